Background: an optimization exercise with open tools, aiming at small area, a short achievable clock period and few clock cycles per item. Do not read the settings as production practice.
RTL that was checked went through simulation tests only; none was proved equivalent to the original.
The runs stand in the order in which they began. Some may have run side by side, so a run need not build on the results above it, and the first need not be the original design.
Not every run is shown, and edits may drop behaviour that the tests do not exercise.
Only the layout flow was run in runs 2 to 4, 6, 7 and 9 to 15; the RTL was not checked for function there.
Power figures rest on the tool's default switching activity, not on a simulated workload.

### flow/run.sh
#!/bin/bash
# synth_recipe.tcl (not shown) runs the flow's synth.tcl, then flattens the netlist and writes it again
# the make line also repeats each setting of config.mk as NAME=value (left out here)
make -C /OpenROAD-flow-scripts/flow DESIGN_CONFIG=/design/flow/config.mk WORK_HOME=/design/flow/orfs CLKGATE_MAP_FILE= SYNTH_SCRIPT=/design/flow/synth_recipe.tcl finish
### flow/config.mk
export PLATFORM = sky130hd
export DESIGN_NAME = resp_stream_parser
export DESIGN_NICKNAME = resp_stream_parser
export VERILOG_FILES = /design/flow/design.v
export SDC_FILE = /design/flow/constraint.sdc
export NUM_CORES = 4
export LEC_CHECK = 0
export CAP_MARGIN = 20
export CORE_MARGIN = 2
export CORE_UTILIZATION = 40
export SLEW_MARGIN = 20
### flow/constraint.sdc
create_clock -name core_clock -period 8.5 [get_ports {clk}]
set_input_delay 1.7000 -clock core_clock [delete_from_list [all_inputs] [get_ports {clk}]]
set_output_delay 1.7000 -clock core_clock [all_outputs]
set_load 0.01 [all_outputs]
### flow/design.v
`timescale 1ns / 1ps
package rsp_pkg;
	localparam int MAX_DEPTH_DEF  = 16;
	localparam int COUNT_BITS_DEF = 32;
	localparam logic [2:0] EV_IGNORE = 3'd0;
	localparam logic [2:0] EV_FRAME  = 3'd1;
	localparam logic [2:0] EV_DATA   = 3'd2;
	localparam logic [2:0] EV_VALUE  = 3'd3;
	localparam logic [2:0] EV_ERROR  = 3'd4;
	localparam logic [2:0] K_INT   = 3'd0;
	localparam logic [2:0] K_STR   = 3'd1;
	localparam logic [2:0] K_ERR   = 3'd2;
	localparam logic [2:0] K_BULK  = 3'd3;
	localparam logic [2:0] K_NULL  = 3'd4;
	localparam logic [2:0] K_ARRAY = 3'd5;
	localparam logic [2:0] E_NONE     = 3'd0;
	localparam logic [2:0] E_TOKEN    = 3'd1;
	localparam logic [2:0] E_MARKER   = 3'd2;
	localparam logic [2:0] E_DEEP     = 3'd3;
	localparam logic [2:0] E_OVERFLOW = 3'd4;
	localparam logic [7:0] CH_CR     = 8'h0D;
	localparam logic [7:0] CH_LF     = 8'h0A;
	localparam logic [7:0] CH_COLON  = 8'h3A;
	localparam logic [7:0] CH_PLUS   = 8'h2B;
	localparam logic [7:0] CH_MINUS  = 8'h2D;
	localparam logic [7:0] CH_DOLLAR = 8'h24;
	localparam logic [7:0] CH_USCORE = 8'h5F;
	localparam logic [7:0] CH_STAR   = 8'h2A;
	localparam logic [7:0] CH_ZERO   = 8'h30;
	localparam logic [7:0] CH_NINE   = 8'h39;
	localparam logic [63:0] INT_POS_LIM = 64'h7FFF_FFFF_FFFF_FFFF;
	localparam logic [63:0] INT_NEG_LIM = 64'h8000_0000_0000_0000;
	typedef enum logic [3:0] {
		PH_MARK,
		PH_INT_START,
		PH_INT_BODY,
		PH_COUNT,
		PH_STR,
		PH_NUL_CR,
		PH_LINE_LF,
		PH_BULK_DATA,
		PH_BULK_CR,
		PH_BULK_LF,
		PH_DONE
	} phase_t;
	typedef struct packed {
		logic en;
		logic clear;
		logic push;
		logic close;
	} stk_cmd_t;
	typedef struct packed {
		logic full;
		logic empty_close;
	} stk_stat_t;
endpackage
`timescale 1ns / 1ps
module rsp_digit (
	input  logic [7:0]  data,
	input  logic [63:0] acc,
	input  logic [63:0] lim,
	output logic        is_digit,
	output logic [63:0] acc_next,
	output logic        over
);
	logic [3:0]  dval;
	logic [67:0] prod;
	assign is_digit = (data >= rsp_pkg::CH_ZERO) && (data <= rsp_pkg::CH_NINE);
	assign dval     = 4'(data - rsp_pkg::CH_ZERO);
	assign prod     = ({4'b0, acc} << 3) + ({4'b0, acc} << 1) + {64'b0, dval};
	assign over     = prod > {4'b0, lim};
	assign acc_next = prod[63:0];
endmodule
`timescale 1ns / 1ps
module rsp_stack #(
	parameter int MAX_DEPTH  = rsp_pkg::MAX_DEPTH_DEF,
	parameter int COUNT_BITS = rsp_pkg::COUNT_BITS_DEF,
	localparam int PTR_W     = $clog2(MAX_DEPTH + 1),
	localparam int IDX_W     = (MAX_DEPTH > 1) ? $clog2(MAX_DEPTH) : 1
) (
	input  logic                  clk,
	input  logic                  arst_n,
	input  rsp_pkg::stk_cmd_t     cmd,
	input  logic [COUNT_BITS-1:0] push_val,
	output logic [PTR_W-1:0]      depth,
	output rsp_pkg::stk_stat_t    stat
);
	logic [PTR_W-1:0]      ptr_q;
	logic [PTR_W-1:0]      ptr_n;
	logic [COUNT_BITS-1:0] cnt_q [MAX_DEPTH];
	logic                  one_q [MAX_DEPTH];
	logic                  found;
	logic [IDX_W-1:0]      sel;
	logic [IDX_W-1:0]      pidx;
	assign depth = cmd.clear ? '0 : ptr_q;
	assign pidx  = depth[IDX_W-1:0];
	always_comb begin
		found = 1'b0;
		sel   = '0;
		for (int i = 0; i < MAX_DEPTH; i++) begin
			if ((PTR_W'(i) < depth) && !one_q[i]) begin
				found = 1'b1;
				sel   = IDX_W'(i);
			end
		end
	end
	assign stat.full        = depth >= PTR_W'(MAX_DEPTH);
	assign stat.empty_close = !found;
	always_comb begin
		ptr_n = depth;
		if (cmd.push) begin
			ptr_n = depth + PTR_W'(1);
		end else if (cmd.close) begin
			ptr_n = found ? (PTR_W'(sel) + PTR_W'(1)) : '0;
		end
	end
	always_ff @(posedge clk or negedge arst_n) begin
		if (!arst_n) begin
			ptr_q <= '0;
		end else if (cmd.en) begin
			ptr_q <= ptr_n;
		end
	end
	always_ff @(posedge clk) begin
		if (cmd.en && cmd.push) begin
			cnt_q[pidx] <= push_val;
			one_q[pidx] <= push_val == COUNT_BITS'(1);
		end else if (cmd.en && cmd.close && found) begin
			cnt_q[sel] <= cnt_q[sel] - COUNT_BITS'(1);
			one_q[sel] <= cnt_q[sel] == COUNT_BITS'(2);
		end
	end
endmodule
`timescale 1ns / 1ps
module resp_stream_parser #(
	parameter int MAX_DEPTH  = rsp_pkg::MAX_DEPTH_DEF,
	parameter int COUNT_BITS = rsp_pkg::COUNT_BITS_DEF
) (
	input  logic         clk,
	input  logic         arst_n,
	input  logic         s_tvalid,
	output logic         s_tready,
	input  logic [7:0]   s_tdata,   
	input  logic [0:0]   s_tuser,   
	output logic         m_tvalid,
	input  logic         m_tready,
	output logic [111:0] m_tdata,   
	output logic [5:0]   m_tuser,   
	output logic         m_tlast    
);
	localparam int PTR_W = $clog2(MAX_DEPTH + 1);
	localparam logic [63:0] COUNT_MAX = 64'((65'(1) << COUNT_BITS) - 65'(1));
	logic adv;
	logic valid_s1, valid_s2;
	logic [7:0] data_s1;
	logic start_s1;
	rsp_pkg::phase_t phase_q;
	rsp_pkg::phase_t phase_n;
	rsp_pkg::phase_t ph_c;
	logic [2:0]            kind_q, kind_c, kind_n;
	logic [63:0]           acc_q, acc_c, acc_n;
	logic                  neg_q, neg_c, neg_n;
	logic                  dig_q, dig_c, dig_n;
	logic [COUNT_BITS-1:0] bulk_q, bulk_c, bulk_n;
	logic [31:0]           off_q, off_c;
	logic                  err_q, err_c, err_n;
	logic [2:0]            ecode_q, ecode_c, ecode_n;
	logic [2:0]         ev;
	logic [2:0]         res_code;
	logic [7:0]         res_payload;
	logic signed [63:0] res_number;
	logic               res_done;
	logic [2:0]         res_kind;
	logic [2:0]         ev_s2, kind_s2, code_s2;
	logic [7:0]         payload_s2;
	logic signed [63:0] number_s2;
	logic [4:0]         depth_s2;
	logic               done_s2;
	logic [31:0]        off_s2;
	logic [63:0]      lim;
	logic             is_digit, over;
	logic [63:0]      acc_next;
	rsp_pkg::stk_cmd_t         stk_cmd;
	rsp_pkg::stk_stat_t        stk_stat;
	logic [PTR_W-1:0] stk_depth;
	assign adv      = valid_s1 && (!valid_s2 || m_tready);
	assign s_tready = !valid_s1 || adv;
	always_ff @(posedge clk or negedge arst_n) begin
		if (!arst_n) begin
			valid_s1 <= 1'b0;
		end else if (s_tvalid && s_tready) begin
			valid_s1 <= 1'b1;
		end else if (adv) begin
			valid_s1 <= 1'b0;
		end
	end
	always_ff @(posedge clk) begin
		if (s_tvalid && s_tready) begin
			data_s1  <= s_tdata;
			start_s1 <= s_tuser[0];
		end
	end
	always_comb begin
		ph_c    = start_s1 ? rsp_pkg::PH_MARK : phase_q;
		kind_c  = start_s1 ? rsp_pkg::K_INT : kind_q;
		acc_c   = start_s1 ? '0 : acc_q;
		neg_c   = start_s1 ? 1'b0 : neg_q;
		dig_c   = start_s1 ? 1'b0 : dig_q;
		bulk_c  = start_s1 ? '0 : bulk_q;
		off_c   = start_s1 ? '0 : off_q;
		err_c   = start_s1 ? 1'b0 : err_q;
		ecode_c = start_s1 ? rsp_pkg::E_NONE : ecode_q;
	end
	assign lim = (ph_c == rsp_pkg::PH_COUNT) ? COUNT_MAX : (neg_c ? rsp_pkg::INT_NEG_LIM : rsp_pkg::INT_POS_LIM);
	rsp_digit u_digit (
		.data     (data_s1),
		.acc      (acc_c),
		.lim      (lim),
		.is_digit (is_digit),
		.acc_next (acc_next),
		.over     (over)
	);
	rsp_stack #(
		.MAX_DEPTH  (MAX_DEPTH),
		.COUNT_BITS (COUNT_BITS)
	) u_stack (
		.clk      (clk),
		.arst_n   (arst_n),
		.cmd      (stk_cmd),
		.push_val (acc_c[COUNT_BITS-1:0]),
		.depth    (stk_depth),
		.stat     (stk_stat)
	);
	always_comb begin
		phase_n       = ph_c;
		kind_n        = kind_c;
		acc_n         = acc_c;
		neg_n         = neg_c;
		dig_n         = dig_c;
		bulk_n        = bulk_c;
		err_n         = err_c;
		ecode_n       = ecode_c;
		ev            = rsp_pkg::EV_FRAME;
		res_code      = rsp_pkg::E_NONE;
		res_payload   = 8'd0;
		res_number    = 64'sd0;
		res_done      = 1'b0;
		stk_cmd.en    = adv;
		stk_cmd.clear = start_s1;
		stk_cmd.push  = 1'b0;
		stk_cmd.close = 1'b0;
		if (err_c) begin
			ev       = rsp_pkg::EV_IGNORE;
			res_code = ecode_c;
		end else begin
			case (ph_c)
				rsp_pkg::PH_MARK: begin
					acc_n = '0;
					neg_n = 1'b0;
					dig_n = 1'b0;
					case (data_s1)
						rsp_pkg::CH_COLON: begin
							kind_n  = rsp_pkg::K_INT;
							phase_n = rsp_pkg::PH_INT_START;
						end
						rsp_pkg::CH_PLUS: begin
							kind_n  = rsp_pkg::K_STR;
							phase_n = rsp_pkg::PH_STR;
						end
						rsp_pkg::CH_MINUS: begin
							kind_n  = rsp_pkg::K_ERR;
							phase_n = rsp_pkg::PH_STR;
						end
						rsp_pkg::CH_DOLLAR: begin
							kind_n  = rsp_pkg::K_BULK;
							phase_n = rsp_pkg::PH_COUNT;
						end
						rsp_pkg::CH_USCORE: begin
							kind_n  = rsp_pkg::K_NULL;
							phase_n = rsp_pkg::PH_NUL_CR;
						end
						rsp_pkg::CH_STAR: begin
							kind_n  = rsp_pkg::K_ARRAY;
							phase_n = rsp_pkg::PH_COUNT;
						end
						default: begin
							ev       = rsp_pkg::EV_ERROR;
							res_code = rsp_pkg::E_MARKER;
						end
					endcase
				end
				rsp_pkg::PH_INT_START, rsp_pkg::PH_INT_BODY: begin
					if ((ph_c == rsp_pkg::PH_INT_START) &&
					    ((data_s1 == rsp_pkg::CH_PLUS) || (data_s1 == rsp_pkg::CH_MINUS))) begin
						neg_n   = data_s1 == rsp_pkg::CH_MINUS;
						phase_n = rsp_pkg::PH_INT_BODY;
					end else if (is_digit) begin
						acc_n   = over ? lim : acc_next;
						dig_n   = 1'b1;
						phase_n = rsp_pkg::PH_INT_BODY;
					end else if ((data_s1 == rsp_pkg::CH_CR) && ((ph_c == rsp_pkg::PH_INT_START) || dig_c)) begin
						phase_n = rsp_pkg::PH_LINE_LF;
					end else begin
						ev       = rsp_pkg::EV_ERROR;
						res_code = rsp_pkg::E_TOKEN;
					end
				end
				rsp_pkg::PH_COUNT: begin
					if (is_digit) begin
						if (over) begin
							ev       = rsp_pkg::EV_ERROR;
							res_code = rsp_pkg::E_OVERFLOW;
						end else begin
							acc_n = acc_next;
						end
					end else if (data_s1 == rsp_pkg::CH_CR) begin
						phase_n = rsp_pkg::PH_LINE_LF;
					end else begin
						ev       = rsp_pkg::EV_ERROR;
						res_code = rsp_pkg::E_TOKEN;
					end
				end
				rsp_pkg::PH_STR: begin
					if (data_s1 == rsp_pkg::CH_CR) begin
						phase_n = rsp_pkg::PH_LINE_LF;
					end else if (data_s1 == rsp_pkg::CH_LF) begin
						ev       = rsp_pkg::EV_ERROR;
						res_code = rsp_pkg::E_TOKEN;
					end else begin
						ev          = rsp_pkg::EV_DATA;
						res_payload = data_s1;
					end
				end
				rsp_pkg::PH_NUL_CR, rsp_pkg::PH_BULK_CR: begin
					if (data_s1 == rsp_pkg::CH_CR) begin
						phase_n = (ph_c == rsp_pkg::PH_NUL_CR) ? rsp_pkg::PH_LINE_LF : rsp_pkg::PH_BULK_LF;
					end else begin
						ev       = rsp_pkg::EV_ERROR;
						res_code = rsp_pkg::E_TOKEN;
					end
				end
				rsp_pkg::PH_BULK_DATA: begin
					ev          = rsp_pkg::EV_DATA;
					res_payload = data_s1;
					bulk_n      = bulk_c - COUNT_BITS'(1);
					if (bulk_c == COUNT_BITS'(1)) begin
						phase_n = rsp_pkg::PH_BULK_CR;
					end
				end
				rsp_pkg::PH_LINE_LF, rsp_pkg::PH_BULK_LF: begin
					if (data_s1 != rsp_pkg::CH_LF) begin
						ev       = rsp_pkg::EV_ERROR;
						res_code = rsp_pkg::E_TOKEN;
					end else if ((ph_c == rsp_pkg::PH_LINE_LF) && (kind_c == rsp_pkg::K_BULK)) begin
						bulk_n  = acc_c[COUNT_BITS-1:0];
						phase_n = (acc_c == 64'd0) ? rsp_pkg::PH_BULK_CR : rsp_pkg::PH_BULK_DATA;
					end else if ((ph_c == rsp_pkg::PH_LINE_LF) && (kind_c == rsp_pkg::K_ARRAY) &&
					             (acc_c != 64'd0)) begin
						if (stk_stat.full) begin
							ev       = rsp_pkg::EV_ERROR;
							res_code = rsp_pkg::E_DEEP;
						end else begin
							stk_cmd.push = 1'b1;
							ev           = rsp_pkg::EV_VALUE;
							res_number   = acc_c;
							phase_n      = rsp_pkg::PH_MARK;
						end
					end else begin
						ev = rsp_pkg::EV_VALUE;
						if (kind_c == rsp_pkg::K_INT) begin
							res_number = neg_c ? (64'd0 - acc_c) : acc_c;
						end else if ((kind_c == rsp_pkg::K_BULK) || (kind_c == rsp_pkg::K_ARRAY)) begin
							res_number = acc_c;
						end
						stk_cmd.close = 1'b1;
						res_done      = stk_stat.empty_close;
						phase_n       = stk_stat.empty_close ? rsp_pkg::PH_DONE : rsp_pkg::PH_MARK;
					end
				end
				rsp_pkg::PH_DONE: begin
					ev = rsp_pkg::EV_IGNORE;
				end
				default: begin
					ev = rsp_pkg::EV_IGNORE;
				end
			endcase
			if (ev == rsp_pkg::EV_ERROR) begin
				err_n   = 1'b1;
				ecode_n = res_code;
			end
		end
		res_kind = ((ev == rsp_pkg::EV_FRAME) || (ev == rsp_pkg::EV_DATA) || (ev == rsp_pkg::EV_VALUE)) ? kind_n : rsp_pkg::K_INT;
	end
	always_ff @(posedge clk or negedge arst_n) begin
		if (!arst_n) begin
			phase_q <= rsp_pkg::PH_MARK;
		end else if (adv) begin
			phase_q <= phase_n;
		end
	end
	always_ff @(posedge clk or negedge arst_n) begin
		if (!arst_n) begin
			kind_q  <= rsp_pkg::K_INT;
			acc_q   <= '0;
			neg_q   <= 1'b0;
			dig_q   <= 1'b0;
			bulk_q  <= '0;
			off_q   <= '0;
			err_q   <= 1'b0;
			ecode_q <= rsp_pkg::E_NONE;
		end else if (adv) begin
			kind_q  <= kind_n;
			acc_q   <= acc_n;
			neg_q   <= neg_n;
			dig_q   <= dig_n;
			bulk_q  <= bulk_n;
			off_q   <= off_c + 32'd1;
			err_q   <= err_n;
			ecode_q <= ecode_n;
		end
	end
	always_ff @(posedge clk or negedge arst_n) begin
		if (!arst_n) begin
			valid_s2 <= 1'b0;
		end else if (adv) begin
			valid_s2 <= 1'b1;
		end else if (m_tready) begin
			valid_s2 <= 1'b0;
		end
	end
	always_ff @(posedge clk) begin
		if (adv) begin
			ev_s2      <= ev;
			kind_s2    <= res_kind;
			code_s2    <= res_code;
			payload_s2 <= res_payload;
			number_s2  <= res_number;
			depth_s2   <= 5'(stk_depth);
			done_s2    <= res_done;
			off_s2     <= off_c;
		end
	end
	assign m_tvalid = valid_s2;
	assign m_tdata  = {off_s2, code_s2, depth_s2, number_s2, payload_s2};
	assign m_tuser  = {kind_s2, ev_s2};
	assign m_tlast  = done_s2;
endmodule
==> impl_metrics.tcl, run 1 <==
set metrics [dict create \
    cp.required_ns 9.11 \
    syn_area_per_cell_sq_um 10.3 \
    fmax_ghz 0.124 \
    root_buffer "clkbuf_16" \
    antenna_found_initial 3 \
    power_frac_seq_pct 41.8 \
    wl_um 155000 \
    diodes 0 \
    critical-path-top-delay-family "compound AO/OA/AOI/OAI gates" \
    rows 123 \
    ys_async_sr_fraction_pct 18.4 \
    path_buf_inv 4 \
    powerDensity_mw_per_mm2 214 \
    multiInputGateArea_sq_mm 0.0205 \
    vias_per_cell 6.18 \
    p_int_uw 7510 \
    yosysWarnings 2 \
    vias 37600 \
    placed_cells 5907 \
    crit_path_max_fanout 18 \
    clk_latency_ns 0.70 \
    grt_max_degree 148 \
    cap_viol_max_count 0 \
    dieArea_sq_mm 0.116 \
    track_usage_pct 26.1 \
    numCtsBuffers 90 \
    crit_arrival_ns 8.67 \
    tightest_slew_ns 1.18 \
    instances_no_fill 6073 \
    netlist_instances 4390 \
    seq_area_sq_mm 0.0234 \
    cp_common_cell "buf_4" \
    place_congestion 0.953 \
    ctsHoldBuffers 0 \
    die_w_um 340 \
    netlist_top_cells_area "edfxtp_1 44%, dfrtp_1 8.2%, ha_1 5.5%" \
    grt_pass1_vias 35100 \
    fp.coreArea_sq_mm 0.112 \
    h-tree-depth 3 \
    synth_nets 4602 \
    critical-path-max-stage-delay_ns 0.59 \
    overflow 0 \
    ys_ff_latch 804 \
    critPathLaunchType "flop" \
    crit_path_end_kind "flop" \
    fill_cells 10400 \
    syn_to_final_growth_pct 14.8 \
    pwr-share-clk_pct 34.5 \
    p_switching_uw 3590 \
    antenna_left 0 \
    ir_drop_mv 0.163 \
    synthFlopType "edfxtp_1" \
    postLayoutCoreUtil_pct 46.2 \
    synth_cell_type_count 111 \
    cts_tree "done" \
    setup-violations-final 0 \
    fin_skew_ns 0.0390 \
    syn_area_sq_mm 0.0452 \
    cpMaxStageDelayCell "or4_1" \
    synth_top_cell_by_area "edfxtp_1" \
    ctsLongestPathBuffers 3 \
    synth_edf_count 656 \
    status "finished clean" \
    dpl.hpwl_um 104000 \
    crit_type "reg2reg" \
    period_minus_slack_ns 8.06 \
    finalHoldViolCount 0 \
    timing.final.crit_share_pct 94.8 \
    die_h_um 340 \
    grt_pass1_wl_um 231000 \
    cts.clk_slew.worst_paths_ns 0.06 \
    dr.first_iter.drc_count 4306 \
    drc 0 \
    combPwrFrac_pct 23.6 \
    maxSlewHeadroom_pct 21.5 \
    start_util_pct 40.2 \
    avgRoutedWirePerCell_um 25.5 \
    drt-pass1-iter-count 6 \
    final_layout_size_suffix_gt1_share_pct 10.2 \
    clock-sinks 804 \
    swShare_pct 32.4 \
    io_pins 134 \
    p_leak_uw 0.0196 \
    rsz0062_at_grt "no" \
    netlist.area_leader.share_pct 43.6 \
    nNetsFinal 4715 \
    io_buffer_count 133 \
    drv_slew 0 \
    hold_class "reg2reg" \
    yosysSeqAreaShare_pct 51.8 \
    setup_tns_ns 0 \
]
[layer usage]
metal / share of wire (%) / GRT usage, % / vias to the layer above
li1: - / - / 16800
met5: 0.022 / 0 / -
met2: 45 / 40.3 / 1946
met4: 4.2 / 10.3 / 4
met1: 42 / 36.4 / 18500
met3: 9.0 / 4.75 / 354
[worst register-to-register path: cells and delay by family (launching register included)]
kind | cells | cell delay, ns
xor gates and xnor gates | 1 | 0.17
DFF | 1 | 0.45
AOI/OAI and AO/OA | 12 | 3.01
adders and majority gates | 3 | 0.91
buffers and inverters | 4 | 0.78
and+or+nand+nor | 11 | 2.71
[power groups by stage]
stage / clock [uW] / sequential, uW / combinational, uW
6_report: 3840 / 4650 / 2630
5_1_grt: 4030 / 4660 / 2820
4_1_cts: 3880 / 4640 / 2570
3_5_place_dp: 0 / 4720 / 2550
3_3_place_gp: 0 / 4720 / 2540
2_1_floorplan: 0 / 4660 / 1630
[metrics by stage]
| step | setup WS (ns) | hold WS [ns] | total power, uW | area, sq um |
|---|---|---|---|---|
| global placement | 0.245 | 0.454 | 7270 | 48900 |
| CTS | 0.0183 | 0.475 | 11100 | 51800 |
| detailed placement | -0.131 | 0.463 | 7280 | 48900 |
| finish | 0.441 | 0.473 | 11100 | 51900 |
| floorplan | 0.0266 | 0.442 | 6290 | 45200 |
| global route | 0.0354 | 0.511 | 11500 | 51900 |
[cells in the mapped netlist, types with 14 or more instances]
cell type / n
edfxtp_1: 656
nor2_1: 321
mux2_2: 24
and2_1: 25
clkbuf_1: 197
xnor2_1: 71
nor2b_1: 101
nor4_1: 39
a311oi_1: 16
ha_1: 198
nor3_1: 97
nand4_1: 48
a221oi_1: 17
o22ai_1: 39
nand2b_1: 25
o221ai_1: 42
a32oi_1: 23
inv_1: 76
a211oi_1: 39
a22o_1: 16
o21ai_0: 314
a21o_1: 66
nand3_1: 148
dfrtp_1: 148
o21a_1: 28
buf_1: 17
o31ai_1: 38
buf_2: 68
o21bai_1: 21
o21ai_1: 26
and3_1: 49
buf_4: 14
a22oi_1: 33
a31oi_1: 63
xor2_1: 54
o211a_1: 15
a21oi_1: 306
or3_1: 50
mux2i_1: 62
nand2_1: 519
o211ai_1: 31
or2_2: 18
[what timing repair did]
item | in CTS | in global routing
setup endpoints to repair | 20 | 72
pin swaps | 0 | 2
gates resized for setup | 2 | 9
setup buffers | 0 | 3
gates cloned | 0 | 0
[kinds of logic (layout without fill, tap and decap cells)]
kind of cell	after synthesis	count (layout)	share of synthesized area, %
flip-flops	804	804	51.8
AND/OR/NAND/NOR	1509	1509	16.1
AO/OA/AOI/OAI	1288	1288	18.7
XOR/XNOR	125	125	2.42
multiplexers	86	86	1.97
buffers and inverters	379	562	3.51
adder cells (fa/ha/maj)	199	199	5.53
[cell usage in the layout, fill, tap and decap left out, types with 28 or more instances in the layout]
cell type	n
o31ai_1	38
dfrtp_1	148
mux2i_1	62
a21o_1	66
xnor2_1	71
o22ai_1	39
ha_1	198
a211oi_1	39
nand3_1	147
nand2_1	517
inv_1	75
a21oi_1	305
o21ai_0	309
nor3_1	95
or3_1	50
nor2b_1	98
o21a_1	28
clkdlybuf4s50_1	132
o221ai_1	41
nor4_1	37
o211ai_1	31
buf_4	169
nor2_1	298
xor2_1	54
nand4_1	48
edfxtp_1	656
and3_1	49
a31oi_1	61
clkbuf_16	93
a22oi_1	33
[final timing paths]
| path | cells past startpoint | slack (ns) | to | from |
|---|---|---|---|---|
| min reg2reg | 2 | 0.47 | off_q[0] | off_q[0] |
| min in group asynchronous | 1 | 0.94 | acc_q[61] | arst_n |
| min | 2 | 0.47 | off_q[0] | off_q[0] |
| max in group asynchronous | 2 | 6.26 | off_q[14] | arst_n |
| max | 31 | 0.44 | acc_q[25] | start_s1 |
| max reg2reg | 31 | 0.44 | acc_q[25] | start_s1 |
[cell type report]
type	instances	area share, %
tap	1500	3.62
clock inverter	52	0.899
inverter	80	0.593
timing repair buffer	320	5.67
sequential	804	45.1
clock buffer	110	4.63
multi-input combinational	3207	39.5
[flip-flops by register name (all words and copies together), names as in the netlist]
signal and cells:
acc_q 64, bulk_q 32, code_s2 3, data_s1 8
depth_s2 5, dig_q 1, done_s2 1, ecode_q 3
err_q 1, ev_s2 3, kind_q 3, kind_s2 3
neg_q 1, number_s2 64, off_q 32, off_s2 32
payload_s2 8, phase_q 4, start_s1 1, u_stack.cnt_q 512
u_stack.one_q 16, u_stack.ptr_q 5, valid_s1 1, valid_s2 1
Testbench counts, summed over its fixed seeds: cycles 320,543, items 320,527.
==> run 2: changes to the inputs <==
==> flow/design.v (replaced) <==
`timescale 1ns / 1ps
package rsp_pkg;
	localparam int MAX_DEPTH_DEF  = 16;
	localparam int COUNT_BITS_DEF = 32;
	localparam logic [2:0] EV_IGNORE = 3'd0;
	localparam logic [2:0] EV_FRAME  = 3'd1;
	localparam logic [2:0] EV_DATA   = 3'd2;
	localparam logic [2:0] EV_VALUE  = 3'd3;
	localparam logic [2:0] EV_ERROR  = 3'd4;
	localparam logic [2:0] K_INT   = 3'd0;
	localparam logic [2:0] K_STR   = 3'd1;
	localparam logic [2:0] K_ERR   = 3'd2;
	localparam logic [2:0] K_BULK  = 3'd3;
	localparam logic [2:0] K_NULL  = 3'd4;
	localparam logic [2:0] K_ARRAY = 3'd5;
	localparam logic [2:0] E_NONE     = 3'd0;
	localparam logic [2:0] E_TOKEN    = 3'd1;
	localparam logic [2:0] E_MARKER   = 3'd2;
	localparam logic [2:0] E_DEEP     = 3'd3;
	localparam logic [2:0] E_OVERFLOW = 3'd4;
	localparam logic [7:0] CH_CR     = 8'h0D;
	localparam logic [7:0] CH_LF     = 8'h0A;
	localparam logic [7:0] CH_COLON  = 8'h3A;
	localparam logic [7:0] CH_PLUS   = 8'h2B;
	localparam logic [7:0] CH_MINUS  = 8'h2D;
	localparam logic [7:0] CH_DOLLAR = 8'h24;
	localparam logic [7:0] CH_USCORE = 8'h5F;
	localparam logic [7:0] CH_STAR   = 8'h2A;
	localparam logic [7:0] CH_ZERO   = 8'h30;
	localparam logic [7:0] CH_NINE   = 8'h39;
	localparam logic [63:0] INT_POS_LIM = 64'h7FFF_FFFF_FFFF_FFFF;
	localparam logic [63:0] INT_NEG_LIM = 64'h8000_0000_0000_0000;
	typedef enum logic [3:0] {
		PH_MARK,
		PH_INT_START,
		PH_INT_BODY,
		PH_COUNT,
		PH_STR,
		PH_NUL_CR,
		PH_LINE_LF,
		PH_BULK_DATA,
		PH_BULK_CR,
		PH_BULK_LF,
		PH_DONE
	} phase_t;
	typedef struct packed {
		logic en;
		logic clear;
		logic push;
		logic close;
	} stk_cmd_t;
	typedef struct packed {
		logic full;
		logic empty_close;
	} stk_stat_t;
endpackage
`timescale 1ns / 1ps
module rsp_digit (
	input  logic [7:0]  data,
	input  logic [63:0] acc,
	input  logic        neg,
	output logic        is_digit,
	output logic [63:0] acc_next,
	output logic        int_over,
	output logic        cnt_over
);
	localparam logic [63:0] INT_Q = 64'h0CCC_CCCC_CCCC_CCCC;
	localparam logic [63:0] INT_NQ = 64'hF333_3333_3333_3334;
	localparam logic [31:0] CNT_Q = 32'h1999_9999;
	logic [3:0]  d;
	logic [63:0] addend;
	assign is_digit = (data[7:4] == 4'h3) && ((data[3] == 1'b0) || (data[2:1] == 2'b00));
	assign d        = data[3:0];
	assign addend   = neg ? (64'd0 - {60'd0, d}) : {60'd0, d};
	assign acc_next = (acc << 3) + (acc << 1) + addend;
	assign int_over = neg ? (($signed(acc) < $signed(INT_NQ)) || ((acc == INT_NQ) && (d > 4'd8)))
	                      : ((acc > INT_Q) || ((acc == INT_Q) && (d > 4'd7)));
	assign cnt_over = (acc[31:0] > CNT_Q) || ((acc[31:0] == CNT_Q) && (d > 4'd5));
endmodule
`timescale 1ns / 1ps
module rsp_stack (
	input  logic        clk,
	input  logic        arst_n,
	input  logic        en,
	input  logic        clear,
	input  logic        push,
	input  logic        close,
	input  logic [31:0] push_val,
	output logic [4:0]  depth,
	output logic        full,
	output logic        empty_close
);
	logic [4:0]  ptr_q;
	logic [31:0] top_q;
	logic        top_one_q;
	logic [31:0] cnt_q [15];
	logic [14:0] zero_q;
	logic        found;
	logic [3:0]  sel;
	logic [31:0] top_dec;
	logic [31:0] sel_cnt;
	assign depth   = ptr_q;
	assign full    = ptr_q[4];
	assign top_dec = top_q - 32'd1;
	always_comb begin
		found = 1'b0;
		sel   = '0;
		for (int i = 0; i < 15; i++) begin
			if ((5'(i + 1) < ptr_q) && !zero_q[i]) begin
				found = 1'b1;
				sel   = 4'(i);
			end
		end
	end
	assign sel_cnt     = cnt_q[sel];
	assign empty_close = (ptr_q == 5'd0) || (top_one_q && !found);
	always_ff @(posedge clk or negedge arst_n) begin
		if (!arst_n) begin
			ptr_q <= '0;
		end else if (en && clear) begin
			ptr_q <= '0;
		end else if (en && push) begin
			ptr_q <= ptr_q + 5'd1;
		end else if (en && close) begin
			if (ptr_q != 5'd0 && !top_one_q) begin
				ptr_q <= ptr_q;
			end else begin
				ptr_q <= found ? (5'(sel) + 5'd1) : 5'd0;
			end
		end
	end
	always_ff @(posedge clk) begin
		if (en && push) begin
			top_q     <= push_val;
			top_one_q <= push_val == 32'd1;
		end else if (en && close && (ptr_q != 5'd0)) begin
			if (!top_one_q) begin
				top_q     <= top_dec;
				top_one_q <= top_q == 32'd2;
			end else begin
				top_q     <= sel_cnt;
				top_one_q <= sel_cnt == 32'd1;
			end
		end
	end
	always_ff @(posedge clk) begin
		for (int i = 0; i < 15; i++) begin
			if (en && push && (ptr_q == 5'(i + 1))) begin
				cnt_q[i]  <= top_dec;
				zero_q[i] <= top_one_q;
			end
		end
	end
endmodule
`timescale 1ns / 1ps
module resp_stream_parser (
	input  logic         clk,
	input  logic         arst_n,
	input  logic         s_tvalid,
	output logic         s_tready,
	input  logic [7:0]   s_tdata,   
	input  logic [0:0]   s_tuser,   
	output logic         m_tvalid,
	input  logic         m_tready,
	output logic [111:0] m_tdata,   
	output logic [5:0]   m_tuser,   
	output logic         m_tlast    
);
	localparam logic [63:0] INT_POS_SAT = 64'h7FFF_FFFF_FFFF_FFFF;
	localparam logic [63:0] INT_NEG_SAT = 64'h8000_0000_0000_0000;
	logic adv;
	logic valid_s1, valid_s2;
	logic [7:0] data_s1;
	logic start_s1;
	rsp_pkg::phase_t phase_q;
	rsp_pkg::phase_t phase_n;
	rsp_pkg::phase_t ph_c;
	logic [2:0]  kind_q, kind_n;
	logic [63:0] acc_q, acc_n;
	logic        neg_q, neg_n;
	logic        dig_q, dig_n;
	logic [31:0] off_q;
	logic        err_c;
	logic [2:0]  ecode_q, ecode_n;
	logic [2:0] ev;
	logic [2:0] new_code;
	logic       is_value;
	logic [2:0] ev_s2;
	logic [7:0] payload_s2;
	logic [4:0] depth_s2;
	logic        is_digit, int_over, cnt_over;
	logic [63:0] acc_next;
	logic        stk_push, stk_close;
	logic        stk_full, stk_empty_close;
	logic [4:0]  stk_depth;
	logic [31:0] bulk_c;
	assign adv      = valid_s1 && (!valid_s2 || m_tready);
	assign s_tready = !valid_s1 || adv;
	always_ff @(posedge clk or negedge arst_n) begin
		if (!arst_n) begin
			valid_s1 <= 1'b0;
		end else if (s_tvalid && s_tready) begin
			valid_s1 <= 1'b1;
		end else if (adv) begin
			valid_s1 <= 1'b0;
		end
	end
	always_ff @(posedge clk) begin
		if (s_tvalid && s_tready) begin
			data_s1  <= s_tdata;
			start_s1 <= s_tuser[0];
		end
	end
	assign ph_c   = start_s1 ? rsp_pkg::PH_MARK : phase_q;
	assign err_c  = !start_s1 && (ecode_q != rsp_pkg::E_NONE);
	assign bulk_c = acc_q[63:32];
	rsp_digit u_digit (
		.data     (data_s1),
		.acc      (acc_q),
		.neg      (neg_q),
		.is_digit (is_digit),
		.acc_next (acc_next),
		.int_over (int_over),
		.cnt_over (cnt_over)
	);
	rsp_stack u_stack (
		.clk         (clk),
		.arst_n      (arst_n),
		.en          (adv),
		.clear       (start_s1),
		.push        (stk_push),
		.close       (stk_close),
		.push_val    (acc_q[31:0]),
		.depth       (stk_depth),
		.full        (stk_full),
		.empty_close (stk_empty_close)
	);
	always_comb begin
		phase_n   = ph_c;
		kind_n    = kind_q;
		acc_n     = acc_q;
		neg_n     = neg_q;
		dig_n     = dig_q;
		ecode_n   = start_s1 ? rsp_pkg::E_NONE : ecode_q;
		ev        = rsp_pkg::EV_FRAME;
		new_code  = rsp_pkg::E_NONE;
		stk_push  = 1'b0;
		stk_close = 1'b0;
		if (err_c) begin
			ev = rsp_pkg::EV_IGNORE;
		end else begin
			case (ph_c)
				rsp_pkg::PH_MARK: begin
					acc_n = '0;
					neg_n = 1'b0;
					dig_n = 1'b0;
					case (data_s1)
						rsp_pkg::CH_COLON: begin
							kind_n  = rsp_pkg::K_INT;
							phase_n = rsp_pkg::PH_INT_START;
						end
						rsp_pkg::CH_PLUS: begin
							kind_n  = rsp_pkg::K_STR;
							phase_n = rsp_pkg::PH_STR;
						end
						rsp_pkg::CH_MINUS: begin
							kind_n  = rsp_pkg::K_ERR;
							phase_n = rsp_pkg::PH_STR;
						end
						rsp_pkg::CH_DOLLAR: begin
							kind_n  = rsp_pkg::K_BULK;
							phase_n = rsp_pkg::PH_COUNT;
						end
						rsp_pkg::CH_USCORE: begin
							kind_n  = rsp_pkg::K_NULL;
							phase_n = rsp_pkg::PH_NUL_CR;
						end
						rsp_pkg::CH_STAR: begin
							kind_n  = rsp_pkg::K_ARRAY;
							phase_n = rsp_pkg::PH_COUNT;
						end
						default: begin
							ev       = rsp_pkg::EV_ERROR;
							new_code = rsp_pkg::E_MARKER;
						end
					endcase
				end
				rsp_pkg::PH_INT_START, rsp_pkg::PH_INT_BODY: begin
					if ((ph_c == rsp_pkg::PH_INT_START) &&
					    ((data_s1 == rsp_pkg::CH_PLUS) || (data_s1 == rsp_pkg::CH_MINUS))) begin
						neg_n   = data_s1 == rsp_pkg::CH_MINUS;
						phase_n = rsp_pkg::PH_INT_BODY;
					end else if (is_digit) begin
						acc_n   = int_over ? (neg_q ? INT_NEG_SAT : INT_POS_SAT) : acc_next;
						dig_n   = 1'b1;
						phase_n = rsp_pkg::PH_INT_BODY;
					end else if ((data_s1 == rsp_pkg::CH_CR) && ((ph_c == rsp_pkg::PH_INT_START) || dig_q)) begin
						phase_n = rsp_pkg::PH_LINE_LF;
					end else begin
						ev       = rsp_pkg::EV_ERROR;
						new_code = rsp_pkg::E_TOKEN;
					end
				end
				rsp_pkg::PH_COUNT: begin
					if (is_digit) begin
						if (cnt_over) begin
							ev       = rsp_pkg::EV_ERROR;
							new_code = rsp_pkg::E_OVERFLOW;
						end else begin
							acc_n = acc_next;
						end
					end else if (data_s1 == rsp_pkg::CH_CR) begin
						phase_n = rsp_pkg::PH_LINE_LF;
					end else begin
						ev       = rsp_pkg::EV_ERROR;
						new_code = rsp_pkg::E_TOKEN;
					end
				end
				rsp_pkg::PH_STR: begin
					if (data_s1 == rsp_pkg::CH_CR) begin
						phase_n = rsp_pkg::PH_LINE_LF;
					end else if (data_s1 == rsp_pkg::CH_LF) begin
						ev       = rsp_pkg::EV_ERROR;
						new_code = rsp_pkg::E_TOKEN;
					end else begin
						ev = rsp_pkg::EV_DATA;
					end
				end
				rsp_pkg::PH_NUL_CR, rsp_pkg::PH_BULK_CR: begin
					if (data_s1 == rsp_pkg::CH_CR) begin
						phase_n = (ph_c == rsp_pkg::PH_NUL_CR) ? rsp_pkg::PH_LINE_LF : rsp_pkg::PH_BULK_LF;
					end else begin
						ev       = rsp_pkg::EV_ERROR;
						new_code = rsp_pkg::E_TOKEN;
					end
				end
				rsp_pkg::PH_BULK_DATA: begin
					ev                 = rsp_pkg::EV_DATA;
					acc_n[63:32]       = bulk_c - 32'd1;
					if (bulk_c == 32'd1) begin
						phase_n = rsp_pkg::PH_BULK_CR;
					end
				end
				rsp_pkg::PH_LINE_LF, rsp_pkg::PH_BULK_LF: begin
					if (data_s1 != rsp_pkg::CH_LF) begin
						ev       = rsp_pkg::EV_ERROR;
						new_code = rsp_pkg::E_TOKEN;
					end else if ((ph_c == rsp_pkg::PH_LINE_LF) && (kind_q == rsp_pkg::K_BULK)) begin
						acc_n[63:32] = acc_q[31:0];
						phase_n      = (acc_q[31:0] == 32'd0) ? rsp_pkg::PH_BULK_CR : rsp_pkg::PH_BULK_DATA;
					end else if ((ph_c == rsp_pkg::PH_LINE_LF) && (kind_q == rsp_pkg::K_ARRAY) &&
					             (acc_q[31:0] != 32'd0)) begin
						if (stk_full) begin
							ev       = rsp_pkg::EV_ERROR;
							new_code = rsp_pkg::E_DEEP;
						end else begin
							stk_push = 1'b1;
							ev       = rsp_pkg::EV_VALUE;
							phase_n  = rsp_pkg::PH_MARK;
						end
					end else begin
						ev = rsp_pkg::EV_VALUE;
						stk_close = 1'b1;
						phase_n   = stk_empty_close ? rsp_pkg::PH_DONE : rsp_pkg::PH_MARK;
					end
				end
				default: begin
					ev = rsp_pkg::EV_IGNORE;
				end
			endcase
			if (ev == rsp_pkg::EV_ERROR) begin
				ecode_n = new_code;
			end
		end
	end
	always_ff @(posedge clk or negedge arst_n) begin
		if (!arst_n) begin
			phase_q <= rsp_pkg::PH_MARK;
			ecode_q <= rsp_pkg::E_NONE;
			off_q   <= '1;
		end else if (adv) begin
			phase_q <= phase_n;
			ecode_q <= ecode_n;
			off_q   <= start_s1 ? 32'd0 : (off_q + 32'd1);
		end
	end
	always_ff @(posedge clk) begin
		if (adv) begin
			kind_q <= kind_n;
			acc_q  <= acc_n;
			neg_q  <= neg_n;
			dig_q  <= dig_n;
		end
	end
	always_ff @(posedge clk or negedge arst_n) begin
		if (!arst_n) begin
			valid_s2 <= 1'b0;
		end else if (adv) begin
			valid_s2 <= 1'b1;
		end else if (m_tready) begin
			valid_s2 <= 1'b0;
		end
	end
	always_ff @(posedge clk) begin
		if (adv) begin
			ev_s2      <= ev;
			payload_s2 <= (ev == rsp_pkg::EV_DATA) ? data_s1 : 8'd0;
			depth_s2   <= start_s1 ? 5'd0 : stk_depth;
		end
	end
	assign is_value = ev_s2 == rsp_pkg::EV_VALUE;
	assign m_tvalid = valid_s2;
	assign m_tdata  = {off_q, ecode_q, depth_s2,
	                   (is_value && (kind_q != rsp_pkg::K_STR) && (kind_q != rsp_pkg::K_ERR) &&
	                    (kind_q != rsp_pkg::K_NULL)) ? acc_q : 64'd0,
	                   payload_s2};
	assign m_tuser  = {((ev_s2 == rsp_pkg::EV_FRAME) || (ev_s2 == rsp_pkg::EV_DATA) || is_value) ? kind_q : rsp_pkg::K_INT,
	                   ev_s2};
	assign m_tlast  = is_value && (phase_q == rsp_pkg::PH_DONE);
endmodule
==> run 2 against run 1 <==
Count of clock-buffer cells in the layout decreased by 27; combinational power increased by 32%; utilization increased by 0.44 points; first-iteration DRC count decreased by 19%; sequential power decreased by 12%; design area decreased by 22%; setup slack improved by 1.3 ns; critical path depth decreased by 12; clock power decreased by 16%; power decreased by 2.8%; sequential cell count decreased by 136; critical endpoint is now u_stack.top_one_q; largest cell class unchanged.
==> impl_metrics.tcl, run 2 <==
set metrics [dict create \
    layout_setup_ws_ns 1.70 \
    yosysWarnings 3 \
    antenna_found_initial 5 \
    syn_area_per_cell_sq_um 11.7 \
    crit_path_end_kind "flop" \
    vias_per_cell 6.18 \
    crit_path_max_fanout 22 \
    place_congestion 0.966 \
    whs_ns 0.482 \
    grt_pass1_vias 26100 \
    overflow 0 \
    maxSlewHeadroom_pct 22.8 \
    synth_edf_count 622 \
    die_h_um 301 \
    syn_area_sq_mm 0.0353 \
    tightest_slew_ns 1.13 \
    postCtsSetupBuffers 0 \
    grt_max_degree 71 \
    wl_met1_um 48600 \
    p_leak_uw 0.0136 \
    netlist.area_leader.share_pct 53.0 \
    synth_nets 3162 \
    yosysSeqAreaShare_pct 56.4 \
    cap_viol_max_count 0 \
    final_layout_size_suffix_gt1_share_pct 9.90 \
    cts_tree "done" \
    largest-register "u_stack.cnt_q" \
    top_regs "u_stack.cnt_q: 480 flops, acc_q: 64 flops" \
    vias 26800 \
    dr_wl_met2_um 54200 \
    cts.clk_slew.worst_paths_ns 0.06 \
    drc 0 \
    root_buffer "clkbuf_16" \
    crit_arrival_ns 7.27 \
    yosysMostFrequentCell "edfxtp_1" \
    timing.final.crit_share_pct 79.9 \
    final_cell_mix "622 x edfxtp_1, 216 x nor2_1, 195 x nand2_1, 167 x a21oi_1, 150 x o21ai_0" \
    synthTopCellsByCount "622 x edfxtp_1, 224 x nor2_1, 196 x nand2_1" \
    grt_pass1_wl_um 172000 \
    pre_cts_slack_ns 1.74 \
    start_util_pct 40.5 \
    status "finished clean" \
    met3_length_um 9590 \
    h-tree-depth 3 \
    critical-path-top-delay-family "compound AO/OA/AOI/OAI gates" \
    io_buffer_count 133 \
    avgRoutedWirePerCell_um 26.6 \
    fmax_ghz 0.147 \
    die_w_um 301 \
    synth_cell_type_count 102 \
    finalPower_uw 10800 \
    rsz0062_at_grt "no" \
    critical-path-max-stage-delay_ns 1.04 \
    wl_um 115000 \
    hold_class "reg2reg" \
    syn_to_final_growth_pct 15.1 \
    cts-resized-gates 0 \
    powerDensity_mw_per_mm2 266 \
    top_layer "met5" \
    period_minus_slack_ns 6.80 \
    drt-pass1-iter-count 8 \
    io_pins 134 \
    diodes 0 \
    synth_top_cell_by_area "edfxtp_1" \
    largest_reg_flops 480 \
    ctsHoldBuffers 0 \
    design_area_sq_mm 0.0406 \
    cp.required_ns 8.98 \
    antenna_left 0 \
    ys_async_sr_fraction_pct 6.89 \
    nNetsFinal 3280 \
    rows 108 \
    clock-sinks 668 \
    fin_skew_ns 0.0455 \
    clk_latency_ns 0.66 \
    crit_type "reg2reg" \
    setup_tns_ns 0 \
    setup-violations-final 0 \
    numCtsBuffers 73 \
    track_usage_pct 25.2 \
    critPathLaunchType "flop" \
    netlist_instances 3007 \
    dr.first_iter.drc_count 3469 \
    place_area_sq_mm 0.0381 \
    crit_chain "nand2_1 -> o21ai_0 -> a21oi_1 -> o22ai_1 -> a21oi_1 -> o21ai_0 -> nand3_1 -> inv_1 -> ha_1 -> buf_4 -> and3_1 -> buf_4 -> a211oi_1 -> a31o_1 -> a2111oi_0 -> o22ai_1 -> nor4_1 -> nand4_1 -> o311ai_2" \
    path_buf_inv 3 \
    fp.coreArea_sq_mm 0.0870 \
    ys_ff_latch 668 \
    drv_slew 0 \
    netlist_top_cells_area "edfxtp_1 53%, fa_1 3.5%, ha_1 2.9%" \
    dieArea_sq_mm 0.0905 \
    final_common_cell "edfxtp_1" \
    synthFlopType "edfxtp_1" \
    cpMaxStageDelayCell "a2111oi_0" \
    finalHoldViolCount 0 \
    ir_drop_mv 0.243 \
    ctsLongestPathBuffers 3 \
    dpl.hpwl_um 75200 \
]
-- run 2: layout make-up --
type	instances	area [sq um]
clock buffer	83	1860
clock inverter	49	532
fill	7906	46400
inverter	61	229
multi-input combinational	2105	14600
sequential	668	19900
tap	1155	1450
timing repair buffer	216	2010
-- run 2: final timing paths --
check	startpoint	to	cells after the start	slack (ns)
max	u_stack.ptr_q[1]	u_stack.top_one_q	19	1.70
min	off_q[1]	off_q[1]	2	0.48
max reg2reg	u_stack.ptr_q[1]	u_stack.top_one_q	19	1.70
min reg2reg	off_q[1]	off_q[1]	2	0.48
max in group asynchronous	arst_n	off_q[4]	1	7.02
min in group asynchronous	arst_n	valid_s1	1	1.07
-- run 2: logic make-up (layout without fill, tap and decap cells) --
group / after synthesis / count (layout) / share of synthesized area [%]
and+or+nand+nor: 990 / 990 / 14.4
AOI/OAI and AO/OA: 806 / 806 / 15.8
DFF: 668 / 668 / 56.4
buffers and inverters: 234 / 409 / 2.89
xor gates and xnor gates: 145 / 145 / 3.60
adders and majority gates: 142 / 142 / 6.34
muxes: 22 / 22 / 0.642
-- run 2: power breakdown --
group          switching, uW  internal (uW)  total (uW)
clock                   1390           1820        3210
sequential               380           3730        4110
combinational           2120           1360        3480
-- run 2: per-layer routing --
| metal | vias up | GRT usage, % |
|---|---|---|
| met5 | - | 0 |
| met4 | 2 | 7.60 |
| met3 | 194 | 3.50 |
| met2 | 1285 | 40.7 |
| met1 | 13500 | 35.3 |
| li1 | 11800 | - |
-- run 2: through the flow --
stage                     cells  utilization (%)
final                      4337             46.6
after global routing       4337             46.6
after CTS                  4336             46.6
after detailed placement   4204             43.8
after global placement     4202             43.7
after floorplan            3007                -
-- run 2: tightest hold or removal path, stage by stage (launching register included) --
cell     delay [ns]
dfstp_2        0.38
nand2_1        0.05
nand2_1        0.04
==> run 3: changes to the inputs <==
--- a/flow/design.v
+++ b/flow/design.v
@@ -170,6 +170,6 @@
 	localparam logic [63:0] INT_NEG_SAT = 64'h8000_0000_0000_0000;
-	logic adv;
-	logic valid_s1, valid_s2;
-	logic [7:0] data_s1;
-	logic start_s1;
+	logic adv, s_fire, load_s1;
+	logic valid_s1, valid_s2, valid_sk;
+	logic [7:0] data_s1, data_sk;
+	logic start_s1, start_sk;
 	rsp_pkg::phase_t phase_q;
@@ -186,4 +186,7 @@
 	logic [2:0] new_code;
-	logic       is_value;
+	logic       done;
 	logic [2:0] ev_s2;
+	logic [2:0] kind_s2;
+	logic       done_s2;
+	logic       numen_s2;
 	logic [7:0] payload_s2;
@@ -197,3 +200,5 @@
 	assign adv      = valid_s1 && (!valid_s2 || m_tready);
-	assign s_tready = !valid_s1 || adv;
+	assign s_tready = !valid_sk;
+	assign s_fire   = s_tvalid && !valid_sk;
+	assign load_s1  = valid_sk ? adv : (s_fire && (adv || !valid_s1));
 	always_ff @(posedge clk or negedge arst_n) begin
@@ -201,6 +206,14 @@
 			valid_s1 <= 1'b0;
-		end else if (s_tvalid && s_tready) begin
-			valid_s1 <= 1'b1;
-		end else if (adv) begin
-			valid_s1 <= 1'b0;
+			valid_sk <= 1'b0;
+		end else begin
+			if (load_s1) begin
+				valid_s1 <= 1'b1;
+			end else if (adv) begin
+				valid_s1 <= 1'b0;
+			end
+			if (valid_sk) begin
+				valid_sk <= !adv;
+			end else begin
+				valid_sk <= s_fire && valid_s1 && !adv;
+			end
 		end
@@ -208,5 +221,9 @@
 	always_ff @(posedge clk) begin
-		if (s_tvalid && s_tready) begin
-			data_s1  <= s_tdata;
-			start_s1 <= s_tuser[0];
+		if (load_s1) begin
+			data_s1  <= valid_sk ? data_sk : s_tdata;
+			start_s1 <= valid_sk ? start_sk : s_tuser[0];
+		end
+		if (!valid_sk) begin
+			data_sk  <= s_tdata;
+			start_sk <= s_tuser[0];
 		end
@@ -248,2 +265,3 @@
 		stk_close = 1'b0;
+		done      = 1'b0;
 		if (err_c) begin
@@ -363,2 +381,3 @@
 						stk_close = 1'b1;
+						done      = stk_empty_close;
 						phase_n   = stk_empty_close ? rsp_pkg::PH_DONE : rsp_pkg::PH_MARK;
@@ -406,2 +425,7 @@
 			ev_s2      <= ev;
+			kind_s2    <= ((ev == rsp_pkg::EV_FRAME) || (ev == rsp_pkg::EV_DATA) || (ev == rsp_pkg::EV_VALUE)) ?
+			              kind_n : rsp_pkg::K_INT;
+			done_s2    <= done;
+			numen_s2   <= (ev == rsp_pkg::EV_VALUE) && (kind_n != rsp_pkg::K_STR) &&
+			              (kind_n != rsp_pkg::K_ERR) && (kind_n != rsp_pkg::K_NULL);
 			payload_s2 <= (ev == rsp_pkg::EV_DATA) ? data_s1 : 8'd0;
@@ -410,11 +434,6 @@
 	end
-	assign is_value = ev_s2 == rsp_pkg::EV_VALUE;
 	assign m_tvalid = valid_s2;
-	assign m_tdata  = {off_q, ecode_q, depth_s2,
-	                   (is_value && (kind_q != rsp_pkg::K_STR) && (kind_q != rsp_pkg::K_ERR) &&
-	                    (kind_q != rsp_pkg::K_NULL)) ? acc_q : 64'd0,
-	                   payload_s2};
-	assign m_tuser  = {((ev_s2 == rsp_pkg::EV_FRAME) || (ev_s2 == rsp_pkg::EV_DATA) || is_value) ? kind_q : rsp_pkg::K_INT,
-	                   ev_s2};
-	assign m_tlast  = is_value && (phase_q == rsp_pkg::PH_DONE);
+	assign m_tdata  = {off_q, ecode_q, depth_s2, numen_s2 ? acc_q : 64'd0, payload_s2};
+	assign m_tuser  = {kind_s2, ev_s2};
+	assign m_tlast  = done_s2;
 endmodule
--- a/flow/config.mk
+++ b/flow/config.mk
@@ -10,2 +10,3 @@
 export CORE_UTILIZATION = 40
+export SETUP_SLACK_MARGIN = 4
 export SLEW_MARGIN = 20
==> run 3 against run 2 <==
Via count is 4.0% higher; highest routed layer is now met4; count of clock-buffer cells in the layout is 3 higher; clock power is 5% higher; largest cell class unchanged; die area is 0.13% higher; still clean on timing, DRC and antenna; largest power group is now combinational cells; critical path type unchanged; clock skew is 0.016 ns higher; register-to-register slack better by 1.9 ns.
==> impl_metrics.tcl, run 3 <==
set metrics [dict create \
    status "finished clean" \
    ctsHoldBuffers 0 \
    swShare_pct 40.0 \
    numCtsBuffers 75 \
    p_switching_uw 6250 \
    clk_latency_ns 0.66 \
    timing.final.crit_share_pct 57.5 \
    finalHoldViolCount 0 \
    cp.required_ns 8.99 \
    vias_per_cell 6.20 \
    antenna_found_initial 0 \
    power_frac_seq_pct 28.9 \
    yosysWarnings 3 \
    final_common_cell "edfxtp_1" \
    crit_arrival_ns 5.37 \
    h-tree-depth 3 \
    netlist_top_cells_area "edfxtp_1 53%, fa_1 3.5%, a21oi_1 2.9%" \
    crit_path_max_fanout 13 \
    vias 27900 \
    syn_area_sq_mm 0.0353 \
    p_leak_uw 0.0138 \
    layout_setup_ws_ns 3.61 \
    synth_nets 3165 \
    finalPower_uw 15600 \
    synthFlopType "edfxtp_1" \
    yosysMostFrequentCell "edfxtp_1" \
    dr.first_iter.drc_count 3330 \
    ir_drop_mv 0.285 \
    grt_max_degree 71 \
    largest-register "u_stack.cnt_q" \
    combPwrFrac_pct 49.4 \
    critPathLaunchType "flop" \
    grt_pass1_wl_um 180000 \
    syn_to_final_growth_pct 24.7 \
    wl_um 125000 \
    cts_tree "done" \
    clock-sinks 683 \
    place_area_sq_mm 0.0383 \
    crit_chain "nor3_4 -> nand3_1 -> a21oi_2 -> o22ai_1 -> o21ai_1 -> a21oi_1 -> o32a_1 -> o22ai_2 -> o21ai_2 -> a21oi_2 -> inv_2 -> ha_4 -> o31a_1 -> buf_12 -> a22o_1 -> a21oi_1 -> nand4_1 -> o32a_1 -> or4_4 -> or4_4 -> o22ai_2" \
    design_area_sq_mm 0.0440 \
    drv_slew 0 \
    diodes 0 \
    track_usage_pct 26.5 \
    final_layout_size_suffix_gt1_share_pct 19.6 \
    largest_reg_flops 480 \
    powerDensity_mw_per_mm2 355 \
    cts.clk_slew.worst_paths_ns 0.06 \
    nNetsFinal 3433 \
    overflow 0 \
    syn_area_per_cell_sq_um 11.7 \
    p_int_uw 9370 \
    die_h_um 301 \
    ys_async_sr_fraction_pct 6.88 \
    fmax_ghz 0.205 \
    top_regs "u_stack.cnt_q: 480 flops, acc_q: 64 flops" \
    die_w_um 301 \
    io_pins 134 \
    cap_viol_max_count 0 \
    final_cell_mix "627 x edfxtp_1, 219 x nor2_1, 202 x nand2_1, 178 x a21oi_1, 159 x buf_4" \
    drt-pass1-iter-count 5 \
    ys_ff_latch 683 \
    r2r_slack_ns 3.61 \
    period_minus_slack_ns 4.89 \
    drc 0 \
    synth_edf_count 627 \
    tightest_slew_ns 1.18 \
    setup-violations-final 0 \
    synth_top_cell_by_area "edfxtp_1" \
    avgRoutedWirePerCell_um 27.8 \
    yosysSeqAreaShare_pct 57.3 \
    cpMaxStageDelayCell "or4_4" \
    root_buffer "clkbuf_16" \
    dieArea_sq_mm 0.0907 \
    rows 108 \
    crit_path_end_kind "flop" \
    io_buffer_count 133 \
    fin_skew_ns 0.0614 \
    synthTopCellsByCount "627 x edfxtp_1, 239 x nor2_1, 209 x nand2_1" \
    hold_class "reg2reg" \
    whs_ns 0.479 \
    crit_type "reg2reg" \
    rsz0062_at_grt "yes" \
    place_congestion 0.942 \
    maxSlewHeadroom_pct 21.3 \
    critical-path-max-stage-delay_ns 0.55 \
    ctsLongestPathBuffers 3 \
    synth_cell_type_count 88 \
    pwr-share-clk_pct 21.7 \
    netlist.area_leader.share_pct 53.3 \
    start_util_pct 40.5 \
    fp.coreArea_sq_mm 0.0872 \
    dpl.hpwl_um 75000 \
    pre_cts_slack_ns 2.04 \
    setup_tns_ns 0 \
    netlist_instances 3010 \
    grt_pass1_vias 27500 \
    antenna_left 0 \
]
-- run 3: cell count changes after synthesis, moves of 22 or more --
cell	delta
a221oi_1	+24
and3_1	-24
mux2i_1	+24
a21o_1	+22
a21oi_1	+36
clkbuf_1	+23
a22oi_1	-26
nand3_1	-34
-- run 3: cell families after synthesis --
logic type | share of synthesized area (%)
AOI/OAI and AO/OA | 16.0
xor gates and xnor gates | 3.55
adders and majority gates | 6.36
buffers and inverters | 2.61
DFF | 57.3
muxes | 1.55
and+or+nand+nor | 12.6
-- run 3: final cells by class --
class | count | area (sq um)
multi-input cells | 2106 | 16000
well taps | 1155 | 1450
repair buffers | 348 | 3560
repair inverters | 1 | 5.00
clock inverters | 48 | 619
flip-flops and latches | 683 | 20200
clock buffers | 86 | 1920
inverters | 63 | 241
fillers | 7551 | 43100
-- run 3: worst max-delay path, delay by kind of cell, from the launching register on --
| family | cells | cell delay, ns |
|---|---|---|
| buf+inv | 2 | 0.27 |
| compound gates | 13 | 2.14 |
| simple gates | 5 | 1.63 |
| flops | 1 | 0.47 |
| fa+ha+maj | 1 | 0.21 |
-- run 3: layer usage --
metal  part of all wire, %  global-route usage (%)
met2                    48                    43.8
met3                   9.1                    4.60
met5                     0                       0
met4                   5.2                    11.8
met1                    38                    34.3
-- run 3: through the flow --
step	utilization, %	std cells
2_1_floorplan	-	3010
3_3_place_gp	44.0	4197
3_5_place_dp	44.0	4198
4_1_cts	49.2	4442
5_1_grt	50.5	4490
6_report	50.5	4490
-- run 3: power by group through the flow --
stage / Sequential [uW] / Clock, uW / Combinational, uW
floorplan: 4280 / 0 / 4640
global placement: 4580 / 0 / 6090
detailed placement: 4590 / 0 / 6140
CTS: 4510 / 3410 / 7060
global route: 4550 / 3530 / 8370
finish: 4520 / 3380 / 7720
-- run 3: final timing paths --
path | start | endpoint | cells past startpoint
hold reg to reg | data_sk[0] | data_sk[0] | 1
max in group asynchronous | arst_n | u_stack.ptr_q[0] | 1
setup reg to reg | u_stack.ptr_q[2] | u_stack.top_one_q | 21
hold / removal | data_sk[0] | data_sk[0] | 1
min in group asynchronous | arst_n | valid_s1 | 1
setup / recovery | u_stack.ptr_q[2] | u_stack.top_one_q | 21
-- run 3: repair_timing --
action	in CTS	in global routing
setup buffers	93	41
pin swaps	89	71
gates cloned	17	7
resized for setup	194	122
hold endpoints to repair	0	0
setup endpoints to repair	524	370
==> run 4: changes to the inputs <==
--- a/flow/config.mk
+++ b/flow/config.mk
@@ -10,3 +10,3 @@
 export CORE_UTILIZATION = 40
-export SETUP_SLACK_MARGIN = 4
+export SETUP_SLACK_MARGIN = 5
 export SLEW_MARGIN = 20
==> run 4 against run 3 <==
Fmax is 3.7% lower; setup slack worse by 0.19 ns; global-route usage up 2.1 points; sequential cell count unchanged; area after synthesis did not move; critical path type unchanged; non-clock buffer count is 291 higher; critical endpoint unchanged; combinational power rose by 37%; final cell count is 6.7% higher.
==> impl_metrics.tcl, run 4 <==
set metrics [dict create \
    period_minus_slack_ns 5.07 \
    diodes 0 \
    drv_slew 0 \
    synth_edf_count 627 \
    cts.clk_slew.worst_paths_ns 0.06 \
    drc 0 \
    critPathLaunchType "flop" \
    status "finished clean" \
    p_leak_uw 0.0165 \
    pre_cts_slack_ns 2.23 \
    top_regs "u_stack.cnt_q: 480 flops, acc_q: 64 flops" \
    whs_ns 0.472 \
    r2r_cells 23 \
    yosysWarnings 3 \
    numCtsBuffers 79 \
    yosysSeqAreaShare_pct 57.3 \
    cp.required_ns 8.98 \
    dr.first_iter.drc_count 3988 \
    die_h_um 301 \
    crit_type "reg2reg" \
    combPwrFrac_pct 58.2 \
    overflow 0 \
    ctsHoldBuffers 0 \
    wl_um 137000 \
    drt-pass1-iter-count 8 \
    final_common_cell "edfxtp_1" \
    layout_setup_ws_ns 3.43 \
    track_usage_pct 28.6 \
    p_int_uw 10800 \
    r2r_slack_ns 3.43 \
    setup-violations-final 0 \
    power_frac_seq_pct 23.6 \
    netlist_top_cells_area "edfxtp_1 53%, fa_1 3.5%, a21oi_1 2.9%" \
    vias_per_cell 6.30 \
    grt_pass1_vias 29200 \
    swShare_pct 40.5 \
    powerDensity_mw_per_mm2 371 \
    place_congestion 0.924 \
    tightest_slew_ns 1.26 \
    startpoint "u_stack.ptr_q[3]" \
    fp.coreArea_sq_mm 0.0872 \
    wl_met1_um 51400 \
    maxSlewHeadroom_pct 15.7 \
    synthTopCellsByCount "627 x edfxtp_1, 239 x nor2_1, 209 x nand2_1" \
    die_w_um 301 \
    final_cell_mix "627 x edfxtp_1, 319 x buf_4, 193 x nor2_1, 182 x nand2_1, 155 x buf_6" \
    syn_area_sq_mm 0.0353 \
    avgRoutedWirePerCell_um 28.7 \
    regToRegEndpoint "u_stack.top_one_q" \
    dpl.hpwl_um 74400 \
    netlist.area_leader.share_pct 53.3 \
    grt_pass1_wl_um 194000 \
    grt_max_degree 61 \
    synth_top_cell_by_area "edfxtp_1" \
    r2r_start "u_stack.ptr_q[3]" \
    syn_to_final_growth_pct 38.8 \
    cts_tree "done" \
    largest_reg_flops 480 \
    start_util_pct 40.5 \
    final_layout_size_suffix_gt1_share_pct 35.6 \
    ctsLongestPathBuffers 3 \
    cap_viol_max_count 0 \
    pwr-share-clk_pct 18.2 \
    rsz0062_at_grt "yes" \
    timing.final.crit_share_pct 59.7 \
    rows 108 \
    fmax_ghz 0.197 \
    vias 30200 \
    met3_length_um 14200 \
    p_switching_uw 7350 \
    io_buffer_count 133 \
    h-tree-depth 3 \
    nNetsFinal 3728 \
    crit_path_max_fanout 5 \
    antenna_left 0 \
    fin_skew_ns 0.0285 \
    clock-sinks 683 \
    dieArea_sq_mm 0.0907 \
    synth_nets 3165 \
    ir_drop_mv 0.411 \
    fill_cells 6931 \
    antenna_found_initial 1 \
    finalHoldViolCount 0 \
    io_pins 134 \
    dr_wl_met2_um 63800 \
    largest-register "u_stack.cnt_q" \
    syn_area_per_cell_sq_um 11.7 \
    clk_latency_ns 0.65 \
    crit_path_end_kind "flop" \
    top_layer "met5" \
    synthFlopType "edfxtp_1" \
    netlist_instances 3010 \
    synth_cell_type_count 88 \
    hold_class "reg2reg" \
    crit_arrival_ns 5.56 \
    setup_tns_ns 0 \
    yosysMostFrequentCell "edfxtp_1" \
    ys_async_sr_fraction_pct 6.88 \
    worstSetupEndpoint "u_stack.top_one_q" \
    ys_ff_latch 683 \
    root_buffer "clkbuf_16" \
]
run 4: cell counts after synthesis:
Identical to the previous run, type by type.
run 4: worst min-delay path by stage:
stage,start,to,slack [ns],cells past startpoint
3_5_place_dp,data_sk[7],data_sk[7],0.46,1
6_report,data_sk[7],data_sk[7],0.47,1
2_1_floorplan,data_sk[7],data_sk[7],0.45,1
3_3_place_gp,data_sk[7],data_sk[7],0.45,1
5_1_grt,data_sk[4],data_sk[4],0.50,1
4_1_cts,data_sk[7],data_sk[7],0.47,1
run 4: area by class of cell:
cell class | instances | area (sq um) | area share (%)
Clock buffer | 97 | 2070 | 4.22
Timing Repair inverter | 1 | 16.3 | 0.0332
Tap cell | 1155 | 1450 | 2.95
Multi-Input combinational cell | 2106 | 17800 | 36.4
Clock inverter | 48 | 417 | 0.850
Inverter | 63 | 270 | 0.552
Sequential cell | 683 | 20200 | 41.3
Timing Repair Buffer | 639 | 6710 | 13.7
run 4: per-stage QoR:
step / total power (uW) / util, % / std cells / cell area (sq um)
after floorplan: 9180 / - / 3010 / 36400
after global placement: 10800 / 44.5 / 4200 / 38800
after detailed placement: 10900 / 44.5 / 4200 / 38800
after CTS: 16300 / 53.2 / 4672 / 46300
after global routing: 19000 / 56.2 / 4792 / 49000
final: 18200 / 56.2 / 4792 / 49000
run 4: worst max-delay path, cell delays in order (launching register included):
cell and delay [ns]:
dfrtp_4 0.52, or3_4 0.39, nand2_2 0.07, a21oi_2 0.06
o22ai_2 0.11, o21ai_1 0.09, a21oi_1 0.16, o32a_1 0.18
o22ai_2 0.10, o21ai_2 0.08, a21oi_2 0.10, buf_4 0.17
ha_4 0.17, and2_4 0.15, and2_4 0.22, buf_6 0.14
buf_6 0.12, a2111o_2 0.38, buf_6 0.15, buf_4 0.14
o22a_4 0.26, or4_4 0.49, or4_4 0.54, o22ai_2 0.15
run 4: timing repair:
item / 4_1_cts / 5_1_grt
gates cloned: 30 / 10
setup endpoints to repair: 824 / 728
gates resized for setup: 725 / 379
pin swaps: 193 / 191
setup buffers: 297 / 110
run 4: kinds of logic (layout without fill, tap and decap cells):
logic type | after synthesis | after routing | synth area share, %
simple gates | 908 | 917 | 12.6
mux | 53 | 53 | 1.55
flops | 683 | 683 | 57.3
fa+ha+maj | 143 | 143 | 6.36
buf+inv | 236 | 848 | 2.61
compound gates | 844 | 850 | 16.0
xor+xnor | 143 | 143 | 3.55
run 4: routing by layer:
| layer | track usage, % | vias up |
|---|---|---|
| met3 | 5.19 | 499 |
| met5 | 0 | - |
| met1 | 37.6 | 14900 |
| li1 | - | 12700 |
| met2 | 46.7 | 2025 |
| met4 | 11.8 | 2 |
run 4: power groups by stage:
stage                     logic, uW  registers, uW  clock network (uW)
after floorplan                4900           4280                   0
after global placement         6290           4540                   0
after detailed placement       6350           4550                   0
after CTS                      8670           4290                3310
after global routing          11200           4330                3450
final                         10600           4290                3300
==> run 5: changes to the inputs <==
--- a/flow/design.v
+++ b/flow/design.v
@@ -67,12 +67,16 @@
 	localparam logic [63:0] INT_Q = 64'h0CCC_CCCC_CCCC_CCCC;
-	localparam logic [63:0] INT_NQ = 64'hF333_3333_3333_3334;
 	localparam logic [31:0] CNT_Q = 32'h1999_9999;
-	logic [3:0]  d;
-	logic [63:0] addend;
+	logic [3:0] d;
+	logic [4:0] addend;
+	logic       gt, eq, eqm1, hi_eq;
 	assign is_digit = (data[7:4] == 4'h3) && ((data[3] == 1'b0) || (data[2:1] == 2'b00));
 	assign d        = data[3:0];
-	assign addend   = neg ? (64'd0 - {60'd0, d}) : {60'd0, d};
-	assign acc_next = (acc << 3) + (acc << 1) + addend;
-	assign int_over = neg ? (($signed(acc) < $signed(INT_NQ)) || ((acc == INT_NQ) && (d > 4'd8)))
-	                      : ((acc > INT_Q) || ((acc == INT_Q) && (d > 4'd7)));
+	assign addend   = neg ? (5'd9 + 5'(d)) : 5'(d);
+	assign acc_next = (acc << 3) + (acc << 1) + 64'(addend);
+	assign gt    = acc > INT_Q;
+	assign hi_eq = acc[63:4] == INT_Q[63:4];
+	assign eq    = hi_eq && (acc[3:0] == INT_Q[3:0]);
+	assign eqm1  = hi_eq && (acc[3:0] == (INT_Q[3:0] - 4'd1));
+	assign int_over = neg ? (!acc[63] && (gt || eq || (eqm1 && (d > 4'd8))))
+	                      : (gt || (eq && (d > 4'd7)));
 	assign cnt_over = (acc[31:0] > CNT_Q) || ((acc[31:0] == CNT_Q) && (d > 4'd5));
@@ -94,3 +98,3 @@
 	logic [31:0] top_q;
-	logic        top_one_q;
+	logic        top_one;
 	logic [31:0] cnt_q [15];
@@ -98,3 +102,2 @@
 	logic        found;
-	logic [3:0]  sel;
 	logic [31:0] top_dec;
@@ -104,14 +107,23 @@
 	assign top_dec = top_q - 32'd1;
+	assign top_one = top_q == 32'd1;
+	logic [14:0] cand, pick, above;
+	logic [4:0]  pop_ptr;
 	always_comb begin
-		found = 1'b0;
-		sel   = '0;
 		for (int i = 0; i < 15; i++) begin
-			if ((5'(i + 1) < ptr_q) && !zero_q[i]) begin
-				found = 1'b1;
-				sel   = 4'(i);
-			end
+			cand[i] = (5'(i + 1) < ptr_q) && !zero_q[i];
+		end
+		above[14] = 1'b0;
+		for (int i = 13; i >= 0; i--) begin
+			above[i] = above[i + 1] || cand[i + 1];
+		end
+		pick    = cand & ~above;
+		found   = |cand;
+		sel_cnt = '0;
+		pop_ptr = '0;
+		for (int i = 0; i < 15; i++) begin
+			sel_cnt = sel_cnt | ({32{pick[i]}} & cnt_q[i]);
+			pop_ptr = pop_ptr | ({5{pick[i]}} & 5'(i + 1));
 		end
 	end
-	assign sel_cnt     = cnt_q[sel];
-	assign empty_close = (ptr_q == 5'd0) || (top_one_q && !found);
+	assign empty_close = (ptr_q == 5'd0) || (top_one && !found);
 	always_ff @(posedge clk or negedge arst_n) begin
@@ -124,6 +136,6 @@
 		end else if (en && close) begin
-			if (ptr_q != 5'd0 && !top_one_q) begin
+			if (ptr_q != 5'd0 && !top_one) begin
 				ptr_q <= ptr_q;
 			end else begin
-				ptr_q <= found ? (5'(sel) + 5'd1) : 5'd0;
+				ptr_q <= pop_ptr;
 			end
@@ -133,12 +145,5 @@
 		if (en && push) begin
-			top_q     <= push_val;
-			top_one_q <= push_val == 32'd1;
+			top_q <= push_val;
 		end else if (en && close && (ptr_q != 5'd0)) begin
-			if (!top_one_q) begin
-				top_q     <= top_dec;
-				top_one_q <= top_q == 32'd2;
-			end else begin
-				top_q     <= sel_cnt;
-				top_one_q <= sel_cnt == 32'd1;
-			end
+			top_q <= top_one ? sel_cnt : top_dec;
 		end
@@ -149,3 +154,3 @@
 				cnt_q[i]  <= top_dec;
-				zero_q[i] <= top_one_q;
+				zero_q[i] <= top_one;
 			end
@@ -168,4 +173,3 @@
 );
-	localparam logic [63:0] INT_POS_SAT = 64'h7FFF_FFFF_FFFF_FFFF;
-	localparam logic [63:0] INT_NEG_SAT = 64'h8000_0000_0000_0000;
+	localparam logic [63:0] INT_SAT = 64'h7FFF_FFFF_FFFF_FFFF;
 	logic adv, s_fire, load_s1;
@@ -309,5 +313,6 @@
 						neg_n   = data_s1 == rsp_pkg::CH_MINUS;
+						acc_n   = {64{data_s1 == rsp_pkg::CH_MINUS}};
 						phase_n = rsp_pkg::PH_INT_BODY;
 					end else if (is_digit) begin
-						acc_n   = int_over ? (neg_q ? INT_NEG_SAT : INT_POS_SAT) : acc_next;
+						acc_n   = int_over ? INT_SAT : acc_next;
 						dig_n   = 1'b1;
@@ -323,2 +328,3 @@
 					if (is_digit) begin
+						acc_n = acc_next;
 						if (cnt_over) begin
@@ -326,4 +332,2 @@
 							new_code = rsp_pkg::E_OVERFLOW;
-						end else begin
-							acc_n = acc_next;
 						end
@@ -380,2 +384,5 @@
 						ev = rsp_pkg::EV_VALUE;
+						if (kind_q == rsp_pkg::K_INT && neg_q) begin
+							acc_n = ~acc_q;
+						end
 						stk_close = 1'b1;
--- a/flow/config.mk
+++ b/flow/config.mk
@@ -10,3 +10,3 @@
 export CORE_UTILIZATION = 40
-export SETUP_SLACK_MARGIN = 5
+export SETUP_SLACK_MARGIN = 4
 export SLEW_MARGIN = 20
==> run 5 against run 4 <==
Final cell count is 12% lower; area after synthesis is 3.0% lower; clock power down 3%; non-clock buffer count is 424 lower; design area shrank 18%; setup slack improved by 0.66 ns; critical path type is now in2reg; count of clock-buffer cells in the layout decreased by 3; wire length down 25%; synthesized cell count shrank 3.7%; register-to-register slack better by 0.69 ns; utilization fell by 9.2 points; power decreased by 22%.
==> impl_metrics.tcl, run 5 <==
set metrics [dict create \
    ctsLongestPathBuffers 3 \
    top_regs "u_stack.cnt_q: 480 flops, acc_q: 64 flops" \
    yosysWarnings 3 \
    synthTopCellsByCount "626 x edfxtp_1, 233 x nand2_1, 221 x nor2_1" \
    drt-pass1-iter-count 6 \
    synth_nets 3050 \
    status "finished clean" \
    design_area_sq_mm 0.0400 \
    h-tree-depth 3 \
    multiInputGateArea_sq_mm 0.0137 \
    syn_area_sq_mm 0.0343 \
    netlist_top_cells_area "edfxtp_1 55%, ha_1 4.9%, nand2_1 2.6%" \
    instances_no_fill 4230 \
    cts_tree "done" \
    powerDensity_mw_per_mm2 353 \
    vias 25800 \
    rows 107 \
    fin_skew_ns 0.0388 \
    setup_tns_ns 0 \
    io_pins 134 \
    root_buffer "clkbuf_16" \
    fill_cells 7553 \
    antenna_left 0 \
    r2r_slack_ns 4.12 \
    final_common_cell "edfxtp_1" \
    critPathLaunchType "input port" \
    grt_pass1_vias 24900 \
    yosysMostFrequentCell "edfxtp_1" \
    final_layout_size_suffix_gt1_share_pct 10.5 \
    synth_cell_type_count 88 \
    hold_class "reg2reg" \
    cpMaxStageDelayCell "nor2_4" \
    hold_depth 2 \
    syn_to_final_growth_pct 16.7 \
    crit_path_max_fanout 33 \
    drc 0 \
    track_usage_pct 23.2 \
    yosysSeqAreaShare_pct 58.9 \
    antenna_found_initial 1 \
    overflow 0 \
    synth_top_cell_by_area "edfxtp_1" \
    netlist.area_leader.share_pct 54.9 \
    numCtsBuffers 74 \
    syn_area_per_cell_sq_um 11.8 \
    dieArea_sq_mm 0.0880 \
    cp.required_ns 8.74 \
    synth_edf_count 626 \
    netlist_instances 2900 \
    crit_path_end_kind "flop" \
    maxSlewHeadroom_pct 26.7 \
    avgRoutedWirePerCell_um 24.4 \
    vias_per_cell 6.09 \
    grt_max_degree 59 \
    largest-register "u_stack.cnt_q" \
    start_util_pct 40.3 \
    rsz0062_at_grt "yes" \
    setup-violations-final 0 \
    ys_ff_latch 682 \
    dpl.hpwl_um 68100 \
    nNetsFinal 3175 \
    critical-path-max-stage-delay_ns 0.87 \
    cap_viol_max_count 0 \
    grt_pass1_wl_um 155000 \
    p_leak_uw 0.0136 \
    diodes 0 \
    tightest_slew_ns 1.09 \
    largest_reg_flops 480 \
    synthFlopType "edfxtp_1" \
    die_h_um 297 \
    r2r_cells 10 \
    place_congestion 0.931 \
    drv_slew 0 \
    period_minus_slack_ns 4.41 \
    fmax_ghz 0.227 \
    crit_arrival_ns 4.65 \
    ctsHoldBuffers 0 \
    crit_type "in2reg" \
    cts.clk_slew.worst_paths_ns 0.06 \
    seq_area_sq_mm 0.0202 \
    finalHoldViolCount 0 \
    final_cell_mix "626 x edfxtp_1, 232 x nand2_1, 207 x nor2_1, 153 x a21oi_1, 132 x clkdlybuf4s50_1" \
    place_area_sq_mm 0.0372 \
    dr.first_iter.drc_count 2795 \
    crit_chain "clkdlybuf4s50_1 -> nand2b_1 -> nand2_2 -> nor2_1 -> and4_1 -> nand2_1 -> nor2_4" \
    fp.coreArea_sq_mm 0.0850 \
    placed_cells 4074 \
    ir_drop_mv 0.193 \
    wl_um 103000 \
    timing.final.crit_share_pct 51.9 \
    clock-sinks 682 \
    io_buffer_count 133 \
    finalPower_uw 14100 \
    die_w_um 297 \
    ys_async_sr_fraction_pct 6.89 \
    clk_latency_ns 0.64 \
]
[run 5: cell types whose count changed after synthesis, sizes merged, moves of 25 or more]
| cell | delta |
|---|---|
| o21ai | -47 |
| nand4 | +27 |
| ha | +53 |
| a21oi | -52 |
| a221oi | +25 |
| mux2i | -36 |
| nand3 | -33 |
| fa | -58 |
[run 5: cell type report]
| cell class | instances | share of cell area, % |
|---|---|---|
| Clock buffer | 94 | 4.95 |
| Clock inverter | 43 | 1.06 |
| Inverter | 58 | 0.548 |
| Multi-Input combinational cell | 1994 | 34.2 |
| Sequential cell | 682 | 50.5 |
| Tap cell | 1144 | 3.58 |
| Timing Repair Buffer | 215 | 5.12 |
[run 5: logic make-up after synthesis]
logic type	Yosys count	share of synthesized area, %
compound gates	799	16.5
mux	15	0.475
simple gates	933	13.8
fa+ha+maj	137	5.07
xor+xnor	110	2.81
flops	682	58.9
buf+inv	224	2.47
[run 5: worst max-delay path, delay by kind of cell]
| kind | cells | cell delay, ns |
|---|---|---|
| AND/OR/NAND/NOR | 6 | 2.43 |
| buffers and inverters | 1 | 0.48 |
[run 5: through the flow]
stage | utilization (%) | setup slack (ns) | hold WS [ns]
floorplan | - | 3.92 | 0.446
global placement | 43.6 | 3.26 | 0.455
detailed placement | 43.8 | 3.25 | 0.465
CTS | 46.7 | 3.94 | 0.480
global route | 47.0 | 3.88 | 0.492
finish | 47.0 | 4.09 | 0.480
[run 5: worst paths after layout]
path,start,endpoint
worst min register to register,off_q[1],off_q[1]
worst max register to register,acc_q[25],u_stack.top_q[15]
min in group asynchronous,arst_n,phase_q[2]
worst min-delay path,off_q[1],off_q[1]
worst max-delay path,m_tready,u_stack.cnt_q[0][27]
max in group asynchronous,arst_n,valid_s2
[run 5: timing repair]
| action | in CTS | in global routing |
|---|---|---|
| setup endpoints to repair | 26 | 305 |
| gates resized for setup | 12 | 28 |
| pin swaps | 1 | 8 |
| setup buffers | 5 | 14 |
[run 5: layer usage]
metal,part of all wire (%),track usage (%)
met4,3.2,8.24
met5,0,0
met3,7.5,3.85
met1,42,31.2
met2,47,37.9
[run 5: report_power, final]
group | internal [uW] | switching (uW)
clock | 1830 | 1380
combinational | 2440 | 3650
sequential | 4110 | 690
total | 8380 | 5720
Testbench counts for the RTL of run 5, summed over its fixed seeds: cycles 320,543, items 320,527.
==> run 6: changes to the inputs <==
--- a/flow/design.v
+++ b/flow/design.v
@@ -69,3 +69,2 @@
 	logic [3:0] d;
-	logic [4:0] addend;
 	logic       gt, eq, eqm1, hi_eq;
@@ -73,4 +72,3 @@
 	assign d        = data[3:0];
-	assign addend   = neg ? (5'd9 + 5'(d)) : 5'(d);
-	assign acc_next = (acc << 3) + (acc << 1) + 64'(addend);
+	assign acc_next = (acc << 3) + (acc << 1) + 64'(d) + {60'd0, neg, 2'b00, neg};
 	assign gt    = acc > INT_Q;
@@ -88,2 +86,3 @@
 	input  logic        en,
+	input  logic        held,
 	input  logic        clear,
@@ -152,3 +151,3 @@
 		for (int i = 0; i < 15; i++) begin
-			if (en && push && (ptr_q == 5'(i + 1))) begin
+			if (held && push && (ptr_q == 5'(i + 1))) begin
 				cnt_q[i]  <= top_dec;
@@ -250,2 +249,3 @@
 		.en          (adv),
+		.held        (valid_s1),
 		.clear       (start_s1),
--- a/flow/config.mk
+++ b/flow/config.mk
@@ -9,4 +9,4 @@
 export CORE_MARGIN = 2
-export CORE_UTILIZATION = 40
-export SETUP_SLACK_MARGIN = 4
+export CORE_UTILIZATION = 55
+export SETUP_SLACK_MARGIN = 4.5
 export SLEW_MARGIN = 20
==> run 6 against run 5 <==
Critical path depth rose by 7; critical endpoint is now acc_q[60]; utilization up 19 points; global-route usage is 9.2 points higher; combinational power is 22% higher; sequential share of layout area shrank 2.0 points; fmax grew 1.1%.
==> impl_metrics.tcl, run 6 <==
set metrics [dict create \
    path_buf_inv 1 \
    root_buffer "clkbuf_16" \
    startpoint "acc_q[0]" \
    ys_ff_latch 682 \
    final_cell_mix "626 x edfxtp_1, 241 x nand2_1, 213 x nor2_1, 191 x ha_1, 158 x buf_4" \
    fp.coreArea_sq_mm 0.0629 \
    crit_type "reg2reg" \
    ctsLongestPathBuffers 3 \
    vias 26900 \
    yosysSeqAreaShare_pct 57.9 \
    setup-violations-final 0 \
    cp.required_ns 8.86 \
    clock-sinks 682 \
    final_common_cell "edfxtp_1" \
    period_minus_slack_ns 4.36 \
    rows 92 \
    track_usage_pct 32.3 \
    overflow 0 \
    finalHoldViolCount 0 \
    critPathLaunchType "flop" \
    whs_ns 0.478 \
    synth_top_cell_by_area "edfxtp_1" \
    critical-path-max-stage-delay_ns 0.58 \
    hold_class "reg2reg" \
    final_layout_size_suffix_gt1_share_pct 15.4 \
    ys_async_sr_fraction_pct 6.89 \
    top_regs "u_stack.cnt_q: 480 flops, acc_q: 64 flops" \
    grt_pass1_wl_um 162000 \
    cts.clk_slew.worst_paths_ns 0.06 \
    drv_slew 0 \
    p_int_uw 9010 \
    diodes 0 \
    avgRoutedWirePerCell_um 26.4 \
    crit_path_max_fanout 4 \
    drt-pass1-iter-count 8 \
    place_congestion 0.935 \
    cpMaxStageDelayCell "fa_1" \
    synthFlopType "edfxtp_1" \
    largest-register "u_stack.cnt_q" \
    fin_skew_ns 0.0347 \
    antenna_left 0 \
    setup_tns_ns 0 \
    antenna_found_initial 1 \
    r2r_start "acc_q[0]" \
    yosysMostFrequentCell "edfxtp_1" \
    yosysWarnings 3 \
    hold_start "data_sk[1]" \
    crit_chain "fa_1 -> inv_2 -> fa_2 -> fa_2 -> nand2b_4 -> a21oi_4 -> o21ai_2 -> a211o_1 -> a211oi_2 -> a211o_1 -> a221o_1 -> a21oi_4 -> o2111a_1 -> or3_1" \
    syn_area_per_cell_sq_um 11.8 \
    crit_arrival_ns 4.72 \
    powerDensity_mw_per_mm2 365 \
    path_depth 14 \
    syn_to_final_growth_pct 19.4 \
    cts_tree "done" \
    critical-path-top-delay-family "compound AO/OA/AOI/OAI gates" \
    h-tree-depth 3 \
    synth_edf_count 626 \
    grt_max_degree 65 \
    clk_latency_ns 0.64 \
    rsz0062_at_grt "yes" \
    nNetsFinal 3372 \
    r2r_cells 14 \
    ir_drop_mv 0.214 \
    dpl.hpwl_um 65100 \
    power_frac_seq_pct 29.5 \
    netlist.area_leader.share_pct 53.9 \
    fmax_ghz 0.229 \
    drc 0 \
    tightest_slew_ns 1.10 \
    p_leak_uw 0.0155 \
    p_switching_uw 6170 \
    grt_pass1_vias 25900 \
    combPwrFrac_pct 49.0 \
    io_pins 134 \
    maxSlewHeadroom_pct 25.9 \
    start_util_pct 55.5 \
    hold_depth 1 \
    io_buffer_count 133 \
    syn_area_sq_mm 0.0349 \
    synthTopCellsByCount "626 x edfxtp_1, 244 x nand2_1, 235 x nor2_1" \
    vias_per_cell 6.61 \
    dieArea_sq_mm 0.0654 \
    netlist_instances 2944 \
    pwr-share-clk_pct 21.5 \
    synth_cell_type_count 86 \
    crit_path_end_kind "flop" \
    numCtsBuffers 73 \
    die_w_um 256 \
    swShare_pct 40.7 \
    die_h_um 256 \
    cap_viol_max_count 0 \
    synth_nets 3153 \
    dr.first_iter.drc_count 2883 \
    netlist_top_cells_area "edfxtp_1 54%, ha_1 6.9%, nand2_1 2.6%" \
    status "finished clean" \
    timing.final.crit_share_pct 51.3 \
    wl_um 107000 \
    largest_reg_flops 480 \
]
run 6: area by class of cell:
cell class | count | area [sq um]
flip-flops and latches | 682 | 20200
well taps | 846 | 1060
repair buffers | 317 | 2860
multi-input cells | 2041 | 14900
clock buffers | 87 | 1900
clock inverters | 44 | 549
inverters | 48 | 194
fillers | 4763 | 21200
run 6: metrics by stage:
step           power [uW]  cell area, sq um  instances  utilization (%)  setup WS [ns]
2_1_floorplan        8800             34900       2944                -           3.86
3_3_place_gp        10700             37300       3808             59.4           3.55
3_5_place_dp        10700             37400       3808             59.4           3.36
4_1_cts             14600             40900       4037             65.0           4.15
5_1_grt             16000             41600       4065             66.2           4.04
6_report            15200             41600       4065             66.2           4.14
run 6: cell families (layout without fill, tap and decap cells):
group | after synthesis | after routing | share of synthesized area (%)
AOI/OAI and AO/OA | 766 | 766 | 15.7
xor gates and xnor gates | 109 | 109 | 2.74
adders and majority gates | 196 | 196 | 7.10
buffers and inverters | 221 | 496 | 2.48
DFF | 682 | 682 | 57.9
muxes | 16 | 16 | 0.495
and+or+nand+nor | 954 | 954 | 13.5
run 6: routing by layer:
metal / GRT usage [%] / vias to the layer above / part of all wire (%)
met5: 0 / - / 0.0065
met4: 13.2 / 2 / 4.6
met3: 5.68 / 310 / 8.1
met2: 53.0 / 1358 / 48
met1: 42.9 / 13200 / 40
li1: - / 12000 / -
run 6: power by group through the flow:
stage,clock (uW),sequential [uW],combinational [uW]
finish,3260,4480,7440
global route,3430,4510,8070
CTS,3300,4480,6860
detailed placement,0,4790,5930
global placement,0,4780,5880
floorplan,0,4390,4400
run 6: path summary, 6_finish.rpt:
kind                                     to  slack (ns)
max reg2reg                       acc_q[60]        4.14
max                               acc_q[60]        4.14
min                              data_sk[1]        0.48
max in group asynchronous  u_stack.ptr_q[2]        6.92
min in group asynchronous        ecode_q[0]        1.13
min reg2reg                      data_sk[1]        0.48
run 6: repair_timing:
action,4_1_cts,5_1_grt
setup endpoints to repair,208,265
hold buffers,0,0
setup buffers,98,28
pin swaps,25,42
gates resized for setup,55,85
==> run 7: changes to the inputs <==
--- a/flow/config.mk
+++ b/flow/config.mk
@@ -10,3 +10,3 @@
 export CORE_UTILIZATION = 55
-export SETUP_SLACK_MARGIN = 4.5
+export SETUP_SLACK_MARGIN = 5
 export SLEW_MARGIN = 20
==> run 7 against run 6 <==
Power is 1.3% lower; sequential share of layout area shrank 0.58 points; utilization up 0.84 points; design area up 1.3%; global-route usage grew 0.89 points; setup slack got worse by 0.079 ns; register-to-register slack worse by 0.08 ns; count of clock-buffer cells in the layout down 6; highest routed layer unchanged.
==> impl_metrics.tcl, run 7 <==
set metrics [dict create \
    status "finished clean" \
    clock-sinks 682 \
    period_minus_slack_ns 4.44 \
    root_buffer "clkbuf_16" \
    dpl.hpwl_um 66700 \
    critical-path-top-delay-family "compound AO/OA/AOI/OAI gates" \
    synthTopCellsByCount "626 x edfxtp_1, 244 x nand2_1, 235 x nor2_1" \
    netlist_instances 2944 \
    dr.first_iter.drc_count 3702 \
    vias_per_cell 6.71 \
    yosysSeqAreaShare_pct 57.9 \
    largest_reg_flops 480 \
    dieArea_sq_mm 0.0654 \
    crit_path_max_fanout 4 \
    drv_slew 0 \
    startpoint "data_s1[3]" \
    place_area_sq_mm 0.0375 \
    cts.clk_slew.worst_paths_ns 0.07 \
    numCtsBuffers 73 \
    multiInputGateArea_sq_mm 0.0152 \
    fp.coreArea_sq_mm 0.0629 \
    r2r_start "data_s1[3]" \
    seq_area_sq_mm 0.0202 \
    path_buf_inv 1 \
    grt_pass1_wl_um 165000 \
    antenna_left 0 \
    cts_tree "done" \
    rsz0062_at_grt "yes" \
    wl_um 113000 \
    design_area_sq_mm 0.0421 \
    ys_ff_latch 682 \
    h-tree-depth 3 \
    hold_class "reg2reg" \
    cpMaxStageDelayCell "fa_1" \
    syn_area_sq_mm 0.0349 \
    critPathLaunchType "flop" \
    synth_nets 3153 \
    start_util_pct 55.5 \
    synth_edf_count 626 \
    cp.required_ns 8.87 \
    drc 0 \
    critical-path-max-stage-delay_ns 0.55 \
    hold_start "start_sk" \
    finalHoldViolCount 0 \
    io_buffer_count 133 \
    final_layout_size_suffix_gt1_share_pct 19.8 \
    timing.final.crit_share_pct 52.2 \
    ctsLongestPathBuffers 3 \
    whs_ns 0.474 \
    cap_viol_max_count 0 \
    yosysMostFrequentCell "edfxtp_1" \
    vias 27500 \
    clk_latency_ns 0.65 \
    track_usage_pct 33.2 \
    syn_area_per_cell_sq_um 11.8 \
    grt_pass1_vias 26300 \
    finalPower_uw 15000 \
    grt_max_degree 66 \
    crit_type "reg2reg" \
    final_cell_mix "626 x edfxtp_1, 238 x nand2_1, 215 x nor2_1, 193 x ha_1, 158 x buf_4" \
    largest-register "u_stack.cnt_q" \
    powerDensity_mw_per_mm2 355 \
    synthFlopType "edfxtp_1" \
    antenna_found_initial 2 \
    synth_cell_type_count 86 \
    maxSlewHeadroom_pct 29.5 \
    nNetsFinal 3409 \
    io_pins 134 \
    ys_async_sr_fraction_pct 6.89 \
    fill_cells 4752 \
    crit_arrival_ns 4.81 \
    setup_tns_ns 0 \
    met3_length_um 10600 \
    setup-violations-final 0 \
    netlist_top_cells_area "edfxtp_1 54%, ha_1 6.9%, nand2_1 2.6%" \
    wl_met1_um 43400 \
    die_h_um 256 \
    top_regs "u_stack.cnt_q: 480 flops, acc_q: 64 flops" \
    synth_top_cell_by_area "edfxtp_1" \
    yosysWarnings 3 \
    fin_skew_ns 0.0474 \
    final_common_cell "edfxtp_1" \
    rows 92 \
    place_congestion 0.962 \
    fmax_ghz 0.225 \
    crit_chain "fa_1 -> inv_2 -> fa_2 -> fa_2 -> nand2b_4 -> a21oi_4 -> o21ai_2 -> a211o_1 -> a211oi_2 -> a211o_1 -> a221o_1 -> a21oi_4 -> o2111a_1 -> or3_1" \
    avgRoutedWirePerCell_um 27.6 \
    crit_path_end_kind "flop" \
    dr_wl_met2_um 54300 \
    die_w_um 256 \
    netlist.area_leader.share_pct 53.9 \
    overflow 0 \
    p_leak_uw 0.0159 \
    top_layer "met5" \
    syn_to_final_growth_pct 20.9 \
    ir_drop_mv 0.257 \
    tightest_slew_ns 1.05 \
    drt-pass1-iter-count 7 \
]
-- run 7: repair_timing --
| item | CTS | global route |
|---|---|---|
| setup buffers | 90 | 62 |
| pin swaps | 24 | 49 |
| setup endpoints to repair | 903 | 690 |
| gates resized for setup | 265 | 210 |
| cloned | 2 | 8 |
| hold buffers | 0 | 0 |
-- run 7: per-layer routing --
metal  vias up  track usage, %
li1      12000               -
met1     13500            44.1
met2      1629            54.8
met3       341            4.86
met4         2            14.3
met5         -               0
-- run 7: power by group --
group	leakage [uW]	total, uW	internal [uW]	switching, uW
clock	0.00111	3060	1670	1390
sequential	0.00715	4470	4040	425
combinational	0.00766	7450	3000	4450
total	0.0159	15000	8710	6260
-- run 7: area by class of cell --
type,count,share of cell area (%)
multi-input combinational,2041,36.0
inverter,48,0.481
timing repair buffer,354,7.53
clock inverter,51,1.08
clock buffer,81,4.41
antenna,3,0.0178
tap,846,2.51
sequential,682,48.0
-- run 7: worst paths after layout --
| check | to | slack [ns] | cells past startpoint |
|---|---|---|---|
| setup / recovery | acc_q[60] | 4.06 | 14 |
| hold / removal | start_sk | 0.47 | 1 |
| setup reg to reg | acc_q[60] | 4.06 | 14 |
| hold reg to reg | start_sk | 0.47 | 1 |
| max in group asynchronous | u_stack.ptr_q[2] | 6.95 | 1 |
| min in group asynchronous | ecode_q[1] | 1.08 | 1 |
-- run 7: cell families after synthesis --
logic type,count (synthesis),synth area share (%)
flip-flops,682,57.9
multiplexers,16,0.495
adder cells (fa/ha/maj),196,7.10
buffers and inverters,221,2.48
AND/OR/NAND/NOR,954,13.5
XOR/XNOR,109,2.74
AO/OA/AOI/OAI,766,15.7
-- run 7: metrics by stage --
step	utilization, %	setup slack (ns)	instances
2_1_floorplan	-	4.52	2944
3_3_place_gp	59.6	3.53	3809
3_5_place_dp	59.6	3.40	3809
4_1_cts	65.2	4.13	4033
5_1_grt	67.0	3.97	4103
6_report	67.1	4.06	4106
==> run 8: changes to the inputs <==
--- a/flow/design.v
+++ b/flow/design.v
@@ -69,2 +69,3 @@
 	logic [3:0] d;
+	logic [4:0] addend;
 	logic       gt, eq, eqm1, hi_eq;
@@ -72,3 +73,4 @@
 	assign d        = data[3:0];
-	assign acc_next = (acc << 3) + (acc << 1) + 64'(d) + {60'd0, neg, 2'b00, neg};
+	assign addend   = neg ? (5'd9 + 5'(d)) : 5'(d);
+	assign acc_next = (acc << 3) + (acc << 1) + 64'(addend);
 	assign gt    = acc > INT_Q;
@@ -86,3 +88,2 @@
 	input  logic        en,
-	input  logic        held,
 	input  logic        clear,
@@ -151,3 +152,3 @@
 		for (int i = 0; i < 15; i++) begin
-			if (held && push && (ptr_q == 5'(i + 1))) begin
+			if (en && push && (ptr_q == 5'(i + 1))) begin
 				cnt_q[i]  <= top_dec;
@@ -249,3 +250,2 @@
 		.en          (adv),
-		.held        (valid_s1),
 		.clear       (start_s1),
--- a/flow/config.mk
+++ b/flow/config.mk
@@ -10,3 +10,3 @@
 export CORE_UTILIZATION = 55
-export SETUP_SLACK_MARGIN = 5
+export SETUP_SLACK_MARGIN = 4.5
 export SLEW_MARGIN = 20
==> run 8 against run 7 <==
Still clean; count of clock-buffer cells in the layout increased by 10; hold slack better by 0.0051 ns; synthesized cell count down 1.5%; final cell count fell by 2.8%; power down 0.94%; design area down 3.2%; via count is 4.0% lower.
==> impl_metrics.tcl, run 8 <==
set metrics [dict create \
    cap_viol_max_count 0 \
    fill_cells 4641 \
    synthFlopType "edfxtp_1" \
    r2r_slack_ns 4.39 \
    hold_class "reg2reg" \
    finalHoldViolCount 0 \
    netlist.area_leader.share_pct 54.9 \
    synth_compound_area_share_pct 16.5 \
    avgRoutedWirePerCell_um 26.1 \
    place_congestion 0.939 \
    crit_path_end_kind "flop" \
    path_buf_inv 5 \
    syn_to_final_growth_pct 19.1 \
    clock-sinks 682 \
    powerDensity_mw_per_mm2 364 \
    netlist_instances 2900 \
    ys_ff_latch 682 \
    wl_um 104000 \
    h-tree-depth 3 \
    antenna_left 0 \
    ys_async_sr_fraction_pct 6.89 \
    grt_pass1_wl_um 155000 \
    crit_chain "buf_6 -> inv_4 -> ha_4 -> nand2_2 -> o21ai_2 -> ha_2 -> ha_4 -> inv_2 -> fa_2 -> nor2b_4 -> o211ai_1 -> a21oi_2 -> o211ai_1 -> buf_4 -> a2111oi_4 -> buf_4 -> o21ai_4 -> nand2_2 -> a31oi_1 -> or3b_1" \
    syn_area_per_cell_sq_um 11.8 \
    rsz0062_at_grt "yes" \
    final_layout_size_suffix_gt1_share_pct 14.4 \
    synth-simple-area-share_pct 13.8 \
    yosysMostFrequentCell "edfxtp_1" \
    io_buffer_count 133 \
    fmax_ghz 0.243 \
    dpl.hpwl_um 65900 \
    cts.clk_slew.worst_paths_ns 0.07 \
    synth_edf_count 626 \
    die_h_um 254 \
    nNetsFinal 3242 \
    track_usage_pct 32.0 \
    finalPower_uw 14800 \
    setup_tns_ns 0 \
    overflow 0 \
    yosysWarnings 3 \
    crit_arrival_ns 4.49 \
    synthTopCellsByCount "626 x edfxtp_1, 233 x nand2_1, 221 x nor2_1" \
    final_cell_mix "626 x edfxtp_1, 227 x nand2_1, 206 x nor2_1, 149 x a21oi_1, 132 x clkdlybuf4s50_1" \
    largest_reg_flops 480 \
    synth_cell_type_count 88 \
    vias 26400 \
    start_util_pct 55.6 \
    drv_slew 0 \
    synth_comb_area_leader "compound AO/OA/AOI/OAI gates" \
    clk_latency_ns 0.65 \
    cp.required_ns 8.88 \
    syn_area_sq_mm 0.0343 \
    dr.first_iter.drc_count 3221 \
    grt_max_degree 59 \
    synth_fa_ha_area_share_pct 5.07 \
    drc 0 \
    ctsLongestPathBuffers 3 \
    netlist_top_cells_area "edfxtp_1 55%, ha_1 4.9%, nand2_1 2.6%" \
    fp.coreArea_sq_mm 0.0616 \
    crit_path_max_fanout 4 \
    setup-violations-final 0 \
    synth_top_cell_by_area "edfxtp_1" \
    antenna_found_initial 4 \
    critical-path-top-delay-family "compound AO/OA/AOI/OAI gates" \
    synthMuxAreaShare_pct 0.475 \
    status "finished clean" \
    maxSlewHeadroom_pct 25.9 \
    timing.final.crit_share_pct 48.4 \
    tightest_slew_ns 1.11 \
    vias_per_cell 6.63 \
    largest-register "u_stack.cnt_q" \
    yosysSeqAreaShare_pct 58.9 \
    critical-path-max-stage-delay_ns 0.51 \
    synth_nets 3050 \
    critPathLaunchType "flop" \
    cts_tree "done" \
    ir_drop_mv 0.269 \
    fin_skew_ns 0.0296 \
    place_area_sq_mm 0.0367 \
    die_w_um 254 \
    io_pins 134 \
    period_minus_slack_ns 4.11 \
    rows 91 \
    numCtsBuffers 73 \
    root_buffer "clkbuf_16" \
    synthXorXnorAreaFrac_pct 2.81 \
    cpMaxStageDelayCell "edfxtp_1" \
    final_common_cell "edfxtp_1" \
    dieArea_sq_mm 0.0643 \
    drt-pass1-iter-count 6 \
    grt_pass1_vias 25400 \
    design_area_sq_mm 0.0408 \
    p_leak_uw 0.0141 \
    crit_type "reg2reg" \
    top_regs "u_stack.cnt_q: 480 flops, acc_q: 64 flops" \
]
[run 8: cell types whose count changed in the layout (fill, tap and decap cells not counted), sizes merged, moves of 19 or more]
cell	previous run	this run
o21ai	98	127
clkinv	45	19
buf	239	146
ha	193	134
a21o	57	34
a21oi	125	155
nand3	82	63
clkbuf	127	91
a211oi	49	23
clkdlybuf4s50	60	132
a31oi	63	23
a221oi	8	79
a22o	70	37
[run 8: final cells by class]
type,count,area (sq um),area share (%)
antenna,4,10.0,0.0245
timing repair buffer,278,2590,6.35
sequential,682,20200,49.5
multi-input combinational,1999,14100,34.6
clock inverter,41,678,1.66
inverter,58,225,0.552
clock buffer,91,1940,4.74
tap,837,1050,2.57
[run 8: cell families (layout without fill, tap and decap cells)]
family | after synthesis | after routing
multiplexers | 15 | 15
AO/OA/AOI/OAI | 799 | 799
other | 0 | 4
AND/OR/NAND/NOR | 933 | 938
adder cells (fa/ha/maj) | 137 | 137
flip-flops | 682 | 682
XOR/XNOR | 110 | 110
buffers and inverters | 224 | 468
[run 8: timing repair]
action	in CTS	in global routing
setup buffers	65	27
hold buffers	0	0
setup endpoints to repair	659	459
gates resized for setup	73	67
cloned	4	1
pin swaps	38	20
[run 8: final timing paths]
kind	startpoint	endpoint	depth (start not counted)
setup / recovery	data_s1[1]	acc_q[60]	20
hold / removal	data_sk[6]	data_sk[6]	1
setup reg to reg	data_s1[1]	acc_q[60]	20
hold reg to reg	data_sk[6]	data_sk[6]	1
max in group asynchronous	arst_n	u_stack.ptr_q[0]	1
min in group asynchronous	arst_n	ecode_q[1]	1
[run 8: metal layers]
metal  part of all wire [%]  vias up  GRT usage (%)
li1                       -    11800              -
met1                     40    13100           42.6
met2                     48     1293           52.6
met3                    8.2      257           5.11
met4                    3.9        2           12.6
met5                  0.014        -          0.154
[run 8: power by group]
group / switching [uW] / internal [uW] / total, uW
Sequential: 601 / 4110 / 4710
Combinational: 3920 / 2730 / 6640
Clock: 1380 / 2100 / 3480
Total: 5900 / 8940 / 14800
[run 8: per-stage QoR]
step                hold WS [ns]  cells  setup slack [ns]  utilization (%)
detailed placement         0.463   3757              3.18             59.5
CTS                        0.485   3958              4.43             65.2
finish                     0.479   3990              4.39             66.2
global placement           0.456   3755              3.25             59.4
global route               0.504   3987              4.25             66.2
floorplan                  0.446   2900              4.02                -
Testbench counts for the RTL of run 8, summed over its fixed seeds: cycles 320,543, items 320,527.
==> run 9: changes to the inputs <==
--- a/flow/design.v
+++ b/flow/design.v
@@ -73,3 +73,17 @@
 	assign d        = data[3:0];
-	assign addend   = neg ? (5'd9 + 5'(d)) : 5'(d);
+	always_comb begin
+		case ({neg, d})
+			5'h10:   addend = 5'd9;
+			5'h11:   addend = 5'd10;
+			5'h12:   addend = 5'd11;
+			5'h13:   addend = 5'd12;
+			5'h14:   addend = 5'd13;
+			5'h15:   addend = 5'd14;
+			5'h16:   addend = 5'd15;
+			5'h17:   addend = 5'd16;
+			5'h18:   addend = 5'd17;
+			5'h19:   addend = 5'd18;
+			default: addend = {1'b0, d};
+		endcase
+	end
 	assign acc_next = (acc << 3) + (acc << 1) + 64'(addend);
@@ -88,2 +102,3 @@
 	input  logic        en,
+	input  logic        held,
 	input  logic        clear,
@@ -152,3 +167,3 @@
 		for (int i = 0; i < 15; i++) begin
-			if (en && push && (ptr_q == 5'(i + 1))) begin
+			if (held && push && (ptr_q == 5'(i + 1))) begin
 				cnt_q[i]  <= top_dec;
@@ -250,2 +265,3 @@
 		.en          (adv),
+		.held        (valid_s1),
 		.clear       (start_s1),
--- a/flow/config.mk
+++ b/flow/config.mk
@@ -10,3 +10,3 @@
 export CORE_UTILIZATION = 55
-export SETUP_SLACK_MARGIN = 4.5
+export SETUP_SLACK_MARGIN = 5
 export SLEW_MARGIN = 20
==> run 9 against run 8 <==
Via count increased by 2.8%; global-route usage rose by 2.3 points; setup slack improved by 0.16 ns; sequential cell count unchanged; wire length grew 7.2%; sequential power is 4% lower; count of clock-buffer cells in the layout did not move; fmax is 4.1% higher; hold slack worse by 0.0069 ns; non-clock buffer count up 100; critical path type unchanged.
==> impl_metrics.tcl, run 9 <==
set metrics [dict create \
    netlist_instances 2939 \
    grt_max_degree 65 \
    multiInputGateArea_sq_mm 0.0148 \
    crit_type "reg2reg" \
    largest-register "u_stack.cnt_q" \
    swShare_pct 40.5 \
    critPathLaunchType "flop" \
    p_switching_uw 6110 \
    antenna_left 0 \
    largest_reg_flops 480 \
    clk_latency_ns 0.64 \
    diodes 0 \
    regToRegEndpoint "acc_q[56]" \
    drt-pass1-iter-count 7 \
    setup_tns_ns 0 \
    fp.coreArea_sq_mm 0.0617 \
    whs_ns 0.472 \
    crit_path_end_kind "flop" \
    antenna_found_initial 2 \
    p_int_uw 8980 \
    dpl.hpwl_um 64600 \
    synth_cell_type_count 85 \
    synth_top_cell_by_area "edfxtp_1" \
    powerDensity_mw_per_mm2 356 \
    cp.required_ns 8.88 \
    r2r_start "data_s1[1]" \
    root_buffer "clkbuf_16" \
    syn_to_final_growth_pct 23.5 \
    final_cell_mix "626 x edfxtp_1, 279 x nand2_1, 181 x buf_4, 168 x a21oi_1, 164 x nor2_1" \
    h-tree-depth 3 \
    final_layout_size_suffix_gt1_share_pct 23.0 \
    synthFlopType "edfxtp_1" \
    crit_path_max_fanout 3 \
    synth_nets 3085 \
    rows 91 \
    instances_no_fill 4110 \
    overflow 0 \
    tightest_slew_ns 1.12 \
    hold_start "off_q[1]" \
    fmax_ghz 0.253 \
    ys_ff_latch 682 \
    combPwrFrac_pct 48.7 \
    place_congestion 0.939 \
    ir_drop_mv 0.196 \
    fin_skew_ns 0.0371 \
    r2r_slack_ns 4.55 \
    numCtsBuffers 74 \
    wl_um 112000 \
    maxSlewHeadroom_pct 24.7 \
    io_buffer_count 133 \
    design_area_sq_mm 0.0424 \
    hold_class "reg2reg" \
    fill_cells 4493 \
    cap_viol_max_count 0 \
    place_area_sq_mm 0.0369 \
    yosysMostFrequentCell "edfxtp_1" \
    placed_cells 3781 \
    cts_tree "done" \
    r2r_cells 16 \
    grt_pass1_vias 26500 \
    crit_arrival_ns 4.33 \
    netlist.area_leader.share_pct 54.7 \
    syn_area_sq_mm 0.0343 \
    avgRoutedWirePerCell_um 27.2 \
    io_pins 134 \
    pwr-share-clk_pct 21.3 \
    nNetsFinal 3360 \
    pre_cts_slack_ns 3.82 \
    ctsLongestPathBuffers 3 \
    yosysWarnings 4 \
    vias_per_cell 6.61 \
    die_w_um 254 \
    p_leak_uw 0.0163 \
    die_h_um 254 \
    start_util_pct 55.6 \
    top_regs "u_stack.cnt_q: 480 flops, acc_q: 64 flops" \
    cts.clk_slew.worst_paths_ns 0.06 \
    drc 0 \
    whs_endpoint "off_q[1]" \
    rsz0062_at_grt "yes" \
    status "finished clean" \
    period_minus_slack_ns 3.95 \
    syn_area_per_cell_sq_um 11.7 \
    netlist_top_cells_area "edfxtp_1 55%, ha_1 4.7%, nand2_1 3.1%" \
    clock-sinks 682 \
    drv_slew 0 \
    final_common_cell "edfxtp_1" \
    timing.final.crit_share_pct 46.5 \
    dieArea_sq_mm 0.0645 \
    ys_async_sr_fraction_pct 6.89 \
    setup-violations-final 0 \
    layout_setup_ws_ns 4.55 \
    power_frac_seq_pct 30.0 \
    hold_depth 2 \
    finalHoldViolCount 0 \
    grt_pass1_wl_um 165000 \
    synthTopCellsByCount "626 x edfxtp_1, 288 x nand2_1, 189 x nor2_1" \
    synth_edf_count 626 \
    seq_area_sq_mm 0.0202 \
    vias 27200 \
    track_usage_pct 34.3 \
    yosysSeqAreaShare_pct 58.8 \
    dr.first_iter.drc_count 3045 \
]
run 9: cell count changes in the layout (fill, tap and decap cells not counted), moves of 45 or more:
cell | previous run | this run
buf_6 | 7 | 84
o21ai_0 | 117 | 72
a221oi_1 | 77 | 27
buf_4 | 128 | 181
and2_1 | 77 | 19
clkdlybuf4s50_1 | 132 | 58
nand2_1 | 227 | 279
and2_4 | 2 | 57
run 9: cell families (layout without fill, tap and decap cells):
family / count (synthesis) / after routing / share of synthesized area (%)
and+or+nand+nor: 1003 / 1007 / 14.8
adders and majority gates: 134 / 134 / 4.94
muxes: 15 / 15 / 0.477
xor gates and xnor gates: 107 / 107 / 2.73
AOI/OAI and AO/OA: 772 / 772 / 15.7
buffers and inverters: 226 / 556 / 2.55
DFF: 682 / 682 / 58.8
run 9: worst max-delay path, stage by stage (launching register included):
cell	delay [ns]
edfxtp_1	0.43
or3b_4	0.44
a21boi_4	0.19
fa_2	0.47
ha_4	0.24
nor2b_4	0.13
o21bai_4	0.15
a21oi_4	0.09
buf_4	0.15
buf_6	0.11
o2111ai_4	0.24
a211oi_2	0.10
buf_4	0.20
o21ai_4	0.21
a21oi_4	0.09
o211a_1	0.23
a211o_1	0.23
run 9: cell type report:
class / instances / area share [%]
clock buffers: 91 / 4.54
clock inverters: 44 / 1.21
inverters: 42 / 0.398
multi-input cells: 2035 / 34.9
flip-flops and latches: 682 / 47.7
well taps: 837 / 2.47
repair buffers: 378 / 8.79
repair inverters: 1 / 0.0118
run 9: metrics by stage:
stage | total power, uW | util [%]
6_report | 15100 | 68.7
5_1_grt | 15800 | 68.7
4_1_cts | 14400 | 66.5
3_5_place_dp | 10400 | 59.9
3_3_place_gp | 10300 | 59.8
2_1_floorplan | 8590 | -
run 9: metal layers:
metal | track usage, % | wire length (um)
met5 | 0 | 23
met4 | 14.6 | 5240
met3 | 5.84 | 10100
met2 | 56.3 | 53000
met1 | 45.2 | 43300
run 9: what timing repair did:
item / in CTS / in global routing
hold buffers: 0 / 0
gates cloned: 11 / 1
endpoints found under the hold margin: 0 / 0
pin swaps: 43 / 57
gates resized for setup: 402 / 232
setup buffers: 138 / 43
setup endpoints to repair: 726 / 556
run 9: power groups by stage:
stage	registers, uW	logic [uW]	clock network (uW)
finish	4530	7340	3210
global route	4560	7840	3380
CTS	4520	6590	3250
detailed placement	4900	5460	0
global placement	4880	5440	0
floorplan	4420	4170	0
run 9: how the worst max path moves through the flow:
stage	slack, ns	cells after the start	end	from
after floorplan	4.71	15	acc_q[59]	data_s1[2]
after global placement	3.94	8	u_stack.top_q[21]	m_tready
after detailed placement	3.82	8	u_stack.top_q[25]	m_tready
after CTS	4.58	13	acc_q[62]	data_s1[2]
after global routing	4.44	17	acc_q[56]	data_s1[3]
final	4.55	16	acc_q[56]	data_s1[1]
==> run 10: changes to the inputs <==
--- a/flow/design.v
+++ b/flow/design.v
@@ -59,5 +59,5 @@
 	input  logic [7:0]  data,
+	input  logic [4:0]  d9,         
 	input  logic [63:0] acc,
 	input  logic        neg,
-	output logic        is_digit,
 	output logic [63:0] acc_next,
@@ -71,19 +71,4 @@
 	logic       gt, eq, eqm1, hi_eq;
-	assign is_digit = (data[7:4] == 4'h3) && ((data[3] == 1'b0) || (data[2:1] == 2'b00));
 	assign d        = data[3:0];
-	always_comb begin
-		case ({neg, d})
-			5'h10:   addend = 5'd9;
-			5'h11:   addend = 5'd10;
-			5'h12:   addend = 5'd11;
-			5'h13:   addend = 5'd12;
-			5'h14:   addend = 5'd13;
-			5'h15:   addend = 5'd14;
-			5'h16:   addend = 5'd15;
-			5'h17:   addend = 5'd16;
-			5'h18:   addend = 5'd17;
-			5'h19:   addend = 5'd18;
-			default: addend = {1'b0, d};
-		endcase
-	end
+	assign addend   = neg ? d9 : {1'b0, d};
 	assign acc_next = (acc << 3) + (acc << 1) + 64'(addend);
@@ -97,2 +82,24 @@
 endmodule
+module rsp_byte_class (
+	input  logic [7:0] data,
+	output logic       is_digit,
+	output logic [4:0] d9
+);
+	assign is_digit = (data[7:4] == 4'h3) && ((data[3] == 1'b0) || (data[2:1] == 2'b00));
+	always_comb begin
+		case (data[3:0])
+			4'h0:    d9 = 5'd9;
+			4'h1:    d9 = 5'd10;
+			4'h2:    d9 = 5'd11;
+			4'h3:    d9 = 5'd12;
+			4'h4:    d9 = 5'd13;
+			4'h5:    d9 = 5'd14;
+			4'h6:    d9 = 5'd15;
+			4'h7:    d9 = 5'd16;
+			4'h8:    d9 = 5'd17;
+			4'h9:    d9 = 5'd18;
+			default: d9 = 5'd0;
+		endcase
+	end
+endmodule
 `timescale 1ns / 1ps
@@ -191,4 +198,6 @@
 	logic valid_s1, valid_s2, valid_sk;
-	logic [7:0] data_s1, data_sk;
+	logic [7:0] data_s1, data_sk, data_ld;
 	logic start_s1, start_sk;
+	logic digit_s1, digit_ld;
+	logic [4:0] d9_s1, d9_ld;
 	rsp_pkg::phase_t phase_q;
@@ -213,2 +222,3 @@
 	logic        is_digit, int_over, cnt_over;
+	assign is_digit = digit_s1;
 	logic [63:0] acc_next;
@@ -239,6 +249,14 @@
 	end
+	assign data_ld = valid_sk ? data_sk : s_tdata;
+	rsp_byte_class u_class (
+		.data     (data_ld),
+		.is_digit (digit_ld),
+		.d9       (d9_ld)
+	);
 	always_ff @(posedge clk) begin
 		if (load_s1) begin
-			data_s1  <= valid_sk ? data_sk : s_tdata;
+			data_s1  <= data_ld;
 			start_s1 <= valid_sk ? start_sk : s_tuser[0];
+			digit_s1 <= digit_ld;
+			d9_s1    <= d9_ld;
 		end
@@ -254,5 +272,5 @@
 		.data     (data_s1),
+		.d9       (d9_s1),
 		.acc      (acc_q),
 		.neg      (neg_q),
-		.is_digit (is_digit),
 		.acc_next (acc_next),
==> run 10 against run 9 <==
Final cell count decreased by 0.39%; design area decreased by 0.58%; register-to-register slack got worse by 0.20 ns; clock power about the same; combinational power increased by 9.0%; fmax decreased by 4.9%; first-iteration DRC count decreased by 10%; critical path depth decreased by 3; sequential share of layout area increased by 0.72 points; synthesized cell count about the same; die area increased by 0.49%.
==> impl_metrics.tcl, run 10 <==
set metrics [dict create \
    status "finished clean" \
    netlist.area_leader.share_pct 55.0 \
    track_usage_pct 31.8 \
    ctsLongestPathBuffers 3 \
    period_minus_slack_ns 4.15 \
    synth_fa_ha_area_share_pct 5.03 \
    start_util_pct 55.8 \
    grt_pass1_wl_um 156000 \
    largest-register "u_stack.cnt_q" \
    numCtsBuffers 75 \
    synthMuxAreaShare_pct 0.653 \
    yosysWarnings 4 \
    dr.first_iter.drc_count 2741 \
    setup_tns_ns 0 \
    clk_latency_ns 0.65 \
    ir_drop_mv 0.243 \
    crit_path_end_kind "flop" \
    synth_nets 3087 \
    synth_top_cell_by_area "edfxtp_1" \
    vias_per_cell 6.59 \
    dpl.hpwl_um 63600 \
    seq_area_sq_mm 0.0204 \
    root_buffer "clkbuf_16" \
    p_leak_uw 0.0150 \
    cap_viol_max_count 0 \
    rows 91 \
    drt-pass1-iter-count 6 \
    rsz0062_at_grt "yes" \
    avgRoutedWirePerCell_um 25.7 \
    timing.final.crit_share_pct 48.9 \
    setup-violations-final 0 \
    grt_pass1_vias 25500 \
    instances_no_fill 4094 \
    antenna_found_initial 2 \
    wl_um 105000 \
    critPathLaunchType "flop" \
    synth_comb_area_leader "compound AO/OA/AOI/OAI gates" \
    synthTopCellsByCount "632 x edfxtp_1, 224 x a21oi_1, 209 x nand2_1" \
    final_layout_size_suffix_gt1_share_pct 20.6 \
    design_area_sq_mm 0.0421 \
    place_congestion 0.946 \
    synth_compound_area_share_pct 15.7 \
    maxSlewHeadroom_pct 22.2 \
    crit_path_max_fanout 5 \
    synth-simple-area-share_pct 14.2 \
    multiInputGateArea_sq_mm 0.0147 \
    syn_to_final_growth_pct 22.1 \
    syn_area_sq_mm 0.0345 \
    h-tree-depth 3 \
    clock-sinks 688 \
    nNetsFinal 3347 \
    top_regs "u_stack.cnt_q: 480 flops, acc_q: 64 flops" \
    io_pins 134 \
    cts_tree "done" \
    cp.required_ns 9.01 \
    hold_class "reg2reg" \
    crit_arrival_ns 4.66 \
    synthFlopType "edfxtp_1" \
    fmax_ghz 0.241 \
    die_h_um 254 \
    synthXorXnorAreaFrac_pct 2.82 \
    ctsHoldBuffers 0 \
    cts.clk_slew.worst_paths_ns 0.06 \
    syn_area_per_cell_sq_um 11.7 \
    yosysSeqAreaShare_pct 59.0 \
    final_cell_mix "632 x edfxtp_1, 209 x a21oi_1, 201 x nand2_1, 171 x buf_4, 145 x nor2_1" \
    place_area_sq_mm 0.0370 \
    crit_type "reg2reg" \
    fin_skew_ns 0.0531 \
    synth_edf_count 632 \
    grt_max_degree 66 \
    fill_cells 4504 \
    fp.coreArea_sq_mm 0.0618 \
    r2r_slack_ns 4.35 \
    powerDensity_mw_per_mm2 376 \
    antenna_left 0 \
    synth_cell_type_count 89 \
    tightest_slew_ns 1.16 \
    placed_cells 3778 \
    r2r_cells 13 \
    yosysMostFrequentCell "edfxtp_1" \
    ys_ff_latch 688 \
    finalHoldViolCount 0 \
    dieArea_sq_mm 0.0648 \
    vias 27000 \
    final_common_cell "edfxtp_1" \
    netlist_instances 2937 \
    drc 0 \
    largest_reg_flops 480 \
    netlist_top_cells_area "edfxtp_1 55%, ha_1 4.9%, a21oi_1 3.2%" \
    drv_slew 0 \
    io_buffer_count 133 \
    hold_depth 2 \
    overflow 0 \
    die_w_um 254 \
    ys_async_sr_fraction_pct 6.83 \
]
## run 10: changes by cell type in the layout (fill, tap and decap cells not counted), sizes merged, moves of 34 or more
cell    change
a211oi     -34
a22oi      +59
buf        -36
nand2      -79
nand3      +38
o21ai      +37
## run 10: area by class of cell
cell class | count | area share [%]
diodes | 1 | 0.00594
clock buffers | 92 | 4.65
clock inverters | 44 | 1.18
inverters | 51 | 0.472
multi-input cells | 2019 | 34.8
flip-flops and latches | 688 | 48.4
well taps | 837 | 2.48
repair buffers | 362 | 7.99
## run 10: worst paths after layout
kind                       startpoint               end
setup / recovery                neg_q         acc_q[61]
max in group asynchronous      arst_n  u_stack.ptr_q[3]
hold / removal               off_q[1]          off_q[1]
setup reg to reg                neg_q         acc_q[61]
hold reg to reg              off_q[1]          off_q[1]
min in group asynchronous      arst_n          valid_s1
## run 10: cell families (layout without fill, tap and decap cells)
logic type               count (synthesis)  in the layout
AO/OA/AOI/OAI                          816            816
XOR/XNOR                               111            111
adder cells (fa/ha/maj)                137            137
buffers and inverters                  232            549
flip-flops                             688            688
multiplexers                            21             21
other                                    0              1
AND/OR/NAND/NOR                        932            934
## run 10: layer usage
layer,global-route usage (%),vias to the layer above,share of wire [%]
li1,-,12000,-
met1,44.0,13300,40
met2,50.9,1410,47
met3,4.79,289,8.6
met4,12.5,0,4.5
met5,0,-,0
## run 10: timing repair
action / in CTS / in global routing
pin swaps: 36 / 49
gates cloned: 6 / 3
setup endpoints to repair: 973 / 685
resized for setup: 352 / 200
setup buffers: 132 / 37
## run 10: critical path: stages (launching register included)
cell and delay, ns:
edfxtp_1 0.47, mux2_4 0.35, fa_1 0.47, buf_4 0.16, ha_4 0.26, a211oi_2 0.06
o211ai_1 0.33, a21oi_1 0.13, or4_1 0.41, nor3b_4 0.18, a21o_4 0.24, o41a_1 0.46
o41a_1 0.41, nand3_1 0.07
## run 10: through the flow
stage          worst slack [ns]  hold slack, ns  util (%)  power, uW
2_1_floorplan              4.74           0.446         -       8940
3_3_place_gp               4.09           0.468      59.8      10800
3_5_place_dp               4.05           0.469      59.8      10900
4_1_cts                    4.36           0.477      66.5      15100
5_1_grt                    4.30           0.504      68.2      16600
6_report                   4.35           0.474      68.2      15900
## run 10: where the power goes
group	internal [uW]	switching (uW)
clock	1830	1390
sequential	4160	482
combinational	3390	4610
total	9380	6480
==> run 11: changes to the inputs <==
--- a/flow/config.mk
+++ b/flow/config.mk
@@ -10,2 +10,4 @@
 export CORE_UTILIZATION = 55
+export CTS_BUF_LIST = sky130_fd_sc_hd__clkbuf_8
+export CTS_CLUSTER_SIZE = 30
 export SETUP_SLACK_MARGIN = 5
==> run 11 against run 10 <==
Clock skew rose by 0.036 ns; count of clock-buffer cells in the layout rose by 19; combinational power rose by 4.8%; final cell count rose by 2.1%; wire length rose by 1.3%; clock power fell by 11%; register-to-register slack barely moved; critical endpoint is now acc_q[53]; global-route usage rose by 0.39 points; hold slack barely moved; non-clock buffer count rose by 28; critical path depth did not move.
==> impl_metrics.tcl, run 11 <==
set metrics [dict create \
    status "finished clean" \
    crit_path_end_kind "flop" \
    start_util_pct 55.8 \
    drc 0 \
    overflow 0 \
    synth_edf_count 632 \
    postLayoutCoreUtil_pct 68.9 \
    synth_cell_type_count 89 \
    setup-violations-final 0 \
    p_switching_uw 6620 \
    vias_per_cell 6.53 \
    hold_class "reg2reg" \
    drt-pass1-iter-count 7 \
    synth_comb_area_leader "compound AO/OA/AOI/OAI gates" \
    grt_max_degree 66 \
    yosysSeqAreaShare_pct 59.0 \
    maxSlewHeadroom_pct 19.5 \
    pwr-share-clk_pct 18.0 \
    pre_cts_slack_ns 4.05 \
    final_common_cell "edfxtp_1" \
    crit_chain "mux2_4 -> fa_2 -> buf_6 -> ha_4 -> a211oi_2 -> o211ai_1 -> a21oi_1 -> or4_1 -> nor3b_4 -> a21o_1 -> o41a_1 -> xor2_1 -> o2111ai_1" \
    tightest_slew_ns 1.20 \
    h-tree-depth 3 \
    netlist_top_cells_area "edfxtp_1 55%, ha_1 4.9%, a21oi_1 3.2%" \
    p_leak_uw 0.0155 \
    clock-sinks 688 \
    synthMuxAreaShare_pct 0.653 \
    rows 91 \
    critPathLaunchType "flop" \
    layout_setup_ws_ns 4.33 \
    io_pins 134 \
    crit_type "reg2reg" \
    critical-path-max-stage-delay_ns 0.48 \
    ctsLongestPathBuffers 3 \
    largest-register "u_stack.cnt_q" \
    fin_skew_ns 0.0888 \
    cpMaxStageDelayCell "o41a_1" \
    fmax_ghz 0.240 \
    crit_arrival_ns 4.66 \
    synth_nets 3087 \
    yosysWarnings 4 \
    synthTopCellsByCount "632 x edfxtp_1, 224 x a21oi_1, 209 x nand2_1" \
    crit_path_max_fanout 4 \
    avgRoutedWirePerCell_um 25.5 \
    finalHoldViolCount 0 \
    cap_viol_max_count 0 \
    dpl.hpwl_um 63600 \
    grt_pass1_vias 26100 \
    ys_ff_latch 688 \
    largest_reg_flops 480 \
    swShare_pct 41.6 \
    netlist.area_leader.share_pct 55.0 \
    syn_area_per_cell_sq_um 11.7 \
    vias 27300 \
    place_area_sq_mm 0.0370 \
    yosysMostFrequentCell "edfxtp_1" \
    design_area_sq_mm 0.0426 \
    final_cell_mix "632 x edfxtp_1, 210 x a21oi_1, 202 x nand2_1, 167 x buf_4, 145 x nor2_1" \
    root_buffer "clkbuf_8" \
    antenna_found_initial 2 \
    synth_fa_ha_area_share_pct 5.03 \
    syn_area_sq_mm 0.0345 \
    timing.final.crit_share_pct 49.0 \
    combPwrFrac_pct 52.7 \
    final_layout_size_suffix_gt1_share_pct 23.4 \
    dr.first_iter.drc_count 2607 \
    die_h_um 254 \
    dieArea_sq_mm 0.0648 \
    grt_pass1_wl_um 157000 \
    whs_ns 0.474 \
    cts_tree "done" \
    wl_um 107000 \
    setup_tns_ns 0 \
    drv_slew 0 \
    synth_top_cell_by_area "edfxtp_1" \
    synthFlopType "edfxtp_1" \
    io_buffer_count 133 \
    p_int_uw 9280 \
    cp.required_ns 9.00 \
    track_usage_pct 32.2 \
    fp.coreArea_sq_mm 0.0618 \
    power_frac_seq_pct 29.2 \
    top_regs "u_stack.cnt_q: 480 flops, acc_q: 64 flops" \
    numCtsBuffers 110 \
    ir_drop_mv 0.266 \
    die_w_um 254 \
    synth-simple-area-share_pct 14.2 \
    powerDensity_mw_per_mm2 373 \
    ys_async_sr_fraction_pct 6.83 \
    netlist_instances 2937 \
    cts.clk_slew.worst_paths_ns 0.07 \
    antenna_left 0 \
    syn_to_final_growth_pct 23.5 \
    period_minus_slack_ns 4.17 \
    synth_compound_area_share_pct 15.7 \
    place_congestion 0.946 \
    synthXorXnorAreaFrac_pct 2.82 \
    rsz0062_at_grt "yes" \
    nNetsFinal 3410 \
    clk_latency_ns 0.80 \
]
## run 11: cell counts after synthesis
No cell type changed its count.
## run 11: worst paths after layout
check / end / slack (ns) / depth (start not counted) / startpoint
setup reg to reg: acc_q[53] / 4.33 / 13 / neg_q
setup / recovery: acc_q[53] / 4.33 / 13 / neg_q
hold reg to reg: off_q[1] / 0.47 / 2 / off_q[1]
max in group asynchronous: u_stack.ptr_q[2] / 6.98 / 2 / arst_n
min in group asynchronous: valid_s2 / 1.04 / 2 / arst_n
hold / removal: off_q[1] / 0.47 / 2 / off_q[1]
## run 11: logic make-up after synthesis
| group | count (synthesis) |
|---|---|
| and+or+nand+nor | 932 |
| AOI/OAI and AO/OA | 816 |
| DFF | 688 |
| buffers and inverters | 232 |
| adders and majority gates | 137 |
| xor gates and xnor gates | 111 |
| muxes | 21 |
## run 11: routing by layer
| layer | share of wire [%] | global-route usage (%) |
|---|---|---|
| met2 | 46 | 51.2 |
| met3 | 8.5 | 5.54 |
| met1 | 40 | 43.7 |
| met4 | 4.8 | 14.4 |
| met5 | 0 | 0 |
## run 11: critical path, delay by kind of cell, from the launching register on
kind | cells | cell delay, ns
mux | 1 | 0.35
fa+ha+maj | 2 | 0.70
xor+xnor | 1 | 0.21
simple gates | 2 | 0.59
compound gates | 6 | 1.44
buf+inv | 1 | 0.14
flops | 1 | 0.46
## run 11: power groups by stage
stage / clock [uW] / sequential, uW / combinational, uW
floorplan: 0 / 4530 / 4410
global placement: 0 / 4950 / 5870
detailed placement: 0 / 4960 / 5890
CTS: 2910 / 4630 / 7440
global route: 3040 / 4680 / 8920
finish: 2870 / 4650 / 8380
## run 11: timing repair
action / 4_1_cts / 5_1_grt
endpoints found under the setup margin: 992 / 713
cloned: 8 / 1
hold buffers: 0 / 0
resized for setup: 505 / 214
setup buffers: 149 / 49
pin swaps: 44 / 53
## run 11: per-stage QoR
step,total power (uW),cells
2_1_floorplan,8940,2937
3_3_place_gp,10800,3778
3_5_place_dp,10900,3778
4_1_cts,15000,4128
5_1_grt,16600,4179
6_report,15900,4179
## run 11: area by class of cell
cell class,count,area (sq um)
flip-flops and latches,688,20400
fillers,4446,19200
multi-input cells,2019,14800
repair buffers,390,3910
clock buffers,111,1530
well taps,837,1050
clock inverters,82,703
inverters,51,196
diodes,1,2.50
==> run 12: changes to the inputs <==
--- a/flow/design.v
+++ b/flow/design.v
@@ -219,2 +219,3 @@
 	logic       numen_s2;
+	logic       numen_hi_s2;
 	logic [7:0] payload_s2;
@@ -471,2 +472,3 @@
 			              (kind_n != rsp_pkg::K_ERR) && (kind_n != rsp_pkg::K_NULL);
+			numen_hi_s2 <= (ev == rsp_pkg::EV_VALUE) && (kind_n == rsp_pkg::K_INT);
 			payload_s2 <= (ev == rsp_pkg::EV_DATA) ? data_s1 : 8'd0;
@@ -476,3 +478,3 @@
 	assign m_tvalid = valid_s2;
-	assign m_tdata  = {off_q, ecode_q, depth_s2, numen_s2 ? acc_q : 64'd0, payload_s2};
+	assign m_tdata  = {off_q, ecode_q, depth_s2, numen_hi_s2 ? acc_q[63:32] : 32'd0, numen_s2 ? acc_q[31:0] : 32'd0, payload_s2};
 	assign m_tuser  = {kind_s2, ev_s2};
--- a/flow/config.mk
+++ b/flow/config.mk
@@ -10,4 +10,2 @@
 export CORE_UTILIZATION = 55
-export CTS_BUF_LIST = sky130_fd_sc_hd__clkbuf_8
-export CTS_CLUSTER_SIZE = 30
 export SETUP_SLACK_MARGIN = 5
==> run 12 against run 11 <==
Final cell count fell by 2.2%; design area rose by 1.7%; count of clock-buffer cells in the layout is 31 lower; sequential cell count increased by 1; critical endpoint is now acc_q[58].
==> impl_metrics.tcl, run 12 <==
set metrics [dict create \
    status "finished clean" \
    grt_pass1_wl_um 168000 \
    grt_max_degree 55 \
    cap_viol_max_count 0 \
    synthFlopType "edfxtp_1" \
    p_leak_uw 0.0158 \
    syn_area_sq_mm 0.0341 \
    rsz0062_at_grt "yes" \
    avgRoutedWirePerCell_um 28.3 \
    fin_skew_ns 0.0248 \
    netlist_instances 2879 \
    crit_path_end_kind "flop" \
    numCtsBuffers 73 \
    final_cell_mix "633 x edfxtp_1, 263 x nor2_1, 221 x buf_4, 188 x a21oi_1, 160 x nand2_1" \
    ctsHoldBuffers 0 \
    largest-register "u_stack.cnt_q" \
    whs_ns 0.477 \
    cpMaxStageDelayCell "edfxtp_1" \
    setup_tns_ns 0 \
    design_area_sq_mm 0.0433 \
    tightest_slew_ns 1.15 \
    cts_tree "done" \
    final_common_cell "edfxtp_1" \
    antenna_left 0 \
    drt-pass1-iter-count 5 \
    io_pins 134 \
    diodes 0 \
    final_layout_size_suffix_gt1_share_pct 24.8 \
    rows 91 \
    clk_latency_ns 0.64 \
    place_congestion 0.915 \
    synth_nets 3029 \
    fp.coreArea_sq_mm 0.0615 \
    antenna_found_initial 6 \
    period_minus_slack_ns 4.02 \
    dpl.hpwl_um 65600 \
    nNetsFinal 3390 \
    h-tree-depth 3 \
    vias_per_cell 6.79 \
    root_buffer "clkbuf_16" \
    netlist_top_cells_area "edfxtp_1 56%, ha_1 4.9%, nor2_1 3.1%" \
    crit_arrival_ns 4.50 \
    maxSlewHeadroom_pct 23.2 \
    dieArea_sq_mm 0.0641 \
    layout_setup_ws_ns 4.48 \
    cp.required_ns 8.98 \
    setup-violations-final 0 \
    pre_cts_slack_ns 3.66 \
    largest_reg_flops 480 \
    timing.final.crit_share_pct 47.3 \
    powerDensity_mw_per_mm2 374 \
    synth_cell_type_count 79 \
    drc 0 \
    die_w_um 253 \
    die_h_um 253 \
    synth_top_cell_by_area "edfxtp_1" \
    yosysMostFrequentCell "edfxtp_1" \
    drv_slew 0 \
    start_util_pct 55.5 \
    hold_class "reg2reg" \
    vias 27700 \
    critical-path-max-stage-delay_ns 0.51 \
    ys_ff_latch 689 \
    wl_um 116000 \
    critPathLaunchType "flop" \
    finalHoldViolCount 0 \
    syn_area_per_cell_sq_um 11.9 \
    yosysWarnings 4 \
    clock-sinks 689 \
    fmax_ghz 0.249 \
    crit_path_max_fanout 5 \
    ir_drop_mv 0.339 \
    netlist.area_leader.share_pct 55.7 \
    track_usage_pct 35.3 \
    dr.first_iter.drc_count 3570 \
    top_regs "u_stack.cnt_q: 480 flops, acc_q: 64 flops" \
    ctsLongestPathBuffers 3 \
    overflow 0 \
    crit_type "reg2reg" \
    cts.clk_slew.worst_paths_ns 0.06 \
    io_buffer_count 133 \
    crit_chain "buf_6 -> mux2_4 -> ha_4 -> ha_4 -> inv_2 -> fa_2 -> nor2b_4 -> o2111ai_4 -> a21o_1 -> nand3_2 -> o31a_1 -> buf_6 -> a32oi_4 -> a21oi_4 -> a21boi_2 -> or4_1 -> nand4_1" \
    ys_async_sr_fraction_pct 6.82 \
    synth_edf_count 633 \
    place_area_sq_mm 0.0366 \
    syn_to_final_growth_pct 27.0 \
    synthTopCellsByCount "633 x edfxtp_1, 283 x nor2_1, 202 x a21oi_1" \
    grt_pass1_vias 26600 \
    yosysSeqAreaShare_pct 59.8 \
]
run 12: kinds of logic (layout without fill, tap and decap cells):
| kind of cell | Yosys count | after routing | synth area share [%] |
|---|---|---|---|
| simple gates | 915 | 916 | 13.3 |
| compound gates | 787 | 787 | 16.0 |
| flops | 689 | 689 | 59.8 |
| buf+inv | 226 | 644 | 2.54 |
| fa+ha+maj | 137 | 137 | 5.09 |
| xor+xnor | 109 | 109 | 2.80 |
| mux | 16 | 16 | 0.502 |
run 12: cell type report:
cell class	count	area, sq um
timing repair buffer	455	4470
tap	790	988
clock buffer	80	1870
fill	4344	18100
inverter	56	235
multi-input combinational	1965	14800
sequential	689	20400
clock inverter	53	572
run 12: worst max-delay path: cells and delay by family (launching register included):
kind	cells	cell delay [ns]
AO/OA/AOI/OAI	6	1.17
AND/OR/NAND/NOR	4	0.77
multiplexers	1	0.31
flip-flops	1	0.51
adder cells (fa/ha/maj)	3	0.77
buffers and inverters	3	0.36
run 12: final timing paths:
check	from	endpoint	slack, ns	depth (start not counted)
worst max-delay path	neg_q	acc_q[58]	4.48	17
worst min-delay path	start_sk	start_sk	0.48	1
worst max register to register	neg_q	acc_q[58]	4.48	17
worst min register to register	start_sk	start_sk	0.48	1
max in group asynchronous	arst_n	u_stack.ptr_q[3]	6.98	1
min in group asynchronous	arst_n	phase_q[3]	1.09	1
run 12: through the flow:
| stage | power, uW | instances | util [%] |
|---|---|---|---|
| 2_1_floorplan | 8750 | 2879 | - |
| 3_3_place_gp | 10600 | 3684 | 59.5 |
| 3_5_place_dp | 10700 | 3684 | 59.5 |
| 4_1_cts | 15200 | 4031 | 68.2 |
| 5_1_grt | 16900 | 4088 | 70.5 |
| 6_report | 16200 | 4088 | 70.5 |
run 12: per-layer routing:
metal  global-route usage (%)  vias to the layer above  part of all wire (%)
li1                         -                    12000                     -
met1                     49.5                    13700                    39
met2                     54.4                     1690                    46
met3                     6.94                      316                    10
met4                     14.3                        6                   4.2
met5                        0                        -                 0.041
run 12: timing repair:
action,4_1_cts,5_1_grt
gates cloned,10,6
endpoints found under the setup margin,1046,754
gates resized for setup,303,300
pin swaps,48,80
hold endpoints to repair,0,0
setup buffers,204,51
run 12: report_power, final:
part	internal [uW]	leakage [uW]	switching, uW
Clock	1860	0.00116	1380
Sequential	4150	0.00675	392
Combinational	3550	0.00786	4880
Total	9550	0.0158	6650
==> run 13: changes to the inputs <==
--- a/flow/design.v
+++ b/flow/design.v
@@ -207,2 +207,3 @@
 	logic [63:0] acc_q, acc_n;
+	logic        a_clr, a_ones, a_next, a_sat, a_inv, a_bload, a_bdec;
 	logic        neg_q, neg_n;
@@ -296,3 +297,9 @@
 		kind_n    = kind_q;
-		acc_n     = acc_q;
+		a_clr     = 1'b0;
+		a_ones    = 1'b0;
+		a_next    = 1'b0;
+		a_sat     = 1'b0;
+		a_inv     = 1'b0;
+		a_bload   = 1'b0;
+		a_bdec    = 1'b0;
 		neg_n     = neg_q;
@@ -310,3 +317,3 @@
 				rsp_pkg::PH_MARK: begin
-					acc_n = '0;
+					a_clr = 1'b1;
 					neg_n = 1'b0;
@@ -348,6 +355,8 @@
 						neg_n   = data_s1 == rsp_pkg::CH_MINUS;
-						acc_n   = {64{data_s1 == rsp_pkg::CH_MINUS}};
+						a_ones  = data_s1 == rsp_pkg::CH_MINUS;
+						a_clr   = data_s1 != rsp_pkg::CH_MINUS;
 						phase_n = rsp_pkg::PH_INT_BODY;
 					end else if (is_digit) begin
-						acc_n   = int_over ? INT_SAT : acc_next;
+						a_sat   = int_over;
+						a_next  = !int_over;
 						dig_n   = 1'b1;
@@ -363,3 +372,3 @@
 					if (is_digit) begin
-						acc_n = acc_next;
+						a_next = 1'b1;
 						if (cnt_over) begin
@@ -395,3 +404,3 @@
 					ev                 = rsp_pkg::EV_DATA;
-					acc_n[63:32]       = bulk_c - 32'd1;
+					a_bdec             = 1'b1;
 					if (bulk_c == 32'd1) begin
@@ -405,3 +414,3 @@
 					end else if ((ph_c == rsp_pkg::PH_LINE_LF) && (kind_q == rsp_pkg::K_BULK)) begin
-						acc_n[63:32] = acc_q[31:0];
+						a_bload      = 1'b1;
 						phase_n      = (acc_q[31:0] == 32'd0) ? rsp_pkg::PH_BULK_CR : rsp_pkg::PH_BULK_DATA;
@@ -420,3 +429,3 @@
 						if (kind_q == rsp_pkg::K_INT && neg_q) begin
-							acc_n = ~acc_q;
+							a_inv = 1'b1;
 						end
@@ -436,2 +445,14 @@
 	end
+	always_comb begin
+		logic a_keep_lo, a_keep_hi;
+		a_keep_lo = !(a_clr || a_ones || a_next || a_sat || a_inv);
+		a_keep_hi = a_keep_lo && !a_bload && !a_bdec;
+		acc_n = ({64{a_next}} & acc_next) |
+		        ({64{a_sat}} & INT_SAT) |
+		        {64{a_ones}} |
+		        ({64{a_inv}} & ~acc_q) |
+		        ({a_keep_hi ? acc_q[63:32] : 32'd0, a_keep_lo ? acc_q[31:0] : 32'd0}) |
+		        {a_bload ? acc_q[31:0] : 32'd0, 32'd0} |
+		        {a_bdec ? (bulk_c - 32'd1) : 32'd0, 32'd0};
+	end
 	always_ff @(posedge clk or negedge arst_n) begin
==> run 13 against run 12 <==
Still clean; non-clock buffer count increased by 25; power decreased by 7.1%; count of clock-buffer cells in the layout up 10; sequential cell count unchanged; die area up 1.3%; area after synthesis is 1.3% higher; highest routed layer unchanged.
==> impl_metrics.tcl, run 13 <==
set metrics [dict create \
    status "finished clean" \
    finalHoldViolCount 0 \
    crit_type "reg2reg" \
    p_int_uw 9210 \
    drt-pass1-iter-count 10 \
    combPwrFrac_pct 47.2 \
    cts.clk_slew.worst_paths_ns 0.07 \
    hold_class "reg2reg" \
    antenna_found_initial 5 \
    die_h_um 255 \
    dr.first_iter.drc_count 4408 \
    syn_to_final_growth_pct 26.5 \
    synth_cell_type_count 91 \
    setup_tns_ns 0 \
    vias_per_cell 6.76 \
    final_cell_mix "633 x edfxtp_1, 268 x nand2_1, 258 x buf_4, 218 x a21oi_1, 180 x nor2_1" \
    ys_ff_latch 689 \
    multiInputGateArea_sq_mm 0.0149 \
    yosysSeqAreaShare_pct 59.0 \
    ys_async_sr_fraction_pct 6.82 \
    place_congestion 0.902 \
    maxSlewHeadroom_pct 23.0 \
    cap_viol_max_count 0 \
    yosysWarnings 4 \
    top_regs "u_stack.cnt_q: 480 flops, acc_q: 64 flops" \
    antenna_left 0 \
    fin_skew_ns 0.0201 \
    cp.required_ns 8.88 \
    netlist_instances 2965 \
    h-tree-depth 3 \
    setup-violations-final 0 \
    tightest_slew_ns 1.15 \
    avgRoutedWirePerCell_um 28.5 \
    rsz0062_at_grt "yes" \
    ctsLongestPathBuffers 3 \
    io_pins 134 \
    drc 0 \
    synth_top_cell_by_area "edfxtp_1" \
    root_buffer "clkbuf_16" \
    start_util_pct 55.8 \
    fmax_ghz 0.229 \
    rows 91 \
    synthTopCellsByCount "633 x edfxtp_1, 275 x nand2_1, 237 x a21oi_1" \
    timing.final.crit_share_pct 51.4 \
    track_usage_pct 35.4 \
    placed_cells 3794 \
    whs_ns 0.470 \
    grt_pass1_vias 26800 \
    crit_path_end_kind "flop" \
    clock-sinks 689 \
    dieArea_sq_mm 0.0649 \
    ctsHoldBuffers 0 \
    syn_area_per_cell_sq_um 11.7 \
    grt_pass1_wl_um 170000 \
    wl_um 121000 \
    crit_arrival_ns 4.75 \
    grt_max_degree 68 \
    vias 28600 \
    synth_nets 3115 \
    dpl.hpwl_um 65600 \
    r2r_slack_ns 4.13 \
    largest-register "u_stack.cnt_q" \
    numCtsBuffers 74 \
    postLayoutCoreUtil_pct 70.7 \
    fill_cells 4390 \
    clk_latency_ns 0.64 \
    syn_area_sq_mm 0.0346 \
    netlist.area_leader.share_pct 55.0 \
    largest_reg_flops 480 \
    cpMaxStageDelayCell "fa_1" \
    pwr-share-clk_pct 23.3 \
    nNetsFinal 3484 \
    period_minus_slack_ns 4.37 \
    cts_tree "done" \
    ir_drop_mv 0.313 \
    final_layout_size_suffix_gt1_share_pct 24.1 \
    swShare_pct 38.8 \
    final_common_cell "edfxtp_1" \
    instances_no_fill 4232 \
    synth_edf_count 633 \
    powerDensity_mw_per_mm2 344 \
    seq_area_sq_mm 0.0204 \
    critPathLaunchType "flop" \
    netlist_top_cells_area "edfxtp_1 55%, ha_1 4.8%, a21oi_1 3.4%" \
    crit_path_max_fanout 5 \
    overflow 0 \
    p_leak_uw 0.0159 \
    fp.coreArea_sq_mm 0.0619 \
    synthFlopType "edfxtp_1" \
    io_buffer_count 133 \
    crit_chain "buf_6 -> and2_4 -> fa_1 -> ha_4 -> nor2b_4 -> o31a_1 -> o41a_1 -> a41o_2 -> a21oi_4 -> o21ai_4 -> a221oi_4 -> nand4b_1 -> a31oi_1 -> xor2_1 -> o21ai_1" \
    power_frac_seq_pct 29.4 \
    drv_slew 0 \
    p_switching_uw 5840 \
    yosysMostFrequentCell "edfxtp_1" \
    die_w_um 255 \
    critical-path-max-stage-delay_ns 0.55 \
]
[run 13: path summary, 6_finish.rpt]
path	from	end	cells after the start
max in group asynchronous	arst_n	u_stack.ptr_q[3]	1
min in group asynchronous	arst_n	u_stack.ptr_q[3]	1
min	start_sk	start_sk	1
max	neg_q	acc_q[48]	15
min reg2reg	start_sk	start_sk	1
max reg2reg	neg_q	acc_q[48]	15
[run 13: cell type report]
type                       instances  share of cell area, %
timing repair inverter             2                 0.0629
clock buffer                      90                   4.47
antenna                            1                0.00572
clock inverter                    46                   1.60
multi-input combinational       2042                   34.1
sequential                       689                   46.7
tap                              837                   2.39
timing repair buffer             480                   10.3
inverter                          45                  0.497
[run 13: what timing repair did]
item,4_1_cts,5_1_grt
gates resized for setup,314,182
endpoints found under the setup margin,769,618
pin swaps,60,78
gates cloned,11,10
endpoints found under the hold margin,0,0
setup buffers,215,65
[run 13: stage by stage]
stage	total power, uW	area, sq um	setup WS (ns)
after floorplan	8180	35000	4.56
after global placement	9710	37100	3.61
after detailed placement	9780	37100	3.67
after CTS	14400	42400	4.21
after global routing	15700	43800	4.03
final	15100	43800	4.13
[run 13: critical path: cells and delay by family (launching register included)]
kind | cells | cell delay [ns]
XOR/XNOR | 1 | 0.17
adder cells (fa/ha/maj) | 2 | 0.78
AO/OA/AOI/OAI | 8 | 2.05
AND/OR/NAND/NOR | 3 | 0.43
buffers and inverters | 1 | 0.18
flip-flops | 1 | 0.51
[run 13: layer usage]
layer	global-route usage (%)	wire length [um]
met5	0	76
met4	15.4	5470
met3	9.00	15000
met2	53.8	54200
met1	48.4	46100
[run 13: cell families (layout without fill, tap and decap cells)]
family	after synthesis	after routing	synth area share [%]
other cells	0	1	0
simple gates	1020	1025	15.1
flops	689	689	59.0
mux	16	16	0.499
fa+ha+maj	137	137	5.02
xor+xnor	120	120	3.04
buf+inv	239	663	2.71
compound gates	744	744	14.6
[run 13: power groups by stage]
stage | Clock [uW] | Combinational, uW | Sequential (uW)
2_1_floorplan | 0 | 3770 | 4400
4_1_cts | 3530 | 6420 | 4420
5_1_grt | 3670 | 7550 | 4460
6_report | 3510 | 7110 | 4430
3_3_place_gp | 0 | 4850 | 4860
3_5_place_dp | 0 | 4910 | 4870
==> run 14: changes to the inputs <==
--- a/flow/design.v
+++ b/flow/design.v
@@ -59,3 +59,3 @@
 	input  logic [7:0]  data,
-	input  logic [4:0]  d9,         
+	input  logic [4:0]  inj,        
 	input  logic [63:0] acc,
@@ -68,14 +68,10 @@
 	localparam logic [31:0] CNT_Q = 32'h1999_9999;
-	logic [3:0] d;
-	logic [4:0] addend;
-	logic       gt, eq, eqm1, hi_eq;
+	logic [3:0]  d;
+	logic [63:0] opa, opb;
 	assign d        = data[3:0];
-	assign addend   = neg ? d9 : {1'b0, d};
-	assign acc_next = (acc << 3) + (acc << 1) + 64'(addend);
-	assign gt    = acc > INT_Q;
-	assign hi_eq = acc[63:4] == INT_Q[63:4];
-	assign eq    = hi_eq && (acc[3:0] == INT_Q[3:0]);
-	assign eqm1  = hi_eq && (acc[3:0] == (INT_Q[3:0] - 4'd1));
-	assign int_over = neg ? (!acc[63] && (gt || eq || (eqm1 && (d > 4'd8))))
-	                      : (gt || (eq && (d > 4'd7)));
+	assign opa      = {acc[60:0], inj[4:2]};
+	assign opb      = {acc[62:0], inj[1]};
+	assign acc_next = opa + opb + 64'(inj[0]);
+	assign int_over = neg ? ((acc < ~INT_Q) || ((acc == ~INT_Q) && (d > 4'd8)))
+	                      : ((acc > INT_Q) || ((acc == INT_Q) && (d > 4'd7)));
 	assign cnt_over = (acc[31:0] > CNT_Q) || ((acc[31:0] == CNT_Q) && (d > 4'd5));
@@ -84,21 +80,24 @@
 	input  logic [7:0] data,
+	input  logic       neg,
 	output logic       is_digit,
-	output logic [4:0] d9
+	output logic [4:0] inj
 );
+	logic [3:0] e;
 	assign is_digit = (data[7:4] == 4'h3) && ((data[3] == 1'b0) || (data[2:1] == 2'b00));
 	always_comb begin
-		case (data[3:0])
-			4'h0:    d9 = 5'd9;
-			4'h1:    d9 = 5'd10;
-			4'h2:    d9 = 5'd11;
-			4'h3:    d9 = 5'd12;
-			4'h4:    d9 = 5'd13;
-			4'h5:    d9 = 5'd14;
-			4'h6:    d9 = 5'd15;
-			4'h7:    d9 = 5'd16;
-			4'h8:    d9 = 5'd17;
-			4'h9:    d9 = 5'd18;
-			default: d9 = 5'd0;
+		case ({neg, data[3:0]})
+			5'h10:   e = 4'd9;
+			5'h11:   e = 4'd8;
+			5'h12:   e = 4'd7;
+			5'h13:   e = 4'd6;
+			5'h14:   e = 4'd5;
+			5'h15:   e = 4'd4;
+			5'h16:   e = 4'd3;
+			5'h17:   e = 4'd2;
+			5'h18:   e = 4'd1;
+			5'h19:   e = 4'd0;
+			default: e = data[3:0];
 		endcase
 	end
+	assign inj = {e[3] ? 3'd7 : e[2:0], e[3], e[3] && e[0]};
 endmodule
@@ -201,3 +200,4 @@
 	logic digit_s1, digit_ld;
-	logic [4:0] d9_s1, d9_ld;
+	logic [4:0] inj_s1, inj_ld;
+	logic neg_ld;
 	rsp_pkg::phase_t phase_q;
@@ -207,3 +207,3 @@
 	logic [63:0] acc_q, acc_n;
-	logic        a_clr, a_ones, a_next, a_sat, a_inv, a_bload, a_bdec;
+	logic        a_clr, a_ones, a_next, a_sat, a_inc, a_bload, a_bdec;
 	logic        neg_q, neg_n;
@@ -226,2 +226,3 @@
 	logic [63:0] acc_next;
+	logic [63:0] acc_inc;
 	logic        stk_push, stk_close;
@@ -252,6 +253,8 @@
 	assign data_ld = valid_sk ? data_sk : s_tdata;
+	assign neg_ld  = adv ? neg_n : neg_q;
 	rsp_byte_class u_class (
 		.data     (data_ld),
+		.neg      (neg_ld),
 		.is_digit (digit_ld),
-		.d9       (d9_ld)
+		.inj      (inj_ld)
 	);
@@ -262,3 +265,3 @@
 			digit_s1 <= digit_ld;
-			d9_s1    <= d9_ld;
+			inj_s1   <= inj_ld;
 		end
@@ -274,3 +277,3 @@
 		.data     (data_s1),
-		.d9       (d9_s1),
+		.inj      (inj_s1),
 		.acc      (acc_q),
@@ -301,3 +304,3 @@
 		a_sat     = 1'b0;
-		a_inv     = 1'b0;
+		a_inc     = 1'b0;
 		a_bload   = 1'b0;
@@ -364,2 +367,3 @@
 					end else if ((data_s1 == rsp_pkg::CH_CR) && ((ph_c == rsp_pkg::PH_INT_START) || dig_q)) begin
+						a_inc   = neg_q;
 						phase_n = rsp_pkg::PH_LINE_LF;
@@ -428,5 +432,2 @@
 						ev = rsp_pkg::EV_VALUE;
-						if (kind_q == rsp_pkg::K_INT && neg_q) begin
-							a_inv = 1'b1;
-						end
 						stk_close = 1'b1;
@@ -445,5 +446,6 @@
 	end
+	assign acc_inc = acc_q + 64'd1;
 	always_comb begin
 		logic a_keep_lo, a_keep_hi;
-		a_keep_lo = !(a_clr || a_ones || a_next || a_sat || a_inv);
+		a_keep_lo = !(a_clr || a_ones || a_next || a_sat || a_inc);
 		a_keep_hi = a_keep_lo && !a_bload && !a_bdec;
@@ -452,3 +454,3 @@
 		        {64{a_ones}} |
-		        ({64{a_inv}} & ~acc_q) |
+		        ({64{a_inc}} & acc_inc) |
 		        ({a_keep_hi ? acc_q[63:32] : 32'd0, a_keep_lo ? acc_q[31:0] : 32'd0}) |
==> run 14 against run 13 <==
Critical path type unchanged; critical path depth fell by 2; die area rose by 2.2%; final cell count rose by 6.2%; clock power fell by 6.8%; sequential share of layout area fell by 1.5 points; largest power group unchanged; synthesized cell count rose by 6.0%; utilization rose by 0.70 points; highest routed layer unchanged; critical endpoint is now acc_q[56].
==> impl_metrics.tcl, run 14 <==
set metrics [dict create \
    hold_class "reg2reg" \
    cp.required_ns 8.81 \
    dpl.hpwl_um 70800 \
    io_buffer_count 133 \
    synth_top_cell_by_area "edfxtp_1" \
    p_int_uw 9330 \
    powerDensity_mw_per_mm2 346 \
    placed_cells 3973 \
    p_leak_uw 0.0173 \
    status "finished clean" \
    final_layout_size_suffix_gt1_share_pct 25.4 \
    cts.clk_slew.worst_paths_ns 0.06 \
    numCtsBuffers 75 \
    h-tree-depth 3 \
    ctsHoldBuffers 0 \
    avgRoutedWirePerCell_um 27.4 \
    p_switching_uw 6310 \
    place_congestion 0.935 \
    fp.coreArea_sq_mm 0.0633 \
    antenna_left 0 \
    maxSlewHeadroom_pct 24.7 \
    ys_async_sr_fraction_pct 6.82 \
    rows 92 \
    ys_ff_latch 689 \
    fmax_ghz 0.266 \
    clk_latency_ns 0.65 \
    largest_reg_flops 480 \
    ir_drop_mv 0.201 \
    overflow 0 \
    synth_edf_count 632 \
    instances_no_fill 4495 \
    pwr-share-clk_pct 20.9 \
    finalPower_uw 15600 \
    syn_to_final_growth_pct 27.8 \
    setup_tns_ns 0 \
    clock-sinks 689 \
    synthFlopType "edfxtp_1" \
    timing.final.crit_share_pct 44.2 \
    tightest_slew_ns 1.13 \
    crit_path_end_kind "flop" \
    vias 30500 \
    die_w_um 258 \
    drv_slew 0 \
    root_buffer "clkbuf_16" \
    die_h_um 258 \
    drc 0 \
    largest-register "u_stack.cnt_q" \
    crit_arrival_ns 4.06 \
    dieArea_sq_mm 0.0663 \
    synth_cell_type_count 94 \
    syn_area_per_cell_sq_um 11.2 \
    combPwrFrac_pct 50.8 \
    nNetsFinal 3675 \
    swShare_pct 40.4 \
    cap_viol_max_count 0 \
    netlist_top_cells_area "edfxtp_1 54%, a21oi_1 3.3%, nand2_1 2.8%" \
    netlist.area_leader.share_pct 53.7 \
    antenna_found_initial 4 \
    finalHoldViolCount 0 \
    grt_max_degree 58 \
    setup-violations-final 0 \
    wl_um 123000 \
    drt-pass1-iter-count 9 \
    rsz0062_at_grt "yes" \
    track_usage_pct 35.4 \
    fin_skew_ns 0.0539 \
    grt_pass1_vias 29300 \
    fill_cells 4377 \
    io_pins 134 \
    vias_per_cell 6.79 \
    dr.first_iter.drc_count 4119 \
    r2r_slack_ns 4.74 \
    ctsLongestPathBuffers 3 \
    grt_pass1_wl_um 179000 \
    top_regs "u_stack.cnt_q: 480 flops, acc_q: 64 flops" \
    period_minus_slack_ns 3.76 \
    yosysSeqAreaShare_pct 57.7 \
    yosysMostFrequentCell "edfxtp_1" \
    synth_nets 3233 \
    power_frac_seq_pct 28.4 \
    cts_tree "done" \
    final_common_cell "edfxtp_1" \
    start_util_pct 55.8 \
    crit_path_max_fanout 10 \
    synthTopCellsByCount "632 x edfxtp_1, 267 x nand2_1, 253 x nor2_1" \
    final_cell_mix "632 x edfxtp_1, 350 x buf_4, 254 x nand2_1, 223 x nor2_1, 212 x a21oi_1" \
    crit_type "reg2reg" \
    yosysWarnings 4 \
    netlist_instances 3142 \
    critPathLaunchType "flop" \
    syn_area_sq_mm 0.0353 \
]
run 14: changes by cell type after synthesis, moves of 30 or more:
cell      previous run  this run
nor2_1             211       253
ha_1               134        76
a222oi_1            64        32
a221o_1              2        42
o22ai_1              3        36
a22oi_1              8        38
run 14: cells by family after synthesis:
kind of cell             after synthesis  synth area share, %
multiplexers                          12                0.365
XOR/XNOR                             140                 3.47
AND/OR/NAND/NOR                     1065                 15.3
AO/OA/AOI/OAI                        907                 17.5
adder cells (fa/ha/maj)               78                 2.80
buffers and inverters                251                 2.86
flip-flops                           689                 57.7
run 14: path summary, 6_finish.rpt:
check	cells past startpoint	to	start
max	13	acc_q[56]	acc_q[17]
min in group asynchronous	1	u_stack.ptr_q[2]	arst_n
min	1	start_sk	start_sk
max in group asynchronous	1	phase_q[2]	arst_n
max reg2reg	13	acc_q[56]	acc_q[17]
min reg2reg	1	start_sk	start_sk
run 14: power groups by stage:
| stage | clock network [uW] | logic (uW) | registers [uW] |
|---|---|---|---|
| after floorplan | 0 | 3800 | 4400 |
| after global placement | 0 | 4800 | 5160 |
| after detailed placement | 0 | 4830 | 5160 |
| after CTS | 3280 | 6880 | 4420 |
| after global routing | 3410 | 8340 | 4470 |
| final | 3270 | 7950 | 4440 |
run 14: routing by layer:
metal / wire [um] / up-vias / part of all wire, % / GRT usage, %
li1: - / 13100 / - / -
met1: 45800 / 14900 / 37 / 45.0
met2: 58100 / 1952 / 47 / 57.7
met3: 12000 / 527 / 9.7 / 6.79
met4: 7450 / 2 / 6.0 / 18.8
met5: 13 / - / 0.011 / 0
run 14: cell type report:
cell class / instances / area [sq um] / area share [%]
sequential: 689 / 20400 / 45.2
multi-input combinational: 2208 / 15900 / 35.2
timing repair buffer: 563 / 5120 / 11.3
clock buffer: 88 / 1940 / 4.28
tap: 846 / 1060 / 2.34
clock inverter: 52 / 533 / 1.18
inverter: 46 / 191 / 0.424
timing repair inverter: 1 / 8.76 / 0.0194
antenna: 2 / 5.00 / 0.0111
run 14: per-stage QoR:
stage	area [sq um]	hold WS [ns]	setup WS (ns)	util (%)
after floorplan	35500	0.446	4.75	-
after global placement	37600	0.455	3.05	59.5
after detailed placement	37600	0.477	2.89	59.5
after CTS	43500	0.491	4.73	68.7
after global routing	45200	0.505	4.72	71.3
final	45200	0.485	4.74	71.4
run 14: what timing repair did:
| item | CTS | global route |
|---|---|---|
| endpoints found under the hold margin | 0 | 0 |
| setup buffers | 261 | 103 |
| setup endpoints to repair | 862 | 718 |
| gates resized for setup | 328 | 256 |
| pin swaps | 36 | 61 |
| cloned | 14 | 2 |
run 14: critical path: stages, from the launching register on:
cell	delay [ns]
edfxtp_1	0.54
buf_6	0.17
buf_12	0.12
buf_6	0.19
nand4_1	0.20
nor4_4	0.45
nand4_1	0.31
or2_2	0.42
nor3_4	0.26
a31oi_1	0.14
o21ai_1	0.12
o21ai_1	0.07
a221oi_1	0.28
o211ai_1	0.14
==> run 15: changes to the inputs <==
--- a/flow/config.mk
+++ b/flow/config.mk
@@ -10,2 +10,4 @@
 export CORE_UTILIZATION = 55
+export CTS_CLUSTER_DIAMETER = 60
+export CTS_CLUSTER_SIZE = 20
 export SETUP_SLACK_MARGIN = 5
==> run 15 against run 14 <==
Still clean; count of clock-buffer cells in the layout decreased by 23; sequential share of layout area increased by 1.0 points; sequential power decreased by 0.9%; area after synthesis unchanged; combinational power about the same; die area unchanged; wire length decreased by 2.0%; clock power decreased by 25%; hold slack improved by 0.011 ns; synthesized cell count unchanged; critical path depth increased by 3; largest cell class unchanged.
==> impl_metrics.tcl, run 15 <==
set metrics [dict create \
    status "finished clean" \
    drv_slew 0 \
    start_util_pct 55.8 \
    rsz0062_at_grt "yes" \
    antenna_found_initial 1 \
    vias_per_cell 6.77 \
    io_pins 134 \
    largest_reg_flops 480 \
    crit_arrival_ns 4.03 \
    die_w_um 258 \
    ir_drop_mv 0.189 \
    cts_tree "done" \
    placed_cells 3973 \
    cts.clk_slew.worst_paths_ns 0.08 \
    syn_area_per_cell_sq_um 11.2 \
    yosysWarnings 4 \
    ctsLongestPathBuffers 3 \
    tightest_slew_ns 1.10 \
    top_regs "u_stack.cnt_q: 480 flops, acc_q: 64 flops" \
    wl_um 121000 \
    vias 30000 \
    place_area_sq_mm 0.0376 \
    postLayoutCoreUtil_pct 69.8 \
    synthTopCellsByCount "632 x edfxtp_1, 267 x nand2_1, 253 x nor2_1" \
    track_usage_pct 35.0 \
    grt_max_degree 58 \
    yosysSeqAreaShare_pct 57.7 \
    synth_top_cell_by_area "edfxtp_1" \
    dr.first_iter.drc_count 3780 \
    powerDensity_mw_per_mm2 336 \
    synth_nets 3233 \
    yosysMostFrequentCell "edfxtp_1" \
    clock-sinks 689 \
    synth_edf_count 632 \
    layout_setup_ws_ns 4.83 \
    synthFlopType "edfxtp_1" \
    pre_cts_slack_ns 2.89 \
    final_common_cell "edfxtp_1" \
    period_minus_slack_ns 3.67 \
    netlist_instances 3142 \
    dieArea_sq_mm 0.0663 \
    antenna_left 0 \
    design_area_sq_mm 0.0442 \
    grt_pass1_vias 28800 \
    instances_no_fill 4432 \
    largest-register "u_stack.cnt_q" \
    final_cell_mix "632 x edfxtp_1, 348 x buf_4, 254 x nand2_1, 223 x nor2_1, 213 x a21oi_1" \
    place_congestion 0.935 \
    root_buffer "clkbuf_16" \
    die_h_um 258 \
    final_layout_size_suffix_gt1_share_pct 24.7 \
    syn_to_final_growth_pct 24.9 \
    fp.coreArea_sq_mm 0.0633 \
    p_leak_uw 0.0168 \
    setup_tns_ns 0 \
    finalHoldViolCount 0 \
    crit_path_end_kind "flop" \
    h-tree-depth 2 \
    drc 0 \
    drt-pass1-iter-count 8 \
    timing.final.crit_share_pct 43.2 \
    crit_path_max_fanout 3 \
    netlist_top_cells_area "edfxtp_1 54%, a21oi_1 3.3%, nand2_1 2.8%" \
    fmax_ghz 0.272 \
    nNetsFinal 3643 \
    fin_skew_ns 0.0554 \
    maxSlewHeadroom_pct 26.3 \
    avgRoutedWirePerCell_um 27.3 \
    cp.required_ns 8.86 \
    io_buffer_count 133 \
    crit_type "reg2reg" \
    syn_area_sq_mm 0.0353 \
    setup-violations-final 0 \
    netlist.area_leader.share_pct 53.7 \
    rows 92 \
    clk_latency_ns 0.64 \
    grt_pass1_wl_um 178000 \
    ys_async_sr_fraction_pct 6.82 \
    ctsHoldBuffers 0 \
    numCtsBuffers 50 \
    overflow 0 \
    dpl.hpwl_um 70800 \
    ys_ff_latch 689 \
    synth_cell_type_count 94 \
    hold_class "reg2reg" \
    critPathLaunchType "flop" \
    cap_viol_max_count 0 \
]
==> run 15: cell count changes in the layout (fill, tap and decap cells not counted), moves of 5 or more <==
| cell | before | now |
|---|---|---|
| clkinv_1 | 21 | 0 |
| clkinv_2 | 11 | 4 |
| clkbuf_16 | 77 | 54 |
| and2_1 | 84 | 91 |
| o21ai_1 | 40 | 46 |
| ha_2 | 15 | 21 |
| buf_12 | 25 | 17 |
| ha_4 | 18 | 8 |
| buf_2 | 10 | 5 |
| clkbuf_2 | 18 | 24 |
| and2_4 | 10 | 4 |
| bufinv_16 | 7 | 2 |
| o21ai_0 | 118 | 109 |
==> run 15: per-layer routing <==
layer / vias to the layer above / GRT usage [%] / share of wire, %
met5: - / 0 / 0
met4: 0 / 17.0 / 5.6
met3: 478 / 5.99 / 9.2
met2: 1803 / 57.4 / 47
met1: 14700 / 45.4 / 38
li1: 13100 / - / -
==> run 15: final timing paths <==
path	startpoint	endpoint	slack (ns)	depth (start not counted)
setup / recovery	inj_s1[0]	acc_q[62]	4.83	16
hold / removal	start_sk	start_sk	0.50	1
setup reg to reg	inj_s1[0]	acc_q[62]	4.83	16
hold reg to reg	start_sk	start_sk	0.50	1
max in group asynchronous	arst_n	u_stack.ptr_q[3]	6.92	1
min in group asynchronous	arst_n	valid_s2	1.09	1
==> run 15: per-stage QoR <==
step	hold slack, ns	total power [uW]
floorplan	0.446	8200
CTS	0.496	13800
global placement	0.455	9960
finish	0.496	14800
global route	0.512	15400
detailed placement	0.477	9990
==> run 15: logic make-up (layout without fill, tap and decap cells) <==
family          Yosys count  after routing  synth area share (%)
fa+ha+maj                78             78                  2.80
buf+inv                 251            686                  2.86
simple gates           1065           1069                  15.3
compound gates          907            910                  17.5
mux                      12             12                 0.365
flops                   689            689                  57.7
xor+xnor                140            140                  3.47
other cells               0              2                     0
==> run 15: power breakdown <==
part           internal [uW]  switching (uW)
logic                   3350            4620
clock network           1230            1220
registers               4090             312
==> run 15: area by class of cell <==
class | count | area [sq um]
Timing Repair Buffer | 555 | 4960
Sequential cell | 689 | 20400
Antenna cell | 2 | 5.00
Fill cell | 4513 | 19100
Clock inverter | 19 | 259
Tap cell | 846 | 1060
Multi-Input combinational cell | 2209 | 15900
Clock buffer | 65 | 1370
Timing Repair inverter | 1 | 8.76
Inverter | 46 | 191
==> run 15: worst max-delay path, stage by stage (launching register included) <==
cell	delay (ns)
edfxtp_1	0.38
fa_2	0.24
inv_2	0.04
fa_2	0.37
nor2b_4	0.15
o2111ai_2	0.16
buf_4	0.18
a2111oi_4	0.34
nor3b_2	0.08
buf_4	0.16
o2111a_2	0.32
buf_6	0.14
o31ai_4	0.25
a221o_1	0.22
a21oi_1	0.08
xor2_1	0.17
o211ai_1	0.13
==> run 15: timing repair <==
item | in CTS | in global routing
resized for setup | 318 | 264
setup buffers | 262 | 95
gates cloned | 14 | 2
setup endpoints to repair | 863 | 736
pin swaps | 50 | 94
==> run 16: changes to the inputs <==
--- a/flow/design.v
+++ b/flow/design.v
@@ -446,3 +446,8 @@
 	end
-	assign acc_inc = acc_q + 64'd1;
+	always_comb begin
+		acc_inc[0] = !acc_q[0];
+		for (int i = 1; i < 64; i++) begin
+			acc_inc[i] = acc_q[i] ^ (&(acc_q | ~((64'd1 << i) - 64'd1)));
+		end
+	end
 	always_comb begin
--- a/flow/config.mk
+++ b/flow/config.mk
@@ -10,4 +10,2 @@
 export CORE_UTILIZATION = 55
-export CTS_CLUSTER_DIAMETER = 60
-export CTS_CLUSTER_SIZE = 20
 export SETUP_SLACK_MARGIN = 5
==> run 16 against run 15 <==
Still clean; wire length is 5.4% higher; hold slack hardly changed; register-to-register slack better by 0.11 ns; clock power is 27% higher; utilization is 0.30 points higher; critical path type unchanged; critical endpoint is now acc_q[59].
==> impl_metrics.tcl, run 16 <==
set metrics [dict create \
    status "finished clean" \
    overflow 0 \
    dpl.hpwl_um 72100 \
    r2r_start "acc_q[41]" \
    r2r_slack_ns 4.94 \
    ctsHoldBuffers 0 \
    cap_viol_max_count 0 \
    netlist.area_leader.share_pct 53.2 \
    final_common_cell "edfxtp_1" \
    final_layout_size_suffix_gt1_share_pct 25.9 \
    grt_pass1_vias 28500 \
    root_buffer "clkbuf_16" \
    netlist_instances 3220 \
    crit_type "reg2reg" \
    fp.coreArea_sq_mm 0.0643 \
    use_met3_pct 8.82 \
    drc 0 \
    r2r_cells 12 \
    ys_ff_latch 689 \
    hold_depth 1 \
    ys_async_sr_fraction_pct 6.82 \
    h-tree-depth 3 \
    antenna_found_initial 2 \
    syn_area_sq_mm 0.0357 \
    period_minus_slack_ns 3.56 \
    grt_max_degree 55 \
    cp.required_ns 8.87 \
    critical-path-max-stage-delay_ns 0.52 \
    synthTopCellsByCount "632 x edfxtp_1, 309 x nor2_1, 279 x nand2_1" \
    rsz0062_at_grt "yes" \
    whs_endpoint "data_sk[7]" \
    hold_class "reg2reg" \
    cts_tree "done" \
    syn_to_final_growth_pct 26.4 \
    synth_nets 3316 \
    largest_reg_flops 480 \
    avgRoutedWirePerCell_um 28.1 \
    crit_arrival_ns 3.93 \
    clock-sinks 689 \
    maxSlewHeadroom_pct 26.5 \
    ctsLongestPathBuffers 3 \
    syn_area_per_cell_sq_um 11.1 \
    dieArea_sq_mm 0.0669 \
    synth_edf_count 632 \
    tightest_slew_ns 1.10 \
    netlist_top_cells_area "edfxtp_1 53%, nor2_1 3.3%, nand2_1 2.9%" \
    p_leak_uw 0.0165 \
    powerDensity_mw_per_mm2 316 \
    setup-violations-final 0 \
    nNetsFinal 3721 \
    busiest_layer "met2" \
    cp_common_cell "nor2_1" \
    vias_per_cell 6.79 \
    finalHoldViolCount 0 \
    synthFlopType "edfxtp_1" \
    synth_cell_type_count 99 \
    use_met1_pct 49.7 \
    critPathLaunchType "flop" \
    crit_path_max_fanout 21 \
    dr.first_iter.drc_count 4653 \
    final_cell_mix "632 x edfxtp_1, 334 x buf_4, 282 x nor2_1, 272 x nand2_1, 170 x o21ai_0" \
    start_util_pct 55.4 \
    hold_start "data_sk[7]" \
    die_h_um 259 \
    place_congestion 0.979 \
    cpMaxStageDelayCell "edfxtp_1" \
    cts.clk_slew.worst_paths_ns 0.06 \
    antenna_left 0 \
    yosysSeqAreaShare_pct 57.2 \
    yosysMostFrequentCell "edfxtp_1" \
    fin_skew_ns 0.0559 \
    rows 93 \
    crit_chain "buf_4 -> nor2_1 -> nor2_1 -> o311ai_1 -> o21a_1 -> nand4b_1 -> a21oi_4 -> nor2b_2 -> or2_4 -> clkbuf_16 -> a2111oi_2 -> o21ai_0" \
    fmax_ghz 0.281 \
    regToRegEndpoint "acc_q[59]" \
    drv_slew 0 \
    largest-register "u_stack.cnt_q" \
    ir_drop_mv 0.290 \
    grt.met2_usage_pct 54.5 \
    track_usage_pct 35.7 \
    setup_tns_ns 0 \
    numCtsBuffers 72 \
    drt-pass1-iter-count 9 \
    grt_pass1_wl_um 179000 \
    design_area_sq_mm 0.0451 \
    io_buffer_count 133 \
    yosysWarnings 4 \
    wl_um 127000 \
    place_area_sq_mm 0.0380 \
    vias 30800 \
    clk_latency_ns 0.67 \
    timing.final.crit_share_pct 41.9 \
    crit_path_end_kind "flop" \
    die_w_um 259 \
    synth_top_cell_by_area "edfxtp_1" \
    top_regs "u_stack.cnt_q: 480 flops, acc_q: 64 flops" \
    io_pins 134 \
]
run 16: changes by cell type in the layout (fill, tap and decap cells not counted), sizes merged, moves of 32 or more:
cell	previous run	this run
a21oi	238	190
a221o	42	0
a222oi	32	64
and3	20	61
clkbuf	91	146
nor2	256	311
o2bb2ai	0	32
run 16: cell type report:
cell class | count | area, sq um
repair buffers | 540 | 4820
fillers | 4602 | 19300
well taps | 855 | 1070
diodes | 1 | 2.50
multi-input cells | 2265 | 16200
flip-flops and latches | 689 | 20400
clock buffers | 89 | 1900
clock inverters | 41 | 450
inverters | 57 | 221
run 16: metal layers:
metal / vias to the layer above / wire, um
met2: 2223 / 56500
met4: 2 / 5130
met5: - / 37
met1: 15000 / 48800
met3: 415 / 16900
li1: 13200 / -
run 16: cell families after synthesis:
group	synth area share, %
AND/OR/NAND/NOR	16.8
AO/OA/AOI/OAI	16.4
flip-flops	57.2
buffers and inverters	3.03
XOR/XNOR	3.24
adder cells (fa/ha/maj)	2.95
multiplexers	0.449
run 16: repair_timing:
item,in CTS,in global routing
pin swaps,43,85
resized for setup,285,336
endpoints found under the setup margin,778,657
hold endpoints to repair,0,0
cloned,2,15
setup buffers,229,101
run 16: how the worst max path moves through the flow:
stage,from,endpoint,slack [ns],cells past startpoint
6_report,acc_q[41],acc_q[59],4.94,12
5_1_grt,inj_s1[0],acc_q[56],4.83,14
4_1_cts,numen_s2,m_tdata[18],4.69,4
3_5_place_dp,acc_q[8],u_stack.top_q[6],3.93,11
3_3_place_gp,phase_q[0],acc_q[58],4.02,11
2_1_floorplan,m_tready,inj_s1[2],4.01,9
run 16: worst max-delay path, delay by kind of cell, from the launching register on:
kind | cells | cell delay, ns
AO/OA/AOI/OAI | 5 | 1.48
buffers and inverters | 2 | 0.45
flip-flops | 1 | 0.52
AND/OR/NAND/NOR | 5 | 0.81
run 16: where the power goes:
group          internal (uW)  switching (uW)
registers               4060             307
logic                   2740            4020
clock network           1720            1400
run 16: metrics by stage:
stage	std cells	total power [uW]	worst slack, ns	hold slack (ns)	utilization, %
after floorplan	3220	7730	4.01	0.446	-
after global placement	4059	9290	4.02	0.473	59.0
after detailed placement	4059	9340	3.93	0.476	59.1
after CTS	4420	13400	4.69	0.498	67.1
after global routing	4536	14800	4.83	0.513	70.1
final	4537	14300	4.94	0.496	70.1
Testbench counts for the RTL of run 16, summed over its fixed seeds: cycles 320,543, items 320,527.
==> run 17: changes to the inputs <==
--- a/flow/config.mk
+++ b/flow/config.mk
@@ -10,2 +10,4 @@
 export CORE_UTILIZATION = 55
+export CTS_CLUSTER_DIAMETER = 60
+export CTS_CLUSTER_SIZE = 20
 export SETUP_SLACK_MARGIN = 5
==> run 17 against run 16 <==
Power fell by 3.8%; critical path type unchanged; highest routed layer unchanged; clock skew grew 0.018 ns; setup slack lost 0.057 ns.
==> impl_metrics.tcl, run 17 <==
set metrics [dict create \
    diodes 0 \
    ir_drop_mv 0.277 \
    critPathLaunchType "flop" \
    cpMaxStageDelayCell "a2111o_1" \
    dieArea_sq_mm 0.0669 \
    cap_viol_max_count 0 \
    finalPower_uw 13700 \
    antenna_left 0 \
    tightest_slew_ns 1.09 \
    io_pins 134 \
    grt_pass1_wl_um 177000 \
    crit_path_end_kind "flop" \
    vias_per_cell 6.83 \
    netlist_top_cells_area "edfxtp_1 53%, nor2_1 3.3%, nand2_1 2.9%" \
    largest-register "u_stack.cnt_q" \
    h-tree-depth 2 \
    crit_path_max_fanout 4 \
    die_w_um 259 \
    drc 0 \
    ys_ff_latch 689 \
    synthTopCellsByCount "632 x edfxtp_1, 309 x nor2_1, 279 x nand2_1" \
    yosysWarnings 4 \
    wl_um 127000 \
    rows 93 \
    yosysMostFrequentCell "edfxtp_1" \
    final_common_cell "edfxtp_1" \
    drt-pass1-iter-count 10 \
    syn_area_sq_mm 0.0357 \
    antenna_found_initial 4 \
    syn_to_final_growth_pct 25.5 \
    ys_async_sr_fraction_pct 6.82 \
    vias 30700 \
    hold_class "reg2reg" \
    yosysSeqAreaShare_pct 57.2 \
    clk_latency_ns 0.65 \
    design_area_sq_mm 0.0448 \
    fp.coreArea_sq_mm 0.0643 \
    crit_type "reg2reg" \
    powerDensity_mw_per_mm2 306 \
    grt_pass1_vias 28200 \
    setup-violations-final 0 \
    netlist_instances 3220 \
    ctsLongestPathBuffers 3 \
    layout_setup_ws_ns 4.88 \
    status "finished clean" \
    finalHoldViolCount 0 \
    overflow 0 \
    largest_reg_flops 480 \
    synthFlopType "edfxtp_1" \
    rsz0062_at_grt "yes" \
    synth_top_cell_by_area "edfxtp_1" \
    pre_cts_slack_ns 3.93 \
    cts_tree "done" \
    avgRoutedWirePerCell_um 28.2 \
    numCtsBuffers 50 \
    drv_slew 0 \
    synth_nets 3316 \
    nNetsFinal 3708 \
    dpl.hpwl_um 72100 \
    netlist.area_leader.share_pct 53.2 \
    start_util_pct 55.4 \
    root_buffer "clkbuf_16" \
    syn_area_per_cell_sq_um 11.1 \
    clock-sinks 689 \
    crit_chain "fa_2 -> buf_4 -> buf_6 -> a211oi_4 -> o21ai_2 -> nand3_2 -> a21oi_4 -> o211a_4 -> or2_4 -> a2111o_1 -> a21boi_2 -> mux2i_1 -> nand3_1" \
    place_area_sq_mm 0.0380 \
    cts.clk_slew.worst_paths_ns 0.08 \
    fmax_ghz 0.276 \
    critical-path-max-stage-delay_ns 0.53 \
    timing.final.crit_share_pct 42.6 \
    io_buffer_count 133 \
    cp.required_ns 8.86 \
    place_congestion 0.979 \
    final_cell_mix "632 x edfxtp_1, 332 x buf_4, 282 x nor2_1, 271 x nand2_1, 171 x o21ai_0" \
    dr.first_iter.drc_count 4872 \
    maxSlewHeadroom_pct 26.8 \
    synth_edf_count 632 \
    crit_arrival_ns 3.98 \
    top_regs "u_stack.cnt_q: 480 flops, acc_q: 64 flops" \
    period_minus_slack_ns 3.62 \
    grt_max_degree 55 \
    final_layout_size_suffix_gt1_share_pct 25.7 \
    fin_skew_ns 0.0740 \
    track_usage_pct 35.1 \
    synth_cell_type_count 99 \
    die_h_um 259 \
    p_leak_uw 0.0166 \
    setup_tns_ns 0 \
]
## run 17: final cells by class
| type | count | area (sq um) |
|---|---|---|
| Sequential cell | 689 | 20400 |
| Fill cell | 4637 | 19600 |
| Multi-Input combinational cell | 2265 | 16400 |
| Timing Repair Buffer | 549 | 5190 |
| Clock buffer | 53 | 1260 |
| Tap cell | 855 | 1070 |
| Clock inverter | 26 | 253 |
| Inverter | 57 | 221 |
## run 17: final timing paths
path                            from               end  slack (ns)  cells past startpoint
setup / recovery           inj_s1[0]         acc_q[61]        4.88                     13
hold / removal              start_sk          start_sk        0.50                      1
setup reg to reg           inj_s1[0]         acc_q[61]        4.88                     13
hold reg to reg             start_sk          start_sk        0.50                      1
max in group asynchronous     arst_n        phase_q[2]        6.96                      1
min in group asynchronous     arst_n  u_stack.ptr_q[2]        1.08                      1
## run 17: timing repair
item,in CTS,in global routing
cloned,3,18
hold buffers,0,0
setup endpoints to repair,795,618
gates resized for setup,266,400
pin swaps,34,78
setup buffers,214,121
## run 17: logic make-up after synthesis
| kind of cell | Yosys count | share of synthesized area, % |
|---|---|---|
| flip-flops | 689 | 57.2 |
| multiplexers | 15 | 0.449 |
| AND/OR/NAND/NOR | 1188 | 16.8 |
| buffers and inverters | 266 | 3.03 |
| AO/OA/AOI/OAI | 847 | 16.4 |
| adder cells (fa/ha/maj) | 83 | 2.95 |
| XOR/XNOR | 132 | 3.24 |
## run 17: metal layers
metal	GRT usage, %	up-vias	wire length (um)
li1	-	13200	-
met1	49.5	15100	49600
met2	53.9	2054	56000
met3	8.39	413	16100
met4	11.4	2	5110
met5	0	-	10
## run 17: worst max-delay path, delay by kind of cell, from the launching register on
family	cells	cell delay [ns]
AO/OA/AOI/OAI	6	1.55
AND/OR/NAND/NOR	3	0.47
adder cells (fa/ha/maj)	1	0.45
flip-flops	1	0.41
buffers and inverters	2	0.27
multiplexers	1	0.21
## run 17: report_power, final
group / switching, uW / internal, uW / leakage [uW]
registers: 319 / 4060 / 0.00692
clock network: 1220 / 1130 / 0.000736
logic: 4090 / 2900 / 0.00893
total: 5630 / 8080 / 0.0166
## run 17: stage by stage
stage / hold WS (ns) / std cells / util, %
after floorplan: 0.446 / 3220 / -
after global placement: 0.473 / 4059 / 59.0
after detailed placement: 0.476 / 4059 / 59.1
after CTS: 0.495 / 4355 / 65.6
after global routing: 0.515 / 4494 / 69.6
final: 0.497 / 4494 / 69.6
==> run 18: changes to the inputs <==
--- a/flow/config.mk
+++ b/flow/config.mk
@@ -9,3 +9,3 @@
 export CORE_MARGIN = 2
-export CORE_UTILIZATION = 55
+export CORE_UTILIZATION = 60
 export CTS_CLUSTER_DIAMETER = 60
==> run 18 against run 17 <==
Still clean on timing, DRC and antenna; design area fell by 1.6%; area after synthesis did not move; hold slack got worse by 0.018 ns; utilization up 5.2 points; register-to-register slack worse by 0.23 ns; sequential share of layout area grew 0.74 points; critical path depth is 1 lower; die area is 8.2% lower; sequential cell count unchanged; fmax down 5.9%; critical path type unchanged.
==> impl_metrics.tcl, run 18 <==
set metrics [dict create \
    dr.first_iter.drc_count 5457 \
    clock-sinks 689 \
    layout_setup_ws_ns 4.65 \
    critical-path-max-stage-delay_ns 0.51 \
    fill_cells 3875 \
    h-tree-depth 2 \
    rsz0062_at_grt "yes" \
    drv_slew 0 \
    setup_tns_ns 0 \
    synth_top_cell_by_area "edfxtp_1" \
    syn_to_final_growth_pct 23.5 \
    ys_ff_latch 689 \
    grt_pass1_wl_um 175000 \
    postLayoutCoreUtil_pct 74.8 \
    power_frac_seq_pct 32.1 \
    crit_chain "buf_4 -> ha_2 -> a21oi_1 -> o21ai_0 -> a41o_1 -> o2111a_2 -> o21ai_4 -> a31oi_4 -> o41a_1 -> a31oi_1 -> xor2_1 -> o2111ai_1" \
    die_w_um 248 \
    drc 0 \
    ys_async_sr_fraction_pct 6.82 \
    cp.required_ns 8.85 \
    pre_cts_slack_ns 3.45 \
    netlist.area_leader.share_pct 53.2 \
    nNetsFinal 3687 \
    r2r_start "acc_q[8]" \
    met3_length_um 17800 \
    clk_latency_ns 0.66 \
    setup-violations-final 0 \
    wl_um 125000 \
    fin_skew_ns 0.0435 \
    place_area_sq_mm 0.0379 \
    crit_type "reg2reg" \
    pwr-share-clk_pct 17.5 \
    rows 89 \
    finalHoldViolCount 0 \
    cap_viol_max_count 0 \
    root_buffer "clkbuf_16" \
    hold_class "reg2reg" \
    p_int_uw 7940 \
    cpMaxStageDelayCell "o41a_1" \
    syn_area_sq_mm 0.0357 \
    final_common_cell "edfxtp_1" \
    netlist_top_cells_area "edfxtp_1 53%, nor2_1 3.3%, nand2_1 2.9%" \
    final_cell_mix "632 x edfxtp_1, 326 x buf_4, 282 x nor2_1, 274 x nand2_1, 175 x o21ai_0" \
    top_layer "met5" \
    largest-register "u_stack.cnt_q" \
    p_switching_uw 5610 \
    top_regs "u_stack.cnt_q: 480 flops, acc_q: 64 flops" \
    startpoint "acc_q[8]" \
    crit_arrival_ns 4.20 \
    syn_area_per_cell_sq_um 11.1 \
    vias_per_cell 7.11 \
    antenna_left 0 \
    grt_pass1_vias 28700 \
    final_layout_size_suffix_gt1_share_pct 23.9 \
    track_usage_pct 38.1 \
    cts.clk_slew.worst_paths_ns 0.08 \
    largest_reg_flops 480 \
    yosysWarnings 4 \
    p_leak_uw 0.0162 \
    synth_cell_type_count 99 \
    fp.coreArea_sq_mm 0.0589 \
    synthFlopType "edfxtp_1" \
    maxSlewHeadroom_pct 28.4 \
    start_util_pct 60.6 \
    synth_nets 3316 \
    dpl.hpwl_um 69600 \
    cts_tree "done" \
    numCtsBuffers 47 \
    fmax_ghz 0.260 \
    antenna_found_initial 6 \
    synth_edf_count 632 \
    die_h_um 248 \
    ctsHoldBuffers 0 \
    combPwrFrac_pct 50.5 \
    ir_drop_mv 0.229 \
    swShare_pct 41.4 \
    period_minus_slack_ns 3.85 \
    synthTopCellsByCount "632 x edfxtp_1, 309 x nor2_1, 279 x nand2_1" \
    avgRoutedWirePerCell_um 28.5 \
    critical-path-top-delay-family "compound AO/OA/AOI/OAI gates" \
    drt-pass1-iter-count 10 \
    critPathLaunchType "flop" \
    crit_path_end_kind "flop" \
    yosysSeqAreaShare_pct 57.2 \
    grt_max_degree 55 \
    dieArea_sq_mm 0.0614 \
    design_area_sq_mm 0.0441 \
    vias 31200 \
    path_buf_inv 1 \
    dr_wl_met2_um 55200 \
    place_congestion 0.956 \
    wl_met1_um 45900 \
    status "finished clean" \
    timing.final.crit_share_pct 45.3 \
    io_pins 134 \
    overflow 0 \
    tightest_slew_ns 1.07 \
    yosysMostFrequentCell "edfxtp_1" \
    netlist_instances 3220 \
    io_buffer_count 133 \
    ctsLongestPathBuffers 3 \
    crit_path_max_fanout 6 \
    hold_start "start_sk" \
    powerDensity_mw_per_mm2 307 \
]
[run 18: cell counts after synthesis]
No cell type changed its count.
[run 18: metal layers]
| layer | track usage [%] | vias up |
|---|---|---|
| met5 | 0 | - |
| met4 | 15.4 | 2 |
| met3 | 9.32 | 507 |
| met2 | 58.0 | 2602 |
| met1 | 52.7 | 15000 |
| li1 | - | 13100 |
[run 18: worst register-to-register path, cell delays in order, from the launching register on]
cell       delay (ns)
edfxtp_1         0.47
buf_4            0.19
ha_2             0.32
a21oi_1          0.26
o21ai_0          0.23
a41o_1           0.36
o2111a_2         0.33
o21ai_4          0.24
a31oi_4          0.13
o41a_1           0.51
a31oi_1          0.24
xor2_1           0.18
o2111ai_1        0.13
[run 18: repair_timing]
action	4_1_cts	5_1_grt
endpoints found under the setup margin	739	599
pin swaps	34	72
setup buffers	224	95
resized for setup	328	234
cloned	6	13
[run 18: kinds of logic after synthesis]
logic type | after synthesis | synth area share (%)
simple gates | 1188 | 16.8
xor+xnor | 132 | 3.24
compound gates | 847 | 16.4
buf+inv | 266 | 3.03
mux | 15 | 0.449
flops | 689 | 57.2
fa+ha+maj | 83 | 2.95
[run 18: final cells by class]
| type | count | area (sq um) | area share, % |
|---|---|---|---|
| tap | 773 | 967 | 2.20 |
| inverter | 57 | 225 | 0.511 |
| multi-input combinational | 2265 | 16100 | 36.5 |
| sequential | 689 | 20400 | 46.3 |
| clock inverter | 18 | 267 | 0.605 |
| clock buffer | 52 | 1240 | 2.81 |
| timing repair buffer | 531 | 4870 | 11.0 |
| antenna | 4 | 10.0 | 0.0227 |
[run 18: power groups by stage]
stage	clock (uW)	sequential (uW)	combinational [uW]
2_1_floorplan	0	4370	3360
3_3_place_gp	0	4960	4250
3_5_place_dp	0	4970	4330
4_1_cts	2370	4330	5880
5_1_grt	2480	4370	7160
6_report	2360	4350	6840
[run 18: through the flow]
stage	total power [uW]	std cells	hold slack [ns]
CTS	12600	4277	0.483
finish	13500	4389	0.479
floorplan	7730	3220	0.446
detailed placement	9290	3977	0.464
global placement	9210	3974	0.466
global route	14000	4385	0.515
[run 18: worst paths after layout]
kind                            depth (start not counted)          endpoint  slack (ns)
worst max-delay path                                   12         acc_q[56]        4.65
worst min-delay path                                    1          start_sk        0.48
worst max register to register                         12         acc_q[56]        4.65
worst min register to register                          1          start_sk        0.48
max in group asynchronous                               2  u_stack.ptr_q[4]        6.88
min in group asynchronous                               2  u_stack.ptr_q[2]        1.17
==> run 19: changes to the inputs <==
--- a/flow/config.mk
+++ b/flow/config.mk
@@ -9,6 +9,5 @@
 export CORE_MARGIN = 2
-export CORE_UTILIZATION = 60
-export CTS_CLUSTER_DIAMETER = 60
-export CTS_CLUSTER_SIZE = 20
+export CORE_UTILIZATION = 55
 export SETUP_SLACK_MARGIN = 5
 export SLEW_MARGIN = 20
+export TNS_END_PERCENT = 50
==> run 19 against run 18 <==
Sequential power barely moved; wire length rose by 0.18%; synthesized cell count did not move; global-route usage fell by 2.8 points; combinational power fell by 0.7%; critical path type is now reg2out.
==> impl_metrics.tcl, run 19 <==
set metrics [dict create \
    status "finished clean" \
    largest_reg_flops 480 \
    syn_area_sq_mm 0.0357 \
    synth_edf_count 632 \
    die_h_um 259 \
    startpoint "acc_q[23]" \
    vias 31000 \
    maxSlewHeadroom_pct 26.9 \
    overflow 0 \
    fmax_ghz 0.270 \
    root_buffer "clkbuf_16" \
    netlist_instances 3220 \
    crit_path_max_fanout 10 \
    ctsLongestPathBuffers 3 \
    clock-sinks 689 \
    fin_skew_ns 0.0361 \
    final_cell_mix "632 x edfxtp_1, 296 x buf_4, 287 x nor2_1, 273 x nand2_1, 161 x a21oi_1" \
    clk_latency_ns 0.64 \
    crit_arrival_ns 2.01 \
    drt-pass1-iter-count 8 \
    ir_drop_mv 0.319 \
    synthTopCellsByCount "632 x edfxtp_1, 309 x nor2_1, 279 x nand2_1" \
    io_buffer_count 133 \
    avgRoutedWirePerCell_um 27.8 \
    antenna_found_initial 2 \
    fp.coreArea_sq_mm 0.0643 \
    synth_nets 3316 \
    wl_um 125000 \
    r2r_start "acc_q[26]" \
    ctsHoldBuffers 0 \
    dr.first_iter.drc_count 5111 \
    cap_viol_max_count 0 \
    layout_setup_ws_ns 4.79 \
    start_util_pct 55.4 \
    track_usage_pct 35.3 \
    synthFlopType "edfxtp_1" \
    numCtsBuffers 74 \
    crit_path_end_kind "primary output" \
    pre_cts_slack_ns 4.02 \
    cts.clk_slew.worst_paths_ns 0.07 \
    period_minus_slack_ns 3.71 \
    synth_top_cell_by_area "edfxtp_1" \
    grt_pass1_vias 28600 \
    ys_ff_latch 689 \
    drv_slew 0 \
    yosysWarnings 4 \
    place_congestion 1.02 \
    dpl.hpwl_um 73600 \
    io_pins 134 \
    fill_cells 4605 \
    syn_to_final_growth_pct 26.3 \
    rsz0062_at_grt "yes" \
    final_layout_size_suffix_gt1_share_pct 23.1 \
    critPathLaunchType "flop" \
    crit_type "reg2out" \
    rows 93 \
    h-tree-depth 3 \
    timing.final.crit_share_pct 43.6 \
    nNetsFinal 3689 \
    setup-violations-final 0 \
    antenna_left 0 \
    grt_pass1_wl_um 179000 \
    finalPower_uw 14300 \
    syn_area_per_cell_sq_um 11.1 \
    netlist.area_leader.share_pct 53.2 \
    p_leak_uw 0.0165 \
    ys_async_sr_fraction_pct 6.82 \
    drc 0 \
    top_regs "u_stack.cnt_q: 480 flops, acc_q: 64 flops" \
    cts_tree "done" \
    setup_tns_ns 0 \
    hold_class "reg2reg" \
    synth_cell_type_count 99 \
    cp.required_ns 6.80 \
    dieArea_sq_mm 0.0669 \
    tightest_slew_ns 1.09 \
    whs_ns 0.473 \
    yosysSeqAreaShare_pct 57.2 \
    yosysMostFrequentCell "edfxtp_1" \
    die_w_um 259 \
    vias_per_cell 6.88 \
    largest-register "u_stack.cnt_q" \
    powerDensity_mw_per_mm2 318 \
    netlist_top_cells_area "edfxtp_1 53%, nor2_1 3.3%, nand2_1 2.9%" \
    hold_start "start_sk" \
    grt_max_degree 55 \
    final_common_cell "edfxtp_1" \
    finalHoldViolCount 0 \
]
==> run 19: cell count changes in the layout (fill, tap and decap cells not counted), sizes merged <==
| cell | before | now |
|---|---|---|
| bufbuf | 3 | 0 |
| dlymetal6s2s | 12 | 17 |
| buf | 413 | 363 |
| clkbuf | 67 | 107 |
| clkinv | 6 | 27 |
| clkdlybuf4s50 | 57 | 105 |
| inv | 64 | 57 |
| diode | 4 | 2 |
| bufinv | 1 | 5 |
| dlygate4sd2 | 31 | 10 |
==> run 19: worst paths after layout <==
kind                       cells after the start  slack (ns)          endpoint
setup reg to reg                              10        4.86         acc_q[57]
hold reg to reg                                1        0.47          start_sk
hold / removal                                 1        0.47          start_sk
setup / recovery                               3        4.79       m_tdata[31]
min in group asynchronous                      1        1.09  u_stack.ptr_q[2]
max in group asynchronous                      1        6.94          valid_sk
==> run 19: worst max-delay path: stages, from the launching register on <==
cell and delay [ns]:
edfxtp_1 0.43, buf_6 0.23, and2_1 0.17, clkdlybuf4s50_1 0.54
==> run 19: cells by family (layout without fill, tap and decap cells) <==
kind of cell               count (synthesis)  after routing  share of synthesized area [%]
AOI/OAI and AO/OA                        847            847                           16.4
other                                      0              2                              0
adders and majority gates                 83             83                           2.95
buffers and inverters                    266            695                           3.03
and+or+nand+nor                         1188           1188                           16.8
muxes                                     15             15                          0.449
DFF                                      689            689                           57.2
xor gates and xnor gates                 132            132                           3.24
==> run 19: layer usage <==
metal | vias to the layer above | GRT usage [%] | routed length, um | part of all wire, %
met5 | - | 0 | 62 | 0.049
met4 | 2 | 13.2 | 5610 | 4.5
met3 | 442 | 8.07 | 16000 | 13
met2 | 2295 | 53.8 | 55300 | 44
met1 | 15100 | 49.7 | 48500 | 39
li1 | 13200 | - | - | -
==> run 19: timing repair <==
item,4_1_cts,5_1_grt
pin swaps,43,73
endpoints found under the setup margin,720,533
resized for setup,211,249
setup buffers,204,85
gates cloned,2,14
==> run 19: final cells by class <==
cell class              count  area [sq um]  share of cell area [%]
clock buffers              96          1970                    4.36
flip-flops and latches    689         20400                    45.3
well taps                 855          1070                    2.37
repair buffers            506          4780                    10.6
diodes                      2          5.00                  0.0111
multi-input cells        2265         16200                    36.0
inverters                  57           228                   0.505
clock inverters            36           387                   0.858
==> run 19: power by group <==
| group | switching, uW | internal [uW] |
|---|---|---|
| combinational | 4020 | 2770 |
| clock | 1360 | 1800 |
| sequential | 310 | 4070 |
==> run 19: through the flow <==
stage | instance area (sq um) | cells | utilization [%]
5_1_grt | 45000 | 4504 | 70.0
2_1_floorplan | 35900 | 3220 | -
3_5_place_dp | 38100 | 4067 | 59.2
3_3_place_gp | 38000 | 4065 | 59.1
6_report | 45000 | 4506 | 70.0
4_1_cts | 43000 | 4405 | 66.9

==> afterwards: timing with drivers on the ports <==
In the flow no input, the clock included, has a driving cell. The finished layouts below were timed again as built, in two steps.
Step 1 sets driving cells, clkbuf_16 on the clock port and buf_2 on the other inputs (assumed; they add their load-dependent delay and slew).
Step 2 also shifts input and output timing later by t, the mid clock arrival at the registers, as if the neighbouring blocks saw the same clock.
a / b / c = ideal ports / drivers / drivers and shift; a / b = the first two.
run	shift t [ns]	setup slack, ns	hold WS [ns]	slew at the worst register clock pin (ns)	cell pins on the clock port's net
run 1	0.750	0.441 / 0.441 / 0.441	0.473 / 0.473 / 0.473	0.07 / 0.07	1
run 2	0.696	1.705 / 1.705 / 1.705	0.482 / 0.482 / 0.482	0.07 / 0.07	1
run 3	0.697	3.614 / 3.614 / 3.431	0.479 / 0.479 / 0.479	0.06 / 0.06	1
run 4	0.704	3.426 / 3.426 / 3.426	0.472 / 0.472 / 0.472	0.06 / 0.06	1
run 5	0.686	4.088 / 4.117 / 3.445	0.480 / 0.480 / 0.480	0.07 / 0.07	1
run 6	0.688	4.138 / 4.138 / 4.008	0.478 / 0.478 / 0.478	0.06 / 0.06	1
run 7	0.696	4.059 / 4.059 / 4.059	0.474 / 0.474 / 0.474	0.07 / 0.07	1
run 8	0.701	4.386 / 4.386 / 3.931	0.479 / 0.479 / 0.479	0.07 / 0.07	1
run 9	0.680	4.548 / 4.548 / 4.336	0.472 / 0.472 / 0.472	0.07 / 0.07	1
run 10	0.693	4.346 / 4.346 / 4.346	0.474 / 0.474 / 0.474	0.06 / 0.06	1
run 11	0.820	4.334 / 4.334 / 4.334	0.474 / 0.474 / 0.474	0.07 / 0.07	1
run 12	0.692	4.480 / 4.480 / 4.468	0.477 / 0.477 / 0.477	0.07 / 0.07	1
run 13	0.695	4.129 / 4.129 / 4.129	0.470 / 0.470 / 0.470	0.07 / 0.07	1
run 14	0.689	4.742 / 4.742 / 4.463	0.485 / 0.485 / 0.485	0.07 / 0.07	1
run 15	0.677	4.830 / 4.830 / 4.448	0.496 / 0.496 / 0.496	0.09 / 0.09	1
run 16	0.709	4.938 / 4.875 / 4.391	0.496 / 0.496 / 0.496	0.07 / 0.07	1
run 17	0.681	4.881 / 4.816 / 4.400	0.497 / 0.497 / 0.497	0.08 / 0.08	1
run 18	0.705	4.652 / 4.652 / 4.293	0.479 / 0.479 / 0.479	0.09 / 0.09	1
run 19	0.692	4.790 / 4.720 / 4.366	0.473 / 0.473 / 0.473	0.07 / 0.07	1
After both steps setup and hold are still met in every run listed. The setup slack of run 5, which loses most, moves by +0.029 ns with the drivers and by -0.643 ns with both steps.
